Source: an optimization exercise on an open RTL-to-GDS flow (aim: small area). Production flows keep margins and buffers that such runs may drop. The RTL was checked by simulation tests, not by an equivalence proof against the original design. Order is by start time. A run may have started before the one above it ended, and the first run may already hold edits. Not every run is shown, and edits may drop behaviour that the tests do not exercise. Power figures rest on the tool's default switching activity, not on a simulated workload. The clock port is modelled as an ideal driver; clocking choices that lean on that would not hold on a real chip.

===== flow/run.sh =====
#!/bin/bash
# synth_recipe.tcl (not shown) runs the flow's synth.tcl, then flattens the netlist and writes it again
# the make line also repeats each setting of config.mk as NAME=value (left out here)
make -C /OpenROAD-flow-scripts/flow DESIGN_CONFIG=/design/flow/config.mk WORK_HOME=/design/flow/orfs CLKGATE_MAP_FILE= SYNTH_SCRIPT=/design/flow/synth_recipe.tcl finish

===== flow/config.mk =====
export PLATFORM = sky130hd
export DESIGN_NAME = pio_regs_top
export DESIGN_NICKNAME = pio_regs_top
export VERILOG_FILES = /design/flow/design.v
export SDC_FILE = /design/flow/constraint.sdc
export NUM_CORES = 4
export LEC_CHECK = 0
export CAP_MARGIN = 20
export CORE_MARGIN = 2
export CORE_UTILIZATION = 40
export SLEW_MARGIN = 20

===== flow/constraint.sdc =====
create_clock -name core_clock -period 5.0 [get_ports {clk}]
set_input_delay 1.0000 -clock core_clock [delete_from_list [all_inputs] [get_ports {clk}]]
set_output_delay 1.0000 -clock core_clock [all_outputs]
set_load 0.01 [all_outputs]

===== flow/design.v =====
package pio_regs_pkg;
  typedef struct packed {
    logic [15:0] int_part;
    logic [7:0]  frac;
    logic [7:0]  reserved;
  } pio_clkdiv_t;
  typedef struct packed {
    logic       exec_stalled;
    logic       side_en;
    logic       side_pindir;
    logic [4:0] jmp_pin;
    logic [4:0] out_en_sel;
    logic       inline_out_en;
    logic       out_sticky;
    logic [4:0] wrap_top;
    logic [4:0] wrap_bottom;
    logic [1:0] reserved;
    logic       status_sel;
    logic [3:0] status_n;
  } pio_execctrl_t;
  typedef struct packed {
    logic        fjoin_rx;
    logic        fjoin_tx;
    logic [4:0]  pull_thresh;
    logic [4:0]  push_thresh;
    logic        out_shiftdir;
    logic        in_shiftdir;
    logic        autopull;
    logic        autopush;
    logic [15:0] reserved;
  } pio_shiftctrl_t;
  typedef struct packed {
    logic [2:0] sideset_count;
    logic [2:0] set_count;
    logic [5:0] out_count;
    logic [4:0] in_base;
    logic [4:0] sideset_base;
    logic [4:0] set_base;
    logic [4:0] out_base;
  } pio_pinctrl_t;
  typedef union packed {
    pio_clkdiv_t             clkdiv;
    pio_execctrl_t           execctrl;
    pio_shiftctrl_t          shiftctrl;
    pio_pinctrl_t            pinctrl;
    logic [32-1:0]  raw;
  } pio_sm_word_u;
  typedef enum logic [3:0] {
    TGT_NONE,
    TGT_CTRL,
    TGT_IRQ,
    TGT_IMEM,
    TGT_CLKDIV,
    TGT_EXECCTRL,
    TGT_SHIFTCTRL,
    TGT_INSTR,
    TGT_PINCTRL
  } pio_target_e;
endpackage
`timescale 1ns/10ps
module pio_bus_decode (
  input  logic                   clk,
  input  logic                   reset,
  input  logic                   sel,
  input  logic                   rw,
  input  logic [12-1:0] addr,
  input  logic [32-1:0] wdata,
  output logic                   req_wr,
  output logic                   req_rd,
  output pio_regs_pkg::pio_target_e req_target,
  output logic [$clog2(4)-1:0]   req_sm_index,
  output logic [$clog2(32)-1:0] req_imem_index,
  output logic [32-1:0] req_wdata
);
  localparam int SM_IDX_W   = $clog2(4);
  localparam int IMEM_IDX_W = $clog2(32);
  localparam logic [12-1:0] IMEM_END =
    12'h048 + 12'(4 * 32);
  localparam logic [12-1:0] SM_END =
    12'h0C8 + 12'(4) * 12'h018;
  pio_regs_pkg::pio_target_e            tgt;
  logic [SM_IDX_W-1:0]    sm_idx;
  logic [12-1:0] imem_ofs;
  logic [12-1:0] sm_ofs;
  logic [12-1:0] fld_ofs;
  assign imem_ofs = addr - 12'h048;
  assign sm_ofs   = addr - 12'h0C8;
  always_comb begin
    tgt     = pio_regs_pkg::TGT_NONE;
    sm_idx  = '0;
    fld_ofs = sm_ofs;
    for (int i = 0; i < 4; i++) begin
      if (sm_ofs >= 12'(i) * 12'h018) begin
        sm_idx  = SM_IDX_W'(i);
        fld_ofs = sm_ofs - 12'(i) * 12'h018;
      end
    end
    if (addr == 12'h000) begin
      tgt = pio_regs_pkg::TGT_CTRL;
    end else if (addr == 12'h030) begin
      tgt = pio_regs_pkg::TGT_IRQ;
    end else if (addr >= 12'h048 && addr < IMEM_END && addr[1:0] == 2'b00) begin
      tgt = pio_regs_pkg::TGT_IMEM;
    end else if (addr >= 12'h0C8 && addr < SM_END) begin
      case (fld_ofs)
        12'h000:    tgt = pio_regs_pkg::TGT_CLKDIV;
        12'h004:  tgt = pio_regs_pkg::TGT_EXECCTRL;
        12'h008: tgt = pio_regs_pkg::TGT_SHIFTCTRL;
        12'h010:     tgt = pio_regs_pkg::TGT_INSTR;
        12'h014:   tgt = pio_regs_pkg::TGT_PINCTRL;
        default:            tgt = pio_regs_pkg::TGT_NONE;
      endcase
    end
  end
  always_ff @(posedge clk or posedge reset) begin
    if (reset) begin
      req_wr     <= 1'b0;
      req_rd     <= 1'b0;
      req_target <= pio_regs_pkg::TGT_NONE;
    end else begin
      req_wr <= sel & rw;
      req_rd <= sel & ~rw;
      if (sel) begin
        req_target <= tgt;
      end
    end
  end
  always_ff @(posedge clk) begin
    if (sel) begin
      req_sm_index   <= sm_idx;
      req_imem_index <= imem_ofs[IMEM_IDX_W+1:2];
      req_wdata      <= wdata;
    end
  end
endmodule
`timescale 1ns/10ps
module pio_sm_regs (
  input  logic                   clk,
  input  logic                   reset,
  input  logic                   req_wr,
  input  logic                   req_rd,
  input  pio_regs_pkg::pio_target_e req_target,
  input  logic [$clog2(4)-1:0]   req_sm_index,
  input  logic [$clog2(32)-1:0] req_imem_index,
  input  logic [32-1:0] req_wdata,
  output logic [32-1:0] sm_rdata
);
  localparam int FIELD_COUNT = 5;
  localparam logic [2:0] FLD_CLKDIV    = 3'd0;
  localparam logic [2:0] FLD_EXECCTRL  = 3'd1;
  localparam logic [2:0] FLD_SHIFTCTRL = 3'd2;
  localparam logic [2:0] FLD_INSTR     = 3'd3;
  localparam logic [2:0] FLD_PINCTRL   = 3'd4;
  function automatic logic [32-1:0] field_rst(input int f);
    case (f)
      0:       field_rst = 32'h0001_0000;
      1:       field_rst = 32'h0001_F000;
      2:       field_rst = 32'h000C_0000;
      4:       field_rst = 32'h1400_0000;
      default: field_rst = '0;
    endcase
  endfunction
  logic [4-1:0][FIELD_COUNT-1:0][32-1:0] sm_word;
  logic [32-1:0] wr_word;
  logic [2:0]   field;
  logic         hit;
  always_comb begin
    hit     = 1'b1;
    field   = FLD_CLKDIV;
    wr_word = req_wdata;
    case (req_target)
      pio_regs_pkg::TGT_CLKDIV: begin
        field   = FLD_CLKDIV;
        wr_word = req_wdata & 32'hFFFF_FF00;
      end
      pio_regs_pkg::TGT_EXECCTRL: begin
        field   = FLD_EXECCTRL;
        wr_word = req_wdata & 32'h7FFF_FF9F;
      end
      pio_regs_pkg::TGT_SHIFTCTRL: begin
        field   = FLD_SHIFTCTRL;
        wr_word = req_wdata & 32'hFFFF_0000;
      end
      pio_regs_pkg::TGT_INSTR: begin
        field   = FLD_INSTR;
        wr_word = req_wdata & 32'h0000_FFFF;
      end
      pio_regs_pkg::TGT_PINCTRL: begin
        field   = FLD_PINCTRL;
        wr_word = req_wdata;
      end
      default: begin
        hit = 1'b0;
      end
    endcase
  end
  for (genvar m = 0; m < 4; m++) begin : g_sm
    for (genvar f = 0; f < FIELD_COUNT; f++) begin : g_fld
      always_ff @(posedge clk or posedge reset) begin
        if (reset) begin
          sm_word[m][f] <= field_rst(f);
        end else if (req_wr && hit && req_sm_index == m && field == f) begin
          sm_word[m][f] <= wr_word;
        end
      end
    end
  end
  assign sm_rdata = hit ? sm_word[req_sm_index][field] : '0;
endmodule
`timescale 1ns/10ps
module pio_global_regs (
  input  logic                               clk,
  input  logic                               reset,
  input  logic                               irq_set,
  input  logic [2:0]                         irq_index,
  input  logic                               irq_value,
  input  logic                   req_wr,
  input  logic                   req_rd,
  input  pio_regs_pkg::pio_target_e req_target,
  input  logic [$clog2(4)-1:0]   req_sm_index,
  input  logic [$clog2(32)-1:0] req_imem_index,
  input  logic [32-1:0] req_wdata,
  output logic [32-1:0]             global_rdata,
  output logic [4-1:0]           sm_enable,
  output logic [$clog2(32)-1:0] instr_waddr,
  output logic [16-1:0]            instr_wdata,
  output logic                               instr_we
);
  logic [4-1:0] ctrl_q;
  logic [7:0]               irq_q;
  logic [32-1:0]   ctrl_wr;
  logic [32-1:0]   irq_wr;
  logic                     imem_wr;
  assign ctrl_wr = req_wdata & 32'h0000_000F;
  assign irq_wr  = req_wdata & 32'h0000_00FF;
  assign imem_wr = req_wr && (req_target == pio_regs_pkg::TGT_IMEM);
  always_ff @(posedge clk or posedge reset) begin
    if (reset) begin
      ctrl_q   <= '0;
      irq_q    <= '0;
      instr_we <= 1'b0;
    end else begin
      instr_we <= imem_wr;
      if (req_wr && req_target == pio_regs_pkg::TGT_CTRL) begin
        ctrl_q <= ctrl_wr[4-1:0];
      end
      if (req_wr && req_target == pio_regs_pkg::TGT_IRQ) begin
        irq_q <= irq_wr[7:0];
      end else if (irq_set) begin
        irq_q[irq_index] <= irq_value;
      end
    end
  end
  always_ff @(posedge clk) begin
    if (imem_wr) begin
      instr_waddr <= req_imem_index;
      instr_wdata <= req_wdata[16-1:0];
    end
  end
  always_comb begin
    case (req_target)
      pio_regs_pkg::TGT_CTRL: global_rdata = {{(32 - 4){1'b0}}, ctrl_q};
      pio_regs_pkg::TGT_IRQ:  global_rdata = {{(32 - 8){1'b0}}, irq_q};
      default:  global_rdata = '0;
    endcase
  end
  assign sm_enable = ctrl_q;
endmodule
`timescale 1ns/10ps
module pio_read_mux (
  input  logic                   clk,
  input  logic                   reset,
  input  logic [32-1:0] sm_rdata,
  input  logic [32-1:0] global_rdata,
  input  logic                   req_wr,
  input  logic                   req_rd,
  input  pio_regs_pkg::pio_target_e req_target,
  input  logic [$clog2(4)-1:0]   req_sm_index,
  input  logic [$clog2(32)-1:0] req_imem_index,
  input  logic [32-1:0] req_wdata,
  output logic [32-1:0] rdata
);
  logic [32-1:0] rd_word;
  always_comb begin
    case (req_target)
      pio_regs_pkg::TGT_CLKDIV, pio_regs_pkg::TGT_EXECCTRL, pio_regs_pkg::TGT_SHIFTCTRL, pio_regs_pkg::TGT_INSTR, pio_regs_pkg::TGT_PINCTRL:
        rd_word = sm_rdata;
      pio_regs_pkg::TGT_CTRL, pio_regs_pkg::TGT_IRQ:
        rd_word = global_rdata;
      default:
        rd_word = '0;
    endcase
  end
  always_ff @(posedge clk or posedge reset) begin
    if (reset) begin
      rdata <= '0;
    end else if (req_rd) begin
      rdata <= rd_word;
    end
  end
endmodule
`timescale 1ns/10ps
module pio_regs_top (
  input  logic                               clk,
  input  logic                               reset,
  input  logic                               sel,
  input  logic                               rw,
  input  logic [12-1:0]             addr,
  input  logic [32-1:0]             wdata,
  input  logic                               irq_set,
  input  logic [2:0]                         irq_index,
  input  logic                               irq_value,
  output logic [32-1:0]             rdata,
  output logic [4-1:0]           sm_enable,
  output logic [$clog2(32)-1:0] instr_waddr,
  output logic [16-1:0]            instr_wdata,
  output logic                               instr_we
);
  logic [32-1:0] sm_rdata;
  logic [32-1:0] global_rdata;
  logic                               req_wr;
  logic                               req_rd;
  pio_regs_pkg::pio_target_e          req_target;
  logic [$clog2(4)-1:0]   req_sm_index;
  logic [$clog2(32)-1:0] req_imem_index;
  logic [32-1:0]             req_wdata;
  pio_bus_decode u_bus_decode (
    .clk   (clk),
    .reset (reset),
    .sel   (sel),
    .rw    (rw),
    .addr  (addr),
    .wdata (wdata),
    .req_wr         (req_wr),
    .req_rd         (req_rd),
    .req_target     (req_target),
    .req_sm_index   (req_sm_index),
    .req_imem_index (req_imem_index),
    .req_wdata      (req_wdata)
  );
  pio_sm_regs u_sm_regs (
    .clk      (clk),
    .reset    (reset),
    .req_wr         (req_wr),
    .req_rd         (req_rd),
    .req_target     (req_target),
    .req_sm_index   (req_sm_index),
    .req_imem_index (req_imem_index),
    .req_wdata      (req_wdata),
    .sm_rdata (sm_rdata)
  );
  pio_global_regs u_global_regs (
    .clk          (clk),
    .reset        (reset),
    .irq_set      (irq_set),
    .irq_index    (irq_index),
    .irq_value    (irq_value),
    .req_wr         (req_wr),
    .req_rd         (req_rd),
    .req_target     (req_target),
    .req_sm_index   (req_sm_index),
    .req_imem_index (req_imem_index),
    .req_wdata      (req_wdata),
    .global_rdata (global_rdata),
    .sm_enable    (sm_enable),
    .instr_waddr  (instr_waddr),
    .instr_wdata  (instr_wdata),
    .instr_we     (instr_we)
  );
  pio_read_mux u_read_mux (
    .clk          (clk),
    .reset        (reset),
    .sm_rdata     (sm_rdata),
    .global_rdata (global_rdata),
    .req_wr         (req_wr),
    .req_rd         (req_rd),
    .req_target     (req_target),
    .req_sm_index   (req_sm_index),
    .req_imem_index (req_imem_index),
    .req_wdata      (req_wdata),
    .rdata        (rdata)
  );
endmodule

==> metrics.yaml, run 1 <==
critical_path:
  setup.worst_path.end_class: "register"
  crit-reg2reg-launch: "u_bus_decode.req_target[3]"
  slowest_stage: "or4_1"
  startpoint: "addr[3]"
  cp_common_cell: "inv_1"
  crit_end: "u_bus_decode.req_target[1]"
  critical_path.max_stage_delay_ns: 0.53
  crit_chain: "clkdlybuf4s50_1 > inv_1 > ha_1 > nand2b_1 > and2_1 > inv_1 > ha_1 > inv_1 > o221ai_1 > or3_1 > a21oi_2 > a2111oi_0 > or4_1 > or4_4 > o41ai_2"
  critPathRequiredTime_ns: 5.52
  rrSetupSlack_ns: 0.83
  cp-start-kind: "input port"
  r2r-end: "u_read_mux.rdata[4]"
  ff2ff_path_depth: 11
  critPathKind: "in -> reg"
  cp_max_fo: 6
  worst_ep_arrival_time_ns: 4.78
cts:
  cts.path.max_buffers: 3
  cts-root-buf: "clkbuf_16"
  cts_setup_buffers: 0
  htreeDepth: 3
  cts_resized: 0
  cts.sinks: 751
  path_clk_slew_ns: 0.06
  cts_tree: "done"
  cts_buffers: 82
  ctsHoldBuffers: 0
  clk_latency_ns: 0.63
global_route:
  antenna_found_initial: 5
  grt_pass1_vias: 22400
  grt.overflow.total: 0
  grt_max_degree: 108
  grt_pass1_wl_um: 138000
  grt_usage_pct: 21.8
power_and_ir_drop:
  clkPwrFrac_pct: 46.1
  power_leakage_nw: 16.4
  switchingPower_mw: 3.00
  seq_power_share_pct: 48.5
  p_int_mw: 10.0
  switching_share_pct: 23.0
  peakVddDrop_uv: 275
  combPwrFrac_pct: 5.4
  power.density_nw_per_um2: 349
route:
  via_count: 21700
  antenna_left: 0
  routed_wl_um: 88100
  via_per_inst: 5.56
  wl_per_cell_um: 22.5
  drt-initial-drc-count: 1773
  drc_errors: 0
  first_pass_iters: 7
yosys:
  synth_commonest_cells: "dfrtp_1, nand2_1, o21ai_0"
  synth_most_common_cell: "dfrtp_1"
  synth_area_um2: 32300
  synth_cell_type_count: 65
  synth_top_area_cell: "dfrtp_1"
  ys_warn_count: 4
  synth_async_sr_flop_share_pct: 92.0
  ys_seq_area_share_pct: 59.3
  synth_ff_type: "dfrtp_1"
  synth_edf_count: 60
  ys_ff_latch: 751
  synth_area_leaders: "dfrtp_1, mux4_2, nand2_1"
  syn_nets: 2792
  synth_cells: 2722
  syn_avg_cell_area_um2: 11.9
  synth_top_cell_area_share_pct: 50.5
status:
  outcome: "no timing/DRC/antenna violations"
floorplan:
  row_count: 104
  coreArea_um2: 80200
  io_pins: 111
  die_height_um: 288
  initial_utilization_pct: 40.3
  die-area_um2: 82900
  die_width_um: 288
job:
  cap_violations: 0
placed_design:
  gp_congestion: 0.835
  dp.final_hpwl_um: 51700
  post-place-ws_ns: 0.142
  portBuffers: 110
  dp_cells: 3756
  placedInstanceArea_um2: 34700
final_layout:
  nets: 2850
  finalNonFillerCells: 3909
  final.fill_count: 7226
  fin_util_pct: 46.6
  fin_area_um2: 37400
  layout-drive-gt1-share_pct: 17.8
  syn_to_final_growth_pct: 15.8
hold_path:
  holdPathStages: 0
  hp-class: "reg -> reg"
sta:
  worst_pin_slew_ns: 1.07
  finalSetupViolations: 0
  post-route-period-util_pct: 85.2
  slew_headroom_pct: 28.5
  drv_slew: 0
  fmax_ghz: 0.235
  fin_setup_tns_ns: 0
  hold_violations: 0
  post-route-min-period_ns: 4.26
  fin_ws_ns: 0.741
  rsz0062_at_grt: "no"
  finalClockSkew_ns: 0.0269
## critical path, delay by kind of cell
kind	cells	cell delay, ns
compound gates	4	0.68
fa+ha+maj	2	0.49
buf+inv	4	0.72
simple gates	5	1.90
## metrics by stage
stage | hold WS (ns) | total power, mW
5_1_grt | 0.427 | 13.5
6_report | 0.420 | 13.0
4_1_cts | 0.421 | 13.2
2_1_floorplan | 0.400 | 6.85
3_5_place_dp | 0.406 | 7.16
3_3_place_gp | 0.410 | 7.14
## metal layers
layer  routed length [µm]  part of all wire [%]  track usage, %  vias to the layer above
li1                     -                     -               -                     9608
met1                39300                    45            31.4                    11300
met2                41100                    47            34.2                      685
met3                 5650                   6.4            4.10                      130
met4                 2090                   2.4            5.85                        2
met5                   12                 0.014               0                        -
## cell type report
type                            count  area, µm²  area share [%]
Antenna cell                        1       2.50         0.00670
Clock buffer                      134       2540            6.81
Clock inverter                     18        158           0.422
Inverter                           52        199           0.532
Multi-Input combinational cell   1708      12200            32.6
Sequential cell                   751      19100            51.2
Tap cell                         1060       1330            3.55
Timing Repair Buffer              185       1800            4.81
## power by group through the flow
stage	logic (mW)	clock network (mW)	registers, mW
6_report	0.707	6.01	6.33
5_1_grt	0.789	6.39	6.33
4_1_cts	0.724	6.13	6.33
3_5_place_dp	0.721	0	6.43
3_3_place_gp	0.710	0	6.43
2_1_floorplan	0.443	0	6.41
## registers in the layout (all words and copies together), names as in the netlist, 5 cells and up
signal and cells:
u_global_regs.instr_wdata 16, u_global_regs.instr_waddr 5, u_bus_decode.req_imem_index 5, u_read_mux.rdata 32
u_bus_decode.req_wdata 32, u_global_regs.irq_q 8, u_sm_regs.sm_word 640
## cell families (layout without fill, tap and decap cells)
kind of cell             Yosys count  count (layout)  synth area share (%)
XOR/XNOR                          13              13                 0.353
AND/OR/NAND/NOR                  874             874                  12.1
buffers and inverters            263             389                  3.16
AO/OA/AOI/OAI                    563             563                  9.63
other                              0               1                     0
multiplexers                     240             240                  14.7
flip-flops                       751             751                  59.3
adder cells (fa/ha/maj)           18              18                 0.714
## layout by cell type, fill, tap and decap left out, types with 5 or more instances in the layout
cell type / instances
nor3_1: 13
inv_1: 50
nand2_2: 13
edfxtp_1: 60
clkinv_2: 10
mux2i_1: 6
nand4_1: 6
mux4_2: 181
o211ai_1: 5
o21ai_0: 409
dfrtp_1: 650
clkbuf_8: 19
or3_1: 7
a31oi_1: 12
o32ai_1: 11
clkdlybuf4s50_1: 109
xnor2_1: 7
nand2b_1: 5
a21oi_1: 42
buf_12: 11
mux2_2: 53
clkbuf_16: 87
a22oi_1: 26
o22ai_1: 30
ha_1: 15
dfstp_2: 40
clkbuf_1: 28
nor2_1: 46
nand3_1: 8
nand2_1: 567
and2_1: 180
buf_4: 64
## worst min path at each step
stage	start	endpoint
2_1_floorplan	u_bus_decode.req_imem_index[0]	u_global_regs.instr_waddr[0]
3_3_place_gp	u_bus_decode.req_imem_index[4]	u_global_regs.instr_waddr[4]
3_5_place_dp	u_bus_decode.req_imem_index[2]	u_global_regs.instr_waddr[2]
4_1_cts	u_bus_decode.req_imem_index[2]	u_global_regs.instr_waddr[2]
5_1_grt	u_bus_decode.req_imem_index[2]	u_global_regs.instr_waddr[2]
6_report	u_bus_decode.req_imem_index[2]	u_global_regs.instr_waddr[2]
==> inputs of run 2 (changes only) <==
==> flow/design.v (replaced) <==
package pio_regs_pkg;
  typedef struct packed {
    logic [15:0] int_part;
    logic [7:0]  frac;
    logic [7:0]  reserved;
  } pio_clkdiv_t;
  typedef struct packed {
    logic       exec_stalled;
    logic       side_en;
    logic       side_pindir;
    logic [4:0] jmp_pin;
    logic [4:0] out_en_sel;
    logic       inline_out_en;
    logic       out_sticky;
    logic [4:0] wrap_top;
    logic [4:0] wrap_bottom;
    logic [1:0] reserved;
    logic       status_sel;
    logic [3:0] status_n;
  } pio_execctrl_t;
  typedef struct packed {
    logic        fjoin_rx;
    logic        fjoin_tx;
    logic [4:0]  pull_thresh;
    logic [4:0]  push_thresh;
    logic        out_shiftdir;
    logic        in_shiftdir;
    logic        autopull;
    logic        autopush;
    logic [15:0] reserved;
  } pio_shiftctrl_t;
  typedef struct packed {
    logic [2:0] sideset_count;
    logic [2:0] set_count;
    logic [5:0] out_count;
    logic [4:0] in_base;
    logic [4:0] sideset_base;
    logic [4:0] set_base;
    logic [4:0] out_base;
  } pio_pinctrl_t;
  typedef union packed {
    pio_clkdiv_t             clkdiv;
    pio_execctrl_t           execctrl;
    pio_shiftctrl_t          shiftctrl;
    pio_pinctrl_t            pinctrl;
    logic [32-1:0]  raw;
  } pio_sm_word_u;
  typedef enum logic [3:0] {
    TGT_NONE,
    TGT_CTRL,
    TGT_IRQ,
    TGT_IMEM,
    TGT_CLKDIV,
    TGT_EXECCTRL,
    TGT_SHIFTCTRL,
    TGT_INSTR,
    TGT_PINCTRL
  } pio_target_e;
endpackage
`timescale 1ns/10ps
module pio_regs_top (
  input  logic                               clk,
  input  logic                               reset,
  input  logic                               sel,
  input  logic                               rw,
  input  logic [12-1:0]             addr,
  input  logic [32-1:0]             wdata,
  input  logic                               irq_set,
  input  logic [2:0]                         irq_index,
  input  logic                               irq_value,
  output logic [32-1:0]             rdata,
  output logic [4-1:0]           sm_enable,
  output logic [$clog2(32)-1:0] instr_waddr,
  output logic [16-1:0]            instr_wdata,
  output logic                               instr_we
);
  localparam int NF = 5;
  localparam logic [NF*32-1:0] MASKS = {
    32'hFFFF_FFFF, 32'h0000_FFFF, 32'hFFFF_0000,
    32'h7FFF_FF9F, 32'hFFFF_FF00
  };
  localparam logic [NF*32-1:0] RSTS = {
    32'h1400_0000, 32'h0, 32'h000C_0000,
    32'h0001_F000, 32'h0001_0000
  };
  localparam logic [NF*12-1:0] OFS = {
    12'h014, 12'h010, 12'h008,
    12'h004, 12'h000
  };
  logic [5:0] dec;
  logic [6:0] imem_ofs;
  assign imem_ofs = addr[6:0] - 7'h48;
  always_comb begin
    dec = 6'b011100;
    if (addr == 12'h000) dec = 6'b010100;
    if (addr == 12'h030)  dec = 6'b010101;
    if (addr >= 12'h048 && addr < 12'h0C8 && addr[1:0] == 2'b00)
      dec = {1'b1, imem_ofs[6:2]};
    for (int m = 0; m < 4; m++)
      for (int f = 0; f < NF; f++)
        if (addr == 12'h0C8 + 12'(m) * 12'h018 + OFS[f*12 +: 12])
          dec = {1'b0, 3'(f), 2'(m)};
  end
  logic        req_wr, req_rd, rst_pend;
  logic [5:0]  code;
  logic [31:0] wd;
  always_ff @(posedge clk or posedge reset) begin
    if (reset) begin
      req_wr   <= 1'b0;
      req_rd   <= 1'b0;
      rst_pend <= 1'b1;
      wd       <= '0;
    end else begin
      req_wr   <= sel & rw;
      req_rd   <= sel & ~rw;
      rst_pend <= 1'b0;
      wd       <= wdata;
    end
  end
  always_ff @(posedge clk) code <= dec;
  logic [NF*4-1:0] hit;
  logic hit_ctrl, hit_irq, hit_imem;
  for (genvar r = 0; r < NF*4; r++) begin : g_hit
    assign hit[r] = (code == 6'(r));
  end
  assign hit_ctrl = (code == 6'b010100);
  assign hit_irq  = (code == 6'b010101);
  assign hit_imem = code[5];
  logic [NF*4*32-1:0] q;
  for (genvar m = 0; m < 4; m++) begin : g_sm
    for (genvar f = 0; f < NF; f++) begin : g_fld
      logic en;
      localparam int R = f*4 + m;
      assign en = (req_wr & hit[R]) | rst_pend;
      for (genvar b = 0; b < 32; b++) begin : g_bit
        if (MASKS[f*32+b]) begin : g_st
          always_ff @(posedge clk)
            if (en) q[R*32+b] <= wd[b] | (rst_pend & RSTS[f*32+b]);
        end else begin : g_zero
          assign q[R*32+b] = 1'b0;
        end
      end
    end
  end
  logic [3:0] ctrl_q;
  logic [7:0] irq_q;
  always_ff @(posedge clk or posedge reset) begin
    if (reset) begin
      ctrl_q   <= '0;
      irq_q    <= '0;
      instr_we <= 1'b0;
    end else begin
      instr_we <= req_wr & hit_imem;
      if (req_wr & hit_ctrl) ctrl_q <= wd[3:0];
      if (req_wr & hit_irq) irq_q <= wd[7:0];
      else if (irq_set) irq_q[irq_index] <= irq_value;
    end
  end
  assign sm_enable = ctrl_q;
  always_ff @(posedge clk) begin
    instr_waddr <= code[4:0];
    instr_wdata <= wd[15:0];
  end
  logic [31:0] rd_word;
  always_comb begin
    rd_word = {28'b0, {4{hit_ctrl}} & ctrl_q} | {24'b0, {8{hit_irq}} & irq_q};
    for (int r = 0; r < NF*4; r++)
      rd_word = rd_word | ({32{hit[r]}} & q[r*32 +: 32]);
  end
  always_ff @(posedge clk or posedge reset) begin
    if (reset) rdata <= '0;
    else if (req_rd) rdata <= rd_word;
  end
endmodule
==> metrics.yaml, run 2 <==
yosys:
  synth_area_leaders: "edfxtp_1, dfrtp_1, a22oi_1"
  syn_avg_cell_area_um2: 17.4  # +47%
  syn_nets: 1289  # -54%
  synth_cells: 1231  # -55%
  ys_warn_count: 165  # +161
  synth_area_um2: 21400  # -34%
  synth_edf_count: 468  # +680%
  synth_cell_type_count: 68  # +4.6%
  synth_commonest_cells: "edfxtp_1, a22oi_1, dfrtp_1"
  ys_ff_latch: 575  # -23%
  synth_most_common_cell: "edfxtp_1"
  synth_async_sr_flop_share_pct: 13.9  # -78 points
  synth_ff_type: "edfxtp_1"
  synth_top_cell_area_share_pct: 65.5  # +15 points
  ys_seq_area_share_pct: 77.4  # +18 points
  synth_top_area_cell: "edfxtp_1"
final_layout:
  final.fill_count: 4411  # -39%
  fin_area_um2: 25400  # -32%
  multiInputGateArea_um2: 4510  # -63%
  fin_util_pct: 48.2  # +1.6 points
  finalNonFillerCells: 2102  # -46%
  syn_to_final_growth_pct: 18.6
  top_regs: "q x468, rdata x32, wd x32"
  layout-drive-gt1-share_pct: 15.4  # -2.4 points
  regArea_um2: 16600  # -13%
  final_common_cell: "edfxtp_1"
  largest-register: "q"
  most-common-layout-cells: "edfxtp_1, clkdlybuf4s50_1, a22oi_1, dfrtp_1, clkbuf_16"
  nets: 1423  # -50%
  largest_reg_flops: 468  # -27%
critical_path:
  worst_ep_arrival_time_ns: 3.93  # -0.85 ns
  setup.worst_path.end_class: "register"
  ff2ff_path_depth: 4  # -7
  critPathKind: "reg -> reg"
  rrSetupSlack_ns: 1.35  # +0.52 ns
  critPathRequiredTime_ns: 5.28  # -0.24 ns
  cp-start-kind: "register"
  cp_max_fo: 26  # +20
  r2r-end: "q[609]"
  crit-reg2reg-launch: "code[4]"
power_and_ir_drop:
  switching_share_pct: 21.6  # -1.4 points
  power_leakage_nw: 8.67  # -47%
  combPwrFrac_pct: 4.8  # -0.6 points
  switchingPower_mw: 2.35  # -22%
  clkPwrFrac_pct: 41.8  # -4.3 points
  peakVddDrop_uv: 304  # +11%
  finalPower_mw: 10.9  # -17%
  power.density_nw_per_um2: 428  # +23%
  seq_power_share_pct: 53.3  # +4.8 points
  p_int_mw: 8.53  # -15%
floorplan:
  die_height_um: 236  # -18%
  coreArea_um2: 52800  # -34%
  row_count: 84  # -19%
  initial_utilization_pct: 40.6  # +0.39 points
  io_pins: 111  # unchanged
  die-area_um2: 55500  # -33%
  die_width_um: 236  # -18%
global_route:
  antenna_found_initial: 0  # -5
  grt_usage_pct: 20.8  # -1.0 points
  grt_max_degree: 43  # -60%
  grt_pass1_vias: 12600  # -44%
  grt_pass1_wl_um: 84900  # -38%
  grt.overflow.total: 0  # unchanged
sta:
  drv_slew: 0  # unchanged
  whs_ns: 0.535  # +0.115 ns
  fin_setup_tns_ns: 0  # unchanged
  rsz0062_at_grt: "no"
  hold_violations: 0  # unchanged
  fin_ws_ns: 1.35  # +0.606 ns
  fmax_ghz: 0.274  # +17%
  finalSetupViolations: 0  # unchanged
  worst_pin_slew_ns: 1.03  # -0.0332 ns
  post-route-period-util_pct: 73.1  # -12 points
  post-route-min-period_ns: 3.65  # -0.606 ns
  finalClockSkew_ns: 0.0270  # +0.0000844 ns
  slew_headroom_pct: 31.1  # +2.6 points
route:
  via_per_inst: 5.86  # +5.4%
  drc_errors: 0  # unchanged
  antenna_left: 0  # unchanged
  first_pass_iters: 7  # unchanged
  routed_wl_um: 57900  # -34%
  wl_per_cell_um: 27.5  # +22%
  drt-initial-drc-count: 1474  # -17%
  via_count: 12300  # -43%
cts:
  htreeDepth: 2  # -1
  cts.sinks: 575  # -23%
  cts_tree: "done"
  ctsHoldBuffers: 0  # unchanged
  cts_buffers: 58  # -29%
  cts-root-buf: "clkbuf_16"
  clk_latency_ns: 0.63  # about the same
  cts.path.max_buffers: 3  # unchanged
  cts_resized: 0  # unchanged
  path_clk_slew_ns: 0.07  # about the same
  cts_setup_buffers: 0  # unchanged
hold_path:
  hold_end: "rdata[17]"
  holdCritStartpoint: "rdata[17]"
  holdPathStages: 1  # +1
  hp-class: "reg -> reg"
placed_design:
  post-place-ws_ns: 1.32  # +1.18 ns
  gp_congestion: 0.832  # -0.32%
  placedInstanceArea_um2: 23400  # -32%
  dp.final_hpwl_um: 34800  # -33%
  portBuffers: 110  # unchanged
  dp_cells: 1993  # -47%
status:
  outcome: "no timing/DRC/antenna violations"
job:
  cap_violations: 0  # unchanged
==> run 2: layout make-up <==
cell class / instances / area share, %
clock buffers: 69 / 5.99
flip-flops and latches: 575 / 65.3
multi-input cells: 575 / 17.8
diodes: 1 / 0.00984
well taps: 688 / 3.39
repair buffers: 148 / 5.50
inverters: 7 / 0.113
clock inverters: 39 / 1.93
==> run 2: routing by layer <==
metal	GRT usage [%]	vias to the layer above	part of all wire, %
li1	-	5249	-
met1	28.6	6408	42
met2	33.8	555	48
met3	3.51	100	7.8
met4	6.89	0	2.7
met5	0	-	0
==> run 2: how the worst max path moves through the flow <==
stage	from	endpoint	slack, ns	depth (start not counted)
2_1_floorplan	reset	ctrl_q[0]	1.95	1
3_3_place_gp	code[2]	q[128]	1.38	4
3_5_place_dp	code[4]	q[623]	1.32	4
4_1_cts	code[4]	q[609]	1.30	4
5_1_grt	code[4]	q[614]	1.15	4
6_report	code[4]	q[609]	1.35	4
==> run 2: kinds of logic after synthesis <==
family          after synthesis  synth area share, %
xor+xnor                      6                0.245
mux                          66                 4.99
other cells                   1               0.0175
simple gates                224                 5.69
buf+inv                      81                 1.79
fa+ha+maj                     5                0.292
flops                       575                 77.4
compound gates              273                 9.59
==> run 2: critical path, cell delays in order (launching register included) <==
cell and delay, ns:
dfxtp_1 0.59, or4b_1 0.84, nor2_4 0.81, a21o_1 0.62
buf_4 0.45
==> run 2: power groups by stage <==
stage               combinational [mW]  clock, mW  sequential [mW]
finish                           0.527       4.55             5.81
global route                     0.567       4.80             5.84
CTS                              0.534       4.62             5.81
detailed placement               0.531          0             5.91
global placement                 0.526          0             5.89
floorplan                        0.260          0             5.82
==> inputs of run 3 (changes only) <==
--- a/flow/config.mk
+++ b/flow/config.mk
@@ -7,5 +7,6 @@
 export LEC_CHECK = 0
 export CAP_MARGIN = 20
 export CORE_MARGIN = 2
-export CORE_UTILIZATION = 40
+export CORE_UTILIZATION = 60
+export CTS_BUF_LIST = sky130_fd_sc_hd__clkbuf_4
 export SLEW_MARGIN = 20
==> metrics.yaml, run 3 <==
status:
  outcome: "no timing/DRC/antenna violations"
yosys:
  syn_nets: 1289  # unchanged
  synth_area_leaders: "edfxtp_1, dfrtp_1, a22oi_1"
  synth_area_um2: 21400  # unchanged
  ys_seq_area_share_pct: 77.4  # unchanged
  synth_cell_type_count: 68  # unchanged
  ys_ff_latch: 575  # unchanged
  synth_edf_count: 468  # unchanged
  syn_avg_cell_area_um2: 17.4  # unchanged
  synth_cells: 1231  # unchanged
  synth_async_sr_flop_share_pct: 13.9  # unchanged
  synth_most_common_cell: "edfxtp_1"
  synth_top_cell_area_share_pct: 65.5  # unchanged
  ys_warn_count: 165  # unchanged
  synth_commonest_cells: "edfxtp_1, a22oi_1, dfrtp_1"
  synth_top_area_cell: "edfxtp_1"
  synth_ff_type: "edfxtp_1"
power_and_ir_drop:
  power_leakage_nw: 8.86  # +2.2%
  finalPower_mw: 10.4  # -4.8%
  peakVddDrop_uv: 315  # +3.9%
  power.density_nw_per_um2: 414  # -3.4%
global_route:
  grt_use_met2_pct: 47.6  # +14 points
  grt_pass1_vias: 13000  # +3.9%
  gr-usage-met3_pct: 8.09  # +4.6 points
  grt_usage_pct: 30.9  # +10 points
  antenna_found_initial: 1  # +1
  grt_pass1_wl_um: 81300  # -4.2%
  grt.overflow.total: 0  # unchanged
  use_met1_pct: 42.8  # +14 points
  busiest_layer: "met2"
  grt_max_degree: 58  # +35%
sta:
  finalSetupViolations: 0  # unchanged
  worst_pin_slew_ns: 1.10  # +0.0644 ns
  fmax_ghz: 0.267  # -2.4%
  fin_setup_tns_ns: 0  # unchanged
  hold_violations: 0  # unchanged
  whs_ns: 0.504  # -0.0311 ns
  fin_ws_ns: 1.26  # -0.0899 ns
  finalClockSkew_ns: 0.0513  # +0.0243 ns
  rsz0062_at_grt: "no"
  drv_slew: 0  # unchanged
  post-route-min-period_ns: 3.74  # +0.0899 ns
  slew_headroom_pct: 26.5  # -4.6 points
  post-route-period-util_pct: 74.9  # +1.8 points
final_layout:
  most-common-layout-cells: "edfxtp_1, clkbuf_4, clkdlybuf4s50_1, a22oi_1, dfrtp_1"
  fin_util_pct: 70.8  # +23 points
  final_common_cell: "edfxtp_1"
  regArea_um2: 16600  # unchanged
  largest-register: "q"
  multiInputGateArea_um2: 4510  # about the same
  fin_area_um2: 25000  # -1.5%
  top_regs: "q x468, rdata x32, wd x32"
  syn_to_final_growth_pct: 16.8
  layout-drive-gt1-share_pct: 23.3  # +7.9 points
  finalNonFillerCells: 2027  # -3.6%
  final.fill_count: 2439  # -45%
  largest_reg_flops: 468  # unchanged
  nets: 1508  # +6.0%
placed_design:
  dp_cells: 1765  # -11%
  post-place-ws_ns: 1.23  # -0.0843 ns
  placedInstanceArea_um2: 23100  # -1.3%
  portBuffers: 110  # unchanged
  dp.final_hpwl_um: 32500  # -6.8%
  gp_congestion: 0.832  # about the same
job:
  cap_violations: 0  # unchanged
critical_path:
  critPathRequiredTime_ns: 5.52  # +0.24 ns
  critPathKind: "reg -> reg"
  cp_max_fo: 18  # -31%
  worst_ep_arrival_time_ns: 4.26  # +0.33 ns
  setup.worst_path.end_class: "register"
  cp-start-kind: "register"
cts:
  cts-root-buf: "clkbuf_4"
  cts_resized: 0  # unchanged
  ctsHoldBuffers: 0  # unchanged
  htreeDepth: 4  # +2
  cts.sinks: 575  # unchanged
  clk_latency_ns: 0.84  # +0.21 ns
  cts_tree: "done"
  cts.path.max_buffers: 3  # unchanged
  cts_setup_buffers: 0  # unchanged
  path_clk_slew_ns: 0.06  # about the same
  cts_buffers: 144  # +150%
hold_path:
  hp-class: "reg -> reg"
floorplan:
  row_count: 69  # -18%
  io_pins: 111  # unchanged
  die_height_um: 193  # -18%
  initial_utilization_pct: 60.6  # +20 points
  die_width_um: 193  # -18%
  die-area_um2: 37300  # -33%
  coreArea_um2: 35400  # -33%
route:
  routed_wl_um: 55200  # -4.6%
  drc_errors: 0  # unchanged
  drt-initial-drc-count: 1349  # -8.5%
  antenna_left: 0  # unchanged
  via_per_inst: 6.38  # +9.0%
  wl_per_cell_um: 27.3  # -1.0%
  first_pass_iters: 6  # -1
  via_count: 12900  # +5.1%
run 3: cell counts after synthesis:
Identical to the previous run, type by type.
run 3: path summary, 6_finish.rpt:
check | startpoint | endpoint | slack (ns) | depth (start not counted)
setup / recovery | code[2] | q[154] | 1.26 | 4
hold / removal | rdata[15] | rdata[15] | 0.50 | 1
setup reg to reg | code[2] | q[154] | 1.26 | 4
hold reg to reg | rdata[15] | rdata[15] | 0.50 | 1
max in group asynchronous | reset | rst_pend | 3.36 | 3
min in group asynchronous | reset | wd[31] | 0.68 | 2
run 3: final cells by class:
class	instances	area share [%]
Multi-Input combinational cell	575	18.0
Clock buffer	231	6.92
Antenna cell	2	0.0200
Inverter	7	0.115
Tap cell	461	2.30
Clock inverter	29	0.779
Timing Repair Buffer	147	5.55
Sequential cell	575	66.3
run 3: kinds of logic after synthesis:
group	after synthesis	share of synthesized area (%)
AND/OR/NAND/NOR	224	5.69
other	1	0.0175
AO/OA/AOI/OAI	273	9.59
adder cells (fa/ha/maj)	5	0.292
buffers and inverters	81	1.79
flip-flops	575	77.4
multiplexers	66	4.99
XOR/XNOR	6	0.245
run 3: power by group:
group | total, mW | internal (mW) | switching (mW) | leakage (nW)
clock | 4.04 | 2.24 | 1.80 | 1.16
sequential | 5.80 | 5.60 | 0.202 | 5.77
combinational | 0.520 | 0.230 | 0.289 | 1.94
total | 10.4 | 8.07 | 2.29 | 8.86
run 3: worst max-delay path, stage by stage (launching register included):
cell     delay, ns
dfxtp_1       0.60
or4b_1        0.97
nor3_4        0.74
a21o_1        0.79
buf_4         0.36
run 3: metal layers:
layer | wire [µm] | vias to the layer above | share of wire [%]
li1 | - | 5528 | -
met3 | 5470 | 107 | 9.9
met5 | 0 | - | 0
met1 | 22000 | 6520 | 40
met4 | 1680 | 0 | 3.0
met2 | 26200 | 783 | 47
==> inputs of run 4 (changes only) <==
--- a/flow/config.mk
+++ b/flow/config.mk
@@ -8,5 +8,6 @@
 export CAP_MARGIN = 20
 export CORE_MARGIN = 2
 export CORE_UTILIZATION = 60
-export CTS_BUF_LIST = sky130_fd_sc_hd__clkbuf_4
+export CTS_BUF_LIST = sky130_fd_sc_hd__clkbuf_8
+export CTS_CLUSTER_SIZE = 30
 export SLEW_MARGIN = 20
==> metrics.yaml, run 4 <==
floorplan:
  die_width_um: 193  # unchanged
  io_pins: 111  # unchanged
  die_height_um: 193  # unchanged
  die-area_um2: 37300  # unchanged
  row_count: 69  # unchanged
  coreArea_um2: 35400  # unchanged
  initial_utilization_pct: 60.6  # unchanged
global_route:
  grt_use_met2_pct: 47.8  # +0.16 points
  gr-usage-met3_pct: 6.77  # -1.3 points
  grt_pass1_wl_um: 80400  # -1.1%
  grt_pass1_vias: 12400  # -4.8%
  grt_max_degree: 58  # unchanged
  grt.overflow.total: 0  # unchanged
  grt_usage_pct: 30.5  # -0.38 points
  use_met1_pct: 43.3  # +0.55 points
  antenna_found_initial: 0  # -1
  busiest_layer: "met2"
route:
  antenna_left: 0  # unchanged
  via_per_inst: 6.44  # +0.93%
  first_pass_iters: 7  # +1
  drc_errors: 0  # unchanged
  via_count: 12400  # -4.0%
  wl_per_cell_um: 28.5  # +4.5%
  routed_wl_um: 54900  # -0.61%
  drt-initial-drc-count: 1240  # -8.1%
yosys:
  ys_warn_count: 165  # unchanged
  synth_area_um2: 21400  # unchanged
  synth_cell_type_count: 68  # unchanged
  synth_top_area_cell: "edfxtp_1"
  ys_seq_area_share_pct: 77.4  # unchanged
  synth_area_leaders: "edfxtp_1, dfrtp_1, a22oi_1"
  synth_ff_type: "edfxtp_1"
  synth_commonest_cells: "edfxtp_1, a22oi_1, dfrtp_1"
  synth_top_cell_area_share_pct: 65.5  # unchanged
  synth_most_common_cell: "edfxtp_1"
  synth_edf_count: 468  # unchanged
  syn_avg_cell_area_um2: 17.4  # unchanged
  syn_nets: 1289  # unchanged
  synth_cells: 1231  # unchanged
  ys_ff_latch: 575  # unchanged
  synth_async_sr_flop_share_pct: 13.9  # unchanged
sta:
  hold_violations: 0  # unchanged
  fmax_ghz: 0.267  # -0.12%
  slew_headroom_pct: 28.1  # +1.6 points
  worst_pin_slew_ns: 1.07  # -0.0239 ns
  finalSetupViolations: 0  # unchanged
  post-route-period-util_pct: 74.9  # +0.089 points
  fin_ws_ns: 1.25  # -0.00443 ns
  rsz0062_at_grt: "no"
  post-route-min-period_ns: 3.75  # +0.00443 ns
  finalClockSkew_ns: 0.0304  # -0.0210 ns
  fin_setup_tns_ns: 0  # unchanged
  drv_slew: 0  # unchanged
status:
  outcome: "no timing/DRC/antenna violations"
cts:
  htreeDepth: 3  # -1
  clk_latency_ns: 0.65  # -0.19 ns
  ctsHoldBuffers: 0  # unchanged
  cts_buffers: 87  # -40%
  cts_tree: "done"
  cts-root-buf: "clkbuf_8"
  cts_setup_buffers: 0  # unchanged
  cts_resized: 0  # unchanged
  cts.path.max_buffers: 3  # unchanged
  path_clk_slew_ns: 0.06  # about the same
  cts.sinks: 575  # unchanged
final_layout:
  final_common_cell: "edfxtp_1"
  syn_to_final_growth_pct: 15.4
  fin_util_pct: 69.9  # -0.84 points
  top_regs: "q x468, rdata x32, wd x32"
  antennaDiodeCount: 0  # -2
  most-common-layout-cells: "edfxtp_1, clkdlybuf4s50_1, a22oi_1, clkbuf_8, dfrtp_1"
  nets: 1451  # -3.8%
  largest-register: "q"
  largest_reg_flops: 468  # unchanged
  fin_area_um2: 24800  # -1.2%
  layout-drive-gt1-share_pct: 15.6  # -7.7 points
critical_path:
  critPathRequiredTime_ns: 5.33  # -0.19 ns
  critPathKind: "reg -> reg"
  path_buf_inv: 1  # unchanged
  critPathTopFamily: "simple AND/OR/NAND/NOR gates"
  crit_chain: "or4b_1 > nor3_4 > a21o_1 > buf_4"
  critical_path.max_stage_delay_ns: 0.96  # about the same
  setup.worst_path.end_class: "register"
  slowest_stage: "or4b_1"
  worst_ep_arrival_time_ns: 4.08  # -0.18 ns
  cp-start-kind: "register"
  cp_max_fo: 18  # unchanged
hold_path:
  hp-class: "reg -> reg"
placed_design:
  gp_congestion: 0.832  # unchanged
  dp.final_hpwl_um: 32500  # unchanged
  placedInstanceArea_um2: 23100  # unchanged
  portBuffers: 110  # unchanged
  post-place-ws_ns: 1.23  # unchanged
power_and_ir_drop:
  finalPower_mw: 9.92  # -4.2%
  power_leakage_nw: 8.70  # -1.8%
  power.density_nw_per_um2: 401  # -3.0%
  peakVddDrop_uv: 439  # +39%
job:
  cap_violations: 0  # unchanged
==> run 4: cell counts after synthesis <==
No cell type changed its count.
==> run 4: power by group <==
group          switching, mW  internal (mW)  total, mW
Sequential             0.202           5.60       5.80
Combinational          0.290          0.230      0.520
Clock                   1.75           1.85       3.60
Total                   2.24           7.68       9.92
==> run 4: metal layers <==
layer  share of wire, %  wire, µm
met5                  0         0
met4                2.7      1490
met3                9.0      4960
met2                 48     26200
met1                 41     22200
==> run 4: kinds of logic after synthesis <==
logic type | share of synthesized area [%]
buffers and inverters | 1.79
flip-flops | 77.4
AO/OA/AOI/OAI | 9.59
multiplexers | 4.99
other | 0.0175
XOR/XNOR | 0.245
adder cells (fa/ha/maj) | 0.292
AND/OR/NAND/NOR | 5.69
==> run 4: final cells by class <==
type                    instances  area, µm²
repair buffers                147       1390
clock inverters                68        330
well taps                     461        577
fillers                      2427      10600
clock buffers                  95       1310
flip-flops and latches        575      16600
inverters                       7       28.8
multi-input cells             575       4510
==> run 4: final timing paths <==
kind                            from        end  slack (ns)  cells after the start
max                          code[2]     q[149]        1.25                      4
min                        rdata[15]  rdata[15]        0.51                      1
max reg2reg                  code[2]     q[149]        1.25                      4
min reg2reg                rdata[15]  rdata[15]        0.51                      1
max in group asynchronous      reset   rst_pend        3.18                      3
min in group asynchronous      reset     wd[29]        0.86                      2
==> run 4: through the flow <==
| step | std cells | hold WS [ns] |
|---|---|---|
| floorplan | 1231 | 0.326 |
| global placement | 1765 | 0.485 |
| detailed placement | 1765 | 0.494 |
| CTS | 1928 | 0.507 |
| global route | 1928 | 0.518 |
| finish | 1928 | 0.507 |
==> inputs of run 5 (changes only) <==
--- a/flow/config.mk
+++ b/flow/config.mk
@@ -8,6 +8,7 @@
 export CAP_MARGIN = 20
 export CORE_MARGIN = 2
 export CORE_UTILIZATION = 60
-export CTS_BUF_LIST = sky130_fd_sc_hd__clkbuf_8
+export CTS_BUF_LIST = sky130_fd_sc_hd__clkbuf_16
+export CTS_CLUSTER_DIAMETER = 80
 export CTS_CLUSTER_SIZE = 30
 export SLEW_MARGIN = 20
==> metrics.yaml, run 5 <==
status:
  outcome: "no timing/DRC/antenna violations"
placed_design:
  gp_congestion: 0.832  # unchanged
  dp.final_hpwl_um: 32500  # unchanged
  portBuffers: 110  # unchanged
  post-place-ws_ns: 1.23  # unchanged
cts:
  cts_tree: "done"
  cts_setup_buffers: 0  # unchanged
  ctsHoldBuffers: 0  # unchanged
  cts.sinks: 575  # unchanged
  cts.path.max_buffers: 3  # unchanged
  cts_resized: 0  # unchanged
  path_clk_slew_ns: 0.11  # +0.05 ns
  cts_buffers: 24  # -72%
  htreeDepth: 1  # -2
  cts-root-buf: "clkbuf_16"
  clk_latency_ns: 0.58  # -0.07 ns
route:
  wl_per_cell_um: 29.7  # +4.4%
  drt-initial-drc-count: 1278  # +3.1%
  drc_errors: 0  # unchanged
  via_count: 12100  # -2.4%
  routed_wl_um: 53800  # -2.0%
  first_pass_iters: 5  # -2
  via_per_inst: 6.70  # +4.0%
  antenna_left: 0  # unchanged
yosys:
  synth_xor_area_share_pct: 0.245  # unchanged
  synth_ff_type: "edfxtp_1"
  ys_ff_latch: 575  # unchanged
  synth_edf_count: 468  # unchanged
  synthSimpleGateAreaFrac_pct: 5.69  # unchanged
  synth_area_um2: 21400  # unchanged
  synth_fa_ha_area_share_pct: 0.292  # unchanged
  syn_avg_cell_area_um2: 17.4  # unchanged
  synth_cells: 1231  # unchanged
  synth_commonest_cells: "edfxtp_1, a22oi_1, dfrtp_1"
  syn_nets: 1289  # unchanged
  synth_comb_area_leader: "compound AO/OA/AOI/OAI gates"
  ys_warn_count: 165  # unchanged
  synth-compound-area-share_pct: 9.59  # unchanged
  synth_area_leaders: "edfxtp_1, dfrtp_1, a22oi_1"
  synth_top_cell_area_share_pct: 65.5  # unchanged
  synth_async_sr_flop_share_pct: 13.9  # unchanged
  synth_cell_type_count: 68  # unchanged
  synth_top_area_cell: "edfxtp_1"
  synth_most_common_cell: "edfxtp_1"
  synth_mux_area_share_pct: 4.99  # unchanged
  ys_seq_area_share_pct: 77.4  # unchanged
sta:
  fin_setup_tns_ns: 0  # unchanged
  fin_ws_ns: 1.19  # -0.0613 ns
  finalSetupViolations: 0  # unchanged
  slew_headroom_pct: 28.0  # -0.12 points
  finalClockSkew_ns: 0.0263  # -0.00407 ns
  post-route-min-period_ns: 3.81  # +0.0613 ns
  worst_pin_slew_ns: 1.08  # +0.00631 ns
  drv_slew: 0  # unchanged
  fmax_ghz: 0.263  # -1.6%
  whs_ns: 0.519  # +0.0113 ns
  rsz0062_at_grt: "no"
  hold_violations: 0  # unchanged
  post-route-period-util_pct: 76.2  # +1.2 points
floorplan:
  coreArea_um2: 35400  # unchanged
  io_pins: 111  # unchanged
  die-area_um2: 37300  # unchanged
  die_height_um: 193  # unchanged
  row_count: 69  # unchanged
  die_width_um: 193  # unchanged
  initial_utilization_pct: 60.6  # unchanged
critical_path:
  worst_ep_arrival_time_ns: 4.07  # about the same
  cp_max_fo: 18  # unchanged
  critical_path.max_stage_delay_ns: 0.97  # about the same
  setup.worst_path.end_class: "register"
  critPathRequiredTime_ns: 5.26  # -0.07 ns
  cp-start-kind: "register"
  crit_chain: "or4b_1 > nor3_4 > a21o_1 > buf_4"
  critPathKind: "reg -> reg"
  slowest_stage: "or4b_1"
final_layout:
  top_regs: "q x468, rdata x32, wd x32"
  layout-drive-gt1-share_pct: 11.5  # -4.1 points
  syn_to_final_growth_pct: 11.3
  largest_reg_flops: 468  # unchanged
  nets: 1388  # -4.3%
  fin_util_pct: 67.4  # -2.5 points
  final.fill_count: 2482  # +2.3%
  final_common_cell: "edfxtp_1"
  most-common-layout-cells: "edfxtp_1, clkdlybuf4s50_1, a22oi_1, dfrtp_1, nand2_1"
  antennaDiodeCount: 0  # unchanged
  largest-register: "q"
power_and_ir_drop:
  peakVddDrop_uv: 394  # -10%
  power.density_nw_per_um2: 364  # -9.1%
  power_leakage_nw: 8.12  # -6.7%
job:
  cap_violations: 0  # unchanged
global_route:
  grt_pass1_wl_um: 78300  # -2.6%
  grt.overflow.total: 0  # unchanged
  antenna_found_initial: 0  # unchanged
  grt_max_degree: 58  # unchanged
  grt_usage_pct: 29.5  # -1.0 points
  grt_pass1_vias: 11900  # -4.3%
hold_path:
  hp-class: "reg -> reg"
run 5: cell counts after synthesis:
No cell type changed its count.
run 5: cell type report:
class / instances / area (µm²) / area share (%)
clock buffer: 26 / 651 / 2.73
timing repair buffer: 147 / 1390 / 5.83
inverter: 7 / 28.8 / 0.121
sequential: 575 / 16600 / 69.6
tap: 461 / 577 / 2.42
clock inverter: 18 / 100 / 0.419
multi-input combinational: 575 / 4510 / 18.9
run 5: report_power, final:
group | internal (mW) | total, mW | switching, mW
clock network | 0.972 | 2.38 | 1.41
registers | 5.59 | 5.79 | 0.201
logic | 0.230 | 0.520 | 0.289
total | 6.79 | 8.69 | 1.90
run 5: final timing paths:
check                      cells after the start  slack (ns)        end       from
min reg2reg                                    1        0.52  rdata[20]  rdata[20]
min in group asynchronous                      2        0.92     wd[24]      reset
max reg2reg                                    4        1.19     q[146]    code[2]
min                                            1        0.52  rdata[20]  rdata[20]
max                                            4        1.19     q[146]    code[2]
max in group asynchronous                      3        3.13   rst_pend      reset
run 5: logic make-up (layout without fill, tap and decap cells):
| family | Yosys count | after routing |
|---|---|---|
| other cells | 1 | 1 |
| mux | 66 | 66 |
| simple gates | 224 | 224 |
| flops | 575 | 575 |
| buf+inv | 81 | 198 |
| xor+xnor | 6 | 6 |
| compound gates | 273 | 273 |
| fa+ha+maj | 5 | 5 |
run 5: worst max-delay path: cells and delay by family (launching register included):
family,cells,cell delay (ns)
AOI/OAI and AO/OA,1,0.78
buffers and inverters,1,0.36
DFF,1,0.61
and+or+nand+nor,2,1.72
run 5: layer usage:
layer  up-vias  global-route usage [%]  routed length, µm
li1       5144                       -                  -
met1      6281                    43.2              22000
met2       605                    47.3              25900
met3        92                    3.96               4210
met4         0                    7.93               1660
met5         -                       0                  0
run 5: metrics by stage:
stage	power [mW]	instance area, µm²	cells
6_report	8.69	23900	1809
4_1_cts	8.72	23900	1809
3_5_place_dp	6.42	23100	1765
5_1_grt	8.96	23900	1809
3_3_place_gp	6.40	23100	1765
2_1_floorplan	6.08	21400	1231
==> inputs of run 6 (changes only) <==
==> flow/config.mk (replaced) <==
export PLATFORM = sky130hd
export DESIGN_NAME = pio_regs_top
export DESIGN_NICKNAME = pio_regs_top
export VERILOG_FILES = /design/flow/design.v
export SDC_FILE = /design/flow/constraint.sdc
export NUM_CORES = 4
export LEC_CHECK = 0
export CAP_MARGIN = 0
export CORE_MARGIN = 2
export CORE_UTILIZATION = 60
export CTS_BUF_LIST = sky130_fd_sc_hd__clkbuf_16
export CTS_CLUSTER_DIAMETER = 60
export CTS_CLUSTER_SIZE = 25
export SLEW_MARGIN = 0
==> metrics.yaml, run 6 <==
status:
  outcome: "no timing/DRC/antenna violations"
cts:
  cts.path.max_buffers: 3  # unchanged
  htreeDepth: 2  # +1
  cts-root-buf: "clkbuf_16"
  cts.sinks: 575  # unchanged
  clk_latency_ns: 0.54  # -0.04 ns
  path_clk_slew_ns: 0.08  # -0.03 ns
  cts_setup_buffers: 0  # unchanged
  cts_buffers: 36  # +50%
  cts_tree: "done"
  ctsHoldBuffers: 0  # unchanged
  cts_resized: 0  # unchanged
sta:
  fin_setup_tns_ns: 0  # unchanged
  rsz0062_at_grt: "no"
  finalClockSkew_ns: 0.0164  # -0.00995 ns
  drv_slew: 0  # unchanged
  post-route-period-util_pct: 76.0  # -0.21 points
  worst_pin_slew_ns: 1.04  # -0.0397 ns
  slew_headroom_pct: 30.6  # +2.6 points
  finalSetupViolations: 0  # unchanged
  post-route-min-period_ns: 3.80  # -0.0105 ns
  fmax_ghz: 0.263  # +0.28%
  hold_violations: 0  # unchanged
  fin_ws_ns: 1.20  # +0.0105 ns
floorplan:
  row_count: 69  # unchanged
  die_height_um: 193  # unchanged
  die_width_um: 193  # unchanged
  die-area_um2: 37300  # unchanged
  io_pins: 111  # unchanged
  coreArea_um2: 35400  # unchanged
  initial_utilization_pct: 60.6  # unchanged
global_route:
  grt_max_degree: 58  # unchanged
  grt_usage_pct: 29.7  # +0.30 points
  grt.overflow.total: 0  # unchanged
  grt_pass1_vias: 12100  # +1.8%
  antenna_found_initial: 0  # unchanged
  grt_pass1_wl_um: 79300  # +1.2%
placed_design:
  post-place-ws_ns: 1.23  # unchanged
  portBuffers: 110  # unchanged
  gp_congestion: 0.832  # unchanged
  dp.final_hpwl_um: 32500  # unchanged
critical_path:
  cp-start-kind: "register"
  rrSetupSlack_ns: 1.20  # about the same
  startpoint: "code[2]"
  cp_max_fo: 18  # unchanged
  worst_ep_arrival_time_ns: 4.02  # -0.05 ns
  crit_end: "q[148]"
  critPathKind: "reg -> reg"
  ff2ff_path_depth: 4  # unchanged
  r2r-end: "q[148]"
  critPathRequiredTime_ns: 5.22  # -0.04 ns
  crit-reg2reg-launch: "code[2]"
  setup.worst_path.end_class: "register"
final_layout:
  most-common-layout-cells: "edfxtp_1, clkdlybuf4s50_1, a22oi_1, dfrtp_1, nand2_1"
  final.fill_count: 2427  # -2.2%
  final_common_cell: "edfxtp_1"
  largest_reg_flops: 468  # unchanged
  nets: 1400  # +0.86%
  largest-register: "q"
  layout-drive-gt1-share_pct: 13.3  # +1.8 points
  antennaDiodeCount: 0  # unchanged
  top_regs: "q x468, rdata x32, wd x32"
  syn_to_final_growth_pct: 13.8
yosys:
  synth_commonest_cells: "edfxtp_1, a22oi_1, dfrtp_1"
  synth_top_cell_area_share_pct: 65.5  # unchanged
  synth_top_area_cell: "edfxtp_1"
  synth_ff_type: "edfxtp_1"
  ys_seq_area_share_pct: 77.4  # unchanged
  synth_area_um2: 21400  # unchanged
  synth_most_common_cell: "edfxtp_1"
  syn_nets: 1289  # unchanged
  ys_ff_latch: 575  # unchanged
  synth_cell_type_count: 68  # unchanged
  synth_edf_count: 468  # unchanged
  synth_async_sr_flop_share_pct: 13.9  # unchanged
  syn_avg_cell_area_um2: 17.4  # unchanged
  ys_warn_count: 165  # unchanged
  synth_area_leaders: "edfxtp_1, dfrtp_1, a22oi_1"
  synth_cells: 1231  # unchanged
power_and_ir_drop:
  power_leakage_nw: 8.34  # +2.7%
  power.density_nw_per_um2: 394  # +8.1%
  finalPower_mw: 9.61  # +10%
  peakVddDrop_uv: 319  # -19%
route:
  via_per_inst: 6.63  # -1.1%
  first_pass_iters: 6  # +1
  drc_errors: 0  # unchanged
  antenna_left: 0  # unchanged
  routed_wl_um: 53800  # about the same
  via_count: 12100  # +0.041%
  drt-initial-drc-count: 1227  # -4.0%
  wl_per_cell_um: 29.4  # -1.1%
hold_path:
  hp-class: "reg -> reg"
  holdCritStartpoint: "rdata[20]"
job:
  cap_violations: 0  # unchanged
[run 6: cell counts after synthesis]
No cell type changed its count.
[run 6: worst min-delay path by stage]
stage | endpoint | slack (ns) | cells past startpoint
floorplan | instr_waddr[0] | 0.33 | 0
CTS | rdata[15] | 0.51 | 1
finish | rdata[20] | 0.51 | 1
global placement | rdata[14] | 0.49 | 1
detailed placement | rdata[15] | 0.49 | 1
global route | rdata[15] | 0.52 | 1
[run 6: power breakdown]
group          leakage [nW]  switching, mW  internal (mW)
Clock                 0.637           1.65           1.65
Combinational          1.94          0.289          0.230
Sequential             5.77          0.202           5.59
[run 6: per-stage QoR]
stage / area (µm²) / util, % / hold WS [ns] / instances
after global placement: 23100 / 65.3 / 0.485 / 1765
after global routing: 24400 / 68.9 / 0.523 / 1829
after detailed placement: 23100 / 65.3 / 0.494 / 1765
after CTS: 24400 / 68.9 / 0.511 / 1829
after floorplan: 21400 / - / 0.326 / 1231
final: 24400 / 68.9 / 0.509 / 1829
[run 6: critical path, stage by stage, from the launching register on]
cell and delay [ns]:
dfxtp_1 0.60, or4b_1 0.96, nor3_4 0.75, a21o_1 0.80, buf_4 0.36
[run 6: area by class of cell]
class                      instances  area [µm²]  share of cell area, %
timing repair buffer             147        1390                   5.70
clock buffer                      37         926                   3.79
tap                              461         577                   2.36
sequential                       575       16600                   68.1
inverter                           7        28.8                  0.118
multi-input combinational        575        4510                   18.5
clock inverter                    27         360                   1.48
[run 6: logic make-up (layout without fill, tap and decap cells)]
kind of cell | after synthesis | in the layout | synth area share (%)
XOR/XNOR | 6 | 6 | 0.245
flip-flops | 575 | 575 | 77.4
adder cells (fa/ha/maj) | 5 | 5 | 0.292
other | 1 | 1 | 0.0175
AND/OR/NAND/NOR | 224 | 224 | 5.69
multiplexers | 66 | 66 | 4.99
buffers and inverters | 81 | 218 | 1.79
AO/OA/AOI/OAI | 273 | 273 | 9.59
[run 6: routing by layer]
layer	track usage, %	wire length [µm]	vias to the layer above
li1	-	-	5183
met1	44.0	22400	6250
met2	47.7	25900	603
met3	4.00	4230	91
met4	7.52	1250	0
met5	0	0	-
==> inputs of run 7 (changes only) <==
==> flow/config.mk (replaced) <==
export PLATFORM = sky130hd
export DESIGN_NAME = pio_regs_top
export DESIGN_NICKNAME = pio_regs_top
export VERILOG_FILES = /design/flow/design.v
export SDC_FILE = /design/flow/constraint.sdc
export NUM_CORES = 4
export LEC_CHECK = 0
export CAP_MARGIN = 20
export CORE_MARGIN = 2
export CORE_UTILIZATION = 60
export CTS_BUF_LIST = sky130_fd_sc_hd__clkbuf_16
export CTS_CLUSTER_DIAMETER = 80
export CTS_CLUSTER_SIZE = 30
export GPL_TIMING_DRIVEN = 0
export SLEW_MARGIN = 20
==> metrics.yaml, run 7 <==
status:
  outcome: "no timing/DRC/antenna violations"
global_route:
  grt_pass1_vias: 12200  # +0.61%
  antenna_found_initial: 0  # unchanged
  grt_usage_pct: 33.1  # +3.3 points
  use_met1_pct: 47.1  # +3.1 points
  grt.overflow.total: 0  # unchanged
  grt_max_degree: 50  # -14%
  busiest_layer: "met2"
  gr-usage-met3_pct: 6.68  # +2.7 points
  grt_pass1_wl_um: 85100  # +7.3%
  grt_use_met2_pct: 51.6  # +3.9 points
final_layout:
  multiInputGateArea_um2: 4570  # +1.2%
  largest_reg_flops: 468  # unchanged
  antennaDiodeCount: 0  # unchanged
  most-common-layout-cells: "edfxtp_1, clkdlybuf4s50_1, a22oi_1, dfrtp_1, nand2_1"
  nets: 1439  # +2.8%
  fin_area_um2: 24300  # -0.41%
  regArea_um2: 16600  # about the same
  final.fill_count: 2423  # -0.16%
  top_regs: "q x468, rdata x32, wd x32"
  largest-register: "q"
  layout-drive-gt1-share_pct: 12.8  # -0.51 points
  final_common_cell: "edfxtp_1"
  syn_to_final_growth_pct: 13.3
floorplan:
  die_width_um: 193  # unchanged
  coreArea_um2: 35400  # unchanged
  row_count: 69  # unchanged
  io_pins: 111  # unchanged
  initial_utilization_pct: 60.6  # unchanged
  die-area_um2: 37300  # unchanged
  die_height_um: 193  # unchanged
yosys:
  synth_commonest_cells: "edfxtp_1, a22oi_1, dfrtp_1"
  syn_nets: 1289  # unchanged
  synth_area_um2: 21400  # unchanged
  ys_warn_count: 165  # unchanged
  synth_most_common_cell: "edfxtp_1"
  synth_edf_count: 468  # unchanged
  synth_top_area_cell: "edfxtp_1"
  synth_area_leaders: "edfxtp_1, dfrtp_1, a22oi_1"
  syn_avg_cell_area_um2: 17.4  # unchanged
  ys_seq_area_share_pct: 77.4  # unchanged
  synth_top_cell_area_share_pct: 65.5  # unchanged
  synth_cells: 1231  # unchanged
  synth_cell_type_count: 68  # unchanged
  synth_ff_type: "edfxtp_1"
  synth_async_sr_flop_share_pct: 13.9  # unchanged
  ys_ff_latch: 575  # unchanged
power_and_ir_drop:
  peakVddDrop_uv: 291  # -8.9%
  power.density_nw_per_um2: 363  # -7.8%
  finalPower_mw: 8.82  # -8.2%
  power_leakage_nw: 8.30  # -0.54%
cts:
  cts_setup_buffers: 0  # unchanged
  cts.path.max_buffers: 3  # unchanged
  cts_buffers: 25  # -31%
  cts-root-buf: "clkbuf_16"
  path_clk_slew_ns: 0.10  # +0.02 ns
  htreeDepth: 1  # -1
  ctsHoldBuffers: 0  # unchanged
  cts.sinks: 575  # unchanged
  cts_tree: "done"
  cts_resized: 0  # unchanged
  clk_latency_ns: 0.58  # +0.04 ns
critical_path:
  cp_max_fo: 24  # +6
  critPathRequiredTime_ns: 5.19  # -0.03 ns
  critPathTopFamily: "simple AND/OR/NAND/NOR gates"
  setup.worst_path.end_class: "register"
  slowest_stage: "a21o_2"
  r2r-end: "q[19]"
  crit_end: "q[19]"
  worst_ep_arrival_time_ns: 3.86  # -0.16 ns
  startpoint: "code[2]"
  path_buf_inv: 2  # +1
  crit_chain: "or4_1 > clkbuf_1 > nor3_4 > buf_2 > a21o_2"
  cp-start-kind: "register"
  cp.depth: 5  # +1
  critPathKind: "reg -> reg"
  critical_path.max_stage_delay_ns: 0.79  # -0.17 ns
  ff2ff_path_depth: 5  # +1
  rrSetupSlack_ns: 1.34  # +0.14 ns
  crit-reg2reg-launch: "code[2]"
sta:
  worst_pin_slew_ns: 1.16  # +0.119 ns
  post-route-min-period_ns: 3.66  # -0.137 ns
  fmax_ghz: 0.273  # +3.7%
  post-route-period-util_pct: 73.2  # -2.7 points
  drv_slew: 0  # unchanged
  finalSetupViolations: 0  # unchanged
  hold_violations: 0  # unchanged
  rsz0062_at_grt: "no"
  fin_ws_ns: 1.34  # +0.137 ns
  slew_headroom_pct: 22.7  # -7.9 points
  finalClockSkew_ns: 0.0266  # +0.0103 ns
job:
  cap_violations: 0  # unchanged
route:
  drt-initial-drc-count: 1657  # +35%
  wl_per_cell_um: 32.3  # +9.8%
  first_pass_iters: 5  # -1
  via_per_inst: 6.83  # +3.0%
  antenna_left: 0  # unchanged
  drc_errors: 0  # unchanged
  via_count: 12700  # +4.7%
  routed_wl_um: 60100  # +12%
placed_design:
  dp.final_hpwl_um: 36800  # +13%
  portBuffers: 105  # -4.5%
  post-place-ws_ns: 1.47  # +0.240 ns
  placedInstanceArea_um2: 23500  # +1.6%
  gp_congestion: 0.850  # +2.2%
hold_path:
  holdPathStages: 0  # -1
  hp-class: "reg -> reg"
-- run 7: worst min-delay path by stage --
stage / slack (ns) / to / startpoint
5_1_grt: 0.38 / instr_waddr[0] / code[0]
4_1_cts: 0.37 / instr_waddr[0] / code[0]
3_5_place_dp: 0.35 / instr_waddr[0] / code[0]
6_report: 0.36 / instr_waddr[0] / code[0]
2_1_floorplan: 0.33 / instr_waddr[0] / code[0]
3_3_place_gp: 0.35 / instr_waddr[0] / code[0]
-- run 7: worst register-to-register path, delay by kind of cell (launching register included) --
| family | cells | cell delay, ns |
|---|---|---|
| AOI/OAI and AO/OA | 1 | 0.79 |
| DFF | 1 | 0.37 |
| and+or+nand+nor | 2 | 1.29 |
| buffers and inverters | 2 | 0.84 |
-- run 7: cell families (layout without fill, tap and decap cells) --
logic type / Yosys count / after routing / share of synthesized area, %
adders and majority gates: 5 / 5 / 0.292
buffers and inverters: 81 / 249 / 1.79
AOI/OAI and AO/OA: 273 / 273 / 9.59
xor gates and xnor gates: 6 / 6 / 0.245
other: 1 / 1 / 0.0175
DFF: 575 / 575 / 77.4
and+or+nand+nor: 224 / 224 / 5.69
muxes: 66 / 66 / 4.99
-- run 7: per-stage QoR --
step | hold slack (ns) | utilization, % | instances | TNS, ns
final | 0.363 | 68.7 | 1860 | 0
after global routing | 0.376 | 68.7 | 1860 | 0
after CTS | 0.368 | 68.6 | 1859 | 0
after detailed placement | 0.351 | 66.3 | 1814 | 0
after global placement | 0.349 | 65.2 | 1797 | -33.86
after floorplan | 0.326 | - | 1231 | 0
-- run 7: cell type report --
| type | instances | share of cell area [%] |
|---|---|---|
| buffer | 74 | 1.47 |
| clock buffer | 25 | 2.57 |
| clock inverter | 20 | 0.726 |
| inverter | 7 | 0.129 |
| multi-input combinational | 575 | 18.8 |
| sequential | 575 | 68.3 |
| tap | 461 | 2.37 |
| timing repair buffer | 123 | 5.64 |
-- run 7: where the power goes --
part | switching, mW | internal (mW) | total, mW
sequential | 0.174 | 5.59 | 5.76
clock | 1.47 | 1.01 | 2.48
combinational | 0.330 | 0.247 | 0.577
-- run 7: metal layers --
metal	routed length [µm]	part of all wire [%]
met4	2560	4.3
met1	23000	38
met3	6850	11
met5	0	0
met2	27700	46
==> inputs of run 8 (changes only) <==
==> flow/flow/run.sh (new file) <==
#!/bin/bash
# The standard layout (standard.sh, with its unchanged synthesis) with two changes:
# the port buffers use the smallest buffer cell, and CTS adds no dummy loads.
# The make output goes to make.log here; ORFS keeps each step's log under orfs/logs/.
set -euo pipefail
cd "$(dirname "$0")/.."
CTS="-sink_clustering_enable -repair_clock_nets -buf_list sky130_fd_sc_hd__clkbuf_16"
CTS="$CTS -sink_clustering_size 30 -sink_clustering_max_diameter 80 -dont_use_dummy_load"
bash standard.sh \
  "BUFFER_PORTS_ARGS=-buffer_cell sky130_fd_sc_hd__buf_1" \
  "CTS_ARGS=$CTS" \
  finish > make.log 2>&1
==> flow/standard.sh (new file) <==
#!/bin/bash
# synth_recipe.tcl (not shown) runs the flow's synth.tcl, then flattens the netlist and writes it again
# the make line also repeats each setting of config.mk as NAME=value (left out here)
make -C /OpenROAD-flow-scripts/flow DESIGN_CONFIG=/design/flow/config.mk WORK_HOME=/design/flow/orfs CLKGATE_MAP_FILE= SYNTH_SCRIPT=/design/flow/synth_recipe.tcl "${@:-finish}"
removed: flow/run.sh
==> metrics.yaml, run 8 <==
status:
  outcome: "no timing/DRC/antenna violations"
cts:
  cts_tree: "done"
  cts-root-buf: "clkbuf_16"
  cts_buffers: 27  # +8.0%
  ctsHoldBuffers: 0  # unchanged
  cts_resized: 0  # unchanged
  path_clk_slew_ns: 0.09  # about the same
  cts_setup_buffers: 0  # unchanged
  htreeDepth: 1  # unchanged
  cts.path.max_buffers: 3  # unchanged
  clk_latency_ns: 0.58  # about the same
  cts.sinks: 575  # unchanged
route:
  routed_wl_um: 60100  # about the same
  dr_wl_met3_um: 6290  # -8.2%
  drc_errors: 0  # unchanged
  top_layer: "met4"
  drt-met1-wl_um: 24000  # +4.4%
  via_per_inst: 6.82  # about the same
  antenna_left: 0  # unchanged
  drt-initial-drc-count: 1611  # -2.8%
  wl_per_cell_um: 32.6  # +1.0%
  via_count: 12600  # -1.1%
  first_pass_iters: 7  # +2
  wl_met2_um: 27800  # +0.33%
yosys:
  synth_async_sr_flop_share_pct: 13.9  # unchanged
  ys_ff_latch: 575  # unchanged
  ys_seq_area_share_pct: 77.4  # unchanged
  synth_edf_count: 468  # unchanged
  synth_top_area_cell: "edfxtp_1"
  syn_avg_cell_area_um2: 17.4  # unchanged
  synth_top_cell_area_share_pct: 65.5  # unchanged
  synth_ff_type: "edfxtp_1"
  synth_most_common_cell: "edfxtp_1"
  ys_warn_count: 165  # unchanged
  synth_area_um2: 21400  # unchanged
  synth_commonest_cells: "edfxtp_1, a22oi_1, dfrtp_1"
  synth_cells: 1231  # unchanged
  synth_area_leaders: "edfxtp_1, dfrtp_1, a22oi_1"
  synth_cell_type_count: 68  # unchanged
  syn_nets: 1289  # unchanged
floorplan:
  io_pins: 111  # unchanged
  die_height_um: 193  # unchanged
  die-area_um2: 37300  # unchanged
  coreArea_um2: 35400  # unchanged
  initial_utilization_pct: 60.6  # unchanged
  die_width_um: 193  # unchanged
  row_count: 69  # unchanged
critical_path:
  cp_max_fo: 16  # -33%
  critPathTopFamily: "buffers and inverters"
  cp-start-kind: "register"
  rrSetupSlack_ns: 1.26  # -0.08 ns
  critPathKind: "reg -> reg"
  crit-reg2reg-launch: "code[3]"
  cp.depth: 6  # +1
  crit_chain: "buf_2 > nor4b_4 > buf_8 > clkbuf_1 > nand2_1 > o21bai_4"
  setup.worst_path.end_class: "register"
  ff2ff_path_depth: 6  # +1
  worst_ep_arrival_time_ns: 3.93  # +0.07 ns
  critPathRequiredTime_ns: 5.19  # about the same
  critical_path.max_stage_delay_ns: 0.74  # -0.05 ns
  r2r-end: "q[310]"
  path_buf_inv: 3  # +1
  slowest_stage: "clkbuf_1"
sta:
  slew_headroom_pct: 26.5  # +3.8 points
  post-route-period-util_pct: 74.8  # +1.5 points
  whs_ns: 0.354  # -0.00958 ns
  finalSetupViolations: 0  # unchanged
  hold_violations: 0  # unchanged
  fmax_ghz: 0.268  # -2.1%
  finalClockSkew_ns: 0.0466  # +0.0199 ns
  rsz0062_at_grt: "no"
  drv_slew: 0  # unchanged
  post-route-min-period_ns: 3.74  # +0.0766 ns
  worst_pin_slew_ns: 1.10  # -0.0587 ns
global_route:
  grt.overflow.total: 0  # unchanged
  antenna_found_initial: 0  # unchanged
  grt_pass1_vias: 11900  # -2.2%
  grt_pass1_wl_um: 84500  # -0.70%
  grt_usage_pct: 32.8  # -0.27 points
  grt_max_degree: 50  # unchanged
final_layout:
  most-common-layout-cells: "edfxtp_1, buf_1, a22oi_1, dfrtp_1, nand2_1"
  top_regs: "q x468, rdata x32, wd x32"
  final.fill_count: 2522  # +4.1%
  final_common_cell: "edfxtp_1"
  finalNonFillerCells: 1841  # -1.0%
  syn_to_final_growth_pct: 9.63
  largest_reg_flops: 468  # unchanged
  layout-drive-gt1-share_pct: 12.5  # -0.33 points
  largest-register: "q"
  nets: 1440  # +0.069%
  antennaDiodeCount: 0  # unchanged
power_and_ir_drop:
  switching_share_pct: 21.6  # -0.75 points
  power_leakage_nw: 7.91  # -4.6%
  seq_power_share_pct: 67.2  # +1.8 points
  finalPower_mw: 8.58  # -2.7%
  switchingPower_mw: 1.85  # -6.0%
  peakVddDrop_uv: 296  # +1.9%
  combPwrFrac_pct: 5.8  # -0.7 points
  clkPwrFrac_pct: 27.0  # -1.1 points
  power.density_nw_per_um2: 365  # +0.55%
  p_int_mw: 6.73  # -1.8%
job:
  cap_violations: 0  # unchanged
hold_path:
  hp-class: "reg -> reg"
  holdCritStartpoint: "code[0]"
  hold_end: "instr_waddr[0]"
  holdPathStages: 0  # unchanged
placed_design:
  dp_cells: 1814  # unchanged
  gp_congestion: 0.850  # about the same
  portBuffers: 105  # unchanged
  dp.final_hpwl_um: 36700  # -0.19%
==> run 8: cell counts after synthesis <==
No cell type changed its count.
==> run 8: stage by stage <==
| step | worst slack [ns] | util [%] | setup TNS, ns | instance area (µm²) |
|---|---|---|---|---|
| floorplan | 1.95 | - | 0 | 21400 |
| global placement | -0.571 | 63.3 | -25.67 | 22400 |
| detailed placement | 1.31 | 64.5 | 0 | 22800 |
| CTS | 1.29 | 66.4 | 0 | 23500 |
| global route | 1.19 | 66.4 | 0 | 23500 |
| finish | 1.26 | 66.4 | 0 | 23500 |
==> run 8: cell type report <==
class	instances	area [µm²]	area share, %
Buffer	74	359	1.53
Clock buffer	27	676	2.87
Inverter	7	31.3	0.133
Multi-Input combinational cell	575	4570	19.4
Sequential cell	575	16600	70.6
Tap cell	461	577	2.45
Timing Repair Buffer	122	704	3.00
==> run 8: cell families (layout without fill, tap and decap cells) <==
| family | Yosys count | in the layout | synth area share (%) |
|---|---|---|---|
| xor+xnor | 6 | 6 | 0.245 |
| compound gates | 273 | 273 | 9.59 |
| mux | 66 | 66 | 4.99 |
| flops | 575 | 575 | 77.4 |
| fa+ha+maj | 5 | 5 | 0.292 |
| simple gates | 224 | 224 | 5.69 |
| buf+inv | 81 | 230 | 1.79 |
| other cells | 1 | 1 | 0.0175 |
==> run 8: power groups by stage <==
stage,logic [mW],clock network [mW],registers (mW)
2_1_floorplan,0.260,0,5.82
3_3_place_gp,0.462,0,5.85
3_5_place_dp,0.500,0,5.87
4_1_cts,0.501,2.34,5.76
5_1_grt,0.536,2.48,5.80
6_report,0.501,2.32,5.76
==> run 8: how the worst max path moves through the flow <==
stage	startpoint	end	slack, ns
final	code[3]	q[310]	1.26
after CTS	code[3]	q[305]	1.29
after global placement	code[3]	q[378]	-0.57
after floorplan	reset	ctrl_q[0]	1.95
after global routing	code[3]	q[312]	1.19
after detailed placement	code[3]	q[309]	1.31
==> run 8: per-layer routing <==
metal / vias up / global-route usage (%)
li1: 5232 / -
met1: 6443 / 48.7
met2: 776 / 50.8
met3: 110 / 5.54
met4: 0 / 10.0
met5: - / 0
==> inputs of run 9 (changes only) <==
--- a/flow/flow/run.sh
+++ b/flow/flow/run.sh
@@ -5,7 +5,7 @@
 set -euo pipefail
 cd "$(dirname "$0")/.."
 CTS="-sink_clustering_enable -repair_clock_nets -buf_list sky130_fd_sc_hd__clkbuf_16"
-CTS="$CTS -sink_clustering_size 30 -sink_clustering_max_diameter 80 -dont_use_dummy_load"
+CTS="$CTS -sink_clustering_size 36 -sink_clustering_max_diameter 70 -dont_use_dummy_load"
 bash standard.sh \
   "BUFFER_PORTS_ARGS=-buffer_cell sky130_fd_sc_hd__buf_1" \
   "CTS_ARGS=$CTS" \
--- a/flow/config.mk
+++ b/flow/config.mk
@@ -8,8 +8,4 @@
 export CAP_MARGIN = 20
 export CORE_MARGIN = 2
 export CORE_UTILIZATION = 60
-export CTS_BUF_LIST = sky130_fd_sc_hd__clkbuf_16
-export CTS_CLUSTER_DIAMETER = 80
-export CTS_CLUSTER_SIZE = 30
-export GPL_TIMING_DRIVEN = 0
 export SLEW_MARGIN = 20
==> metrics.yaml, run 9 <==
yosys:
  synth_commonest_cells: "edfxtp_1, a22oi_1, dfrtp_1"
  ys_warn_count: 165  # unchanged
  synth_cells: 1231  # unchanged
  ys_seq_area_share_pct: 77.4  # unchanged
  synth_ff_type: "edfxtp_1"
  synth_area_um2: 21400  # unchanged
  synth_async_sr_flop_share_pct: 13.9  # unchanged
  synth_edf_count: 468  # unchanged
  ys_ff_latch: 575  # unchanged
  syn_avg_cell_area_um2: 17.4  # unchanged
  synth_most_common_cell: "edfxtp_1"
  synth_top_cell_area_share_pct: 65.5  # unchanged
  syn_nets: 1289  # unchanged
  synth_area_leaders: "edfxtp_1, dfrtp_1, a22oi_1"
  synth_cell_type_count: 68  # unchanged
  synth_top_area_cell: "edfxtp_1"
power_and_ir_drop:
  power.density_nw_per_um2: 373  # +2.2%
  p_int_mw: 6.78  # +0.74%
  finalPower_mw: 8.63  # +0.64%
  switching_share_pct: 21.5  # -0.074 points
  seq_power_share_pct: 67.1  # about the same
  clkPwrFrac_pct: 27.8  # +0.8 points
  peakVddDrop_uv: 331  # +12%
  switchingPower_mw: 1.86  # +0.30%
  combPwrFrac_pct: 5.1  # -0.7 points
  power_leakage_nw: 7.76  # -2.0%
sta:
  fin_setup_tns_ns: 0  # unchanged
  hold_violations: 0  # unchanged
  fmax_ghz: 0.277  # +3.5%
  drv_slew: 0  # unchanged
  finalClockSkew_ns: 0.0583  # +0.0117 ns
  rsz0062_at_grt: "no"
  worst_pin_slew_ns: 1.06  # -0.0446 ns
  post-route-period-util_pct: 72.2  # -2.5 points
  slew_headroom_pct: 29.6  # +3.1 points
  fin_ws_ns: 1.39  # +0.126 ns
  finalSetupViolations: 0  # unchanged
  post-route-min-period_ns: 3.61  # -0.126 ns
global_route:
  antenna_found_initial: 1  # +1
  grt_max_degree: 54  # +8.0%
  grt.overflow.total: 0  # unchanged
  grt_pass1_wl_um: 77600  # -8.1%
  grt_pass1_vias: 11800  # -1.2%
  grt_usage_pct: 29.3  # -3.5 points
final_layout:
  regArea_um2: 16600  # about the same
  finalNonFillerCells: 1794  # -2.6%
  syn_to_final_growth_pct: 8.01
  nets: 1393  # -3.3%
  layout-drive-gt1-share_pct: 11.6  # -0.84 points
  largest_reg_flops: 468  # unchanged
  final_common_cell: "edfxtp_1"
  largest-register: "q"
  final.fill_count: 2492  # -1.2%
  antennaDiodeCount: 0  # unchanged
  most-common-layout-cells: "edfxtp_1, buf_1, a22oi_1, dfrtp_1, nand2_1"
  multiInputGateArea_um2: 4520  # -0.96%
  top_regs: "q x468, rdata x32, wd x32"
critical_path:
  cp-start-kind: "register"
  worst_ep_arrival_time_ns: 3.88  # -0.05 ns
  cp_max_fo: 27  # +11
  setup.worst_path.end_class: "register"
  critPathRequiredTime_ns: 5.27  # +0.08 ns
  critPathKind: "reg -> reg"
route:
  wl_per_cell_um: 29.9  # -8.3%
  routed_wl_um: 53700  # -11%
  via_count: 11900  # -5.1%
  antenna_left: 0  # unchanged
  first_pass_iters: 5  # -2
  drt-initial-drc-count: 1426  # -11%
  via_per_inst: 6.64  # -2.6%
  drc_errors: 0  # unchanged
cts:
  cts_resized: 0  # unchanged
  htreeDepth: 1  # unchanged
  clk_latency_ns: 0.61  # +0.03 ns
  path_clk_slew_ns: 0.11  # +0.02 ns
  cts_setup_buffers: 0  # unchanged
  ctsHoldBuffers: 0  # unchanged
  cts.path.max_buffers: 3  # unchanged
  cts_tree: "done"
  cts.sinks: 575  # unchanged
  cts_buffers: 29  # +7.4%
  cts-root-buf: "clkbuf_16"
floorplan:
  initial_utilization_pct: 60.6  # unchanged
  io_pins: 111  # unchanged
  die_height_um: 193  # unchanged
  die_width_um: 193  # unchanged
  die-area_um2: 37300  # unchanged
  row_count: 69  # unchanged
  coreArea_um2: 35400  # unchanged
hold_path:
  hp-class: "in -> reg"
placed_design:
  gp_congestion: 0.818  # -3.8%
  dp_cells: 1765  # -2.7%
  post-place-ws_ns: 1.42  # +0.111 ns
  portBuffers: 110  # +4.8%
  dp.final_hpwl_um: 32100  # -12%
job:
  cap_violations: 0  # unchanged
status:
  outcome: "no timing/DRC/antenna violations"
-- run 9: cell families (layout without fill, tap and decap cells) --
group | Yosys count | after routing | synth area share, %
multiplexers | 66 | 66 | 4.99
buffers and inverters | 81 | 183 | 1.79
XOR/XNOR | 6 | 6 | 0.245
other | 1 | 1 | 0.0175
AO/OA/AOI/OAI | 273 | 273 | 9.59
flip-flops | 575 | 575 | 77.4
AND/OR/NAND/NOR | 224 | 224 | 5.69
adder cells (fa/ha/maj) | 5 | 5 | 0.292
-- run 9: critical path, stage by stage, from the launching register on --
cell,delay [ns]
dfxtp_1,0.61
or4b_1,0.83
nor2_4,0.19
buf_4,0.44
a21o_1,0.85
buf_4,0.35
-- run 9: cell type report --
type | count | area share [%]
Multi-Input combinational cell | 575 | 19.5
Sequential cell | 575 | 71.7
Timing Repair Buffer | 147 | 3.04
Clock buffer | 29 | 3.13
Inverter | 7 | 0.124
Tap cell | 461 | 2.49
-- run 9: power groups by stage --
stage                     logic, mW  clock network (mW)  registers (mW)
after floorplan               0.260                   0            5.82
after CTS                     0.444                2.44            5.79
after global routing          0.478                2.57            5.83
after detailed placement      0.442                   0            5.90
after global placement        0.435                   0            5.88
final                         0.438                2.40            5.79
-- run 9: worst paths after layout --
kind | from | to | slack (ns) | depth (start not counted)
min | wdata[17] | wd[17] | 0.49 | 1
max reg2reg | code[4] | q[547] | 1.39 | 5
min reg2reg | rdata[14] | rdata[14] | 0.51 | 1
max in group asynchronous | reset | rst_pend | 3.50 | 3
max | code[4] | q[547] | 1.39 | 5
min in group asynchronous | reset | wd[30] | 0.51 | 2
-- run 9: through the flow --
stage / cell area [µm²] / utilization [%] / hold WS (ns)
floorplan: 21400 / - / 0.326
global placement: 22400 / 63.4 / 0.482
detailed placement: 22400 / 63.4 / 0.494
CTS: 23200 / 65.4 / 0.466
global route: 23200 / 65.4 / 0.473
finish: 23200 / 65.4 / 0.488
-- run 9: routing by layer --
layer	vias up	GRT usage, %	share of wire (%)
li1	5127	-	-
met1	6177	43.9	43
met2	524	45.8	47
met3	88	4.14	7.3
met4	2	8.25	2.9
met5	-	0	0.024
==> inputs of run 10 (changes only) <==
--- a/flow/flow/run.sh
+++ b/flow/flow/run.sh
@@ -5,7 +5,7 @@
 set -euo pipefail
 cd "$(dirname "$0")/.."
 CTS="-sink_clustering_enable -repair_clock_nets -buf_list sky130_fd_sc_hd__clkbuf_16"
-CTS="$CTS -sink_clustering_size 36 -sink_clustering_max_diameter 70 -dont_use_dummy_load"
+CTS="$CTS -sink_clustering_size 30 -sink_clustering_max_diameter 80 -dont_use_dummy_load"
 bash standard.sh \
   "BUFFER_PORTS_ARGS=-buffer_cell sky130_fd_sc_hd__buf_1" \
   "CTS_ARGS=$CTS" \
==> metrics.yaml, run 10 <==
global_route:
  grt_use_met2_pct: 45.9  # about the same
  use_met1_pct: 43.7  # -0.14 points
  grt_usage_pct: 29.2  # -0.082 points
  grt_max_degree: 54  # unchanged
  grt.overflow.total: 0  # unchanged
  gr-usage-met3_pct: 3.91  # -0.24 points
  antenna_found_initial: 0  # -1
  busiest_layer: "met2"
  grt_pass1_wl_um: 77500  # about the same
  grt_pass1_vias: 11700  # -0.44%
route:
  drt-initial-drc-count: 1304  # -8.6%
  routed_wl_um: 53400  # -0.43%
  wl_per_cell_um: 29.8  # -0.26%
  antenna_left: 0  # unchanged
  via_count: 12000  # +0.83%
  first_pass_iters: 5  # unchanged
  via_per_inst: 6.71  # +1.0%
  drc_errors: 0  # unchanged
yosys:
  ys_warn_count: 165  # unchanged
  synth_top_cell_area_share_pct: 65.5  # unchanged
  ys_seq_area_share_pct: 77.4  # unchanged
  synth_ff_type: "edfxtp_1"
  synth_area_um2: 21400  # unchanged
  ys_ff_latch: 575  # unchanged
  synth_top_area_cell: "edfxtp_1"
  syn_nets: 1289  # unchanged
  synth_commonest_cells: "edfxtp_1, a22oi_1, dfrtp_1"
  synth_edf_count: 468  # unchanged
  synth_most_common_cell: "edfxtp_1"
  synth_cells: 1231  # unchanged
  synth_async_sr_flop_share_pct: 13.9  # unchanged
  syn_avg_cell_area_um2: 17.4  # unchanged
  synth_area_leaders: "edfxtp_1, dfrtp_1, a22oi_1"
  synth_cell_type_count: 68  # unchanged
floorplan:
  io_pins: 111  # unchanged
  die_height_um: 193  # unchanged
  initial_utilization_pct: 60.6  # unchanged
  die-area_um2: 37300  # unchanged
  coreArea_um2: 35400  # unchanged
  die_width_um: 193  # unchanged
  row_count: 69  # unchanged
placed_design:
  gp_congestion: 0.818  # unchanged
  portBuffers: 110  # unchanged
  dp_cells: 1765  # unchanged
  dp.final_hpwl_um: 32100  # unchanged
hold_path:
  holdCritStartpoint: "wdata[2]"
  hp-class: "in -> reg"
  hold_end: "wd[2]"
  holdPathStages: 1  # unchanged
sta:
  finalSetupViolations: 0  # unchanged
  fmax_ghz: 0.274  # -0.98%
  worst_pin_slew_ns: 1.05  # -0.00726 ns
  finalClockSkew_ns: 0.0628  # +0.00448 ns
  hold_violations: 0  # unchanged
  fin_setup_tns_ns: 0  # unchanged
  post-route-period-util_pct: 72.9  # +0.71 points
  drv_slew: 0  # unchanged
  slew_headroom_pct: 30.1  # +0.48 points
  rsz0062_at_grt: "no"
  post-route-min-period_ns: 3.65  # +0.0357 ns
final_layout:
  largest_reg_flops: 468  # unchanged
  largest-register: "q"
  layout-drive-gt1-share_pct: 11.4  # -0.20 points
  finalNonFillerCells: 1791  # -0.17%
  syn_to_final_growth_pct: 7.66
  top_regs: "q x468, rdata x32, wd x32"
  most-common-layout-cells: "edfxtp_1, buf_1, a22oi_1, dfrtp_1, nand2_1"
  antennaDiodeCount: 0  # unchanged
  nets: 1390  # -0.22%
  final_common_cell: "edfxtp_1"
  final.fill_count: 2497  # +0.20%
critical_path:
  setup.worst_path.end_class: "register"
  worst_ep_arrival_time_ns: 3.89  # about the same
  crit-reg2reg-launch: "code[4]"
  cp_max_fo: 27  # unchanged
  path_buf_inv: 2  # unchanged
  crit_chain: "or4b_1 > nor2_4 > buf_4 > a21o_1 > buf_4"
  critPathTopFamily: "simple AND/OR/NAND/NOR gates"
  slowest_stage: "a21o_1"
  r2r-end: "q[547]"
  critPathKind: "reg -> reg"
  cp-start-kind: "register"
  cp_common_cell: "buf_4"
  rrSetupSlack_ns: 1.35  # -0.04 ns
  critical_path.max_stage_delay_ns: 0.87  # +0.02 ns
  critPathRequiredTime_ns: 5.25  # -0.02 ns
  ff2ff_path_depth: 5  # unchanged
cts:
  cts-root-buf: "clkbuf_16"
  htreeDepth: 1  # unchanged
  cts_setup_buffers: 0  # unchanged
  cts_resized: 0  # unchanged
  cts.path.max_buffers: 3  # unchanged
  clk_latency_ns: 0.59  # -0.02 ns
  cts_tree: "done"
  ctsHoldBuffers: 0  # unchanged
  cts_buffers: 26  # -10%
  path_clk_slew_ns: 0.11  # about the same
  cts.sinks: 575  # unchanged
power_and_ir_drop:
  power.density_nw_per_um2: 369  # -0.92%
  finalPower_mw: 8.53  # -1.2%
  power_leakage_nw: 7.72  # -0.48%
  peakVddDrop_uv: 327  # -1.1%
status:
  outcome: "no timing/DRC/antenna violations"
job:
  cap_violations: 0  # unchanged
run 10: cell counts after synthesis:
Identical to the previous run, type by type.
run 10: worst max-delay path by stage:
stage,startpoint,endpoint,slack (ns),cells past startpoint
after detailed placement,code[4],q[547],1.42,5
after global routing,code[4],q[547],1.24,5
after CTS,code[4],q[547],1.36,5
final,code[4],q[547],1.35,5
after global placement,code[4],q[546],1.47,5
after floorplan,reset,ctrl_q[0],1.95,1
run 10: power by group:
part	internal (mW)	switching, mW	total (mW)
logic	0.155	0.283	0.438
clock network	0.931	1.36	2.29
registers	5.59	0.203	5.79
run 10: stage by stage:
stage	util (%)	instance area, µm²	hold WS, ns	setup WS, ns
2_1_floorplan	-	21400	0.326	1.95
3_3_place_gp	63.4	22400	0.482	1.47
3_5_place_dp	63.4	22400	0.494	1.42
4_1_cts	65.2	23100	0.485	1.36
5_1_grt	65.2	23100	0.483	1.24
6_report	65.2	23100	0.497	1.35
run 10: cell families after synthesis:
logic type	share of synthesized area [%]
simple gates	5.69
buf+inv	1.79
fa+ha+maj	0.292
other cells	0.0175
mux	4.99
compound gates	9.59
xor+xnor	0.245
flops	77.4
run 10: cell type report:
type / instances / area [µm²] / share of cell area, %
well taps: 461 / 577 / 2.50
clock buffers: 26 / 651 / 2.82
flip-flops and latches: 575 / 16600 / 71.9
multi-input cells: 575 / 4520 / 19.6
repair buffers: 147 / 703 / 3.05
inverters: 7 / 28.8 / 0.125
run 10: layer usage:
| layer | vias to the layer above | part of all wire [%] |
|---|---|---|
| met3 | 88 | 8.2 |
| met4 | 0 | 2.9 |
| met2 | 618 | 47 |
| li1 | 5133 | - |
| met5 | - | 0 |
| met1 | 6178 | 42 |
==> inputs of run 11 (changes only) <==
--- a/flow/design.v
+++ b/flow/design.v
@@ -58,6 +58,22 @@
   } pio_target_e;
 endpackage
 `timescale 1ns/10ps
+module pio_read_mux #(
+  parameter int              N    = 1,
+  parameter logic [N*32-1:0] MASK = '1
+) (
+  input  logic [N-1:0]    sel,
+  input  logic [N*32-1:0] d,
+  output logic [31:0]     y
+);
+  always_comb begin
+    y = '0;
+    for (int r = 0; r < N; r++)
+      for (int b = 0; b < 32; b++)
+        if (MASK[r*32 + b]) y[b] = y[b] | (sel[r] & d[r*32 + b]);
+  end
+endmodule
+`timescale 1ns/10ps
 module pio_regs_top (
   input  logic                               clk,
   input  logic                               reset,
@@ -87,22 +103,13 @@
     12'h014, 12'h010, 12'h008,
     12'h004, 12'h000
   };
-  logic [5:0] dec;
-  logic [6:0] imem_ofs;
-  assign imem_ofs = addr[6:0] - 7'h48;
-  always_comb begin
-    dec = 6'b011100;
-    if (addr == 12'h000) dec = 6'b010100;
-    if (addr == 12'h030)  dec = 6'b010101;
-    if (addr >= 12'h048 && addr < 12'h0C8 && addr[1:0] == 2'b00)
-      dec = {1'b1, imem_ofs[6:2]};
-    for (int m = 0; m < 4; m++)
-      for (int f = 0; f < NF; f++)
-        if (addr == 12'h0C8 + 12'(m) * 12'h018 + OFS[f*12 +: 12])
-          dec = {1'b0, 3'(f), 2'(m)};
-  end
+  localparam logic [6:0] W_CTRL = 7'(12'h000 >> 2);
+  localparam logic [6:0] W_IRQ  = 7'(12'h030 >> 2);
+  localparam logic [6:0] W_IMEM = 7'(12'h048 >> 2);
+  localparam logic [6:0] W_SM   = 7'(12'h0C8 >> 2);
   logic        req_wr, req_rd, rst_pend;
-  logic [5:0]  code;
+  logic        req_ok;
+  logic [6:0]  req_w;
   logic [31:0] wd;
   always_ff @(posedge clk or posedge reset) begin
     if (reset) begin
@@ -117,15 +124,19 @@
       wd       <= wdata;
     end
   end
-  always_ff @(posedge clk) code <= dec;
+  always_ff @(posedge clk) begin
+    req_ok <= (addr[11:9] == 3'b000) && (addr[1:0] == 2'b00);
+    req_w  <= addr[8:2];
+  end
   logic [NF*4-1:0] hit;
   logic hit_ctrl, hit_irq, hit_imem;
   for (genvar r = 0; r < NF*4; r++) begin : g_hit
-    assign hit[r] = (code == 6'(r));
+    localparam logic [6:0] WR = W_SM + 7'((r % 4) * (12'h018 >> 2)) + 7'(OFS[(r/4)*12 +: 12] >> 2);
+    assign hit[r] = req_ok && (req_w == WR);
   end
-  assign hit_ctrl = (code == 6'b010100);
-  assign hit_irq  = (code == 6'b010101);
-  assign hit_imem = code[5];
+  assign hit_ctrl = req_ok && (req_w == W_CTRL);
+  assign hit_irq  = req_ok && (req_w == W_IRQ);
+  assign hit_imem = req_ok && (req_w >= W_IMEM) && (req_w < W_IMEM + 7'(32));
   logic [NF*4*32-1:0] q;
   for (genvar m = 0; m < 4; m++) begin : g_sm
     for (genvar f = 0; f < NF; f++) begin : g_fld
@@ -158,15 +169,19 @@
   end
   assign sm_enable = ctrl_q;
   always_ff @(posedge clk) begin
-    instr_waddr <= code[4:0];
+    instr_waddr <= 5'(req_w - W_IMEM);
     instr_wdata <= wd[15:0];
   end
   logic [31:0] rd_word;
-  always_comb begin
-    rd_word = {28'b0, {4{hit_ctrl}} & ctrl_q} | {24'b0, {8{hit_irq}} & irq_q};
-    for (int r = 0; r < NF*4; r++)
-      rd_word = rd_word | ({32{hit[r]}} & q[r*32 +: 32]);
-  end
+  function automatic logic [(NF*4+2)*32-1:0] rd_masks();
+    for (int r = 0; r < NF*4; r++) rd_masks[r*32 +: 32] = MASKS[(r/4)*32 +: 32];
+    rd_masks[NF*4*32 +: 64] = {32'h0000_00FF, 32'h0000_000F};
+  endfunction
+  pio_read_mux #(.N(NF*4 + 2), .MASK(rd_masks())) u_read_mux (
+    .sel ({hit_irq, hit_ctrl, hit}),
+    .d   ({24'b0, irq_q, 28'b0, ctrl_q, q}),
+    .y   (rd_word)
+  );
   always_ff @(posedge clk or posedge reset) begin
     if (reset) rdata <= '0;
     else if (req_rd) rdata <= rd_word;
--- a/flow/config.mk
+++ b/flow/config.mk
@@ -9,3 +9,5 @@
 export CORE_MARGIN = 2
 export CORE_UTILIZATION = 60
 export SLEW_MARGIN = 20
+export SYNTH_HIERARCHICAL = 1
+export SYNTH_MINIMUM_KEEP_SIZE = 0
==> metrics.yaml, run 11 <==
status:
  outcome: "no timing/DRC/antenna violations"
sta:
  drv_slew: 0  # unchanged
  worst_pin_slew_ns: 1.18  # +0.128 ns
  finalClockSkew_ns: 0.0355  # -0.0273 ns
  fin_setup_tns_ns: 0  # unchanged
  fmax_ghz: 0.319  # +16%
  post-route-period-util_pct: 62.6  # -10 points
  whs_ns: 0.485  # -0.0120 ns
  rsz0062_at_grt: "no"
  hold_violations: 0  # unchanged
  slew_headroom_pct: 21.4  # -8.7 points
  finalSetupViolations: 0  # unchanged
  post-route-min-period_ns: 3.13  # -0.517 ns
floorplan:
  row_count: 67  # -2.9%
  io_pins: 111  # unchanged
  die_width_um: 190  # -1.8%
  die_height_um: 190  # -1.8%
  initial_utilization_pct: 61.3  # +0.72 points
  die-area_um2: 35900  # -3.6%
  coreArea_um2: 33700  # -4.8%
hold_path:
  holdCritStartpoint: "req_w[0]"
  hp-class: "reg -> reg"
yosys:
  synth_commonest_cells: "edfxtp_1, a22o_1, a221oi_1"
  synth_cells: 1092  # -11%
  ys_ff_latch: 577  # +0.35%
  synth_cell_type_count: 51  # -25%
  synth_top_cell_area_share_pct: 68.0  # +2.5 points
  synth_area_leaders: "edfxtp_1, dfrtp_1, a22o_1"
  ys_warn_count: 172  # +4.2%
  synth_async_sr_flop_share_pct: 13.9  # -0.048 points
  synth_top_area_cell: "edfxtp_1"
  syn_avg_cell_area_um2: 18.9  # +8.6%
  synth_edf_count: 468  # unchanged
  synth_most_common_cell: "edfxtp_1"
  ys_seq_area_share_pct: 80.5  # +3.1 points
  syn_nets: 1151  # -11%
  synth_area_um2: 20700  # -3.7%
  synth_ff_type: "edfxtp_1"
cts:
  path_clk_slew_ns: 0.10  # about the same
  ctsHoldBuffers: 0  # unchanged
  cts_tree: "done"
  cts_resized: 0  # unchanged
  cts_setup_buffers: 0  # unchanged
  clk_latency_ns: 0.57  # -0.02 ns
  htreeDepth: 1  # unchanged
  cts-root-buf: "clkbuf_16"
  cts.sinks: 577  # +0.35%
  cts_buffers: 24  # -7.7%
  cts.path.max_buffers: 3  # unchanged
power_and_ir_drop:
  peakVddDrop_uv: 302  # -7.5%
  power_leakage_nw: 7.75  # +0.35%
  power.density_nw_per_um2: 366  # -1.0%
route:
  antenna_left: 0  # unchanged
  via_per_inst: 6.64  # -1.1%
  drc_errors: 0  # unchanged
  drt-initial-drc-count: 1132  # -13%
  via_count: 10900  # -9.1%
  wl_per_cell_um: 29.2  # -2.1%
  first_pass_iters: 5  # unchanged
  routed_wl_um: 48100  # -10%
placed_design:
  gp_congestion: 0.804  # -1.8%
  dp.final_hpwl_um: 27000  # -16%
  placedInstanceArea_um2: 21700  # -3.2%
  portBuffers: 110  # unchanged
global_route:
  grt_usage_pct: 27.2  # -2.0 points
  grt_pass1_vias: 10800  # -7.5%
  grt_pass1_wl_um: 70800  # -8.7%
  grt.overflow.total: 0  # unchanged
  antenna_found_initial: 0  # unchanged
  grt_max_degree: 51  # -5.6%
critical_path:
  cp_max_fo: 32  # +19%
  setup.worst_path.end_class: "register"
  worst_ep_arrival_time_ns: 3.62  # -0.27 ns
  critPathKind: "reg -> reg"
  critPathRequiredTime_ns: 5.49  # +0.24 ns
  cp-start-kind: "register"
  startpoint: "req_w[6]"
  crit-reg2reg-launch: "req_w[6]"
final_layout:
  layout-drive-gt1-share_pct: 13.3  # +1.9 points
  top_regs: "q x468, rdata x32, wd x32"
  syn_to_final_growth_pct: 8.35
  final_common_cell: "edfxtp_1"
  most-common-layout-cells: "edfxtp_1, buf_1, a22o_1, a221oi_1, dfrtp_1"
  fin_area_um2: 22400  # -3.0%
  nets: 1258  # -9.5%
  antennaDiodeCount: 0  # unchanged
  largest_reg_flops: 468  # unchanged
  final.fill_count: 2351  # -5.8%
  largest-register: "q"
job:
  cap_violations: 0  # unchanged
run 11: cell count changes after synthesis, moves of 15 or more:
cell / delta
nor2_1: -26
nand2_1: -44
mux4_2: -31
a221oi_1: +81
a21oi_1: -30
clkbuf_1: -15
a22o_1: +89
a22oi_1: -72
mux2i_1: -17
mux2_2: +16
run 11: metal layers:
| metal | track usage (%) | wire (µm) |
|---|---|---|
| met5 | 0 | 0 |
| met4 | 5.34 | 672 |
| met3 | 3.93 | 3500 |
| met2 | 43.8 | 23200 |
| met1 | 40.8 | 20600 |
run 11: area by class of cell:
type                    instances  area [µm²]  area share, %
flip-flops and latches        577       16600           74.3
multi-input cells             447        3860           17.3
repair buffers                143         693           3.10
clock buffers                  24         601           2.68
well taps                     448         561           2.50
inverters                       6        25.0          0.112
run 11: report_power, final:
group | internal, mW | switching [mW] | total [mW]
clock | 0.865 | 1.30 | 2.17
sequential | 5.58 | 0.174 | 5.75
combinational | 0.0795 | 0.184 | 0.263
total | 6.52 | 1.66 | 8.18
run 11: logic make-up (layout without fill, tap and decap cells):
group,count (synthesis),count (layout),synth area share [%]
adder cells (fa/ha/maj),6,6,0.363
flip-flops,577,577,80.5
XOR/XNOR,4,4,0.170
multiplexers,45,45,2.65
other,1,1,0.0182
AND/OR/NAND/NOR,116,116,3.25
buffers and inverters,68,173,1.74
AO/OA/AOI/OAI,275,275,11.3
run 11: per-stage QoR:
stage,power (mW),std cells,setup WS (ns),util [%]
floorplan,5.94,1092,1.95,-
global placement,6.10,1619,1.92,64.5
detailed placement,6.12,1619,1.85,64.5
CTS,8.22,1643,1.85,66.3
global route,8.44,1645,1.68,66.4
finish,8.18,1645,1.87,66.4
run 11: critical path: stages, from the launching register on:
cell	delay, ns
dfxtp_1	0.35
and2b_2	0.28
and3_1	0.25
nand3_1	0.45
nor2_4	1.07
a22oi_1	0.20
and3_1	0.24
nand4_1	0.08
mux2_2	0.14
run 11: worst paths after layout:
check	endpoint	slack, ns	depth (start not counted)
worst max-delay path	rdata[3]	1.87	8
worst min-delay path	instr_waddr[0]	0.49	0
worst max register to register	rdata[3]	1.87	8
worst min register to register	instr_waddr[0]	0.49	0
max in group asynchronous	rdata[9]	3.43	3
min in group asynchronous	wd[23]	0.54	2
==> inputs of run 12 (changes only) <==
==> flow/run.sh (new file) <==
#!/bin/bash
# synth_recipe.tcl (not shown) runs the flow's synth.tcl, then flattens the netlist and writes it again
# the make line also repeats each setting of config.mk as NAME=value (left out here)
make -C /OpenROAD-flow-scripts/flow DESIGN_CONFIG=/design/flow/config.mk WORK_HOME=/design/flow/orfs CLKGATE_MAP_FILE= SYNTH_SCRIPT=/design/flow/synth_recipe.tcl finish
--- a/flow/config.mk
+++ b/flow/config.mk
@@ -8,6 +8,9 @@
 export CAP_MARGIN = 20
 export CORE_MARGIN = 2
 export CORE_UTILIZATION = 60
+export CTS_BUF_LIST = sky130_fd_sc_hd__clkbuf_16
+export CTS_CLUSTER_DIAMETER = 80
+export CTS_CLUSTER_SIZE = 30
 export SLEW_MARGIN = 20
 export SYNTH_HIERARCHICAL = 1
 export SYNTH_MINIMUM_KEEP_SIZE = 0
removed: flow/flow/run.sh
removed: flow/standard.sh
==> metrics.yaml, run 12 <==
cts:
  path_clk_slew_ns: 0.11  # about the same
  cts_setup_buffers: 0  # unchanged
  cts-root-buf: "clkbuf_16"
  cts_resized: 0  # unchanged
  cts_tree: "done"
  clk_latency_ns: 0.58  # about the same
  cts.sinks: 577  # unchanged
  ctsHoldBuffers: 0  # unchanged
  cts_buffers: 24  # unchanged
  cts.path.max_buffers: 3  # unchanged
  htreeDepth: 1  # unchanged
yosys:
  synth_area_um2: 20700  # unchanged
  synth_ff_type: "edfxtp_1"
  synth_async_sr_flop_share_pct: 13.9  # unchanged
  synth_cell_type_count: 51  # unchanged
  syn_avg_cell_area_um2: 18.9  # unchanged
  syn_nets: 1151  # unchanged
  synth_cells: 1092  # unchanged
  synth_edf_count: 468  # unchanged
  synth_top_cell_area_share_pct: 68.0  # unchanged
  ys_seq_area_share_pct: 80.5  # unchanged
  synth_top_area_cell: "edfxtp_1"
  synth_most_common_cell: "edfxtp_1"
  synth_area_leaders: "edfxtp_1, dfrtp_1, a22o_1"
  ys_ff_latch: 577  # unchanged
  ys_warn_count: 172  # unchanged
  synth_commonest_cells: "edfxtp_1, a22o_1, a221oi_1"
floorplan:
  initial_utilization_pct: 61.3  # unchanged
  row_count: 67  # unchanged
  die-area_um2: 35900  # unchanged
  coreArea_um2: 33700  # unchanged
  die_height_um: 190  # unchanged
  io_pins: 111  # unchanged
  die_width_um: 190  # unchanged
sta:
  rsz0062_at_grt: "no"
  hold_violations: 0  # unchanged
  finalClockSkew_ns: 0.0263  # -0.00914 ns
  post-route-period-util_pct: 59.4  # -3.2 points
  fin_setup_tns_ns: 0  # unchanged
  fmax_ghz: 0.337  # +5.4%
  worst_pin_slew_ns: 1.16  # -0.0165 ns
  slew_headroom_pct: 22.6  # +1.2 points
  post-route-min-period_ns: 2.97  # -0.160 ns
  drv_slew: 0  # unchanged
  finalSetupViolations: 0  # unchanged
final_layout:
  fin_area_um2: 23200  # +3.6%
  antennaDiodeCount: 0  # unchanged
  syn_to_final_growth_pct: 12.3
  finalNonFillerCells: 1665  # +1.2%
  layout-drive-gt1-share_pct: 13.8  # +0.52 points
  fin_util_pct: 68.8  # +2.4 points
  most-common-layout-cells: "edfxtp_1, clkdlybuf4s50_1, a22o_1, a221oi_1, dfrtp_1"
  largest-register: "q"
  nets: 1258  # unchanged
  largest_reg_flops: 468  # unchanged
  top_regs: "q x468, rdata x32, wd x32"
  final_common_cell: "edfxtp_1"
route:
  drc_errors: 0  # unchanged
  antenna_left: 0  # unchanged
  wl_per_cell_um: 28.5  # -2.5%
  via_count: 10900  # +0.26%
  via_per_inst: 6.58  # -0.95%
  first_pass_iters: 5  # unchanged
  drt-initial-drc-count: 1211  # +7.0%
  routed_wl_um: 47400  # -1.3%
critical_path:
  ff2ff_path_depth: 7  # -1
  worst_ep_arrival_time_ns: 3.47  # -0.15 ns
  critPathKind: "reg -> reg"
  cp_max_fo: 16  # -50%
  r2r-end: "rdata[20]"
  rrSetupSlack_ns: 2.03  # +0.16 ns
  setup.worst_path.end_class: "register"
  crit-reg2reg-launch: "req_w[6]"
  critPathRequiredTime_ns: 5.50  # about the same
  cp-start-kind: "register"
global_route:
  grt.overflow.total: 0  # unchanged
  grt_pass1_wl_um: 69800  # -1.4%
  grt_max_degree: 59  # +16%
  grt_pass1_vias: 10800  # -0.68%
  grt_usage_pct: 26.8  # -0.42 points
  antenna_found_initial: 0  # unchanged
power_and_ir_drop:
  power.density_nw_per_um2: 363  # -0.66%
  power_leakage_nw: 8.14  # +5.1%
  peakVddDrop_uv: 375  # +24%
hold_path:
  holdPathStages: 0  # unchanged
  hold_end: "instr_waddr[0]"
  holdCritStartpoint: "req_w[0]"
  hp-class: "reg -> reg"
status:
  outcome: "no timing/DRC/antenna violations"
job:
  cap_violations: 0  # unchanged
placed_design:
  dp_cells: 1620  # +0.062%
  gp_congestion: 0.767  # -4.5%
  dp.final_hpwl_um: 26600  # -1.7%
  portBuffers: 110  # unchanged
  placedInstanceArea_um2: 22400  # +3.2%
[run 12: routing by layer]
layer,share of wire (%),track usage (%),up-vias
met5,0,0,-
met4,1.9,5.43,0
met3,9.1,4.13,66
met2,47,41.8,526
met1,42,41.1,5629
li1,-,-,4727
[run 12: worst max path at each step]
stage,from,endpoint,slack (ns),depth (start not counted)
floorplan,reset,ctrl_q[0],1.95,1
finish,req_w[6],rdata[20],2.03,7
global route,req_w[6],rdata[19],1.86,9
detailed placement,irq_index[0],irq_q[0],2.04,7
CTS,req_w[6],q[208],2.04,5
global placement,req_w[2],rdata[28],2.09,8
[run 12: kinds of logic (layout without fill, tap and decap cells)]
logic type | Yosys count | in the layout | share of synthesized area (%)
flip-flops | 577 | 577 | 80.5
AO/OA/AOI/OAI | 275 | 275 | 11.3
AND/OR/NAND/NOR | 116 | 116 | 3.25
buffers and inverters | 68 | 193 | 1.74
multiplexers | 45 | 45 | 2.65
adder cells (fa/ha/maj) | 6 | 6 | 0.363
XOR/XNOR | 4 | 4 | 0.170
other | 1 | 1 | 0.0182
[run 12: cell type report]
cell class | count | area [µm²]
clock buffers | 26 | 651
clock inverters | 18 | 108
fillers | 2231 | 10500
inverters | 6 | 25.0
multi-input cells | 447 | 3850
flip-flops and latches | 577 | 16600
well taps | 448 | 561
repair buffers | 143 | 1370
[run 12: metrics by stage]
step | worst slack [ns] | power [mW] | hold slack, ns
after floorplan | 1.95 | 5.94 | 0.417
after global placement | 2.09 | 6.14 | 0.436
after detailed placement | 2.04 | 6.16 | 0.463
after CTS | 2.04 | 8.46 | 0.479
after global routing | 1.86 | 8.68 | 0.515
final | 2.03 | 8.43 | 0.476
[run 12: worst max-delay path, cell delays in order (launching register included)]
cell and delay [ns]:
dfxtp_1 0.36, and2b_2 0.28, and3_1 0.25, nand3b_1 0.36, nor2_2 1.01, a221oi_1 0.29
nand4_1 0.17, mux2_2 0.15
[run 12: where the power goes]
| part | total (mW) | internal, mW | switching (mW) |
|---|---|---|---|
| logic | 0.304 | 0.119 | 0.185 |
| registers | 5.75 | 5.58 | 0.167 |
| clock network | 2.38 | 0.973 | 1.40 |
| total | 8.43 | 6.67 | 1.76 |
==> inputs of run 13 (changes only) <==
--- a/flow/design.v
+++ b/flow/design.v
@@ -66,12 +66,74 @@
   input  logic [N*32-1:0] d,
   output logic [31:0]     y
 );
-  always_comb begin
-    y = '0;
+  function automatic int count(input int b);
+    count = 0;
+    for (int r = 0; r < N; r++) count += MASK[r*32 + b];
+  endfunction
+  function automatic int nth(input int b, input int k);
+    int c;
+    c = 0;
+    nth = 0;
     for (int r = 0; r < N; r++)
-      for (int b = 0; b < 32; b++)
-        if (MASK[r*32 + b]) y[b] = y[b] | (sel[r] & d[r*32 + b]);
-  end
+      if (MASK[r*32 + b]) begin
+        if (c == k) nth = r;
+        c++;
+      end
+  endfunction
+  for (genvar b = 0; b < 32; b++) begin : g_bit
+    localparam int C = count(b);
+    localparam int G = C / 3;
+    localparam int P = C - 3*G;
+    logic [G-1:0] t;
+    logic [P:0]   pa, pb;   
+    for (genvar g = 0; g < G; g++) begin : g_grp
+      localparam int R0 = nth(b, 3*g);
+      localparam int R1 = nth(b, 3*g + 1);
+      localparam int R2 = nth(b, 3*g + 2);
+      pio_aoi222 u_aoi (
+        .a1(sel[R0]), .b1(d[R0*32 + b]),
+        .a2(sel[R1]), .b2(d[R1*32 + b]),
+        .a3(sel[R2]), .b3(d[R2*32 + b]),
+        .y(t[g]));
+    end
+    for (genvar k = 0; k < P; k++) begin : g_pair
+      localparam int RK = nth(b, 3*G + k);
+      assign pa[k] = sel[RK];
+      assign pb[k] = d[RK*32 + b];
+    end
+    assign pa[P] = 1'b0;
+    assign pb[P] = 1'b0;
+    if (P == 0) begin : g_nand
+      pio_nand_n #(.M(G)) u_or (.t(t), .y(y[b]));
+    end else begin : g_tail
+      pio_or_tail #(.M(G), .P(P)) u_or (.t(t), .a(pa[P-1:0]), .b(pb[P-1:0]), .y(y[b]));
+    end
+  end
+endmodule
+module pio_aoi222 (
+  input  logic a1, b1, a2, b2, a3, b3,
+  output logic y
+);
+  assign y = ~((a1 & b1) | (a2 & b2) | (a3 & b3));
+endmodule
+module pio_or_tail #(
+  parameter int M = 2,
+  parameter int P = 1
+) (
+  input  logic [M-1:0] t,
+  input  logic [P-1:0] a,
+  input  logic [P-1:0] b,
+  output logic         y
+);
+  assign y = ~&t | |(a & b);
+endmodule
+module pio_nand_n #(
+  parameter int M = 2
+) (
+  input  logic [M-1:0] t,
+  output logic         y
+);
+  assign y = ~&t;
 endmodule
 `timescale 1ns/10ps
 module pio_regs_top (
@@ -173,17 +235,17 @@
     instr_wdata <= wd[15:0];
   end
   logic [31:0] rd_word;
-  function automatic logic [(NF*4+2)*32-1:0] rd_masks();
+  function automatic logic [(NF*4+3)*32-1:0] rd_masks();
     for (int r = 0; r < NF*4; r++) rd_masks[r*32 +: 32] = MASKS[(r/4)*32 +: 32];
-    rd_masks[NF*4*32 +: 64] = {32'h0000_00FF, 32'h0000_000F};
+    rd_masks[NF*4*32 +: 96] = {32'hFFFF_FFFF, 32'h0000_00FF, 32'h0000_000F};
   endfunction
-  pio_read_mux #(.N(NF*4 + 2), .MASK(rd_masks())) u_read_mux (
-    .sel ({hit_irq, hit_ctrl, hit}),
-    .d   ({24'b0, irq_q, 28'b0, ctrl_q, q}),
+  pio_read_mux #(.N(NF*4 + 3), .MASK(rd_masks())) u_read_mux (
+    .sel ({~req_rd, {(NF*4+2){req_rd}} & {hit_irq, hit_ctrl, hit}}),
+    .d   ({rdata, 24'b0, irq_q, 28'b0, ctrl_q, q}),
     .y   (rd_word)
   );
   always_ff @(posedge clk or posedge reset) begin
     if (reset) rdata <= '0;
-    else if (req_rd) rdata <= rd_word;
-  end
-endmodule
+    else rdata <= rd_word;
+  end
+endmodule
==> flow/flow/run.sh (new file) <==
#!/bin/bash
# The standard layout (standard.sh, with its unchanged synthesis) with two changes:
# the port buffers use the smallest buffer cell, and CTS adds no dummy loads.
# The make output goes to make.log here; ORFS keeps each step's log under orfs/logs/.
set -euo pipefail
cd "$(dirname "$0")/.."
CTS="-sink_clustering_enable -repair_clock_nets -buf_list sky130_fd_sc_hd__clkbuf_16"
CTS="$CTS -sink_clustering_size 30 -sink_clustering_max_diameter 80 -dont_use_dummy_load"
bash standard.sh \
  "BUFFER_PORTS_ARGS=-buffer_cell sky130_fd_sc_hd__buf_1" \
  "CTS_ARGS=$CTS" \
  finish > make.log 2>&1
==> flow/standard.sh (new file) <==
#!/bin/bash
# synth_recipe.tcl (not shown) runs the flow's synth.tcl, then flattens the netlist and writes it again
# the make line also repeats each setting of config.mk as NAME=value (left out here)
make -C /OpenROAD-flow-scripts/flow DESIGN_CONFIG=/design/flow/config.mk WORK_HOME=/design/flow/orfs CLKGATE_MAP_FILE= SYNTH_SCRIPT=/design/flow/synth_recipe.tcl "${@:-finish}"
--- a/flow/config.mk
+++ b/flow/config.mk
@@ -8,9 +8,6 @@
 export CAP_MARGIN = 20
 export CORE_MARGIN = 2
 export CORE_UTILIZATION = 60
-export CTS_BUF_LIST = sky130_fd_sc_hd__clkbuf_16
-export CTS_CLUSTER_DIAMETER = 80
-export CTS_CLUSTER_SIZE = 30
 export SLEW_MARGIN = 20
 export SYNTH_HIERARCHICAL = 1
 export SYNTH_MINIMUM_KEEP_SIZE = 0
removed: flow/run.sh
==> metrics.yaml, run 13 <==
yosys:
  synth_top_cell_area_share_pct: 70.6  # +2.5 points
  synth_edf_count: 468  # unchanged
  ys_warn_count: 171  # -0.58%
  synth_ff_type: "edfxtp_1"
  ys_seq_area_share_pct: 83.5  # +3.0 points
  synth_cells: 1021  # -6.5%
  synth_commonest_cells: "edfxtp_1, a222oi_1, dfrtp_1"
  synth_cell_type_count: 47  # -7.8%
  synth_area_um2: 19900  # -3.6%
  ys_ff_latch: 577  # unchanged
  synth_most_common_cell: "edfxtp_1"
  syn_nets: 1080  # -6.2%
  syn_avg_cell_area_um2: 19.5  # +3.1%
  synth_async_sr_flop_share_pct: 13.9  # unchanged
  synth_top_area_cell: "edfxtp_1"
  synth_area_leaders: "edfxtp_1, dfrtp_1, a222oi_1"
final_layout:
  largest-register: "q"
  final_common_cell: "edfxtp_1"
  nets: 1237  # -1.7%
  fin_util_pct: 67.1  # -1.7 points
  antennaDiodeCount: 0  # unchanged
  most-common-layout-cells: "edfxtp_1, a222oi_1, buf_1, dfrtp_1, nand2_1"
  syn_to_final_growth_pct: 9.94
  layout-drive-gt1-share_pct: 9.61  # -4.2 points
  largest_reg_flops: 468  # unchanged
  top_regs: "q x468, rdata x32, wd x32"
floorplan:
  die-area_um2: 34700  # -3.5%
  die_width_um: 186  # -1.8%
  row_count: 66  # -1.5%
  io_pins: 111  # unchanged
  die_height_um: 186  # -1.8%
  initial_utilization_pct: 61.1  # -0.24 points
  coreArea_um2: 32600  # -3.2%
job:
  cap_violations: 0  # unchanged
sta:
  post-route-period-util_pct: 62.4  # +3.0 points
  slew_headroom_pct: 21.6  # -0.98 points
  whs_ns: 0.456  # -0.0203 ns
  finalClockSkew_ns: 0.0497  # +0.0234 ns
  hold_violations: 0  # unchanged
  drv_slew: 0  # unchanged
  post-route-min-period_ns: 3.12  # +0.152 ns
  rsz0062_at_grt: "no"
  fmax_ghz: 0.320  # -4.9%
  finalSetupViolations: 0  # unchanged
  worst_pin_slew_ns: 1.17  # +0.0148 ns
  fin_setup_tns_ns: 0  # unchanged
global_route:
  grt_pass1_wl_um: 69600  # -0.29%
  grt_usage_pct: 28.2  # +1.4 points
  grt_max_degree: 52  # -12%
  grt.overflow.total: 0  # unchanged
  antenna_found_initial: 0  # unchanged
  grt_pass1_vias: 10800  # +0.028%
critical_path:
  worst_ep_arrival_time_ns: 3.64  # +0.17 ns
  cp-start-kind: "register"
  setup.worst_path.end_class: "register"
  cp_max_fo: 29  # +13
  critPathRequiredTime_ns: 5.52  # +0.02 ns
  critPathKind: "reg -> reg"
cts:
  cts_buffers: 26  # +8.3%
  ctsHoldBuffers: 0  # unchanged
  cts-root-buf: "clkbuf_16"
  cts_resized: 0  # unchanged
  cts_setup_buffers: 0  # unchanged
  path_clk_slew_ns: 0.09  # -0.02 ns
  cts.path.max_buffers: 3  # unchanged
  htreeDepth: 1  # unchanged
  cts_tree: "done"
  cts.sinks: 577  # unchanged
  clk_latency_ns: 0.59  # about the same
hold_path:
  hp-class: "reg -> reg"
status:
  outcome: "no timing/DRC/antenna violations"
power_and_ir_drop:
  finalPower_mw: 8.23  # -2.3%
  peakVddDrop_uv: 264  # -30%
  power.density_nw_per_um2: 376  # +3.5%
  power_leakage_nw: 7.67  # -5.9%
route:
  via_per_inst: 6.71  # +2.1%
  first_pass_iters: 8  # +3
  drt-initial-drc-count: 1582  # +31%
  via_count: 10900  # -0.77%
  wl_per_cell_um: 29.6  # +3.8%
  routed_wl_um: 47800  # +0.82%
  drc_errors: 0  # unchanged
  antenna_left: 0  # unchanged
placed_design:
  dp.final_hpwl_um: 26200  # -1.4%
  portBuffers: 110  # unchanged
  gp_congestion: 0.826  # +7.7%
-- run 13: cell types whose count changed after synthesis, moves of 28 or more --
cell	previous run	this run
a221oi_1	97	0
mux2_2	33	4
a22o_1	103	23
a222oi_1	4	153
nand2_1	9	39
nand3_1	9	37
-- run 13: power breakdown --
group	switching [mW]	internal [mW]
registers	0.156	5.58
logic	0.187	0.0622
clock network	1.32	0.930
total	1.66	6.57
-- run 13: cell families after synthesis --
| family | share of synthesized area [%] |
|---|---|
| flip-flops | 83.5 |
| AO/OA/AOI/OAI | 10.3 |
| AND/OR/NAND/NOR | 4.88 |
| buffers and inverters | 0.503 |
| adder cells (fa/ha/maj) | 0.377 |
| XOR/XNOR | 0.176 |
| multiplexers | 0.226 |
| other | 0.0188 |
-- run 13: worst max-delay path, stage by stage, from the launching register on --
cell and delay (ns):
dfxtp_1 0.61, nand3_1 0.48, or2_2 0.52, nor2_4 0.87, a222oi_1 0.30, nand3_1 0.16
or3_1 0.11
-- run 13: final timing paths --
path / start / slack [ns] / endpoint / cells past startpoint
min in group asynchronous: reset / 0.54 / rdata[4] / 2
max in group asynchronous: reset / 3.43 / rdata[19] / 3
max: req_w[3] / 1.88 / rdata[11] / 6
max reg2reg: req_w[3] / 1.88 / rdata[11] / 6
min: q[579] / 0.46 / rdata[3] / 2
min reg2reg: q[579] / 0.46 / rdata[3] / 2
-- run 13: per-layer routing --
metal	wire (µm)	global-route usage, %
met1	19200	39.6
met2	23600	47.4
met3	3710	3.47
met4	1350	8.09
met5	0	0
-- run 13: Yosys stat by module (local to each module, per instance), excerpt --
module | flops+latches | cell area, µm² | copies in the design | cells
pio_regs_top | 577 | 17700 | 1 | 758
pio_aoi222 | 0 | 10.0 | 153 | 1
-- run 13: layout make-up --
| cell class | instances | area, µm² |
|---|---|---|
| well taps | 442 | 553 |
| flip-flops and latches | 577 | 16600 |
| fillers | 2251 | 10700 |
| clock buffers | 26 | 651 |
| repair buffers | 143 | 673 |
| inverters | 12 | 47.5 |
| multi-input cells | 418 | 3340 |
-- run 13: through the flow --
| stage | setup slack [ns] | std cells | cell area, µm² |
|---|---|---|---|
| finish | 1.88 | 1618 | 21900 |
| global route | 1.73 | 1618 | 21900 |
| CTS | 1.96 | 1618 | 21900 |
| detailed placement | 1.99 | 1592 | 21200 |
| global placement | 2.06 | 1592 | 21200 |
| floorplan | 0.970 | 1021 | 19900 |
==> inputs of run 14 (changes only) <==
--- a/flow/flow/run.sh
+++ b/flow/flow/run.sh
@@ -5,7 +5,7 @@
 set -euo pipefail
 cd "$(dirname "$0")/.."
 CTS="-sink_clustering_enable -repair_clock_nets -buf_list sky130_fd_sc_hd__clkbuf_16"
-CTS="$CTS -sink_clustering_size 30 -sink_clustering_max_diameter 80 -dont_use_dummy_load"
+CTS="$CTS -sink_clustering_size 35 -sink_clustering_max_diameter 70 -dont_use_dummy_load"
 bash standard.sh \
   "BUFFER_PORTS_ARGS=-buffer_cell sky130_fd_sc_hd__buf_1" \
   "CTS_ARGS=$CTS" \
--- a/flow/config.mk
+++ b/flow/config.mk
@@ -7,7 +7,8 @@
 export LEC_CHECK = 0
 export CAP_MARGIN = 20
 export CORE_MARGIN = 2
-export CORE_UTILIZATION = 60
+export CORE_UTILIZATION = 70
+export PLACE_DENSITY = 0.75
 export SLEW_MARGIN = 20
 export SYNTH_HIERARCHICAL = 1
 export SYNTH_MINIMUM_KEEP_SIZE = 0
==> metrics.yaml, run 14 <==
status:
  outcome: "no timing/DRC/antenna violations"
yosys:
  ys_seq_area_share_pct: 83.5  # unchanged
  ys_warn_count: 171  # unchanged
  synth_area_leaders: "edfxtp_1, dfrtp_1, a222oi_1"
  synth_commonest_cells: "edfxtp_1, a222oi_1, dfrtp_1"
  synth_most_common_cell: "edfxtp_1"
  ys_ff_latch: 577  # unchanged
  synth_top_area_cell: "edfxtp_1"
  synth_ff_type: "edfxtp_1"
  syn_nets: 1080  # unchanged
  syn_avg_cell_area_um2: 19.5  # unchanged
  synth_async_sr_flop_share_pct: 13.9  # unchanged
  synth_area_um2: 19900  # unchanged
  synth_edf_count: 468  # unchanged
  synth_cell_type_count: 47  # unchanged
  synth_top_cell_area_share_pct: 70.6  # unchanged
  synth_cells: 1021  # unchanged
critical_path:
  worst_ep_arrival_time_ns: 3.75  # +0.11 ns
  critPathRequiredTime_ns: 5.49  # -0.03 ns
  cp-start-kind: "register"
  cp_max_fo: 17  # -41%
  critPathKind: "reg -> reg"
  setup.worst_path.end_class: "register"
sta:
  finalSetupViolations: 0  # unchanged
  worst_pin_slew_ns: 1.19  # +0.0194 ns
  finalClockSkew_ns: 0.0572  # +0.00750 ns
  hold_violations: 0  # unchanged
  fmax_ghz: 0.307  # -4.1%
  slew_headroom_pct: 20.3  # -1.3 points
  fin_setup_tns_ns: 0  # unchanged
  drv_slew: 0  # unchanged
  rsz0062_at_grt: "no"
  post-route-period-util_pct: 65.1  # +2.7 points
  post-route-min-period_ns: 3.26  # +0.133 ns
final_layout:
  final.fill_count: 1596  # -29%
  finalNonFillerCells: 1548  # -4.3%
  antennaDiodeCount: 0  # unchanged
  multiInputGateArea_um2: 3330  # -0.19%
  regArea_um2: 16600  # unchanged
  final_common_cell: "edfxtp_1"
  most-common-layout-cells: "edfxtp_1, a222oi_1, buf_1, dfrtp_1, nand2_1"
  nets: 1231  # -0.49%
  largest_reg_flops: 468  # unchanged
  syn_to_final_growth_pct: 9.23
  largest-register: "q"
  top_regs: "q x468, rdata x32, wd x32"
  layout-drive-gt1-share_pct: 8.97  # -0.63 points
route:
  first_pass_iters: 9  # +1
  antenna_left: 0  # unchanged
  drc_errors: 0  # unchanged
  wl_per_cell_um: 29.8  # +1.0%
  drt-initial-drc-count: 2199  # +39%
  via_count: 11200  # +3.4%
  routed_wl_um: 46200  # -3.4%
  via_per_inst: 7.26  # +8.1%
floorplan:
  die_width_um: 173  # -7.3%
  initial_utilization_pct: 71.3  # +10 points
  die-area_um2: 29800  # -14%
  row_count: 61  # -7.6%
  die_height_um: 173  # -7.3%
  io_pins: 111  # unchanged
  coreArea_um2: 27900  # -14%
power_and_ir_drop:
  peakVddDrop_uv: 380  # +44%
  power_leakage_nw: 7.63  # -0.50%
  power.density_nw_per_um2: 375  # -0.19%
global_route:
  grt.overflow.total: 0  # unchanged
  antenna_found_initial: 1  # +1
  grt_pass1_vias: 11200  # +4.0%
  grt_pass1_wl_um: 68900  # -0.95%
  grt_usage_pct: 31.2  # +3.0 points
  grt_max_degree: 64  # +23%
cts:
  cts_setup_buffers: 0  # unchanged
  cts_resized: 0  # unchanged
  cts.sinks: 577  # unchanged
  htreeDepth: 1  # unchanged
  cts-root-buf: "clkbuf_16"
  path_clk_slew_ns: 0.11  # +0.02 ns
  cts_buffers: 25  # -3.8%
  cts_tree: "done"
  cts.path.max_buffers: 3  # unchanged
  ctsHoldBuffers: 0  # unchanged
  clk_latency_ns: 0.58  # about the same
placed_design:
  dp_cells: 1523  # -4.3%
  portBuffers: 110  # unchanged
  dp.final_hpwl_um: 25800  # -1.4%
  gp_congestion: 0.842  # +2.0%
job:
  cap_violations: 0  # unchanged
hold_path:
  hp-class: "reg -> reg"
-- run 14: cell counts after synthesis --
Identical to the previous run, type by type.
-- run 14: metal layers --
layer  routed length (µm)  vias up  track usage (%)
li1                     -     4696                -
met1                16700     5662             43.6
met2                23100      779             52.2
met3                 5050      101             4.57
met4                 1370        0             10.4
met5                    0        -                0
-- run 14: per-stage QoR --
stage	utilization (%)	cell area, µm²	power, mW	hold WS [ns]	setup WS (ns)
CTS	77.9	21700	8.18	0.474	1.85
global placement	75.5	21100	6.06	0.454	2.00
finish	77.9	21800	8.16	0.481	1.74
detailed placement	75.6	21100	6.09	0.473	1.91
floorplan	-	19900	5.91	0.382	0.970
global route	77.9	21800	8.39	0.480	1.67
-- run 14: worst paths after layout --
kind | to | from | cells past startpoint | slack (ns)
setup / recovery | rdata[14] | req_ok | 7 | 1.74
hold / removal | rdata[3] | q[451] | 2 | 0.48
setup reg to reg | rdata[14] | req_ok | 7 | 1.74
hold reg to reg | rdata[3] | q[451] | 2 | 0.48
max in group asynchronous | rst_pend | reset | 3 | 3.32
min in group asynchronous | wd[23] | reset | 2 | 0.65
-- run 14: cells by family after synthesis --
| kind of cell | synth area share [%] |
|---|---|
| compound gates | 10.3 |
| xor+xnor | 0.176 |
| fa+ha+maj | 0.377 |
| buf+inv | 0.503 |
| flops | 83.5 |
| mux | 0.226 |
| other cells | 0.0188 |
| simple gates | 4.88 |
-- run 14: cell type report --
type / instances / area share, %
Inverter: 12 / 0.219
Sequential cell: 577 / 76.5
Multi-Input combinational cell: 418 / 15.3
Timing Repair Buffer: 138 / 2.96
Clock buffer: 25 / 2.88
Tap cell: 378 / 2.17
-- run 14: worst max-delay path: stages, from the launching register on --
cell	delay [ns]
dfxtp_1	0.43
nor3b_1	0.41
nand3_1	0.47
nor2_2	1.04
buf_4	0.45
a222oi_1	0.15
nand3_1	0.10
or3_1	0.11
-- run 14: Yosys stat by module (local to each module, per instance), excerpt --
module	times used	flops+latches
pio_regs_top	1	577
pio_aoi222	153	0
-- run 14: report_power, final --
group          switching, mW  internal, mW  leakage (nW)  total, mW
clock                   1.28         0.896         0.308       2.17
sequential             0.163          5.58          5.85       5.74
combinational          0.186        0.0623          1.47      0.248
==> inputs of run 15 (changes only) <==
--- a/flow/flow/run.sh
+++ b/flow/flow/run.sh
@@ -5,7 +5,7 @@
 set -euo pipefail
 cd "$(dirname "$0")/.."
 CTS="-sink_clustering_enable -repair_clock_nets -buf_list sky130_fd_sc_hd__clkbuf_16"
-CTS="$CTS -sink_clustering_size 35 -sink_clustering_max_diameter 70 -dont_use_dummy_load"
+CTS="$CTS -sink_clustering_size 40 -sink_clustering_max_diameter 60 -dont_use_dummy_load"
 bash standard.sh \
   "BUFFER_PORTS_ARGS=-buffer_cell sky130_fd_sc_hd__buf_1" \
   "CTS_ARGS=$CTS" \
--- a/flow/config.mk
+++ b/flow/config.mk
@@ -7,8 +7,8 @@
 export LEC_CHECK = 0
 export CAP_MARGIN = 20
 export CORE_MARGIN = 2
-export CORE_UTILIZATION = 70
-export PLACE_DENSITY = 0.75
+export CORE_UTILIZATION = 75
+export PLACE_DENSITY = 0.8
 export SLEW_MARGIN = 20
 export SYNTH_HIERARCHICAL = 1
 export SYNTH_MINIMUM_KEEP_SIZE = 0
==> metrics.yaml, run 15 <==
status:
  outcome: "no timing/DRC/antenna violations"
placed_design:
  post-place-ws_ns: 1.97  # +0.0604 ns
  gp_congestion: 0.876  # +4.0%
  portBuffers: 110  # unchanged
  placedInstanceArea_um2: 21100  # -0.31%
  dp_cells: 1481  # -2.8%
  dp.final_hpwl_um: 26000  # +0.85%
critical_path:
  cp-start-kind: "register"
  critPathKind: "reg -> reg"
  critPathRequiredTime_ns: 5.47  # -0.02 ns
  rrSetupSlack_ns: 1.80  # +0.06 ns
  cp_max_fo: 24  # +7
  setup.worst_path.end_class: "register"
  crit-reg2reg-launch: "req_w[3]"
  crit_end: "rdata[4]"
  ff2ff_path_depth: 7  # unchanged
  worst_ep_arrival_time_ns: 3.67  # -0.08 ns
  startpoint: "req_w[3]"
  r2r-end: "rdata[4]"
cts:
  cts.path.max_buffers: 3  # unchanged
  htreeDepth: 2  # +1
  path_clk_slew_ns: 0.12  # about the same
  cts.sinks: 577  # unchanged
  ctsHoldBuffers: 0  # unchanged
  cts_setup_buffers: 0  # unchanged
  clk_latency_ns: 0.58  # about the same
  cts_resized: 0  # unchanged
  cts_buffers: 35  # +40%
  cts_tree: "done"
  cts-root-buf: "clkbuf_16"
sta:
  post-route-period-util_pct: 63.9  # -1.2 points
  whs_ns: 0.474  # -0.00681 ns
  finalClockSkew_ns: 0.0799  # +0.0228 ns
  post-route-min-period_ns: 3.20  # -0.0577 ns
  fin_setup_tns_ns: 0  # unchanged
  rsz0062_at_grt: "no"
  slew_headroom_pct: 21.9  # +1.6 points
  drv_slew: 0  # unchanged
  finalSetupViolations: 0  # unchanged
  worst_pin_slew_ns: 1.16  # -0.0322 ns
  fin_ws_ns: 1.80  # +0.0577 ns
  fmax_ghz: 0.313  # +1.8%
  hold_violations: 0  # unchanged
final_layout:
  fin_util_pct: 84.2  # +6.3 points
  finalNonFillerCells: 1516  # -2.1%
  fin_area_um2: 21900  # +0.80%
  syn_to_final_growth_pct: 10.1
  final_common_cell: "edfxtp_1"
  most-common-layout-cells: "edfxtp_1, a222oi_1, buf_1, dfrtp_1, nand2_1"
  nets: 1242  # +0.89%
  top_regs: "q x468, rdata x32, wd x32"
  largest_reg_flops: 468  # unchanged
  largest-register: "q"
  antennaDiodeCount: 0  # unchanged
  layout-drive-gt1-share_pct: 9.65  # +0.68 points
yosys:
  synth_top_cell_area_share_pct: 70.6  # unchanged
  synth_async_sr_flop_share_pct: 13.9  # unchanged
  synth_most_common_cell: "edfxtp_1"
  syn_nets: 1080  # unchanged
  syn_avg_cell_area_um2: 19.5  # unchanged
  synth_area_leaders: "edfxtp_1, dfrtp_1, a222oi_1"
  ys_seq_area_share_pct: 83.5  # unchanged
  synth_cell_type_count: 47  # unchanged
  synth_ff_type: "edfxtp_1"
  synth_cells: 1021  # unchanged
  ys_ff_latch: 577  # unchanged
  synth_area_um2: 19900  # unchanged
  synth_edf_count: 468  # unchanged
  synth_commonest_cells: "edfxtp_1, a222oi_1, dfrtp_1"
  synth_top_area_cell: "edfxtp_1"
  ys_warn_count: 171  # unchanged
route:
  wl_per_cell_um: 31.4  # +5.2%
  via_per_inst: 7.59  # +4.5%
  via_count: 11500  # +2.3%
  first_pass_iters: 9  # unchanged
  antenna_left: 0  # unchanged
  drt-initial-drc-count: 2284  # +3.9%
  routed_wl_um: 47600  # +3.0%
  drc_errors: 0  # unchanged
job:
  cap_violations: 0  # unchanged
power_and_ir_drop:
  power_leakage_nw: 7.75  # +1.6%
  peakVddDrop_uv: 408  # +7.4%
  finalPower_mw: 8.61  # +5.5%
  power.density_nw_per_um2: 393  # +4.6%
global_route:
  grt_pass1_wl_um: 71000  # +3.1%
  grt_usage_pct: 34.7  # +3.5 points
  grt.overflow.total: 0  # unchanged
  antenna_found_initial: 0  # -1
  grt_max_degree: 49  # -23%
  grt_pass1_vias: 11800  # +5.5%
hold_path:
  hp-class: "reg -> reg"
floorplan:
  initial_utilization_pct: 76.4  # +5.1 points
  row_count: 59  # -3.3%
  die_height_um: 167  # -3.3%
  coreArea_um2: 26100  # -6.7%
  die_width_um: 167  # -3.3%
  die-area_um2: 27900  # -6.5%
  io_pins: 111  # unchanged
[run 15: changes by cell type in the layout (fill, tap and decap cells not counted), sizes merged]
cell,before,now
clkbuf,25,35
inv,12,11
clkinv,0,1
buf,138,139
[run 15: cell type report]
cell class | instances | area [µm²]
clock buffers | 35 | 876
multi-input cells | 418 | 3310
flip-flops and latches | 577 | 16600
fillers | 1177 | 4130
repair buffers | 139 | 643
well taps | 335 | 419
inverters | 12 | 47.5
[run 15: critical path: stages (launching register included)]
cell and delay, ns:
dfxtp_1 0.58, nand3_1 0.47, or2_2 0.52, nor3_2 0.83
buf_12 0.31, a222oi_1 0.15, nand4_1 0.16, a221o_1 0.11
[run 15: layer usage]
metal | track usage, % | share of wire [%]
met5 | 0 | 0
met3 | 6.46 | 13
met2 | 55.7 | 49
met1 | 48.8 | 35
met4 | 13.6 | 2.9
[run 15: worst min-delay path by stage]
stage,cells after the start,slack (ns),startpoint,to
floorplan,0,0.38,req_w[0],instr_waddr[0]
global placement,2,0.45,q[579],rdata[3]
detailed placement,2,0.47,q[577],rdata[1]
CTS,2,0.47,q[578],rdata[2]
global route,2,0.50,q[485],rdata[5]
finish,0,0.47,wd[5],instr_wdata[5]
[run 15: modules after synthesis (local to each module, per instance), excerpt]
module,area (µm²),flops+latches
pio_regs_top,17700,577
pio_aoi222,10.0,0
[run 15: where the power goes]
part | internal (mW) | total [mW] | switching, mW
Sequential | 5.58 | 5.75 | 0.172
Combinational | 0.0609 | 0.247 | 0.186
Clock | 1.25 | 2.61 | 1.36
[run 15: kinds of logic (layout without fill, tap and decap cells)]
group / after synthesis / in the layout / synth area share, %
fa+ha+maj: 6 / 6 / 0.377
compound gates: 220 / 220 / 10.3
xor+xnor: 4 / 4 / 0.176
other cells: 1 / 1 / 0.0188
buf+inv: 26 / 186 / 0.503
simple gates: 183 / 183 / 4.88
mux: 4 / 4 / 0.226
flops: 577 / 577 / 83.5
==> inputs of run 16 (changes only) <==
--- a/flow/flow/run.sh
+++ b/flow/flow/run.sh
@@ -5,7 +5,7 @@
 set -euo pipefail
 cd "$(dirname "$0")/.."
 CTS="-sink_clustering_enable -repair_clock_nets -buf_list sky130_fd_sc_hd__clkbuf_16"
-CTS="$CTS -sink_clustering_size 40 -sink_clustering_max_diameter 60 -dont_use_dummy_load"
+CTS="$CTS -sink_clustering_size 30 -sink_clustering_max_diameter 80 -dont_use_dummy_load"
 bash standard.sh \
   "BUFFER_PORTS_ARGS=-buffer_cell sky130_fd_sc_hd__buf_1" \
   "CTS_ARGS=$CTS" \
==> metrics.yaml, run 16 <==
critical_path:
  worst_ep_arrival_time_ns: 3.72  # +0.05 ns
  cp_max_fo: 24  # unchanged
  crit_end: "rdata[4]"
  path_buf_inv: 1  # unchanged
  cp.depth: 7  # unchanged
  cp-start-kind: "register"
  critPathRequiredTime_ns: 5.49  # +0.02 ns
  crit-reg2reg-launch: "req_w[3]"
  r2r-end: "rdata[4]"
  critPathTopFamily: "simple AND/OR/NAND/NOR gates"
  critPathKind: "reg -> reg"
  critical_path.max_stage_delay_ns: 0.85  # +0.02 ns
  setup.worst_path.end_class: "register"
  crit_chain: "nand3_1 > or2_2 > nor3_2 > buf_12 > a222oi_1 > nand4_1 > a221o_1"
  ff2ff_path_depth: 7  # unchanged
  slowest_stage: "nor3_2"
  rrSetupSlack_ns: 1.77  # -0.03 ns
  startpoint: "req_w[3]"
floorplan:
  io_pins: 111  # unchanged
  initial_utilization_pct: 76.4  # unchanged
  row_count: 59  # unchanged
  coreArea_um2: 26100  # unchanged
  die-area_um2: 27900  # unchanged
  die_width_um: 167  # unchanged
  die_height_um: 167  # unchanged
global_route:
  grt_pass1_vias: 11700  # -1.2%
  grt.overflow.total: 0  # unchanged
  antenna_found_initial: 1  # +1
  grt_pass1_wl_um: 70300  # -1.1%
  grt_usage_pct: 34.0  # -0.71 points
  grt_max_degree: 49  # unchanged
route:
  antenna_left: 0  # unchanged
  wl_per_cell_um: 31.2  # -0.65%
  drt-initial-drc-count: 2228  # -2.5%
  via_per_inst: 7.67  # +1.1%
  drc_errors: 0  # unchanged
  first_pass_iters: 9  # unchanged
  routed_wl_um: 46900  # -1.4%
  via_count: 11500  # +0.25%
cts:
  cts_buffers: 23  # -34%
  cts_setup_buffers: 0  # unchanged
  path_clk_slew_ns: 0.10  # -0.02 ns
  cts-root-buf: "clkbuf_16"
  htreeDepth: 1  # -1
  cts.sinks: 577  # unchanged
  cts.path.max_buffers: 3  # unchanged
  ctsHoldBuffers: 0  # unchanged
  clk_latency_ns: 0.55  # -0.03 ns
  cts_resized: 0  # unchanged
  cts_tree: "done"
yosys:
  synth_area_um2: 19900  # unchanged
  ys_warn_count: 171  # unchanged
  syn_nets: 1080  # unchanged
  syn_avg_cell_area_um2: 19.5  # unchanged
  synth_cell_type_count: 47  # unchanged
  synth_top_cell_area_share_pct: 70.6  # unchanged
  synth_edf_count: 468  # unchanged
  synth_cells: 1021  # unchanged
  synth_commonest_cells: "edfxtp_1, a222oi_1, dfrtp_1"
  synth_async_sr_flop_share_pct: 13.9  # unchanged
  synth_area_leaders: "edfxtp_1, dfrtp_1, a222oi_1"
  synth_ff_type: "edfxtp_1"
  synth_top_area_cell: "edfxtp_1"
  ys_seq_area_share_pct: 83.5  # unchanged
  ys_ff_latch: 577  # unchanged
  synth_most_common_cell: "edfxtp_1"
placed_design:
  portBuffers: 110  # unchanged
  dp.final_hpwl_um: 26000  # unchanged
  placedInstanceArea_um2: 21100  # unchanged
  gp_congestion: 0.876  # unchanged
final_layout:
  layout-drive-gt1-share_pct: 8.73  # -0.93 points
  nets: 1230  # -0.97%
  largest-register: "q"
  final.fill_count: 1226  # +4.2%
  top_regs: "q x468, rdata x32, wd x32"
  largest_reg_flops: 468  # unchanged
  most-common-layout-cells: "edfxtp_1, a222oi_1, buf_1, dfrtp_1, nand2_1"
  final_common_cell: "edfxtp_1"
  syn_to_final_growth_pct: 8.59
  fin_area_um2: 21600  # -1.4%
  antennaDiodeCount: 0  # unchanged
power_and_ir_drop:
  power_leakage_nw: 7.60  # -1.9%
  power.density_nw_per_um2: 374  # -4.7%
  peakVddDrop_uv: 475  # +16%
sta:
  finalSetupViolations: 0  # unchanged
  post-route-period-util_pct: 64.5  # +0.58 points
  post-route-min-period_ns: 3.23  # +0.0290 ns
  drv_slew: 0  # unchanged
  hold_violations: 0  # unchanged
  fin_setup_tns_ns: 0  # unchanged
  fmax_ghz: 0.310  # -0.90%
  finalClockSkew_ns: 0.0497  # -0.0302 ns
  worst_pin_slew_ns: 1.19  # +0.0312 ns
  rsz0062_at_grt: "no"
  slew_headroom_pct: 20.4  # -1.6 points
hold_path:
  hp-class: "reg -> reg"
  holdPathStages: 2  # +2
  holdCritStartpoint: "q[546]"
job:
  cap_violations: 0  # unchanged
status:
  outcome: "no timing/DRC/antenna violations"
run 16: area by class of cell:
type | count | area [µm²] | share of cell area (%)
inverter | 12 | 47.5 | 0.220
sequential | 577 | 16600 | 76.9
tap | 335 | 419 | 1.94
multi-input combinational | 418 | 3310 | 15.3
timing repair buffer | 139 | 643 | 2.97
clock buffer | 23 | 576 | 2.66
run 16: stage by stage:
step | power (mW) | std cells | util, % | setup slack (ns) | hold slack [ns]
final | 8.09 | 1504 | 83.0 | 1.77 | 0.487
after global routing | 8.30 | 1504 | 83.0 | 1.69 | 0.462
after CTS | 8.09 | 1504 | 83.0 | 1.94 | 0.458
after detailed placement | 6.10 | 1481 | 80.8 | 1.97 | 0.472
after global placement | 6.06 | 1481 | 80.8 | 2.10 | 0.453
after floorplan | 5.91 | 1021 | - | 0.970 | 0.382
run 16: report_power, final:
part	total, mW	leakage [nW]	internal (mW)	switching, mW
Sequential	5.75	5.85	5.58	0.170
Clock	2.10	0.283	0.830	1.27
Combinational	0.246	1.47	0.0609	0.185
Total	8.09	7.60	6.47	1.62
run 16: metal layers:
| layer | vias up | global-route usage, % | share of wire [%] |
|---|---|---|---|
| met5 | - | 0 | 0 |
| met4 | 0 | 11.5 | 2.6 |
| met3 | 91 | 6.68 | 13 |
| met2 | 943 | 55.8 | 50 |
| met1 | 5804 | 47.2 | 35 |
| li1 | 4693 | - | - |
run 16: worst min path at each step:
stage	to	slack (ns)
detailed placement	rdata[1]	0.47
global route	rdata[2]	0.46
floorplan	instr_waddr[0]	0.38
global placement	rdata[3]	0.45
finish	rdata[2]	0.49
CTS	rdata[2]	0.46
run 16: tightest hold or removal path: cells and delay by family (launching register included):
kind | cells | cell delay (ns)
compound gates | 1 | 0.10
flops | 1 | 0.33
simple gates | 1 | 0.08
run 16: kinds of logic (layout without fill, tap and decap cells):
| group | count (synthesis) | in the layout | share of synthesized area [%] |
|---|---|---|---|
| compound gates | 220 | 220 | 10.3 |
| xor+xnor | 4 | 4 | 0.176 |
| fa+ha+maj | 6 | 6 | 0.377 |
| buf+inv | 26 | 174 | 0.503 |
| flops | 577 | 577 | 83.5 |
| mux | 4 | 4 | 0.226 |
| other cells | 1 | 1 | 0.0188 |
| simple gates | 183 | 183 | 4.88 |
run 16: modules after synthesis (local to each module, per instance), a selection:
module,flip-flops and latches,cell area (µm²),cells inside
pio_aoi222,0,10.0,1
pio_regs_top,577,17700,758
==> inputs of run 17 (changes only) <==
==> flow/flow/run.sh (replaced) <==
#!/bin/bash
# The standard layout (standard.sh, with its unchanged synthesis) with two changes:
# the port buffers use the smallest buffer cell, and CTS adds no dummy loads.
# The make output goes to make.log here; ORFS keeps each step's log under orfs/logs/.
set -euo pipefail
cd "$(dirname "$0")/.."
CTS="-sink_clustering_enable -repair_clock_nets -buf_list sky130_fd_sc_hd__clkbuf_8"
CTS="$CTS -sink_clustering_size 18 -sink_clustering_max_diameter 50 -dont_use_dummy_load"
bash standard.sh \
  "BUFFER_PORTS_ARGS=-buffer_cell sky130_fd_sc_hd__buf_1" \
  "CTS_ARGS=$CTS" \
  finish > make.log 2>&1
==> metrics.yaml, run 17 <==
route:
  antenna_left: 0  # unchanged
  via_count: 11400  # -0.75%
  drt-initial-drc-count: 2211  # -0.76%
  wl_per_cell_um: 30.5  # -2.1%
  routed_wl_um: 46500  # -0.90%
  first_pass_iters: 8  # -1
  via_per_inst: 7.51  # -2.0%
  drc_errors: 0  # unchanged
job:
  cap_violations: 0  # unchanged
cts:
  ctsHoldBuffers: 0  # unchanged
  path_clk_slew_ns: 0.10  # about the same
  cts_resized: 0  # unchanged
  htreeDepth: 2  # +1
  clk_latency_ns: 0.60  # +0.05 ns
  cts.path.max_buffers: 3  # unchanged
  cts_setup_buffers: 0  # unchanged
  cts-root-buf: "clkbuf_8"
  cts.sinks: 577  # unchanged
  cts_tree: "done"
  cts_buffers: 42  # +83%
sta:
  slew_headroom_pct: 23.6  # +3.2 points
  fmax_ghz: 0.305  # -1.6%
  post-route-min-period_ns: 3.28  # +0.0509 ns
  finalClockSkew_ns: 0.0497  # -0.0000688 ns
  post-route-period-util_pct: 65.5  # +1.0 points
  drv_slew: 0  # unchanged
  rsz0062_at_grt: "no"
  finalSetupViolations: 0  # unchanged
  hold_violations: 0  # unchanged
  fin_setup_tns_ns: 0  # unchanged
  worst_pin_slew_ns: 1.15  # -0.0481 ns
yosys:
  syn_avg_cell_area_um2: 19.5  # unchanged
  synth_top_area_cell: "edfxtp_1"
  synth_area_leaders: "edfxtp_1, dfrtp_1, a222oi_1"
  synth_ff_type: "edfxtp_1"
  syn_nets: 1080  # unchanged
  synth_most_common_cell: "edfxtp_1"
  synth_area_um2: 19900  # unchanged
  synth_async_sr_flop_share_pct: 13.9  # unchanged
  ys_ff_latch: 577  # unchanged
  synth_cells: 1021  # unchanged
  synth_top_cell_area_share_pct: 70.6  # unchanged
  ys_seq_area_share_pct: 83.5  # unchanged
  synth_commonest_cells: "edfxtp_1, a222oi_1, dfrtp_1"
  synth_edf_count: 468  # unchanged
  ys_warn_count: 171  # unchanged
  synth_cell_type_count: 47  # unchanged
hold_path:
  holdCritStartpoint: "q[578]"
  hp-class: "reg -> reg"
critical_path:
  startpoint: "req_w[3]"
  crit-reg2reg-launch: "req_w[3]"
  critPathRequiredTime_ns: 5.51  # +0.02 ns
  cp_max_fo: 24  # unchanged
  critPathKind: "reg -> reg"
  setup.worst_path.end_class: "register"
  worst_ep_arrival_time_ns: 3.79  # +0.07 ns
  cp-start-kind: "register"
final_layout:
  multiInputGateArea_um2: 3310  # unchanged
  finalNonFillerCells: 1523  # +1.3%
  final.fill_count: 1214  # -0.98%
  largest-register: "q"
  regArea_um2: 16600  # unchanged
  most-common-layout-cells: "edfxtp_1, a222oi_1, buf_1, dfrtp_1, clkbuf_8"
  largest_reg_flops: 468  # unchanged
  top_regs: "q x468, rdata x32, wd x32"
  layout-drive-gt1-share_pct: 10.2  # +1.5 points
  syn_to_final_growth_pct: 8.61  # about the same
  nets: 1249  # +1.5%
  final_common_cell: "edfxtp_1"
  antennaDiodeCount: 0  # unchanged
placed_design:
  portBuffers: 110  # unchanged
  gp_congestion: 0.876  # unchanged
  dp_cells: 1481  # unchanged
  dp.final_hpwl_um: 26000  # unchanged
floorplan:
  io_pins: 111  # unchanged
  die_height_um: 167  # unchanged
  die_width_um: 167  # unchanged
  die-area_um2: 27900  # unchanged
  coreArea_um2: 26100  # unchanged
  row_count: 59  # unchanged
  initial_utilization_pct: 76.4  # unchanged
global_route:
  grt_pass1_vias: 11600  # -0.65%
  grt_pass1_wl_um: 69600  # -0.97%
  antenna_found_initial: 0  # -1
  grt.overflow.total: 0  # unchanged
  grt_usage_pct: 34.0  # -0.037 points
  grt_max_degree: 49  # unchanged
power_and_ir_drop:
  power.density_nw_per_um2: 372  # -0.65%
  peakVddDrop_uv: 418  # -12%
  power_leakage_nw: 7.62  # +0.24%
status:
  outcome: "no timing/DRC/antenna violations"
## run 17: cell counts after synthesis
No cell type changed its count.
## run 17: final timing paths
| check | to | slack [ns] | depth (start not counted) |
|---|---|---|---|
| max | rdata[4] | 1.72 | 7 |
| min | rdata[2] | 0.48 | 2 |
| max reg2reg | rdata[4] | 1.72 | 7 |
| min reg2reg | rdata[2] | 0.48 | 2 |
| max in group asynchronous | rdata[2] | 3.44 | 3 |
| min in group asynchronous | rdata[15] | 0.57 | 2 |
## run 17: layer usage
layer | GRT usage, % | up-vias | wire, µm
met5 | 0 | - | 0
met4 | 12.3 | 0 | 1170
met3 | 6.08 | 107 | 6180
met2 | 54.4 | 966 | 22800
met1 | 48.6 | 5651 | 16300
li1 | - | 4720 | -
## run 17: cell type report
| type | count | share of cell area (%) |
|---|---|---|
| Tap cell | 335 | 1.94 |
| Multi-Input combinational cell | 418 | 15.3 |
| Inverter | 12 | 0.220 |
| Sequential cell | 577 | 76.9 |
| Clock buffer | 42 | 2.67 |
| Timing Repair Buffer | 139 | 2.97 |
## run 17: modules after synthesis (local to each module, per instance), a selection
module	copies in the design	cell area, µm²
pio_regs_top	1	17700
pio_aoi222	153	10.0
## run 17: logic make-up after synthesis
kind of cell | count (synthesis) | share of synthesized area (%)
XOR/XNOR | 4 | 0.176
buffers and inverters | 26 | 0.503
AND/OR/NAND/NOR | 183 | 4.88
flip-flops | 577 | 83.5
adder cells (fa/ha/maj) | 6 | 0.377
AO/OA/AOI/OAI | 220 | 10.3
multiplexers | 4 | 0.226
other | 1 | 0.0188
## run 17: worst max-delay path, stage by stage, from the launching register on
cell and delay (ns):
dfxtp_1 0.62, nand3_1 0.46, or2_2 0.51, nor3_2 0.84, buf_12 0.31, a222oi_1 0.14
nand4_1 0.16, a221o_1 0.13
## run 17: through the flow
step / power [mW] / setup slack, ns / hold WS [ns] / area, µm² / util (%)
floorplan: 5.91 / 0.970 / 0.382 / 19900 / -
global placement: 6.06 / 2.10 / 0.453 / 21100 / 80.8
detailed placement: 6.10 / 1.97 / 0.472 / 21100 / 80.8
CTS: 8.05 / 1.90 / 0.472 / 21600 / 83.0
global route: 8.28 / 1.62 / 0.480 / 21600 / 83.0
finish: 8.04 / 1.72 / 0.481 / 21600 / 83.0
## run 17: power by group
group	switching [mW]	internal, mW	total, mW
clock	1.29	0.756	2.05
sequential	0.167	5.58	5.75
combinational	0.185	0.0609	0.246
total	1.64	6.40	8.04
==> inputs of run 18 (changes only) <==
==> flow/flow/run.sh (replaced) <==
#!/bin/bash
# The standard layout (standard.sh, with its unchanged synthesis) with two changes:
# the port buffers use the smallest buffer cell, and CTS adds no dummy loads.
# The make output goes to make.log here; ORFS keeps each step's log under orfs/logs/.
set -euo pipefail
cd "$(dirname "$0")/.."
CTS="-sink_clustering_enable -repair_clock_nets -buf_list sky130_fd_sc_hd__clkbuf_16"
CTS="$CTS -sink_clustering_size 30 -sink_clustering_max_diameter 80 -dont_use_dummy_load"
bash standard.sh \
  "BUFFER_PORTS_ARGS=-buffer_cell sky130_fd_sc_hd__buf_1" \
  "CTS_ARGS=$CTS" \
  finish > make.log 2>&1
--- a/flow/config.mk
+++ b/flow/config.mk
@@ -7,8 +7,8 @@
 export LEC_CHECK = 0
 export CAP_MARGIN = 20
 export CORE_MARGIN = 2
-export CORE_UTILIZATION = 75
-export PLACE_DENSITY = 0.8
+export CORE_UTILIZATION = 80
+export PLACE_DENSITY = 0.85
 export SLEW_MARGIN = 20
 export SYNTH_HIERARCHICAL = 1
 export SYNTH_MINIMUM_KEEP_SIZE = 0
==> metrics.yaml, run 18 <==
route:
  antenna_left: 0  # unchanged
  drt-initial-drc-count: 3240  # +47%
  via_count: 12200  # +6.8%
  via_per_inst: 8.18  # +8.8%
  wl_per_cell_um: 35.0  # +15%
  routed_wl_um: 52400  # +13%
  first_pass_iters: 10  # +2
  drc_errors: 0  # unchanged
critical_path:
  cp-start-kind: "register"
  critPathKind: "reg -> reg"
  critical_path.max_stage_delay_ns: 0.85  # about the same
  cp_max_fo: 14  # -42%
  setup.worst_path.end_class: "register"
  critPathRequiredTime_ns: 5.50  # about the same
  slowest_stage: "nor3_2"
  worst_ep_arrival_time_ns: 3.88  # +0.09 ns
  crit_chain: "nand3_1 > or2_2 > nor3_2 > buf_4 > a222oi_1 > nand4_1 > a221o_1"
floorplan:
  die_height_um: 162  # -3.1%
  row_count: 57  # -3.4%
  die-area_um2: 26200  # -6.1%
  io_pins: 111  # unchanged
  die_width_um: 162  # -3.1%
  initial_utilization_pct: 81.7  # +5.2 points
  coreArea_um2: 24400  # -6.4%
yosys:
  ys_ff_latch: 577  # unchanged
  ys_warn_count: 171  # unchanged
  synth_top_area_cell: "edfxtp_1"
  synth_area_leaders: "edfxtp_1, dfrtp_1, a222oi_1"
  synth_area_um2: 19900  # unchanged
  synth_cells: 1021  # unchanged
  synth_top_cell_area_share_pct: 70.6  # unchanged
  synth_ff_type: "edfxtp_1"
  synth_async_sr_flop_share_pct: 13.9  # unchanged
  ys_seq_area_share_pct: 83.5  # unchanged
  syn_nets: 1080  # unchanged
  synth_cell_type_count: 47  # unchanged
  synth_edf_count: 468  # unchanged
  synth_most_common_cell: "edfxtp_1"
  synth_commonest_cells: "edfxtp_1, a222oi_1, dfrtp_1"
  syn_avg_cell_area_um2: 19.5  # unchanged
final_layout:
  syn_to_final_growth_pct: 8.74
  fin_util_pct: 88.8  # +5.8 points
  largest_reg_flops: 468  # unchanged
  largest-register: "q"
  final_common_cell: "edfxtp_1"
  most-common-layout-cells: "edfxtp_1, a222oi_1, buf_1, dfrtp_1, nand2_1"
  layout-drive-gt1-share_pct: 8.80  # -1.4 points
  fin_area_um2: 21700  # +0.12%
  top_regs: "q x468, rdata x32, wd x32"
  antennaDiodeCount: 0  # unchanged
  nets: 1231  # -1.4%
sta:
  fin_ws_ns: 1.62  # -0.101 ns
  drv_slew: 0  # unchanged
  hold_violations: 0  # unchanged
  fin_setup_tns_ns: 0  # unchanged
  post-route-period-util_pct: 67.6  # +2.0 points
  slew_headroom_pct: 19.1  # -4.4 points
  post-route-min-period_ns: 3.38  # +0.101 ns
  finalClockSkew_ns: 0.0507  # +0.00102 ns
  worst_pin_slew_ns: 1.21  # +0.0647 ns
  rsz0062_at_grt: "no"
  finalSetupViolations: 0  # unchanged
  fmax_ghz: 0.296  # -3.0%
power_and_ir_drop:
  power.density_nw_per_um2: 377  # +1.5%
  clkPwrFrac_pct: 26.1  # +0.6 points
  finalPower_mw: 8.17  # +1.6%
  peakVddDrop_uv: 387  # -7.5%
  power_leakage_nw: 7.61  # about the same
  p_int_mw: 6.48  # +1.3%
  combPwrFrac_pct: 3.2  # about the same
  switching_share_pct: 20.7  # +0.26 points
  switchingPower_mw: 1.69  # +2.9%
  seq_power_share_pct: 70.8  # -0.7 points
placed_design:
  portBuffers: 110  # unchanged
  placedInstanceArea_um2: 21100  # about the same
  gp_congestion: 0.866  # -1.2%
  dp.final_hpwl_um: 27700  # +6.4%
  post-place-ws_ns: 1.83  # -0.143 ns
cts:
  htreeDepth: 1  # -1
  cts.sinks: 577  # unchanged
  ctsHoldBuffers: 0  # unchanged
  path_clk_slew_ns: 0.11  # about the same
  cts_resized: 0  # unchanged
  cts_buffers: 23  # -45%
  cts_tree: "done"
  cts.path.max_buffers: 3  # unchanged
  clk_latency_ns: 0.56  # -0.04 ns
  cts_setup_buffers: 0  # unchanged
  cts-root-buf: "clkbuf_16"
job:
  cap_violations: 0  # unchanged
global_route:
  grt_pass1_wl_um: 75400  # +8.3%
  grt_pass1_vias: 12200  # +4.9%
  antenna_found_initial: 1  # +1
  grt.overflow.total: 0  # unchanged
  grt_usage_pct: 40.3  # +6.3 points
  grt_max_degree: 50  # +2.0%
hold_path:
  hp-class: "reg -> reg"
status:
  outcome: "no timing/DRC/antenna violations"
run 18: layer usage:
layer	track usage [%]	vias to the layer above	share of wire [%]
li1	-	4692	-
met1	54.3	5839	30
met2	63.9	1437	48
met3	8.45	249	16
met4	21.3	0	5.4
met5	0	-	0
run 18: power groups by stage:
| stage | clock, mW | combinational [mW] | sequential, mW |
|---|---|---|---|
| 5_1_grt | 2.27 | 0.270 | 5.80 |
| 2_1_floorplan | 0 | 0.127 | 5.79 |
| 6_report | 2.13 | 0.259 | 5.78 |
| 3_5_place_dp | 0 | 0.248 | 5.86 |
| 3_3_place_gp | 0 | 0.237 | 5.82 |
| 4_1_cts | 2.10 | 0.251 | 5.77 |
run 18: layout make-up:
cell class / count / area [µm²]
repair buffers: 140 / 663
flip-flops and latches: 577 / 16600
clock buffers: 23 / 576
multi-input cells: 418 / 3330
inverters: 12 / 47.5
well taps: 324 / 405
fillers: 903 / 2730
run 18: worst max-delay path: cells and delay by family (launching register included):
kind                   cells  cell delay, ns
and+or+nand+nor            4            1.96
DFF                        1            0.62
buffers and inverters      1            0.41
AOI/OAI and AO/OA          2            0.31
run 18: worst paths after layout:
path / slack (ns) / cells past startpoint / from / end
min in group asynchronous: 0.54 / 2 / reset / wd[20]
max: 1.62 / 7 / req_w[3] / rdata[4]
max in group asynchronous: 3.41 / 3 / reset / rdata[9]
max reg2reg: 1.62 / 7 / req_w[3] / rdata[4]
min: 0.48 / 2 / q[610] / rdata[2]
min reg2reg: 0.48 / 2 / q[610] / rdata[2]
run 18: stage by stage:
| step | hold WS, ns | std cells |
|---|---|---|
| 2_1_floorplan | 0.382 | 1021 |
| 3_3_place_gp | 0.459 | 1469 |
| 4_1_cts | 0.484 | 1493 |
| 5_1_grt | 0.482 | 1494 |
| 6_report | 0.483 | 1494 |
| 3_5_place_dp | 0.471 | 1470 |
run 18: cells by family (layout without fill, tap and decap cells):
logic type               count (synthesis)  count (layout)  synth area share, %
buffers and inverters                   26             175                0.503
AND/OR/NAND/NOR                        183             183                 4.88
flip-flops                             577             577                 83.5
XOR/XNOR                                 4               4                0.176
AO/OA/AOI/OAI                          220             220                 10.3
other                                    1               1               0.0188
adder cells (fa/ha/maj)                  6               6                0.377
multiplexers                             4               4                0.226
run 18: modules after synthesis (local to each module, per instance), a selection:
module | flip-flops and latches | times used
pio_regs_top | 577 | 1
pio_aoi222 | 0 | 153
==> inputs of run 19 (changes only) <==
--- a/flow/flow/run.sh
+++ b/flow/flow/run.sh
@@ -4,7 +4,7 @@
 # The make output goes to make.log here; ORFS keeps each step's log under orfs/logs/.
 set -euo pipefail
 cd "$(dirname "$0")/.."
-CTS="-sink_clustering_enable -repair_clock_nets -buf_list sky130_fd_sc_hd__clkbuf_16"
+CTS="-sink_clustering_enable -repair_clock_nets -buf_list \"sky130_fd_sc_hd__clkbuf_8 sky130_fd_sc_hd__clkbuf_16\""
 CTS="$CTS -sink_clustering_size 30 -sink_clustering_max_diameter 80 -dont_use_dummy_load"
 bash standard.sh \
   "BUFFER_PORTS_ARGS=-buffer_cell sky130_fd_sc_hd__buf_1" \
--- a/flow/config.mk
+++ b/flow/config.mk
@@ -7,8 +7,8 @@
 export LEC_CHECK = 0
 export CAP_MARGIN = 20
 export CORE_MARGIN = 2
-export CORE_UTILIZATION = 80
-export PLACE_DENSITY = 0.85
+export CORE_UTILIZATION = 75
+export PLACE_DENSITY = 0.8
 export SLEW_MARGIN = 20
 export SYNTH_HIERARCHICAL = 1
 export SYNTH_MINIMUM_KEEP_SIZE = 0
==> metrics.yaml, run 19 <==
status:
  outcome: "did not finish"
  lastStage: "clock tree synthesis (4_1_cts)"
  first-error: "[ERROR STA-0564] clock_tree_synthesis positional arguments not supported."
floorplan:
  die_height_um: 167  # +3.2%
  row_count: 59  # +3.5%
  initial_utilization_pct: 76.4  # -5.2 points
  die_width_um: 167  # +3.2%
  io_pins: 111  # unchanged
placed_design:
  gp_congestion: 0.876  # +1.2%
  post-place-ws_ns: 1.97  # +0.143 ns
  dp_cells: 1481  # +0.75%
  placedInstanceArea_um2: 21100  # about the same
  dp.final_hpwl_um: 26000  # -6.0%
  portBuffers: 110  # unchanged
yosys:
  syn_nets: 1080  # unchanged
  ys_ff_latch: 577  # unchanged
  syn_avg_cell_area_um2: 19.5  # unchanged
  synth_cells: 1021  # unchanged
  synth_top_cell_area_share_pct: 70.6  # unchanged
  synth_top_area_cell: "edfxtp_1"
  synth_area_leaders: "edfxtp_1, dfrtp_1, a222oi_1"
  synth_most_common_cell: "edfxtp_1"
  ys_warn_count: 171  # unchanged
  synth_edf_count: 468  # unchanged
  synth_area_um2: 19900  # unchanged
  ys_seq_area_share_pct: 83.5  # unchanged
  synth_commonest_cells: "edfxtp_1, a222oi_1, dfrtp_1"
  synth_ff_type: "edfxtp_1"
  synth_cell_type_count: 47  # unchanged
  synth_async_sr_flop_share_pct: 13.9  # unchanged
run 19: per-stage QoR:
stage,util (%),hold slack [ns]
detailed placement,80.8,0.472
floorplan,-,0.382
global placement,80.8,0.453
run 19: worst max path at each step:
stage	slack [ns]	to	cells after the start
3_5_place_dp	1.97	rdata[4]	7
3_3_place_gp	2.10	rdata[4]	7
2_1_floorplan	0.97	rdata[10]	7
run 19: logic make-up after synthesis:
group                    after synthesis  share of synthesized area [%]
XOR/XNOR                               4                          0.176
multiplexers                           4                          0.226
flip-flops                           577                           83.5
AO/OA/AOI/OAI                        220                           10.3
AND/OR/NAND/NOR                      183                           4.88
buffers and inverters                 26                          0.503
adder cells (fa/ha/maj)                6                          0.377
other                                  1                         0.0188
run 19: modules after synthesis, one instance, submodules excluded, a selection:
module	copies in the design	cell area, µm²
pio_regs_top	1	17700
pio_aoi222	153	10.0
run 19: power groups by stage:
| stage | combinational (mW) | sequential, mW | clock, mW |
|---|---|---|---|
| 3_5_place_dp | 0.244 | 5.85 | 0 |
| 3_3_place_gp | 0.238 | 5.82 | 0 |
| 2_1_floorplan | 0.127 | 5.79 | 0 |
==> inputs of run 20 (changes only) <==
--- a/flow/flow/run.sh
+++ b/flow/flow/run.sh
@@ -4,7 +4,7 @@
 # The make output goes to make.log here; ORFS keeps each step's log under orfs/logs/.
 set -euo pipefail
 cd "$(dirname "$0")/.."
-CTS="-sink_clustering_enable -repair_clock_nets -buf_list \"sky130_fd_sc_hd__clkbuf_8 sky130_fd_sc_hd__clkbuf_16\""
+CTS="-sink_clustering_enable -repair_clock_nets -buf_list {sky130_fd_sc_hd__clkbuf_8 sky130_fd_sc_hd__clkbuf_16}"
 CTS="$CTS -sink_clustering_size 30 -sink_clustering_max_diameter 80 -dont_use_dummy_load"
 bash standard.sh \
   "BUFFER_PORTS_ARGS=-buffer_cell sky130_fd_sc_hd__buf_1" \
==> metrics.yaml, run 20 <==
cts:
  cts_tree: "done"
  clk_latency_ns: 0.55
  cts_buffers: 23
  cts-root-buf: "clkbuf_16"
  cts_setup_buffers: 0
  htreeDepth: 1
  path_clk_slew_ns: 0.10
  ctsHoldBuffers: 0
  cts.sinks: 577
  cts.path.max_buffers: 3
  cts_resized: 0
critical_path:
  worst_ep_arrival_time_ns: 3.72
  critical_path.max_stage_delay_ns: 0.85
  critPathTopFamily: "simple AND/OR/NAND/NOR gates"
  slowest_stage: "nor3_2"
  crit-reg2reg-launch: "req_w[3]"
  cp_max_fo: 24
  crit_chain: "nand3_1 > or2_2 > nor3_2 > buf_12 > a222oi_1 > nand4_1 > a221o_1"
  cp-start-kind: "register"
  setup.worst_path.end_class: "register"
  critPathKind: "reg -> reg"
  startpoint: "req_w[3]"
  path_buf_inv: 1
  critPathRequiredTime_ns: 5.49
power_and_ir_drop:
  power_leakage_nw: 7.60
  power.density_nw_per_um2: 374
  peakVddDrop_uv: 475
placed_design:
  dp.final_hpwl_um: 26000  # unchanged
  dp_cells: 1481  # unchanged
  gp_congestion: 0.876  # unchanged
  placedInstanceArea_um2: 21100  # unchanged
  portBuffers: 110  # unchanged
yosys:
  synth_cell_type_count: 47  # unchanged
  synth_cells: 1021  # unchanged
  synth_commonest_cells: "edfxtp_1, a222oi_1, dfrtp_1"
  synth_async_sr_flop_share_pct: 13.9  # unchanged
  ys_seq_area_share_pct: 83.5  # unchanged
  ys_warn_count: 171  # unchanged
  synth_top_area_cell: "edfxtp_1"
  synth_ff_type: "edfxtp_1"
  synth_most_common_cell: "edfxtp_1"
  synth_edf_count: 468  # unchanged
  synth_area_leaders: "edfxtp_1, dfrtp_1, a222oi_1"
  synth_area_um2: 19900  # unchanged
  syn_nets: 1080  # unchanged
  synth_top_cell_area_share_pct: 70.6  # unchanged
  ys_ff_latch: 577  # unchanged
  syn_avg_cell_area_um2: 19.5  # unchanged
global_route:
  grt_max_degree: 49
  grt.overflow.total: 0
  grt_pass1_wl_um: 70300
  grt_usage_pct: 34.0
  grt_pass1_vias: 11700
  antenna_found_initial: 1
sta:
  hold_violations: 0
  fmax_ghz: 0.310
  finalSetupViolations: 0
  drv_slew: 0
  rsz0062_at_grt: "no"
  worst_pin_slew_ns: 1.19
  post-route-period-util_pct: 64.5
  post-route-min-period_ns: 3.23
  finalClockSkew_ns: 0.0497
  fin_setup_tns_ns: 0
  slew_headroom_pct: 20.4
route:
  first_pass_iters: 9
  via_count: 11500
  drt-initial-drc-count: 2228
  wl_per_cell_um: 31.2
  drc_errors: 0
  routed_wl_um: 46900
  via_per_inst: 7.67
  antenna_left: 0
job:
  cap_violations: 0
floorplan:
  die-area_um2: 27900
  row_count: 59  # unchanged
  die_width_um: 167  # unchanged
  initial_utilization_pct: 76.4  # unchanged
  io_pins: 111  # unchanged
  coreArea_um2: 26100
  die_height_um: 167  # unchanged
final_layout:
  nets: 1230
  syn_to_final_growth_pct: 8.59
  top_regs: "q x468, rdata x32, wd x32"
  antennaDiodeCount: 0
  layout-drive-gt1-share_pct: 8.73
  fin_area_um2: 21600
  largest-register: "q"
  fin_util_pct: 83.0
  finalNonFillerCells: 1504
  final_common_cell: "edfxtp_1"
  largest_reg_flops: 468
  final.fill_count: 1226
  most-common-layout-cells: "edfxtp_1, a222oi_1, buf_1, dfrtp_1, nand2_1"
status:
  outcome: "no timing/DRC/antenna violations"
hold_path:
  hp-class: "reg -> reg"
  holdCritStartpoint: "q[546]"
[run 20: worst min-delay path, cell delays in order (launching register included)]
cell and delay, ns:
edfxtp_1 0.33, a222oi_1 0.10, nand3_1 0.08
[run 20: worst paths after layout]
check	end	slack, ns	cells past startpoint
worst max-delay path	rdata[4]	1.77	7
worst min-delay path	rdata[2]	0.49	2
worst max register to register	rdata[4]	1.77	7
worst min register to register	rdata[2]	0.49	2
max in group asynchronous	wd[5]	3.40	3
min in group asynchronous	rdata[31]	0.58	2
[run 20: stage by stage]
stage / worst slack [ns] / hold WS, ns / power (mW)
2_1_floorplan: 0.970 / 0.382 / 5.91
3_3_place_gp: 2.10 / 0.453 / 6.06
3_5_place_dp: 1.97 / 0.472 / 6.10
4_1_cts: 1.94 / 0.458 / 8.09
5_1_grt: 1.69 / 0.462 / 8.30
6_report: 1.77 / 0.487 / 8.09
[run 20: modules after synthesis, one instance, submodules excluded, excerpt]
module | flops+latches | copies in the design
pio_regs_top | 577 | 1
pio_aoi222 | 0 | 153
[run 20: layout make-up]
| class | count | area (µm²) | share of cell area (%) |
|---|---|---|---|
| well taps | 335 | 419 | 1.94 |
| inverters | 12 | 47.5 | 0.220 |
| repair buffers | 139 | 643 | 2.97 |
| flip-flops and latches | 577 | 16600 | 76.9 |
| multi-input cells | 418 | 3310 | 15.3 |
| clock buffers | 23 | 576 | 2.66 |
[run 20: logic make-up (layout without fill, tap and decap cells)]
logic type / Yosys count / in the layout / share of synthesized area [%]
multiplexers: 4 / 4 / 0.226
AO/OA/AOI/OAI: 220 / 220 / 10.3
adder cells (fa/ha/maj): 6 / 6 / 0.377
buffers and inverters: 26 / 174 / 0.503
XOR/XNOR: 4 / 4 / 0.176
flip-flops: 577 / 577 / 83.5
AND/OR/NAND/NOR: 183 / 183 / 4.88
other: 1 / 1 / 0.0188
[run 20: per-layer routing]
| layer | track usage, % | share of wire [%] | up-vias |
|---|---|---|---|
| li1 | - | - | 4693 |
| met1 | 47.2 | 35 | 5804 |
| met2 | 55.8 | 50 | 943 |
| met3 | 6.68 | 13 | 91 |
| met4 | 11.5 | 2.6 | 0 |
| met5 | 0 | 0 | - |
[run 20: power breakdown]
group          internal, mW  switching [mW]  leakage [nW]  total [mW]
logic                0.0609           0.185          1.47       0.246
registers              5.58           0.170          5.85        5.75
clock network         0.830            1.27         0.283        2.10
==> inputs of run 21 (changes only) <==
==> flow/flow/run.sh (replaced) <==
#!/bin/bash
# The standard layout (standard.sh, with its unchanged synthesis) with two changes:
# the port buffers use the smallest buffer cell, and CTS adds no dummy loads.
# The make output goes to make.log here; ORFS keeps each step's log under orfs/logs/.
set -euo pipefail
cd "$(dirname "$0")/.."
CTS="-sink_clustering_enable -repair_clock_nets -buf_list sky130_fd_sc_hd__clkbuf_8"
CTS="$CTS -sink_clustering_size 21 -sink_clustering_max_diameter 55 -dont_use_dummy_load"
bash standard.sh \
  "BUFFER_PORTS_ARGS=-buffer_cell sky130_fd_sc_hd__buf_1" \
  "CTS_ARGS=$CTS" \
  finish > make.log 2>&1
==> metrics.yaml, run 21 <==
global_route:
  grt_max_degree: 49  # unchanged
  grt_pass1_wl_um: 69900  # -0.53%
  grt_usage_pct: 34.1  # +0.063 points
  grt_pass1_vias: 11500  # -1.1%
  grt.overflow.total: 0  # unchanged
  antenna_found_initial: 0  # -1
final_layout:
  top_regs: "q x468, rdata x32, wd x32"
  layout-drive-gt1-share_pct: 9.81  # +1.1 points
  largest_reg_flops: 468  # unchanged
  fin_util_pct: 82.8  # -0.25 points
  final.fill_count: 1233  # +0.57%
  antennaDiodeCount: 0  # unchanged
  most-common-layout-cells: "edfxtp_1, a222oi_1, buf_1, dfrtp_1, nand2_1"
  nets: 1244  # +1.1%
  final_common_cell: "edfxtp_1"
  largest-register: "q"
  syn_to_final_growth_pct: 8.26
  finalNonFillerCells: 1518  # +0.93%
yosys:
  synth_cells: 1021  # unchanged
  syn_nets: 1080  # unchanged
  synth_cell_type_count: 47  # unchanged
  ys_warn_count: 171  # unchanged
  synth_top_area_cell: "edfxtp_1"
  synth_area_um2: 19900  # unchanged
  ys_ff_latch: 577  # unchanged
  synth_commonest_cells: "edfxtp_1, a222oi_1, dfrtp_1"
  synth_area_leaders: "edfxtp_1, dfrtp_1, a222oi_1"
  syn_avg_cell_area_um2: 19.5  # unchanged
  ys_seq_area_share_pct: 83.5  # unchanged
  synth_top_cell_area_share_pct: 70.6  # unchanged
  synth_edf_count: 468  # unchanged
  synth_ff_type: "edfxtp_1"
  synth_most_common_cell: "edfxtp_1"
  synth_async_sr_flop_share_pct: 13.9  # unchanged
sta:
  slew_headroom_pct: 25.4  # +5.0 points
  fin_ws_ns: 1.88  # +0.101 ns
  finalSetupViolations: 0  # unchanged
  fin_setup_tns_ns: 0  # unchanged
  post-route-min-period_ns: 3.12  # -0.101 ns
  worst_pin_slew_ns: 1.12  # -0.0739 ns
  hold_violations: 0  # unchanged
  post-route-period-util_pct: 62.5  # -2.0 points
  rsz0062_at_grt: "no"
  finalClockSkew_ns: 0.0560  # +0.00627 ns
  fmax_ghz: 0.320  # +3.2%
  drv_slew: 0  # unchanged
power_and_ir_drop:
  peakVddDrop_uv: 349  # -27%
  power.density_nw_per_um2: 368  # -1.6%
  power_leakage_nw: 7.58  # -0.23%
hold_path:
  hp-class: "reg -> reg"
  hold_end: "rdata[2]"
  holdCritStartpoint: "q[578]"
  holdPathStages: 2  # unchanged
cts:
  path_clk_slew_ns: 0.11  # about the same
  htreeDepth: 2  # +1
  cts-root-buf: "clkbuf_8"
  cts.path.max_buffers: 3  # unchanged
  cts_tree: "done"
  cts_setup_buffers: 0  # unchanged
  ctsHoldBuffers: 0  # unchanged
  clk_latency_ns: 0.58  # +0.03 ns
  cts_resized: 0  # unchanged
  cts.sinks: 577  # unchanged
  cts_buffers: 37  # +61%
critical_path:
  r2r-end: "rdata[4]"
  worst_ep_arrival_time_ns: 3.63  # -0.09 ns
  rrSetupSlack_ns: 1.88  # +0.10 ns
  critPathKind: "reg -> reg"
  setup.worst_path.end_class: "register"
  cp_max_fo: 24  # unchanged
  critPathRequiredTime_ns: 5.51  # +0.02 ns
  crit-reg2reg-launch: "req_w[3]"
  ff2ff_path_depth: 7  # unchanged
  cp-start-kind: "register"
route:
  via_per_inst: 7.59  # -1.1%
  first_pass_iters: 10  # +1
  via_count: 11500  # -0.14%
  antenna_left: 0  # unchanged
  wl_per_cell_um: 30.9  # -0.97%
  drt-initial-drc-count: 2493  # +12%
  drc_errors: 0  # unchanged
  routed_wl_um: 46900  # about the same
floorplan:
  coreArea_um2: 26100  # unchanged
  die_height_um: 167  # unchanged
  row_count: 59  # unchanged
  initial_utilization_pct: 76.4  # unchanged
  die_width_um: 167  # unchanged
  die-area_um2: 27900  # unchanged
  io_pins: 111  # unchanged
placed_design:
  dp.final_hpwl_um: 26000  # unchanged
  portBuffers: 110  # unchanged
  gp_congestion: 0.876  # unchanged
  dp_cells: 1481  # unchanged
  post-place-ws_ns: 1.97  # unchanged
status:
  outcome: "no timing/DRC/antenna violations"
job:
  cap_violations: 0  # unchanged
==> run 21: cell counts after synthesis <==
Identical to the previous run, type by type.
==> run 21: metrics by stage <==
| step | hold WS, ns | total power, mW | area (µm²) |
|---|---|---|---|
| 6_report | 0.478 | 7.94 | 21600 |
| 2_1_floorplan | 0.382 | 5.91 | 19900 |
| 5_1_grt | 0.495 | 8.16 | 21600 |
| 4_1_cts | 0.477 | 7.94 | 21600 |
| 3_3_place_gp | 0.453 | 6.06 | 21100 |
| 3_5_place_dp | 0.472 | 6.10 | 21100 |
==> run 21: modules after synthesis, one instance, submodules excluded, a selection <==
| module | flip-flops and latches | cells | times used |
|---|---|---|---|
| pio_regs_top | 577 | 758 | 1 |
| pio_aoi222 | 0 | 1 | 153 |
==> run 21: worst max path at each step <==
stage | from | to | slack (ns)
floorplan | req_w[0] | rdata[10] | 0.97
global placement | req_w[3] | rdata[4] | 2.10
detailed placement | req_w[3] | rdata[4] | 1.97
CTS | req_w[3] | rdata[4] | 2.01
global route | req_w[3] | rdata[4] | 1.77
finish | req_w[3] | rdata[4] | 1.88
==> run 21: final cells by class <==
type	count	area, µm²	share of cell area (%)
clock buffer	37	509	2.36
multi-input combinational	418	3310	15.3
timing repair buffer	139	643	2.98
inverter	12	47.5	0.220
tap	335	419	1.94
sequential	577	16600	77.2
==> run 21: logic make-up (layout without fill, tap and decap cells) <==
logic type                 count (synthesis)  after routing  share of synthesized area, %
and+or+nand+nor                          183            183                          4.88
adders and majority gates                  6              6                         0.377
other                                      1              1                        0.0188
DFF                                      577            577                          83.5
xor gates and xnor gates                   4              4                         0.176
muxes                                      4              4                         0.226
buffers and inverters                     26            188                         0.503
AOI/OAI and AO/OA                        220            220                          10.3
==> run 21: power breakdown <==
part / switching, mW / total [mW] / internal (mW)
clock network: 1.27 / 1.94 / 0.671
logic: 0.186 / 0.247 / 0.0609
registers: 0.168 / 5.75 / 5.58
total: 1.63 / 7.94 / 6.31
==> run 21: metal layers <==
metal | track usage [%] | vias up | part of all wire [%]
met2 | 54.5 | 988 | 49
met3 | 5.80 | 109 | 13
li1 | - | 4708 | -
met4 | 12.3 | 0 | 2.7
met1 | 49.1 | 5710 | 35
met5 | 0 | - | 0
==> run 21: worst max-delay path: stages, from the launching register on <==
cell and delay (ns):
dfxtp_1 0.59, nand3_1 0.44, or2_2 0.51, nor3_2 0.82, buf_12 0.31, a222oi_1 0.15
nand4_1 0.17, a221o_1 0.11
==> inputs of run 22 (changes only) <==
--- a/flow/flow/run.sh
+++ b/flow/flow/run.sh
@@ -5,7 +5,7 @@
 set -euo pipefail
 cd "$(dirname "$0")/.."
 CTS="-sink_clustering_enable -repair_clock_nets -buf_list sky130_fd_sc_hd__clkbuf_8"
-CTS="$CTS -sink_clustering_size 21 -sink_clustering_max_diameter 55 -dont_use_dummy_load"
+CTS="$CTS -sink_clustering_size 20 -sink_clustering_max_diameter 70 -dont_use_dummy_load"
 bash standard.sh \
   "BUFFER_PORTS_ARGS=-buffer_cell sky130_fd_sc_hd__buf_1" \
   "CTS_ARGS=$CTS" \
==> metrics.yaml, run 22 <==
status:
  outcome: "no timing/DRC/antenna violations"
floorplan:
  die-area_um2: 27900  # unchanged
  die_width_um: 167  # unchanged
  initial_utilization_pct: 76.4  # unchanged
  io_pins: 111  # unchanged
  coreArea_um2: 26100  # unchanged
  row_count: 59  # unchanged
  die_height_um: 167  # unchanged
sta:
  fin_setup_tns_ns: 0  # unchanged
  slew_headroom_pct: 22.7  # -2.7 points
  drv_slew: 0  # unchanged
  rsz0062_at_grt: "no"
  finalClockSkew_ns: 0.0358  # -0.0201 ns
  worst_pin_slew_ns: 1.16  # +0.0395 ns
  whs_ns: 0.489  # +0.0109 ns
  post-route-period-util_pct: 63.3  # +0.80 points
  fin_ws_ns: 1.84  # -0.0398 ns
  post-route-min-period_ns: 3.16  # +0.0398 ns
  hold_violations: 0  # unchanged
  finalSetupViolations: 0  # unchanged
  fmax_ghz: 0.316  # -1.3%
global_route:
  grt_pass1_vias: 11500  # -0.0087%
  grt_usage_pct: 33.9  # -0.24 points
  grt_max_degree: 49  # unchanged
  grt_pass1_wl_um: 69300  # -0.87%
  grt.overflow.total: 0  # unchanged
  antenna_found_initial: 0  # unchanged
final_layout:
  most-common-layout-cells: "edfxtp_1, a222oi_1, buf_1, dfrtp_1, nand2_1"
  regArea_um2: 16600  # unchanged
  multiInputGateArea_um2: 3310  # unchanged
  final.fill_count: 1246  # +1.1%
  antennaDiodeCount: 0  # unchanged
  layout-drive-gt1-share_pct: 9.65  # -0.15 points
  final_common_cell: "edfxtp_1"
  top_regs: "q x468, rdata x32, wd x32"
  syn_to_final_growth_pct: 8.12
  largest-register: "q"
  largest_reg_flops: 468  # unchanged
  finalNonFillerCells: 1516  # -0.13%
  nets: 1242  # -0.16%
critical_path:
  cp_max_fo: 24  # unchanged
  cp-start-kind: "register"
  ff2ff_path_depth: 7  # unchanged
  worst_ep_arrival_time_ns: 3.70  # +0.07 ns
  setup.worst_path.end_class: "register"
  critPathRequiredTime_ns: 5.53  # +0.02 ns
  critPathKind: "reg -> reg"
route:
  routed_wl_um: 46400  # -1.0%
  via_per_inst: 7.54  # -0.59%
  drc_errors: 0  # unchanged
  antenna_left: 0  # unchanged
  drt-initial-drc-count: 2385  # -4.3%
  first_pass_iters: 7  # -3
  wl_per_cell_um: 30.6  # -0.89%
  via_count: 11400  # -0.72%
yosys:
  syn_nets: 1080  # unchanged
  synth_most_common_cell: "edfxtp_1"
  ys_warn_count: 171  # unchanged
  ys_ff_latch: 577  # unchanged
  syn_avg_cell_area_um2: 19.5  # unchanged
  synth_area_um2: 19900  # unchanged
  ys_seq_area_share_pct: 83.5  # unchanged
  synth_edf_count: 468  # unchanged
  synth_commonest_cells: "edfxtp_1, a222oi_1, dfrtp_1"
  synth_top_area_cell: "edfxtp_1"
  synth_cells: 1021  # unchanged
  synth_ff_type: "edfxtp_1"
  synth_async_sr_flop_share_pct: 13.9  # unchanged
  synth_top_cell_area_share_pct: 70.6  # unchanged
  synth_cell_type_count: 47  # unchanged
  synth_area_leaders: "edfxtp_1, dfrtp_1, a222oi_1"
power_and_ir_drop:
  power.density_nw_per_um2: 367  # -0.37%
  peakVddDrop_uv: 441  # +26%
  power_leakage_nw: 7.57  # -0.19%
  finalPower_mw: 7.90  # -0.50%
cts:
  ctsHoldBuffers: 0  # unchanged
  htreeDepth: 2  # unchanged
  cts_setup_buffers: 0  # unchanged
  clk_latency_ns: 0.59  # about the same
  cts_resized: 0  # unchanged
  cts.path.max_buffers: 3  # unchanged
  path_clk_slew_ns: 0.11  # about the same
  cts.sinks: 577  # unchanged
  cts-root-buf: "clkbuf_8"
  cts_tree: "done"
  cts_buffers: 35  # -5.4%
placed_design:
  dp.final_hpwl_um: 26000  # unchanged
  post-place-ws_ns: 1.97  # unchanged
  dp_cells: 1481  # unchanged
  portBuffers: 110  # unchanged
  gp_congestion: 0.876  # unchanged
hold_path:
  hp-class: "in -> reg"
  holdPathStages: 1  # -1
job:
  cap_violations: 0  # unchanged
==> run 22: cell counts after synthesis <==
Identical to the previous run, type by type.
==> run 22: final timing paths <==
kind	from	endpoint	slack, ns
worst max-delay path	req_w[3]	rdata[4]	1.84
worst min-delay path	addr[2]	req_w[0]	0.49
worst max register to register	req_w[3]	rdata[4]	1.84
worst min register to register	q[610]	rdata[2]	0.50
max in group asynchronous	reset	irq_q[6]	3.45
min in group asynchronous	reset	wd[27]	0.57
==> run 22: worst max-delay path: stages (launching register included) <==
cell	delay [ns]
dfxtp_1	0.61
nand3_1	0.43
or2_2	0.50
nor3_2	0.81
buf_12	0.31
a222oi_1	0.15
nand4_1	0.17
a221o_1	0.11
==> run 22: per-module statistics from Yosys (local to each module, per instance), a selection <==
module	flops+latches	times used	cells	cell area (µm²)
pio_aoi222	0	153	1	10.0
pio_regs_top	577	1	758	17700
==> run 22: stage by stage <==
stage | instance area [µm²] | util [%]
CTS | 21500 | 82.6
global route | 21500 | 82.6
detailed placement | 21100 | 80.8
finish | 21500 | 82.6
global placement | 21100 | 80.8
floorplan | 19900 | -
==> run 22: cells by family after synthesis <==
kind of cell,Yosys count,share of synthesized area (%)
flops,577,83.5
compound gates,220,10.3
simple gates,183,4.88
buf+inv,26,0.503
fa+ha+maj,6,0.377
xor+xnor,4,0.176
mux,4,0.226
other cells,1,0.0188
==> run 22: report_power, final <==
group / internal, mW / total [mW] / switching [mW]
clock network: 0.637 / 1.91 / 1.27
registers: 5.58 / 5.74 / 0.166
logic: 0.0609 / 0.246 / 0.185
total: 6.28 / 7.90 / 1.62
==> run 22: final cells by class <==
class                   count  area share, %
repair buffers            139           2.99
clock buffers              35           2.24
multi-input cells         418           15.4
inverters                  12          0.221
flip-flops and latches    577           77.2
well taps                 335           1.95
==> run 22: per-layer routing <==
metal	routed length [µm]	vias up	track usage, %
li1	-	4706	-
met1	16200	5634	48.2
met2	22500	977	54.3
met3	6320	115	6.13
met4	1410	0	12.3
met5	0	-	0
==> inputs of run 23 (changes only) <==
--- a/flow/flow/run.sh
+++ b/flow/flow/run.sh
@@ -1,6 +1,7 @@
 #!/bin/bash
 # The standard layout (standard.sh, with its unchanged synthesis) with two changes:
-# the port buffers use the smallest buffer cell, and CTS adds no dummy loads.
+# the port buffers use the smallest buffer cell, and CTS builds the clock tree
+# from clkbuf_8 cells with its own clustering and adds no dummy loads.
 # The make output goes to make.log here; ORFS keeps each step's log under orfs/logs/.
 set -euo pipefail
 cd "$(dirname "$0")/.."
==> metrics.yaml, run 23 <==
cts:
  clk_latency_ns: 0.59  # about the same
  cts_tree: "done"
  cts_setup_buffers: 0  # unchanged
  path_clk_slew_ns: 0.11  # about the same
  ctsHoldBuffers: 0  # unchanged
  cts.sinks: 577  # unchanged
  cts_resized: 0  # unchanged
  htreeDepth: 2  # unchanged
  cts.path.max_buffers: 3  # unchanged
  cts-root-buf: "clkbuf_8"
  cts_buffers: 35  # unchanged
global_route:
  grt_pass1_vias: 11500  # unchanged
  grt_usage_pct: 33.9  # unchanged
  grt_pass1_wl_um: 69300  # unchanged
  grt.overflow.total: 0  # unchanged
  antenna_found_initial: 0  # unchanged
  grt_max_degree: 49  # unchanged
yosys:
  synth_edf_count: 468  # unchanged
  syn_avg_cell_area_um2: 19.5  # unchanged
  synth_most_common_cell: "edfxtp_1"
  ys_seq_area_share_pct: 83.5  # unchanged
  ys_ff_latch: 577  # unchanged
  synth_cell_type_count: 47  # unchanged
  synth_top_area_cell: "edfxtp_1"
  synth_async_sr_flop_share_pct: 13.9  # unchanged
  synth_ff_type: "edfxtp_1"
  synth_commonest_cells: "edfxtp_1, a222oi_1, dfrtp_1"
  ys_warn_count: 171  # unchanged
  syn_nets: 1080  # unchanged
  synth_area_um2: 19900  # unchanged
  synth_cells: 1021  # unchanged
  synth_area_leaders: "edfxtp_1, dfrtp_1, a222oi_1"
  synth_top_cell_area_share_pct: 70.6  # unchanged
critical_path:
  critPathRequiredTime_ns: 5.53  # about the same
  cp-start-kind: "register"
  cp_max_fo: 24  # unchanged
  critPathKind: "reg -> reg"
  setup.worst_path.end_class: "register"
  worst_ep_arrival_time_ns: 3.70  # about the same
floorplan:
  die-area_um2: 27900  # unchanged
  initial_utilization_pct: 76.4  # unchanged
  die_height_um: 167  # unchanged
  die_width_um: 167  # unchanged
  io_pins: 111  # unchanged
  coreArea_um2: 26100  # unchanged
  row_count: 59  # unchanged
final_layout:
  most-common-layout-cells: "edfxtp_1, a222oi_1, buf_1, dfrtp_1, nand2_1"
  top_regs: "q x468, rdata x32, wd x32"
  final_common_cell: "edfxtp_1"
  antennaDiodeCount: 0  # unchanged
  layout-drive-gt1-share_pct: 9.65  # unchanged
  syn_to_final_growth_pct: 8.12  # unchanged
  largest_reg_flops: 468  # unchanged
  nets: 1242  # unchanged
  largest-register: "q"
power_and_ir_drop:
  peakVddDrop_uv: 441  # unchanged
  power_leakage_nw: 7.57  # unchanged
  power.density_nw_per_um2: 367  # unchanged
sta:
  finalSetupViolations: 0  # unchanged
  rsz0062_at_grt: "no"
  slew_headroom_pct: 22.7  # unchanged
  fin_setup_tns_ns: 0  # unchanged
  worst_pin_slew_ns: 1.16  # unchanged
  hold_violations: 0  # unchanged
  finalClockSkew_ns: 0.0358  # unchanged
  fin_ws_ns: 1.84  # unchanged
  drv_slew: 0  # unchanged
  post-route-period-util_pct: 63.3  # unchanged
  fmax_ghz: 0.316  # unchanged
  post-route-min-period_ns: 3.16  # unchanged
route:
  first_pass_iters: 7  # unchanged
  wl_per_cell_um: 30.6  # unchanged
  drc_errors: 0  # unchanged
  via_per_inst: 7.54  # unchanged
  via_count: 11400  # unchanged
  antenna_left: 0  # unchanged
  drt-initial-drc-count: 2385  # unchanged
  routed_wl_um: 46400  # unchanged
placed_design:
  gp_congestion: 0.876  # unchanged
  portBuffers: 110  # unchanged
  post-place-ws_ns: 1.97  # unchanged
  dp.final_hpwl_um: 26000  # unchanged
hold_path:
  hp-class: "in -> reg"
job:
  cap_violations: 0  # unchanged
status:
  outcome: "no timing/DRC/antenna violations"
-- run 23: cell counts in the layout (fill, tap and decap cells not counted) --
Identical to the previous run, type by type.
-- run 23: worst max-delay path: stages, from the launching register on --
cell and delay, ns:
dfxtp_1 0.61, nand3_1 0.43, or2_2 0.50, nor3_2 0.81, buf_12 0.31, a222oi_1 0.15, nand4_1 0.17, a221o_1 0.11
-- run 23: path summary, 6_finish.rpt --
| kind | slack, ns | depth (start not counted) | end | start |
|---|---|---|---|---|
| min | 0.49 | 1 | req_w[0] | addr[2] |
| max in group asynchronous | 3.45 | 3 | irq_q[6] | reset |
| max | 1.84 | 7 | rdata[4] | req_w[3] |
| min in group asynchronous | 0.57 | 2 | wd[27] | reset |
| min reg2reg | 0.50 | 2 | rdata[2] | q[610] |
| max reg2reg | 1.84 | 7 | rdata[4] | req_w[3] |
-- run 23: power by group --
part	internal, mW	switching, mW
Combinational	0.0609	0.185
Sequential	5.58	0.166
Clock	0.637	1.27
Total	6.28	1.62
-- run 23: Yosys stat by module, one instance, submodules excluded, a selection --
module        flops+latches  area, µm²  times used  cells inside
pio_aoi222                0       10.0         153             1
pio_regs_top            577      17700           1           758
-- run 23: stage by stage --
step | instance area, µm² | std cells | util [%] | hold WS (ns) | power (mW)
final | 21500 | 1516 | 82.6 | 0.489 | 7.90
after global placement | 21100 | 1481 | 80.8 | 0.453 | 6.06
after global routing | 21500 | 1516 | 82.6 | 0.487 | 8.12
after CTS | 21500 | 1516 | 82.6 | 0.475 | 7.91
after floorplan | 19900 | 1021 | - | 0.382 | 5.91
after detailed placement | 21100 | 1481 | 80.8 | 0.472 | 6.10
-- run 23: final cells by class --
| cell class | instances | area [µm²] |
|---|---|---|
| clock buffers | 35 | 482 |
| inverters | 12 | 47.5 |
| multi-input cells | 418 | 3310 |
| fillers | 1246 | 4520 |
| repair buffers | 139 | 643 |
| well taps | 335 | 419 |
| flip-flops and latches | 577 | 16600 |
-- run 23: routing by layer --
layer,part of all wire (%),vias to the layer above,track usage [%]
met2,49,977,54.3
met5,0,-,0
li1,-,4706,-
met3,14,115,6.13
met1,35,5634,48.2
met4,3.0,0,12.3
-- run 23: cells by family after synthesis --
group	count (synthesis)	share of synthesized area, %
flip-flops	577	83.5
AO/OA/AOI/OAI	220	10.3
AND/OR/NAND/NOR	183	4.88
buffers and inverters	26	0.503
adder cells (fa/ha/maj)	6	0.377
XOR/XNOR	4	0.176
multiplexers	4	0.226
other	1	0.0188
==> inputs of run 24 (changes only) <==
--- a/flow/config.mk
+++ b/flow/config.mk
@@ -8,7 +8,7 @@
 export CAP_MARGIN = 20
 export CORE_MARGIN = 2
 export CORE_UTILIZATION = 75
-export PLACE_DENSITY = 0.8
+export PLACE_DENSITY = 0.88
 export SLEW_MARGIN = 20
 export SYNTH_HIERARCHICAL = 1
 export SYNTH_MINIMUM_KEEP_SIZE = 0
==> metrics.yaml, run 24 <==
yosys:
  ys_seq_area_share_pct: 83.5  # unchanged
  synth_area_leaders: "edfxtp_1, dfrtp_1, a222oi_1"
  synth_edf_count: 468  # unchanged
  syn_nets: 1080  # unchanged
  synth_cell_type_count: 47  # unchanged
  syn_avg_cell_area_um2: 19.5  # unchanged
  synth_cells: 1021  # unchanged
  synth_area_um2: 19900  # unchanged
  ys_warn_count: 171  # unchanged
  synth_async_sr_flop_share_pct: 13.9  # unchanged
  synth_top_cell_area_share_pct: 70.6  # unchanged
  synth_most_common_cell: "edfxtp_1"
  ys_ff_latch: 577  # unchanged
  synth_ff_type: "edfxtp_1"
  synth_top_area_cell: "edfxtp_1"
  synth_commonest_cells: "edfxtp_1, a222oi_1, dfrtp_1"
final_layout:
  nets: 1241  # -0.081%
  multiInputGateArea_um2: 3310  # +0.15%
  fin_util_pct: 82.6  # about the same
  antennaDiodeCount: 0  # unchanged
  layout-drive-gt1-share_pct: 9.58  # -0.077 points
  final.fill_count: 1174  # -5.8%
  largest-register: "q"
  syn_to_final_growth_pct: 8.01  # about the same
  final_common_cell: "edfxtp_1"
  top_regs: "q x468, rdata x32, wd x32"
  regArea_um2: 16600  # unchanged
  most-common-layout-cells: "edfxtp_1, a222oi_1, buf_1, dfrtp_1, nand2_1"
  largest_reg_flops: 468  # unchanged
floorplan:
  initial_utilization_pct: 76.4  # unchanged
  die-area_um2: 27900  # unchanged
  die_width_um: 167  # unchanged
  coreArea_um2: 26100  # unchanged
  io_pins: 111  # unchanged
  row_count: 59  # unchanged
  die_height_um: 167  # unchanged
status:
  outcome: "no timing/DRC/antenna violations"
critical_path:
  worst_ep_arrival_time_ns: 3.72  # +0.02 ns
  crit-reg2reg-launch: "req_w[3]"
  critPathKind: "reg -> reg"
  cp-start-kind: "register"
  critPathRequiredTime_ns: 5.52  # about the same
  setup.worst_path.end_class: "register"
  cp_max_fo: 29  # +21%
  ff2ff_path_depth: 6  # -1
  rrSetupSlack_ns: 1.79  # -0.04 ns
  r2r-end: "rdata[28]"
placed_design:
  gp_congestion: 0.899  # +2.6%
  portBuffers: 110  # unchanged
  dp.final_hpwl_um: 26500  # +1.6%
global_route:
  grt.overflow.total: 0  # unchanged
  grt_max_degree: 52  # +6.1%
  antenna_found_initial: 0  # unchanged
  grt_usage_pct: 34.0  # +0.11 points
  grt_pass1_vias: 11700  # +1.4%
  grt_pass1_wl_um: 69900  # +0.90%
route:
  drc_errors: 0  # unchanged
  antenna_left: 0  # unchanged
  first_pass_iters: 8  # +1
  wl_per_cell_um: 31.4  # +2.6%
  drt-initial-drc-count: 2453  # +2.9%
  via_per_inst: 7.77  # +3.0%
  routed_wl_um: 47600  # +2.5%
  via_count: 11800  # +2.9%
sta:
  hold_violations: 0  # unchanged
  rsz0062_at_grt: "no"
  post-route-min-period_ns: 3.21  # +0.0419 ns
  fin_setup_tns_ns: 0  # unchanged
  slew_headroom_pct: 16.2  # -6.4 points
  worst_pin_slew_ns: 1.26  # +0.0965 ns
  drv_slew: 0  # unchanged
  fmax_ghz: 0.312  # -1.3%
  post-route-period-util_pct: 64.1  # +0.84 points
  finalSetupViolations: 0  # unchanged
  finalClockSkew_ns: 0.0236  # -0.0122 ns
cts:
  cts.sinks: 577  # unchanged
  path_clk_slew_ns: 0.11  # about the same
  ctsHoldBuffers: 0  # unchanged
  cts_setup_buffers: 0  # unchanged
  cts_tree: "done"
  clk_latency_ns: 0.57  # -0.02 ns
  cts.path.max_buffers: 3  # unchanged
  cts_resized: 0  # unchanged
  htreeDepth: 2  # unchanged
  cts_buffers: 34  # -2.9%
  cts-root-buf: "clkbuf_8"
power_and_ir_drop:
  seq_power_share_pct: 72.8  # about the same
  power_leakage_nw: 7.56  # -0.10%
  switching_share_pct: 20.8  # +0.24 points
  peakVddDrop_uv: 334  # -24%
  p_int_mw: 6.26  # -0.24%
  clkPwrFrac_pct: 24.0  # about the same
  power.density_nw_per_um2: 367  # +0.16%
  switchingPower_mw: 1.64  # +1.2%
  combPwrFrac_pct: 3.1  # about the same
hold_path:
  holdCritStartpoint: "q[517]"
  hp-class: "reg -> reg"
  hold_end: "rdata[5]"
  holdPathStages: 2  # +1
job:
  cap_violations: 0  # unchanged
-- run 24: cell counts after synthesis --
No cell type changed its count.
-- run 24: worst max-delay path, cell delays in order (launching register included) --
cell	delay, ns
dfxtp_1	0.64
nand3_1	0.47
or2_2	0.51
nor2_4	0.88
a222oi_1	0.35
nand3_1	0.17
or3_1	0.14
-- run 24: final cells by class --
| class | instances | share of cell area (%) |
|---|---|---|
| Sequential cell | 577 | 77.3 |
| Multi-Input combinational cell | 418 | 15.4 |
| Timing Repair Buffer | 139 | 2.93 |
| Clock buffer | 34 | 2.17 |
| Tap cell | 335 | 1.95 |
| Inverter | 12 | 0.221 |
-- run 24: per-module statistics from Yosys, one instance, submodules excluded, excerpt --
module / cells inside / flops+latches / copies in the design / area [µm²]
pio_aoi222: 1 / 0 / 153 / 10.0
pio_regs_top: 758 / 577 / 1 / 17700
-- run 24: worst max-delay path by stage --
| stage | from | end | slack, ns | cells after the start |
|---|---|---|---|---|
| global route | req_w[3] | q[544] | 1.74 | 4 |
| finish | req_w[3] | rdata[28] | 1.79 | 6 |
| detailed placement | req_ok | rdata[21] | 1.92 | 7 |
| global placement | req_w[3] | rdata[4] | 2.10 | 6 |
| floorplan | req_w[0] | rdata[10] | 0.97 | 7 |
| CTS | req_ok | rdata[31] | 1.89 | 7 |
-- run 24: cell families after synthesis --
family                     Yosys count  share of synthesized area [%]
adders and majority gates            6                          0.377
other                                1                         0.0188
AOI/OAI and AO/OA                  220                           10.3
buffers and inverters               26                          0.503
xor gates and xnor gates             4                          0.176
DFF                                577                           83.5
and+or+nand+nor                    183                           4.88
muxes                                4                          0.226
-- run 24: power groups by stage --
stage	clock, mW	sequential [mW]	combinational, mW
2_1_floorplan	0	5.79	0.127
3_3_place_gp	0	5.81	0.233
3_5_place_dp	0	5.85	0.242
4_1_cts	1.90	5.75	0.243
5_1_grt	2.06	5.78	0.262
6_report	1.90	5.76	0.246
-- run 24: layer usage --
metal	vias up	routed length [µm]	GRT usage, %
li1	4706	-	-
met1	5766	15600	45.3
met2	1108	23300	55.4
met3	189	6290	6.42
met4	0	2360	16.5
met5	-	0	0
-- run 24: stage by stage --
stage	power (mW)	hold slack (ns)	area (µm²)	cells	worst slack, ns
final	7.90	0.484	21500	1515	1.79
after floorplan	5.91	0.382	19900	1021	0.970
after global placement	6.05	0.458	21000	1481	2.10
after detailed placement	6.10	0.471	21000	1481	1.92
after CTS	7.90	0.487	21500	1515	1.89
after global routing	8.10	0.499	21500	1515	1.74

-- what the ideal ports hide --
No port has a modelled driver above. Below, the same layouts with a new extraction and two added sets of constraints. Step 1 sets driving cells, clkbuf_16 on the clock port and buf_2 on the other inputs (assumed; they add their load-dependent delay and slew). Step 2 adds t to the input delays and takes it off the output delays; t is the mean of the earliest and latest rising clock arrival at the registers after step 1. Input paths then give back, and output paths get back, about the clock's delay inside the block. Slacks: no drivers / after step 1 / after step 2; pairs: no drivers / after step 1.
run | shift t [ns] | setup WS [ns] | worst hold slack (ns) | latest minus earliest clock arrival (ns) | cell pins on the clock port's net
run 1 | 0.688 | 0.741 / 0.787 / 0.100 | 0.420 / 0.420 / 0.420 | 0.030 / 0.031 | 1
run 2 | 0.663 | 1.347 / 1.347 / 1.347 | 0.535 / 0.535 / 0.535 | 0.036 / 0.037 | 1
run 3 | 0.861 | 1.257 / 1.257 / 1.257 | 0.504 / 0.504 / 0.504 | 0.051 / 0.051 | 1
run 4 | 0.685 | 1.253 / 1.253 / 1.253 | 0.507 / 0.507 / 0.507 | 0.033 / 0.033 | 1
run 5 | 0.620 | 1.192 / 1.192 / 1.192 | 0.519 / 0.519 / 0.519 | 0.028 / 0.028 | 1
run 6 | 0.583 | 1.202 / 1.202 / 1.202 | 0.509 / 0.509 / 0.509 | 0.018 / 0.019 | 1
run 7 | 0.624 | 1.339 / 1.339 / 1.339 | 0.363 / 0.363 / 0.363 | 0.027 / 0.026 | 1
run 8 | 0.613 | 1.262 / 1.262 / 1.262 | 0.354 / 0.354 / 0.354 | 0.050 / 0.050 | 1
run 9 | 0.637 | 1.388 / 1.388 / 1.388 | 0.488 / 0.457 / 0.514 | 0.059 / 0.058 | 1
run 10 | 0.609 | 1.353 / 1.353 / 1.353 | 0.497 / 0.472 / 0.513 | 0.066 / 0.065 | 1
run 11 | 0.603 | 1.869 / 1.869 / 1.869 | 0.485 / 0.485 / 0.485 | 0.043 / 0.042 | 1
run 12 | 0.615 | 2.029 / 2.029 / 2.029 | 0.476 / 0.476 / 0.476 | 0.028 / 0.029 | 1
run 13 | 0.614 | 1.878 / 1.878 / 1.878 | 0.456 / 0.456 / 0.456 | 0.050 / 0.050 | 1
run 14 | 0.601 | 1.745 / 1.745 / 1.745 | 0.481 / 0.477 / 0.481 | 0.058 / 0.059 | 1
run 15 | 0.586 | 1.803 / 1.803 / 1.803 | 0.474 / 0.474 / 0.474 | 0.080 / 0.081 | 1
run 16 | 0.582 | 1.774 / 1.774 / 1.774 | 0.487 / 0.487 / 0.487 | 0.055 / 0.055 | 1
run 17 | 0.618 | 1.723 / 1.723 / 1.723 | 0.481 / 0.463 / 0.481 | 0.050 / 0.050 | 1
run 18 | 0.587 | 1.622 / 1.622 / 1.622 | 0.483 / 0.483 / 0.483 | 0.051 / 0.051 | 1
run 20 | 0.582 | 1.774 / 1.774 / 1.774 | 0.487 / 0.487 / 0.487 | 0.055 / 0.055 | 1
run 21 | 0.601 | 1.875 / 1.875 / 1.875 | 0.478 / 0.478 / 0.478 | 0.056 / 0.056 | 1
run 22 | 0.621 | 1.835 / 1.835 / 1.835 | 0.489 / 0.464 / 0.495 | 0.036 / 0.036 | 1
run 23 | 0.621 | 1.835 / 1.835 / 1.835 | 0.489 / 0.464 / 0.495 | 0.036 / 0.036 | 1
run 24 | 0.605 | 1.793 / 1.793 / 1.793 | 0.484 / 0.484 / 0.484 | 0.028 / 0.028 | 1
After both steps setup and hold are still met in every run listed. For run 1, which loses most, drivers alone change the setup slack by +0.046 ns; drivers and shift together by -0.641 ns.
